Background: an optimization exercise with open tools, aiming at small area, a short achievable clock period and few clock cycles per item. Do not read the settings as production practice.
Where RTL was checked, it was by simulation tests only, not by an equivalence proof against the original.
Order is by start time. A run may have started before the one above it ended, and the first run may already hold edits.
Some runs may be left out. An edit can pass the tests and still lose a function that they never use.
No functional check of the RTL was part of runs 4 to 6.
Power is estimated from default activity; no workload was simulated.

$ cat flow/run.sh
#!/bin/bash
# synth_recipe.tcl (not shown) runs the flow's synth.tcl, then flattens the netlist and writes it again
# the make line also repeats each setting of config.mk as NAME=value (left out here)
make -C /OpenROAD-flow-scripts/flow DESIGN_CONFIG=/design/flow/config.mk WORK_HOME=/design/flow/orfs CLKGATE_MAP_FILE= SYNTH_SCRIPT=/design/flow/synth_recipe.tcl finish
$ cat flow/config.mk
export PLATFORM = sky130hd
export DESIGN_NAME = oct_normal_encoder_unit
export DESIGN_NICKNAME = oct_normal_encoder_unit
export VERILOG_FILES = /design/flow/design.v
export SDC_FILE = /design/flow/constraint.sdc
export NUM_CORES = 4
export LEC_CHECK = 0
export CAP_MARGIN = 20
export CORE_MARGIN = 2
export CORE_UTILIZATION = 40
export SLEW_MARGIN = 20
$ cat flow/constraint.sdc
create_clock -name core_clock -period 7.5 [get_ports {clock}]
set_input_delay 1.5000 -clock core_clock [delete_from_list [all_inputs] [get_ports {clock}]]
set_output_delay 1.5000 -clock core_clock [all_outputs]
set_load 0.01 [all_outputs]
$ cat flow/design.v
package onu_pkg;
   localparam int RANGE_W = 16;
   localparam int ENC_W   = 16;
   localparam int CSR_DATA_W = 32;
   localparam int CSR_ADDR_W = 3;
   localparam logic [0:0] REG_RANGE_MAX = 1'b0;
   localparam logic [RANGE_W-1:0] RANGE_MAX_RESET = 16'd255;
   typedef struct packed {
      logic neg_x;
      logic neg_y;
      logic neg_z;
      logic zero;
   } onu_flags_type;
endpackage
module onu_front #(
   parameter int COMP_BITS = 16
) (
   input  logic                          clock,
   input  logic                          reset,
   input  logic                          in_valid,
   output logic                          in_ready,
   input  logic signed [COMP_BITS-1:0]   comp_x,
   input  logic signed [COMP_BITS-1:0]   comp_y,
   input  logic signed [COMP_BITS-1:0]   comp_z,
   output logic                          out_valid,
   input  logic                          out_ready,
   output onu_pkg::onu_flags_type        out_flags,
   output logic [COMP_BITS:0]            out_sum,
   output logic [COMP_BITS-1:0]          out_mag_x,
   output logic [COMP_BITS-1:0]          out_mag_y
);
   localparam int SUM_W = COMP_BITS + 1;
   logic                   valid_ff;
   logic                   valid_in;
   logic                   load;
   onu_pkg::onu_flags_type flags_ff;
   onu_pkg::onu_flags_type flags_in;
   logic [SUM_W-1:0]       sum_ff;
   logic [SUM_W-1:0]       sum_in;
   logic [COMP_BITS-1:0]   mag_x_ff;
   logic [COMP_BITS-1:0]   mag_x_in;
   logic [COMP_BITS-1:0]   mag_y_ff;
   logic [COMP_BITS-1:0]   mag_y_in;
   logic [COMP_BITS-1:0]   mag_z;
   assign in_ready = !valid_ff || out_ready;
   assign load     = in_valid && in_ready;
   assign valid_in = in_ready ? in_valid : valid_ff;
   assign mag_x_in = comp_x[COMP_BITS-1] ? (~$unsigned(comp_x) + COMP_BITS'(1))
                                         : $unsigned(comp_x);
   assign mag_y_in = comp_y[COMP_BITS-1] ? (~$unsigned(comp_y) + COMP_BITS'(1))
                                         : $unsigned(comp_y);
   assign mag_z    = comp_z[COMP_BITS-1] ? (~$unsigned(comp_z) + COMP_BITS'(1))
                                         : $unsigned(comp_z);
   assign sum_in = SUM_W'(mag_x_in) + SUM_W'(mag_y_in) + SUM_W'(mag_z);
   always_comb begin
      flags_in.neg_x = comp_x[COMP_BITS-1];
      flags_in.neg_y = comp_y[COMP_BITS-1];
      flags_in.neg_z = comp_z[COMP_BITS-1];
      flags_in.zero  = (comp_x == '0) && (comp_y == '0) && (comp_z == '0);
   end
   always_ff @(posedge clock) begin
      if (reset) begin
         valid_ff <= 1'b0;
      end else begin
         valid_ff <= valid_in;
      end
   end
   always_ff @(posedge clock) begin
      if (load) begin
         flags_ff <= flags_in;
         sum_ff   <= sum_in;
         mag_x_ff <= mag_x_in;
         mag_y_ff <= mag_y_in;
      end
   end
   assign out_valid = valid_ff;
   assign out_flags = flags_ff;
   assign out_sum   = sum_ff;
   assign out_mag_x = mag_x_ff;
   assign out_mag_y = mag_y_ff;
endmodule
module onu_div_step #(
   parameter int COMP_BITS = 16,
   parameter bit FIRST     = 1'b0
) (
   input  logic                      clock,
   input  logic                      reset,
   input  logic                      in_valid,
   output logic                      in_ready,
   input  onu_pkg::onu_flags_type    in_flags,
   input  logic [COMP_BITS:0]        in_sum,
   input  logic [COMP_BITS:0]        in_rem_x,
   input  logic [COMP_BITS:0]        in_rem_y,
   input  logic [COMP_BITS-1:0]      in_quo_x,
   input  logic [COMP_BITS-1:0]      in_quo_y,
   output logic                      out_valid,
   input  logic                      out_ready,
   output onu_pkg::onu_flags_type    out_flags,
   output logic [COMP_BITS:0]        out_sum,
   output logic [COMP_BITS:0]        out_rem_x,
   output logic [COMP_BITS:0]        out_rem_y,
   output logic [COMP_BITS-1:0]      out_quo_x,
   output logic [COMP_BITS-1:0]      out_quo_y
);
   localparam int SUM_W = COMP_BITS + 1;
   logic                   valid_ff;
   logic                   valid_in;
   logic                   load;
   onu_pkg::onu_flags_type flags_ff;
   logic [SUM_W-1:0]       sum_ff;
   logic [SUM_W-1:0]       rem_x_ff;
   logic [SUM_W-1:0]       rem_x_in;
   logic [SUM_W-1:0]       rem_y_ff;
   logic [SUM_W-1:0]       rem_y_in;
   logic [COMP_BITS-1:0]   quo_x_ff;
   logic [COMP_BITS-1:0]   quo_x_in;
   logic [COMP_BITS-1:0]   quo_y_ff;
   logic [COMP_BITS-1:0]   quo_y_in;
   logic [SUM_W:0]         sh_x;
   logic [SUM_W:0]         sh_y;
   logic [SUM_W:0]         diff_x;
   logic [SUM_W:0]         diff_y;
   logic                   bit_x;
   logic                   bit_y;
   assign in_ready = !valid_ff || out_ready;
   assign load     = in_valid && in_ready;
   assign valid_in = in_ready ? in_valid : valid_ff;
   assign sh_x = FIRST ? {1'b0, in_rem_x} : {in_rem_x, 1'b0};
   assign sh_y = FIRST ? {1'b0, in_rem_y} : {in_rem_y, 1'b0};
   assign diff_x = sh_x - {1'b0, in_sum};
   assign diff_y = sh_y - {1'b0, in_sum};
   assign bit_x  = !diff_x[SUM_W];
   assign bit_y  = !diff_y[SUM_W];
   assign rem_x_in = bit_x ? diff_x[SUM_W-1:0] : sh_x[SUM_W-1:0];
   assign rem_y_in = bit_y ? diff_y[SUM_W-1:0] : sh_y[SUM_W-1:0];
   assign quo_x_in = {in_quo_x[COMP_BITS-2:0], bit_x};
   assign quo_y_in = {in_quo_y[COMP_BITS-2:0], bit_y};
   always_ff @(posedge clock) begin
      if (reset) begin
         valid_ff <= 1'b0;
      end else begin
         valid_ff <= valid_in;
      end
   end
   always_ff @(posedge clock) begin
      if (load) begin
         flags_ff <= in_flags;
         sum_ff   <= in_sum;
         rem_x_ff <= rem_x_in;
         rem_y_ff <= rem_y_in;
         quo_x_ff <= quo_x_in;
         quo_y_ff <= quo_y_in;
      end
   end
   assign out_valid = valid_ff;
   assign out_flags = flags_ff;
   assign out_sum   = sum_ff;
   assign out_rem_x = rem_x_ff;
   assign out_rem_y = rem_y_ff;
   assign out_quo_x = quo_x_ff;
   assign out_quo_y = quo_y_ff;
endmodule
module onu_quant #(
   parameter int COMP_BITS = 16
) (
   input  logic                              clock,
   input  logic                              reset,
   input  logic                              in_valid,
   output logic                              in_ready,
   input  onu_pkg::onu_flags_type            in_flags,
   input  logic [COMP_BITS-1:0]              in_quo_x,
   input  logic [COMP_BITS-1:0]              in_quo_y,
   input  logic [onu_pkg::RANGE_W-1:0]       range_max,
   output logic                              out_valid,
   input  logic                              out_ready,
   output logic [onu_pkg::ENC_W-1:0]         out_enc_x,
   output logic [onu_pkg::ENC_W-1:0]         out_enc_y,
   output logic                              out_zero
);
   localparam int BIAS_W = COMP_BITS + 1;
   localparam int PROD_W = BIAS_W + onu_pkg::RANGE_W;
   localparam logic [BIAS_W-1:0] ONE = BIAS_W'(1) << (COMP_BITS - 1);
   localparam logic [BIAS_W-1:0] TWO = BIAS_W'(1) << COMP_BITS;
   logic                 v1_ff;
   logic                 rdy1;
   logic                 zero1_ff;
   logic [BIAS_W-1:0]    bx_ff;
   logic [BIAS_W-1:0]    bx_in;
   logic [BIAS_W-1:0]    by_ff;
   logic [BIAS_W-1:0]    by_in;
   logic [BIAS_W-1:0]    qx;
   logic [BIAS_W-1:0]    qy;
   logic                 v2_ff;
   logic                 rdy2;
   logic                 zero2_ff;
   logic [PROD_W-1:0]    px_ff;
   logic [PROD_W-1:0]    py_ff;
   logic                 v3_ff;
   logic                 rdy3;
   logic                 zero3_ff;
   logic [PROD_W-1:0]    rx;
   logic [PROD_W-1:0]    ry;
   logic [onu_pkg::ENC_W-1:0] ex_ff;
   logic [onu_pkg::ENC_W-1:0] ex_in;
   logic [onu_pkg::ENC_W-1:0] ey_ff;
   logic [onu_pkg::ENC_W-1:0] ey_in;
   assign rdy3     = !v3_ff || out_ready;
   assign rdy2     = !v2_ff || rdy3;
   assign rdy1     = !v1_ff || rdy2;
   assign in_ready = rdy1;
   assign qx = BIAS_W'(in_quo_x);
   assign qy = BIAS_W'(in_quo_y);
   always_comb begin
      if (in_flags.neg_z) begin
         bx_in = in_flags.neg_x ? qy : (TWO - qy);
         by_in = in_flags.neg_y ? qx : (TWO - qx);
      end else begin
         bx_in = in_flags.neg_x ? (ONE - qx) : (ONE + qx);
         by_in = in_flags.neg_y ? (ONE - qy) : (ONE + qy);
      end
   end
   assign rx    = px_ff + PROD_W'(ONE);
   assign ry    = py_ff + PROD_W'(ONE);
   assign ex_in = zero2_ff ? '0 : rx[COMP_BITS +: onu_pkg::ENC_W];
   assign ey_in = zero2_ff ? '0 : ry[COMP_BITS +: onu_pkg::ENC_W];
   always_ff @(posedge clock) begin
      if (reset) begin
         v1_ff <= 1'b0;
         v2_ff <= 1'b0;
         v3_ff <= 1'b0;
      end else begin
         if (rdy1) begin
            v1_ff <= in_valid;
         end
         if (rdy2) begin
            v2_ff <= v1_ff;
         end
         if (rdy3) begin
            v3_ff <= v2_ff;
         end
      end
   end
   always_ff @(posedge clock) begin
      if (in_valid && rdy1) begin
         bx_ff    <= bx_in;
         by_ff    <= by_in;
         zero1_ff <= in_flags.zero;
      end
      if (v1_ff && rdy2) begin
         px_ff    <= PROD_W'(bx_ff) * PROD_W'(range_max);
         py_ff    <= PROD_W'(by_ff) * PROD_W'(range_max);
         zero2_ff <= zero1_ff;
      end
      if (v2_ff && rdy3) begin
         ex_ff    <= ex_in;
         ey_ff    <= ey_in;
         zero3_ff <= zero2_ff;
      end
   end
   assign out_valid = v3_ff;
   assign out_enc_x = ex_ff;
   assign out_enc_y = ey_ff;
   assign out_zero  = zero3_ff;
endmodule
module oct_normal_encoder_unit #(
   parameter int COMP_BITS = 16
) (
   input  logic                                clock,
   input  logic                                reset,
   input  logic                                req_valid,
   output logic                                req_ready,
   input  logic signed [COMP_BITS-1:0]         req_comp_x,
   input  logic signed [COMP_BITS-1:0]         req_comp_y,
   input  logic signed [COMP_BITS-1:0]         req_comp_z,
   output logic                                rsp_valid,
   input  logic                                rsp_ready,
   output logic [onu_pkg::ENC_W-1:0]           rsp_enc_x,
   output logic [onu_pkg::ENC_W-1:0]           rsp_enc_y,
   output logic                                rsp_zero_vector,
   input  logic                                csr_psel,
   input  logic                                csr_penable,
   input  logic                                csr_pwrite,
   input  logic [onu_pkg::CSR_ADDR_W-1:0]      csr_paddr,
   input  logic [onu_pkg::CSR_DATA_W-1:0]      csr_pwdata,
   output logic [onu_pkg::CSR_DATA_W-1:0]      csr_prdata,
   output logic                                csr_pready
);
   localparam int SUM_W = COMP_BITS + 1;
   localparam int NDIV  = COMP_BITS;    
   logic [onu_pkg::RANGE_W-1:0] range_max_ff;
   logic [onu_pkg::RANGE_W-1:0] range_max_in;
   logic                        csr_write;
   logic                        csr_sel_range;
   assign csr_sel_range = (csr_paddr[onu_pkg::CSR_ADDR_W-1] == onu_pkg::REG_RANGE_MAX);
   assign csr_write     = csr_psel && csr_penable && csr_pwrite && csr_pready;
   assign csr_pready    = 1'b1;
   assign range_max_in = (csr_write && csr_sel_range)
                         ? csr_pwdata[onu_pkg::RANGE_W-1:0] : range_max_ff;
   always_ff @(posedge clock) begin
      if (reset) begin
         range_max_ff <= onu_pkg::RANGE_MAX_RESET;
      end else begin
         range_max_ff <= range_max_in;
      end
   end
   assign csr_prdata = csr_sel_range ? onu_pkg::CSR_DATA_W'(range_max_ff) : '0;
   logic                   d_valid [0:NDIV];
   logic                   d_ready [0:NDIV];
   logic [3:0]             d_flags [0:NDIV];    
   logic [SUM_W-1:0]       d_sum   [0:NDIV];
   logic [SUM_W-1:0]       d_rem_x [0:NDIV];
   logic [SUM_W-1:0]       d_rem_y [0:NDIV];
   logic [COMP_BITS-1:0]   d_quo_x [0:NDIV];
   logic [COMP_BITS-1:0]   d_quo_y [0:NDIV];
   logic [COMP_BITS-1:0]   mag_x;
   logic [COMP_BITS-1:0]   mag_y;
   onu_front #(
      .COMP_BITS (COMP_BITS)
   ) u_front (
      .clock     (clock),
      .reset     (reset),
      .in_valid  (req_valid),
      .in_ready  (req_ready),
      .comp_x    (req_comp_x),
      .comp_y    (req_comp_y),
      .comp_z    (req_comp_z),
      .out_valid (d_valid[0]),
      .out_ready (d_ready[0]),
      .out_flags (d_flags[0]),
      .out_sum   (d_sum[0]),
      .out_mag_x (mag_x),
      .out_mag_y (mag_y)
   );
   assign d_rem_x[0] = SUM_W'(mag_x);
   assign d_rem_y[0] = SUM_W'(mag_y);
   assign d_quo_x[0] = '0;
   assign d_quo_y[0] = '0;
   for (genvar i = 0; i < NDIV; i++) begin : g_div
      onu_div_step #(
         .COMP_BITS (COMP_BITS),
         .FIRST     (i == 0)
      ) u_step (
         .clock     (clock),
         .reset     (reset),
         .in_valid  (d_valid[i]),
         .in_ready  (d_ready[i]),
         .in_flags  (d_flags[i]),
         .in_sum    (d_sum[i]),
         .in_rem_x  (d_rem_x[i]),
         .in_rem_y  (d_rem_y[i]),
         .in_quo_x  (d_quo_x[i]),
         .in_quo_y  (d_quo_y[i]),
         .out_valid (d_valid[i+1]),
         .out_ready (d_ready[i+1]),
         .out_flags (d_flags[i+1]),
         .out_sum   (d_sum[i+1]),
         .out_rem_x (d_rem_x[i+1]),
         .out_rem_y (d_rem_y[i+1]),
         .out_quo_x (d_quo_x[i+1]),
         .out_quo_y (d_quo_y[i+1])
      );
   end
   onu_quant #(
      .COMP_BITS (COMP_BITS)
   ) u_quant (
      .clock     (clock),
      .reset     (reset),
      .in_valid  (d_valid[NDIV]),
      .in_ready  (d_ready[NDIV]),
      .in_flags  (d_flags[NDIV]),
      .in_quo_x  (d_quo_x[NDIV]),
      .in_quo_y  (d_quo_y[NDIV]),
      .range_max (range_max_ff),
      .out_valid (rsp_valid),
      .out_ready (rsp_ready),
      .out_enc_x (rsp_enc_x),
      .out_enc_y (rsp_enc_y),
      .out_zero  (rsp_zero_vector)
   );
   logic unused_tail;
   assign unused_tail = ^{d_rem_x[NDIV], d_rem_y[NDIV], d_sum[NDIV]};
endmodule
==> results of run 1 <==
-- kinds of logic after synthesis --
logic type | synth area share [%]
AOI/OAI and AO/OA | 9.07
xor gates and xnor gates | 5.50
adders and majority gates | 20.6
buffers and inverters | 4.61
DFF | 43.2
muxes | 6.04
other | 0.00844
and+or+nand+nor | 10.9
-- layout by cell type, fill, tap and decap left out, types with 33 or more instances in the layout --
| master | instances |
|---|---|
| edfxtp_1 | 1257 |
| inv_1 | 884 |
| ha_1 | 730 |
| nand2_1 | 622 |
| fa_1 | 459 |
| nor2_1 | 444 |
| mux2_2 | 436 |
| xnor2_1 | 393 |
| a21oi_1 | 356 |
| and2_1 | 283 |
| o21ai_0 | 258 |
| nand3_1 | 148 |
| clkbuf_16 | 146 |
| xor2_1 | 138 |
| o21a_1 | 122 |
| clkdlybuf4s50_1 | 121 |
| a21o_1 | 118 |
| nor3_1 | 112 |
| nor2b_1 | 106 |
| buf_4 | 86 |
| a31oi_1 | 53 |
| and3_1 | 50 |
| or3_1 | 50 |
| nand2b_1 | 50 |
| o31ai_1 | 45 |
| a211o_1 | 42 |
| mux2i_1 | 42 |
| dfxtp_1 | 36 |
| a211oi_1 | 34 |
| a21boi_0 | 33 |
-- worst max path at each step --
stage,from,endpoint
final,rsp_ready,req_ready
after global placement,rsp_ready,req_ready
after CTS,rsp_ready,req_ready
after detailed placement,rsp_ready,req_ready
after floorplan,rsp_ready,g_div[9].u_step.flags_ff[0]
after global routing,rsp_ready,req_ready
-- area by class of cell --
class | instances | area, um2 | area share, %
clock buffer | 175 | 3800 | 3.82
clock inverter | 94 | 1150 | 1.15
multi-input combinational | 5505 | 47000 | 47.2
tap | 2975 | 3720 | 3.74
inverter | 885 | 3320 | 3.34
sequential | 1293 | 38500 | 38.7
antenna | 1 | 2.50 | 0.00252
timing repair buffer | 216 | 2010 | 2.02
-- per-layer routing --
metal,track usage (%),vias to the layer above,wire length [um]
li1,-,28000,-
met1,20.8,28200,81100
met2,30.8,1131,97300
met3,2.78,291,8290
met4,4.80,0,4640
met5,0,-,0
-- metrics by stage --
step,power (W),cells,util (%)
after floorplan,0.0113,7867,-
after global placement,0.0122,10900,42.5
after detailed placement,0.0123,10900,42.6
after CTS,0.0197,11100,44.8
after global routing,0.0204,11100,44.9
final,0.0194,11100,44.9
-- sequential cells by signal, indices dropped and copies added, names as in the netlist, 4 cells and up --
name / count
g_div.u_step.flags_ff: 64
g_div.u_step.quo_x_ff: 136
g_div.u_step.quo_y_ff: 136
g_div.u_step.rem_x_ff: 255
g_div.u_step.rem_y_ff: 255
g_div.u_step.sum_ff: 255
g_div.u_step.valid_ff: 16
range_max_ff: 16
u_front.flags_ff: 4
u_front.mag_x_ff: 16
u_front.mag_y_ff: 16
u_front.sum_ff: 17
u_quant.bx_ff: 17
u_quant.by_ff: 17
u_quant.ex_ff: 16
u_quant.ey_ff: 16
u_quant.px_ff: 17
u_quant.py_ff: 17
-- power breakdown --
| part | switching (W) | leakage (nW) | internal [W] | total (W) |
|---|---|---|---|---|
| combinational | 0.00213 | 26.0 | 0.00174 | 0.00388 |
| sequential | 0.000108 | 11.8 | 0.00814 | 0.00825 |
| clock | 0.00307 | 2.37 | 0.00421 | 0.00727 |
==> metrics.md, run 1 <==
| Metric | Value |
|---|---|
| Root Driver | clkbuf_16 |
| Reg2reg start | u_quant.by_ff[2] |
| GPL Wtd Cong | 0.873 |
| Pleak | 40.2 nW |
| Die height | between 400 and 500 um |
| Post-synth EDFFs | 1257 |
| R2R Setup Slk | 0.58 ns |
| WHS Endpoint | g_div[11].u_step.quo_y_ff[8] |
| Data arrival, critical path | between 5 and 6 ns |
| CTS tree | built |
| RSZ-0062 raised after global routing | false |
| Post-Route WL | 191 mm |
| Bufs and invs on worst path | 2 |
| Min cycle time layout | 7.11 ns |
| Synth Cell Area | 89000 um2 |
| PD cells | 195 nW/um2 |
| Hold-fix buffers, CTS | 0 |
| Antenna violations before repair | 3 |
| # rows | 173 |
| CP cell instances | clkdlybuf4s50_1 -> and4b_1 -> and4_1 -> nand2_1 -> nor3_1 -> and2_1 -> and3_1 -> and3_1 -> nand3_1 -> clkdlybuf4s50_1 |
| #FFs+latches synth | around 1300 |
| Clock Skew | ~0.056 ns |
| Worst skew pair latency | ~0.80 ns |
| Final TNS setup | 0 ns |
| Dpl hpwl | ~150 mm |
| IO buf count | ~120 |
| Startpoint types | primary input |
| Commonest cells in the netlist | edfxtp_1 (1257), inv_1 (884), ha_1 (730), nand2_1 (622), fa_1 (459) |
| Yosys top cell by area | edfxtp_1 |
| Final setup viols | 0 |
| FF-to-FF path depth | 20 |
| Synthesized area per cell | 11.3 um2 |
| Hold WS | 0.394 ns |
| Kind of critical path | primary input to primary output |
| Maximum achievable frequency | 0.141 GHz |
| Max stage delay on crit path | 0.60 ns |
| Global-route usage over all layers | 17.0% |
| Top FF cell, synth | edfxtp_1 |
| Sequential-to-total area share from yosys stat | 43.2% |
| First-pass GRT wire length | between 300 and 400 mm |
| Max-slew violation count | 0 |
| Syn. warnings | 17 |
| Max FO, Critical Path | 6 |
| Status | complete, no violations |
| Area grow syn2layout | 11.8% |
| Gate count after technology mapping | approximately 8000 |
| Worst vdd ir | 0.000198 V |
| GRT overflow | 0 |
| Slowest CP cell | clkdlybuf4s50_1 |
| Resized Gates After CTS | 0 |
| Tcrit/Tclk final | 94.8% |
| Crit-path leading delay family | simple AND/OR/NAND/NOR gates |
| Share of the synthesized area in the top cell type | 42.4% |
| Sink Count | 1293 |
| Routed len/inst | ~17 um |
| H-tree levels | 4 |
| Worst-margin pin slew | 1.06 ns |
| Detail Route Antenna Nets | 0 |
| Share of cells above drive strength 1 | 10.5% |
| Design area | roughly 100000 um2 |
| DRC | 0 |
| Vias post-DR | 57600 |
| CTS max path bufs | 3 |
| Clk pin slew, worst setup/hold paths | 0.06 ns |
| Worst Hold Depth | 0 |
| Nets | 9326 |
| Fillcell total | slightly above 20000 |
| Vias per cell | 5.17 |
| Cell Area, Placed | 94400 um2 |
| Number of global-route vias before repair | 59700 |
| Critical path required time | roughly 6.0 ns |
| Max-Cap Viols | 0 |
| Yosys cell types | 74 |
| Fin worst setup slack | 0.389 ns |
| Post-CTS Setup Inserts | 0 |
| Worst R2R End | u_quant.py_ff[31] |
| Place WS | 0.383 ns |
| Initial DRC Count | between 3000 and 4000 |
| Initial Util | 40.1% |
| IO Count | 158 |
| Core area | about 220000 um2 |
| Die width | 476 um |
| Fraction of registers with async set/reset | 0% |
| TritonCTS Buffers | 146 |
| Slew Limit Headroom | between 20 and 30% |
| Final hold violation count | 0 |
| Hold path startpoint | g_div[10].u_step.quo_y_ff[7] |
| CP endpoint kind | primary output |
| Most frequent cell after synthesis | edfxtp_1 |
| Critical path depth in cells | 10 |
| Largest net degree at the start of global routing | 71 |
| Initial DRT Pass Iterations | 6 |
| Hold crit path type | flip-flop to flip-flop |
| Area contributors post-synth | edfxtp_1 (42%), fa_1 (10%), ha_1 (10%) |
| DIE AREA | 226000 um2 |
Testbench counts, summed over its fixed seeds: cycles 16,160, items 16,000.
==> run 2: changes to the inputs <==
==> flow/design.v (replaced) <==
package onu_pkg;
   localparam int RANGE_W = 16;
   localparam int ENC_W   = 16;
   localparam int CSR_DATA_W = 32;
   localparam int CSR_ADDR_W = 3;
   localparam logic [0:0] REG_RANGE_MAX = 1'b0;
   localparam logic [RANGE_W-1:0] RANGE_MAX_RESET = 16'd255;
   typedef struct packed {
      logic neg_x;
      logic neg_y;
      logic neg_z;
      logic zero;
   } onu_flags_type;
endpackage
module onu_front #(
   parameter int COMP_BITS = 16
) (
   input  logic                          clock,
   input  logic                          reset,
   input  logic                          adv,
   input  logic                          in_valid,
   input  logic [COMP_BITS-1:0]          comp_x,
   input  logic [COMP_BITS-1:0]          comp_y,
   input  logic [COMP_BITS-1:0]          comp_z,
   output logic                          out_valid,
   output logic [3:0]                    out_flags,    
   output logic [COMP_BITS:0]            out_sum,
   output logic [COMP_BITS:0]            out_rem_x,
   output logic [COMP_BITS:0]            out_rem_y,
   output logic                          out_one_x,
   output logic                          out_one_y
);
   localparam int SW = COMP_BITS + 1;
   logic                 a_valid;
   logic [COMP_BITS-1:0] a_mag_x, a_mag_y, a_mag_z;
   logic [3:0]           a_flags;
   logic                 a_one_x, a_one_y;
   logic                 zx, zy, zz;
   assign zx = (comp_x == '0);
   assign zy = (comp_y == '0);
   assign zz = (comp_z == '0);
   always_ff @(posedge clock) begin
      if (reset) a_valid <= 1'b0;
      else if (adv) a_valid <= in_valid;
   end
   always_ff @(posedge clock) begin
      if (adv) begin
         a_mag_x <= comp_x[COMP_BITS-1] ? (~comp_x + COMP_BITS'(1)) : comp_x;
         a_mag_y <= comp_y[COMP_BITS-1] ? (~comp_y + COMP_BITS'(1)) : comp_y;
         a_mag_z <= comp_z[COMP_BITS-1] ? (~comp_z + COMP_BITS'(1)) : comp_z;
         a_flags <= {comp_x[COMP_BITS-1], comp_y[COMP_BITS-1], comp_z[COMP_BITS-1],
                     zx && zy && zz};
         a_one_x <= zy && zz;
         a_one_y <= zx && zz;
      end
   end
   always_ff @(posedge clock) begin
      if (reset) out_valid <= 1'b0;
      else if (adv) out_valid <= a_valid;
   end
   always_ff @(posedge clock) begin
      if (adv) begin
         out_flags <= a_flags;
         out_sum   <= SW'(a_mag_x) + SW'(a_mag_y) + SW'(a_mag_z);
         out_rem_x <= a_one_x ? '0 : SW'(a_mag_x);
         out_rem_y <= a_one_y ? '0 : SW'(a_mag_y);
         out_one_x <= a_one_x;
         out_one_y <= a_one_y;
      end
   end
endmodule
module onu_div_first #(
   parameter int COMP_BITS = 16
) (
   input  logic                        clock,
   input  logic                        reset,
   input  logic                        adv,
   input  logic                        in_valid,
   input  logic [3:0]                  in_flags,
   input  logic                        in_one_x,
   input  logic                        in_one_y,
   input  logic [COMP_BITS:0]          in_sum,
   input  logic [COMP_BITS:0]          in_rem_x,
   input  logic [COMP_BITS:0]          in_rem_y,
   output logic                        out_valid,
   output logic [3:0]                  out_flags,
   output logic                        out_one_x,
   output logic                        out_one_y,
   output logic [COMP_BITS:0]          out_sum,
   output logic [COMP_BITS+2:0]        out_sum3,
   output logic [COMP_BITS:0]          out_rem_x,
   output logic [COMP_BITS:0]          out_rem_y,
   output logic                        out_quo_x,
   output logic                        out_quo_y
);
   localparam int SW = COMP_BITS + 1;
   function automatic logic [SW:0] step2(input logic [SW-1:0] rem, input logic [SW-1:0] sum);
      logic [SW:0] sh, d;
      sh = {rem, 1'b0};
      d  = sh - {1'b0, sum};
      if (d[SW]) step2 = {1'b0, sh[SW-1:0]};
      else       step2 = {1'b1, d[SW-1:0]};
   endfunction
   logic [SW:0] tx, ty;
   assign tx = step2(in_rem_x, in_sum);
   assign ty = step2(in_rem_y, in_sum);
   always_ff @(posedge clock) begin
      if (reset) out_valid <= 1'b0;
      else if (adv) out_valid <= in_valid;
   end
   always_ff @(posedge clock) begin
      if (adv) begin
         out_flags <= in_flags;
         out_one_x <= in_one_x;
         out_one_y <= in_one_y;
         out_sum   <= in_sum;
         out_sum3  <= (SW+2)'(in_sum) + {in_sum, 1'b0};
         out_rem_x <= tx[SW-1:0];
         out_rem_y <= ty[SW-1:0];
         out_quo_x <= tx[SW];
         out_quo_y <= ty[SW];
      end
   end
endmodule
module onu_div_step #(
   parameter int COMP_BITS = 16,
   parameter int QW_IN     = 1
) (
   input  logic                        clock,
   input  logic                        reset,
   input  logic                        adv,
   input  logic                        in_valid,
   input  logic [3:0]                  in_flags,
   input  logic                        in_one_x,
   input  logic                        in_one_y,
   input  logic [COMP_BITS:0]          in_sum,
   input  logic [COMP_BITS+2:0]        in_sum3,
   input  logic [COMP_BITS:0]          in_rem_x,
   input  logic [COMP_BITS:0]          in_rem_y,
   input  logic [QW_IN-1:0]            in_quo_x,
   input  logic [QW_IN-1:0]            in_quo_y,
   output logic                        out_valid,
   output logic [3:0]                  out_flags,
   output logic                        out_one_x,
   output logic                        out_one_y,
   output logic [COMP_BITS:0]          out_sum,
   output logic [COMP_BITS+2:0]        out_sum3,
   output logic [COMP_BITS:0]          out_rem_x,
   output logic [COMP_BITS:0]          out_rem_y,
   output logic [QW_IN+1:0]            out_quo_x,
   output logic [QW_IN+1:0]            out_quo_y
);
   localparam int SW = COMP_BITS + 1;
   function automatic logic [SW+1:0] step4(input logic [SW-1:0] rem,
                                           input logic [SW-1:0] sum,
                                           input logic [SW+1:0] sum3);
      logic [SW+2:0] a, d1, d2, d3;
      a  = {1'b0, rem, 2'b00};
      d1 = a - {3'b000, sum};
      d2 = a - {2'b00, sum, 1'b0};
      d3 = a - {1'b0, sum3};
      if (!d3[SW+2])      step4 = {2'd3, d3[SW-1:0]};
      else if (!d2[SW+2]) step4 = {2'd2, d2[SW-1:0]};
      else if (!d1[SW+2]) step4 = {2'd1, d1[SW-1:0]};
      else                step4 = {2'd0, a[SW-1:0]};
   endfunction
   logic [SW+1:0] tx, ty;
   assign tx = step4(in_rem_x, in_sum, in_sum3);
   assign ty = step4(in_rem_y, in_sum, in_sum3);
   always_ff @(posedge clock) begin
      if (reset) out_valid <= 1'b0;
      else if (adv) out_valid <= in_valid;
   end
   always_ff @(posedge clock) begin
      if (adv) begin
         out_flags <= in_flags;
         out_one_x <= in_one_x;
         out_one_y <= in_one_y;
         out_sum   <= in_sum;
         out_sum3  <= in_sum3;
         out_rem_x <= tx[SW-1:0];
         out_rem_y <= ty[SW-1:0];
         out_quo_x <= {in_quo_x, tx[SW+1:SW]};
         out_quo_y <= {in_quo_y, ty[SW+1:SW]};
      end
   end
endmodule
module onu_fold #(
   parameter int COMP_BITS = 16
) (
   input  logic                        clock,
   input  logic                        reset,
   input  logic                        adv,
   input  logic                        in_valid,
   input  logic [3:0]                  in_flags,
   input  logic                        in_one_x,
   input  logic                        in_one_y,
   input  logic [COMP_BITS-2:0]        in_quo_x,
   input  logic [COMP_BITS-2:0]        in_quo_y,
   output logic                        out_valid,
   output logic                        out_zero,
   output logic [29:0]                 out_dig_x,    
   output logic                        out_e_x,
   output logic [29:0]                 out_dig_y,
   output logic                        out_e_y
);
   localparam int QB = COMP_BITS - 1;
   logic neg_x, neg_y, neg_z, zero;
   assign {neg_x, neg_y, neg_z, zero} = in_flags;
   function automatic logic [17:0] fold(input logic nz, input logic n,
                                        input logic one, input logic [QB-1:0] q);
      logic       inv;
      logic [1:0] hi;
      inv = (nz ^ n) && !one;
      case ({nz, n})
         2'b00:   hi = one ? 2'd2 : 2'd1;
         2'b01:   hi = 2'd0;
         2'b11:   hi = one ? 2'd1 : 2'd0;
         default: hi = 2'd1;
      endcase
      fold = {inv, hi, q ^ {QB{inv}}};
   endfunction
   function automatic logic [29:0] booth8(input logic [16:0] m);
      logic [19:0] mm;
      logic [3:0]  g;
      logic [5:0]  s1, s2, s3, s4, neg;
      mm = {2'b00, m, 1'b0};
      for (int j = 0; j < 6; j++) begin
         g = mm[3*j +: 4];
         case (g)
            4'b0001, 4'b0010, 4'b1101, 4'b1110: {s1[j], s2[j], s3[j], s4[j]} = 4'b1000;
            4'b0011, 4'b0100, 4'b1011, 4'b1100: {s1[j], s2[j], s3[j], s4[j]} = 4'b0100;
            4'b0101, 4'b0110, 4'b1001, 4'b1010: {s1[j], s2[j], s3[j], s4[j]} = 4'b0010;
            4'b0111, 4'b1000:                   {s1[j], s2[j], s3[j], s4[j]} = 4'b0001;
            default:                            {s1[j], s2[j], s3[j], s4[j]} = 4'b0000;
         endcase
         neg[j] = g[3] && !(g[2] && g[1] && g[0]);
      end
      booth8 = {s1, s2, s3, s4, neg};
   endfunction
   logic [17:0] fx, fy;
   assign fx = neg_z ? fold(1'b1, neg_x, in_one_y, in_quo_y) : fold(1'b0, neg_x, in_one_x, in_quo_x);
   assign fy = neg_z ? fold(1'b1, neg_y, in_one_x, in_quo_x) : fold(1'b0, neg_y, in_one_y, in_quo_y);
   always_ff @(posedge clock) begin
      if (reset) out_valid <= 1'b0;
      else if (adv) out_valid <= in_valid;
   end
   always_ff @(posedge clock) begin
      if (adv) begin
         out_zero  <= zero;
         out_dig_x <= booth8(fx[16:0]);
         out_dig_y <= booth8(fy[16:0]);
         out_e_x   <= fx[17];
         out_e_y   <= fy[17];
      end
   end
endmodule
module onu_quant (
   input  logic                              clock,
   input  logic                              reset,
   input  logic                              adv,
   input  logic                              in_valid,
   input  logic                              in_zero,
   input  logic [29:0]                       in_dig_x,
   input  logic                              in_e_x,
   input  logic [29:0]                       in_dig_y,
   input  logic                              in_e_y,
   input  logic [onu_pkg::RANGE_W-1:0]       range_max,
   input  logic [onu_pkg::RANGE_W+1:0]       range_max3,
   output logic                              out_valid,
   output logic [onu_pkg::ENC_W-1:0]         out_enc_x,
   output logic [onu_pkg::ENC_W-1:0]         out_enc_y,
   output logic                              out_zero
);
   logic [31:0] ax0, ax1, ay0, ay1;
   logic [31:0] rx0, rx1, ry0, ry1;
   logic        zero_ff;
   logic [31:0] sx, sy;
   onu_mul_rows u_mx (
      .s1 (in_dig_x[29:24]), .s2 (in_dig_x[23:18]), .s3 (in_dig_x[17:12]),
      .s4 (in_dig_x[11:6]), .neg (in_dig_x[5:0]), .e (in_e_x),
      .r (range_max), .r3 (range_max3), .row0 (ax0), .row1 (ax1)
   );
   onu_mul_rows u_my (
      .s1 (in_dig_y[29:24]), .s2 (in_dig_y[23:18]), .s3 (in_dig_y[17:12]),
      .s4 (in_dig_y[11:6]), .neg (in_dig_y[5:0]), .e (in_e_y),
      .r (range_max), .r3 (range_max3), .row0 (ay0), .row1 (ay1)
   );
   always_ff @(posedge clock) begin
      if (reset) out_valid <= 1'b0;
      else if (adv) out_valid <= in_valid;
   end
   always_ff @(posedge clock) begin
      if (adv) begin
         rx0     <= ax0;
         rx1     <= ax1;
         ry0     <= ay0;
         ry1     <= ay1;
         zero_ff <= in_zero;
      end
   end
   assign sx = rx0 + rx1;
   assign sy = ry0 + ry1;
   assign out_enc_x = zero_ff ? '0 : sx[31:16];
   assign out_enc_y = zero_ff ? '0 : sy[31:16];
   assign out_zero  = zero_ff;
endmodule
module onu_mul_rows (
   input  logic [5:0]  s1,
   input  logic [5:0]  s2,
   input  logic [5:0]  s3,
   input  logic [5:0]  s4,
   input  logic [5:0]  neg,
   input  logic        e,
   input  logic [15:0] r,
   input  logic [17:0] r3,
   output logic [31:0] row0,
   output logic [31:0] row1
);
   logic [5:0]  nneg;
   logic [15:0] er;
   assign nneg = ~neg;
   assign er   = r & {16{e}};
   logic pp0_0;
   logic pp0_1;
   logic pp0_2;
   logic pp0_3;
   logic pp0_4;
   logic pp0_5;
   logic pp0_6;
   logic pp0_7;
   logic pp0_8;
   logic pp0_9;
   logic pp0_10;
   logic pp0_11;
   logic pp0_12;
   logic pp0_13;
   logic pp0_14;
   logic pp0_15;
   logic pp0_16;
   logic pp0_17;
   logic pp1_0;
   logic pp1_1;
   logic pp1_2;
   logic pp1_3;
   logic pp1_4;
   logic pp1_5;
   logic pp1_6;
   logic pp1_7;
   logic pp1_8;
   logic pp1_9;
   logic pp1_10;
   logic pp1_11;
   logic pp1_12;
   logic pp1_13;
   logic pp1_14;
   logic pp1_15;
   logic pp1_16;
   logic pp1_17;
   logic pp2_0;
   logic pp2_1;
   logic pp2_2;
   logic pp2_3;
   logic pp2_4;
   logic pp2_5;
   logic pp2_6;
   logic pp2_7;
   logic pp2_8;
   logic pp2_9;
   logic pp2_10;
   logic pp2_11;
   logic pp2_12;
   logic pp2_13;
   logic pp2_14;
   logic pp2_15;
   logic pp2_16;
   logic pp2_17;
   logic pp3_0;
   logic pp3_1;
   logic pp3_2;
   logic pp3_3;
   logic pp3_4;
   logic pp3_5;
   logic pp3_6;
   logic pp3_7;
   logic pp3_8;
   logic pp3_9;
   logic pp3_10;
   logic pp3_11;
   logic pp3_12;
   logic pp3_13;
   logic pp3_14;
   logic pp3_15;
   logic pp3_16;
   logic pp3_17;
   logic pp4_0;
   logic pp4_1;
   logic pp4_2;
   logic pp4_3;
   logic pp4_4;
   logic pp4_5;
   logic pp4_6;
   logic pp4_7;
   logic pp4_8;
   logic pp4_9;
   logic pp4_10;
   logic pp4_11;
   logic pp4_12;
   logic pp4_13;
   logic pp4_14;
   logic pp4_15;
   logic pp4_16;
   logic pp4_17;
   logic pp5_0;
   logic pp5_1;
   logic pp5_2;
   logic pp5_3;
   logic pp5_4;
   logic pp5_5;
   logic pp5_6;
   logic pp5_7;
   logic pp5_8;
   logic pp5_9;
   logic pp5_10;
   logic pp5_11;
   logic pp5_12;
   logic pp5_13;
   logic pp5_14;
   logic pp5_15;
   logic pp5_16;
   logic fs1;
   logic fc2;
   logic fs3;
   logic fc4;
   logic fs5;
   logic fc6;
   logic fs7;
   logic fc8;
   logic fs9;
   logic fc10;
   logic fs11;
   logic fc12;
   logic fs13;
   logic fc14;
   logic fs15;
   logic fc16;
   logic fs17;
   logic fc18;
   logic fs19;
   logic fc20;
   logic fs21;
   logic fc22;
   logic fs23;
   logic fc24;
   logic fs25;
   logic fc26;
   logic fs27;
   logic fc28;
   logic fs29;
   logic fc30;
   logic fs31;
   logic fc32;
   logic fs33;
   logic fc34;
   logic fs35;
   logic fc36;
   logic fs37;
   logic fc38;
   logic fs39;
   logic fc40;
   logic fs41;
   logic fc42;
   logic fs43;
   logic fc44;
   logic fs45;
   logic fc46;
   logic fs47;
   logic fc48;
   logic fs49;
   logic fc50;
   logic fs51;
   logic fc52;
   logic fs53;
   logic fc54;
   logic fs55;
   logic fc56;
   logic fs57;
   logic fc58;
   logic fs59;
   logic fc60;
   logic fs61;
   logic fc62;
   logic fs63;
   logic fc64;
   logic fs65;
   logic fc66;
   logic fs67;
   logic fc68;
   logic fs69;
   logic fc70;
   logic fs71;
   logic fc72;
   logic fs73;
   logic fc74;
   logic fs75;
   logic fc76;
   logic fs77;
   logic fc78;
   logic fs79;
   logic fc80;
   logic fs81;
   logic fc82;
   logic fs83;
   logic fc84;
   logic fs85;
   logic fc86;
   logic fs87;
   logic fc88;
   logic fs89;
   logic fc90;
   logic fs91;
   logic fc92;
   logic fs93;
   logic fc94;
   logic fs95;
   logic fc96;
   logic fs97;
   logic fc98;
   logic fs99;
   logic fc100;
   logic fs101;
   logic fc102;
   logic fs103;
   logic fc104;
   logic fs105;
   logic fc106;
   logic fs107;
   logic fc108;
   logic fs109;
   logic fc110;
   logic fs111;
   logic fc112;
   logic fs113;
   logic fc114;
   logic fs115;
   logic fc116;
   logic fs117;
   logic fc118;
   logic fs119;
   logic fc120;
   logic fs121;
   logic fc122;
   logic fs123;
   logic fc124;
   logic fs125;
   logic fc126;
   logic fs127;
   logic fc128;
   logic fs129;
   logic fc130;
   logic fs131;
   logic fc132;
   logic fs133;
   logic fc134;
   logic fs135;
   logic fc136;
   logic fs137;
   logic fc138;
   logic fs139;
   logic fc140;
   logic fs141;
   logic fc142;
   logic fs143;
   logic fc144;
   logic fs145;
   logic fc146;
   logic fs147;
   logic fc148;
   logic fs149;
   logic fc150;
   logic fs151;
   logic fc152;
   logic fs153;
   logic fc154;
   logic fs155;
   logic fc156;
   logic fs157;
   logic fc158;
   logic fs159;
   logic fc160;
   logic fs161;
   logic fc162;
   logic fs163;
   logic fc164;
   logic fs165;
   logic fc166;
   logic fs167;
   logic fc168;
   logic fs169;
   logic fc170;
   logic fs171;
   logic fc172;
   logic fs173;
   logic fc174;
   logic fs175;
   logic fc176;
   logic fs177;
   logic fc178;
   logic fs179;
   logic fc180;
   logic fs181;
   logic fc182;
   logic fs183;
   logic fc184;
   logic fs185;
   logic fc186;
   logic fs187;
   logic fc188;
   logic fs189;
   logic fc190;
   logic fs191;
   logic fc192;
   logic fs193;
   logic fc194;
   logic fs195;
   logic fc196;
   logic fs197;
   logic fc198;
   logic fs199;
   logic fc200;
   logic fs201;
   logic fc202;
   logic fs203;
   logic fc204;
   logic fs205;
   logic fc206;
   logic fs207;
   logic fc208;
   logic fs209;
   logic fc210;
   assign pp0_0 = ((s1[0] & r[0]) | (s3[0] & r3[0])) ^ neg[0];
   assign pp0_1 = ((s1[0] & r[1]) | (s2[0] & r[0]) | (s3[0] & r3[1])) ^ neg[0];
   assign pp0_2 = ((s1[0] & r[2]) | (s2[0] & r[1]) | (s3[0] & r3[2]) | (s4[0] & r[0])) ^ neg[0];
   assign pp0_3 = ((s1[0] & r[3]) | (s2[0] & r[2]) | (s3[0] & r3[3]) | (s4[0] & r[1])) ^ neg[0];
   assign pp0_4 = ((s1[0] & r[4]) | (s2[0] & r[3]) | (s3[0] & r3[4]) | (s4[0] & r[2])) ^ neg[0];
   assign pp0_5 = ((s1[0] & r[5]) | (s2[0] & r[4]) | (s3[0] & r3[5]) | (s4[0] & r[3])) ^ neg[0];
   assign pp0_6 = ((s1[0] & r[6]) | (s2[0] & r[5]) | (s3[0] & r3[6]) | (s4[0] & r[4])) ^ neg[0];
   assign pp0_7 = ((s1[0] & r[7]) | (s2[0] & r[6]) | (s3[0] & r3[7]) | (s4[0] & r[5])) ^ neg[0];
   assign pp0_8 = ((s1[0] & r[8]) | (s2[0] & r[7]) | (s3[0] & r3[8]) | (s4[0] & r[6])) ^ neg[0];
   assign pp0_9 = ((s1[0] & r[9]) | (s2[0] & r[8]) | (s3[0] & r3[9]) | (s4[0] & r[7])) ^ neg[0];
   assign pp0_10 = ((s1[0] & r[10]) | (s2[0] & r[9]) | (s3[0] & r3[10]) | (s4[0] & r[8])) ^ neg[0];
   assign pp0_11 = ((s1[0] & r[11]) | (s2[0] & r[10]) | (s3[0] & r3[11]) | (s4[0] & r[9])) ^ neg[0];
   assign pp0_12 = ((s1[0] & r[12]) | (s2[0] & r[11]) | (s3[0] & r3[12]) | (s4[0] & r[10])) ^ neg[0];
   assign pp0_13 = ((s1[0] & r[13]) | (s2[0] & r[12]) | (s3[0] & r3[13]) | (s4[0] & r[11])) ^ neg[0];
   assign pp0_14 = ((s1[0] & r[14]) | (s2[0] & r[13]) | (s3[0] & r3[14]) | (s4[0] & r[12])) ^ neg[0];
   assign pp0_15 = ((s1[0] & r[15]) | (s2[0] & r[14]) | (s3[0] & r3[15]) | (s4[0] & r[13])) ^ neg[0];
   assign pp0_16 = ((s2[0] & r[15]) | (s3[0] & r3[16]) | (s4[0] & r[14])) ^ neg[0];
   assign pp0_17 = ((s3[0] & r3[17]) | (s4[0] & r[15])) ^ neg[0];
   assign pp1_0 = ((s1[1] & r[0]) | (s3[1] & r3[0])) ^ neg[1];
   assign pp1_1 = ((s1[1] & r[1]) | (s2[1] & r[0]) | (s3[1] & r3[1])) ^ neg[1];
   assign pp1_2 = ((s1[1] & r[2]) | (s2[1] & r[1]) | (s3[1] & r3[2]) | (s4[1] & r[0])) ^ neg[1];
   assign pp1_3 = ((s1[1] & r[3]) | (s2[1] & r[2]) | (s3[1] & r3[3]) | (s4[1] & r[1])) ^ neg[1];
   assign pp1_4 = ((s1[1] & r[4]) | (s2[1] & r[3]) | (s3[1] & r3[4]) | (s4[1] & r[2])) ^ neg[1];
   assign pp1_5 = ((s1[1] & r[5]) | (s2[1] & r[4]) | (s3[1] & r3[5]) | (s4[1] & r[3])) ^ neg[1];
   assign pp1_6 = ((s1[1] & r[6]) | (s2[1] & r[5]) | (s3[1] & r3[6]) | (s4[1] & r[4])) ^ neg[1];
   assign pp1_7 = ((s1[1] & r[7]) | (s2[1] & r[6]) | (s3[1] & r3[7]) | (s4[1] & r[5])) ^ neg[1];
   assign pp1_8 = ((s1[1] & r[8]) | (s2[1] & r[7]) | (s3[1] & r3[8]) | (s4[1] & r[6])) ^ neg[1];
   assign pp1_9 = ((s1[1] & r[9]) | (s2[1] & r[8]) | (s3[1] & r3[9]) | (s4[1] & r[7])) ^ neg[1];
   assign pp1_10 = ((s1[1] & r[10]) | (s2[1] & r[9]) | (s3[1] & r3[10]) | (s4[1] & r[8])) ^ neg[1];
   assign pp1_11 = ((s1[1] & r[11]) | (s2[1] & r[10]) | (s3[1] & r3[11]) | (s4[1] & r[9])) ^ neg[1];
   assign pp1_12 = ((s1[1] & r[12]) | (s2[1] & r[11]) | (s3[1] & r3[12]) | (s4[1] & r[10])) ^ neg[1];
   assign pp1_13 = ((s1[1] & r[13]) | (s2[1] & r[12]) | (s3[1] & r3[13]) | (s4[1] & r[11])) ^ neg[1];
   assign pp1_14 = ((s1[1] & r[14]) | (s2[1] & r[13]) | (s3[1] & r3[14]) | (s4[1] & r[12])) ^ neg[1];
   assign pp1_15 = ((s1[1] & r[15]) | (s2[1] & r[14]) | (s3[1] & r3[15]) | (s4[1] & r[13])) ^ neg[1];
   assign pp1_16 = ((s2[1] & r[15]) | (s3[1] & r3[16]) | (s4[1] & r[14])) ^ neg[1];
   assign pp1_17 = ((s3[1] & r3[17]) | (s4[1] & r[15])) ^ neg[1];
   assign pp2_0 = ((s1[2] & r[0]) | (s3[2] & r3[0])) ^ neg[2];
   assign pp2_1 = ((s1[2] & r[1]) | (s2[2] & r[0]) | (s3[2] & r3[1])) ^ neg[2];
   assign pp2_2 = ((s1[2] & r[2]) | (s2[2] & r[1]) | (s3[2] & r3[2]) | (s4[2] & r[0])) ^ neg[2];
   assign pp2_3 = ((s1[2] & r[3]) | (s2[2] & r[2]) | (s3[2] & r3[3]) | (s4[2] & r[1])) ^ neg[2];
   assign pp2_4 = ((s1[2] & r[4]) | (s2[2] & r[3]) | (s3[2] & r3[4]) | (s4[2] & r[2])) ^ neg[2];
   assign pp2_5 = ((s1[2] & r[5]) | (s2[2] & r[4]) | (s3[2] & r3[5]) | (s4[2] & r[3])) ^ neg[2];
   assign pp2_6 = ((s1[2] & r[6]) | (s2[2] & r[5]) | (s3[2] & r3[6]) | (s4[2] & r[4])) ^ neg[2];
   assign pp2_7 = ((s1[2] & r[7]) | (s2[2] & r[6]) | (s3[2] & r3[7]) | (s4[2] & r[5])) ^ neg[2];
   assign pp2_8 = ((s1[2] & r[8]) | (s2[2] & r[7]) | (s3[2] & r3[8]) | (s4[2] & r[6])) ^ neg[2];
   assign pp2_9 = ((s1[2] & r[9]) | (s2[2] & r[8]) | (s3[2] & r3[9]) | (s4[2] & r[7])) ^ neg[2];
   assign pp2_10 = ((s1[2] & r[10]) | (s2[2] & r[9]) | (s3[2] & r3[10]) | (s4[2] & r[8])) ^ neg[2];
   assign pp2_11 = ((s1[2] & r[11]) | (s2[2] & r[10]) | (s3[2] & r3[11]) | (s4[2] & r[9])) ^ neg[2];
   assign pp2_12 = ((s1[2] & r[12]) | (s2[2] & r[11]) | (s3[2] & r3[12]) | (s4[2] & r[10])) ^ neg[2];
   assign pp2_13 = ((s1[2] & r[13]) | (s2[2] & r[12]) | (s3[2] & r3[13]) | (s4[2] & r[11])) ^ neg[2];
   assign pp2_14 = ((s1[2] & r[14]) | (s2[2] & r[13]) | (s3[2] & r3[14]) | (s4[2] & r[12])) ^ neg[2];
   assign pp2_15 = ((s1[2] & r[15]) | (s2[2] & r[14]) | (s3[2] & r3[15]) | (s4[2] & r[13])) ^ neg[2];
   assign pp2_16 = ((s2[2] & r[15]) | (s3[2] & r3[16]) | (s4[2] & r[14])) ^ neg[2];
   assign pp2_17 = ((s3[2] & r3[17]) | (s4[2] & r[15])) ^ neg[2];
   assign pp3_0 = ((s1[3] & r[0]) | (s3[3] & r3[0])) ^ neg[3];
   assign pp3_1 = ((s1[3] & r[1]) | (s2[3] & r[0]) | (s3[3] & r3[1])) ^ neg[3];
   assign pp3_2 = ((s1[3] & r[2]) | (s2[3] & r[1]) | (s3[3] & r3[2]) | (s4[3] & r[0])) ^ neg[3];
   assign pp3_3 = ((s1[3] & r[3]) | (s2[3] & r[2]) | (s3[3] & r3[3]) | (s4[3] & r[1])) ^ neg[3];
   assign pp3_4 = ((s1[3] & r[4]) | (s2[3] & r[3]) | (s3[3] & r3[4]) | (s4[3] & r[2])) ^ neg[3];
   assign pp3_5 = ((s1[3] & r[5]) | (s2[3] & r[4]) | (s3[3] & r3[5]) | (s4[3] & r[3])) ^ neg[3];
   assign pp3_6 = ((s1[3] & r[6]) | (s2[3] & r[5]) | (s3[3] & r3[6]) | (s4[3] & r[4])) ^ neg[3];
   assign pp3_7 = ((s1[3] & r[7]) | (s2[3] & r[6]) | (s3[3] & r3[7]) | (s4[3] & r[5])) ^ neg[3];
   assign pp3_8 = ((s1[3] & r[8]) | (s2[3] & r[7]) | (s3[3] & r3[8]) | (s4[3] & r[6])) ^ neg[3];
   assign pp3_9 = ((s1[3] & r[9]) | (s2[3] & r[8]) | (s3[3] & r3[9]) | (s4[3] & r[7])) ^ neg[3];
   assign pp3_10 = ((s1[3] & r[10]) | (s2[3] & r[9]) | (s3[3] & r3[10]) | (s4[3] & r[8])) ^ neg[3];
   assign pp3_11 = ((s1[3] & r[11]) | (s2[3] & r[10]) | (s3[3] & r3[11]) | (s4[3] & r[9])) ^ neg[3];
   assign pp3_12 = ((s1[3] & r[12]) | (s2[3] & r[11]) | (s3[3] & r3[12]) | (s4[3] & r[10])) ^ neg[3];
   assign pp3_13 = ((s1[3] & r[13]) | (s2[3] & r[12]) | (s3[3] & r3[13]) | (s4[3] & r[11])) ^ neg[3];
   assign pp3_14 = ((s1[3] & r[14]) | (s2[3] & r[13]) | (s3[3] & r3[14]) | (s4[3] & r[12])) ^ neg[3];
   assign pp3_15 = ((s1[3] & r[15]) | (s2[3] & r[14]) | (s3[3] & r3[15]) | (s4[3] & r[13])) ^ neg[3];
   assign pp3_16 = ((s2[3] & r[15]) | (s3[3] & r3[16]) | (s4[3] & r[14])) ^ neg[3];
   assign pp3_17 = ((s3[3] & r3[17]) | (s4[3] & r[15])) ^ neg[3];
   assign pp4_0 = ((s1[4] & r[0]) | (s3[4] & r3[0])) ^ neg[4];
   assign pp4_1 = ((s1[4] & r[1]) | (s2[4] & r[0]) | (s3[4] & r3[1])) ^ neg[4];
   assign pp4_2 = ((s1[4] & r[2]) | (s2[4] & r[1]) | (s3[4] & r3[2]) | (s4[4] & r[0])) ^ neg[4];
   assign pp4_3 = ((s1[4] & r[3]) | (s2[4] & r[2]) | (s3[4] & r3[3]) | (s4[4] & r[1])) ^ neg[4];
   assign pp4_4 = ((s1[4] & r[4]) | (s2[4] & r[3]) | (s3[4] & r3[4]) | (s4[4] & r[2])) ^ neg[4];
   assign pp4_5 = ((s1[4] & r[5]) | (s2[4] & r[4]) | (s3[4] & r3[5]) | (s4[4] & r[3])) ^ neg[4];
   assign pp4_6 = ((s1[4] & r[6]) | (s2[4] & r[5]) | (s3[4] & r3[6]) | (s4[4] & r[4])) ^ neg[4];
   assign pp4_7 = ((s1[4] & r[7]) | (s2[4] & r[6]) | (s3[4] & r3[7]) | (s4[4] & r[5])) ^ neg[4];
   assign pp4_8 = ((s1[4] & r[8]) | (s2[4] & r[7]) | (s3[4] & r3[8]) | (s4[4] & r[6])) ^ neg[4];
   assign pp4_9 = ((s1[4] & r[9]) | (s2[4] & r[8]) | (s3[4] & r3[9]) | (s4[4] & r[7])) ^ neg[4];
   assign pp4_10 = ((s1[4] & r[10]) | (s2[4] & r[9]) | (s3[4] & r3[10]) | (s4[4] & r[8])) ^ neg[4];
   assign pp4_11 = ((s1[4] & r[11]) | (s2[4] & r[10]) | (s3[4] & r3[11]) | (s4[4] & r[9])) ^ neg[4];
   assign pp4_12 = ((s1[4] & r[12]) | (s2[4] & r[11]) | (s3[4] & r3[12]) | (s4[4] & r[10])) ^ neg[4];
   assign pp4_13 = ((s1[4] & r[13]) | (s2[4] & r[12]) | (s3[4] & r3[13]) | (s4[4] & r[11])) ^ neg[4];
   assign pp4_14 = ((s1[4] & r[14]) | (s2[4] & r[13]) | (s3[4] & r3[14]) | (s4[4] & r[12])) ^ neg[4];
   assign pp4_15 = ((s1[4] & r[15]) | (s2[4] & r[14]) | (s3[4] & r3[15]) | (s4[4] & r[13])) ^ neg[4];
   assign pp4_16 = ((s2[4] & r[15]) | (s3[4] & r3[16]) | (s4[4] & r[14])) ^ neg[4];
   assign pp4_17 = ((s3[4] & r3[17]) | (s4[4] & r[15])) ^ neg[4];
   assign pp5_0 = ((s1[5] & r[0]) | (s3[5] & r3[0])) ^ neg[5];
   assign pp5_1 = ((s1[5] & r[1]) | (s2[5] & r[0]) | (s3[5] & r3[1])) ^ neg[5];
   assign pp5_2 = ((s1[5] & r[2]) | (s2[5] & r[1]) | (s3[5] & r3[2]) | (s4[5] & r[0])) ^ neg[5];
   assign pp5_3 = ((s1[5] & r[3]) | (s2[5] & r[2]) | (s3[5] & r3[3]) | (s4[5] & r[1])) ^ neg[5];
   assign pp5_4 = ((s1[5] & r[4]) | (s2[5] & r[3]) | (s3[5] & r3[4]) | (s4[5] & r[2])) ^ neg[5];
   assign pp5_5 = ((s1[5] & r[5]) | (s2[5] & r[4]) | (s3[5] & r3[5]) | (s4[5] & r[3])) ^ neg[5];
   assign pp5_6 = ((s1[5] & r[6]) | (s2[5] & r[5]) | (s3[5] & r3[6]) | (s4[5] & r[4])) ^ neg[5];
   assign pp5_7 = ((s1[5] & r[7]) | (s2[5] & r[6]) | (s3[5] & r3[7]) | (s4[5] & r[5])) ^ neg[5];
   assign pp5_8 = ((s1[5] & r[8]) | (s2[5] & r[7]) | (s3[5] & r3[8]) | (s4[5] & r[6])) ^ neg[5];
   assign pp5_9 = ((s1[5] & r[9]) | (s2[5] & r[8]) | (s3[5] & r3[9]) | (s4[5] & r[7])) ^ neg[5];
   assign pp5_10 = ((s1[5] & r[10]) | (s2[5] & r[9]) | (s3[5] & r3[10]) | (s4[5] & r[8])) ^ neg[5];
   assign pp5_11 = ((s1[5] & r[11]) | (s2[5] & r[10]) | (s3[5] & r3[11]) | (s4[5] & r[9])) ^ neg[5];
   assign pp5_12 = ((s1[5] & r[12]) | (s2[5] & r[11]) | (s3[5] & r3[12]) | (s4[5] & r[10])) ^ neg[5];
   assign pp5_13 = ((s1[5] & r[13]) | (s2[5] & r[12]) | (s3[5] & r3[13]) | (s4[5] & r[11])) ^ neg[5];
   assign pp5_14 = ((s1[5] & r[14]) | (s2[5] & r[13]) | (s3[5] & r3[14]) | (s4[5] & r[12])) ^ neg[5];
   assign pp5_15 = ((s1[5] & r[15]) | (s2[5] & r[14]) | (s3[5] & r3[15]) | (s4[5] & r[13])) ^ neg[5];
   assign pp5_16 = ((s2[5] & r[15]) | (s3[5] & r3[16]) | (s4[5] & r[14])) ^ neg[5];
   assign fs1 = pp0_12 ^ pp1_9;
   assign fc2 = pp0_12 & pp1_9;
   assign fs3 = pp0_13 ^ pp1_10;
   assign fc4 = pp0_13 & pp1_10;
   assign fs5 = pp0_14 ^ pp1_11;
   assign fc6 = pp0_14 & pp1_11;
   assign fs7 = pp0_15 ^ pp1_12 ^ pp2_9;
   assign fc8 = (pp0_15 & pp1_12) | (pp0_15 & pp2_9) | (pp1_12 & pp2_9);
   assign fs9 = pp3_6 ^ pp4_3 ^ pp5_0;
   assign fc10 = (pp3_6 & pp4_3) | (pp3_6 & pp5_0) | (pp4_3 & pp5_0);
   assign fs11 = pp0_16 ^ pp1_13 ^ pp2_10;
   assign fc12 = (pp0_16 & pp1_13) | (pp0_16 & pp2_10) | (pp1_13 & pp2_10);
   assign fs13 = pp0_17 ^ pp1_14;
   assign fc14 = pp0_17 & pp1_14;
   assign fs15 = nneg[0] ^ pp1_15 ^ pp2_12;
   assign fc16 = (nneg[0] & pp1_15) | (nneg[0] & pp2_12) | (pp1_15 & pp2_12);
   assign fs17 = pp1_16 ^ pp2_13;
   assign fc18 = pp1_16 & pp2_13;
   assign fs19 = pp1_17 ^ pp2_14;
   assign fc20 = pp1_17 & pp2_14;
   assign fs21 = pp0_6 ^ pp1_3;
   assign fc22 = pp0_6 & pp1_3;
   assign fs23 = pp0_7 ^ pp1_4;
   assign fc24 = pp0_7 & pp1_4;
   assign fs25 = pp0_8 ^ pp1_5;
   assign fc26 = pp0_8 & pp1_5;
   assign fs27 = pp0_9 ^ pp1_6 ^ pp2_3;
   assign fc28 = (pp0_9 & pp1_6) | (pp0_9 & pp2_3) | (pp1_6 & pp2_3);
   assign fs29 = pp3_0 ^ neg[3];
   assign fc30 = pp3_0 & neg[3];
   assign fs31 = pp0_10 ^ pp1_7 ^ pp2_4;
   assign fc32 = (pp0_10 & pp1_7) | (pp0_10 & pp2_4) | (pp1_7 & pp2_4);
   assign fs33 = pp3_1 ^ er[10];
   assign fc34 = pp3_1 & er[10];
   assign fs35 = pp0_11 ^ pp1_8 ^ pp2_5;
   assign fc36 = (pp0_11 & pp1_8) | (pp0_11 & pp2_5) | (pp1_8 & pp2_5);
   assign fs37 = pp3_2 ^ er[11];
   assign fc38 = pp3_2 & er[11];
   assign fs39 = pp2_6 ^ pp3_3 ^ pp4_0;
   assign fc40 = (pp2_6 & pp3_3) | (pp2_6 & pp4_0) | (pp3_3 & pp4_0);
   assign fs41 = neg[4] ^ er[12] ^ fs1;
   assign fc42 = (neg[4] & er[12]) | (neg[4] & fs1) | (er[12] & fs1);
   assign fs43 = fc2 ^ pp2_7 ^ pp3_4;
   assign fc44 = (fc2 & pp2_7) | (fc2 & pp3_4) | (pp2_7 & pp3_4);
   assign fs45 = pp4_1 ^ er[13] ^ fs3;
   assign fc46 = (pp4_1 & er[13]) | (pp4_1 & fs3) | (er[13] & fs3);
   assign fs47 = fc4 ^ pp2_8 ^ pp3_5;
   assign fc48 = (fc4 & pp2_8) | (fc4 & pp3_5) | (pp2_8 & pp3_5);
   assign fs49 = pp4_2 ^ er[14] ^ fs5;
   assign fc50 = (pp4_2 & er[14]) | (pp4_2 & fs5) | (er[14] & fs5);
   assign fs51 = fc6 ^ neg[5] ^ er[15];
   assign fc52 = (fc6 & neg[5]) | (fc6 & er[15]) | (neg[5] & er[15]);
   assign fs53 = 1'b1 ^ fs7 ^ fs9;
   assign fc54 = (1'b1 & fs7) | (1'b1 & fs9) | (fs7 & fs9);
   assign fs55 = fc8 ^ fc10 ^ pp3_7;
   assign fc56 = (fc8 & fc10) | (fc8 & pp3_7) | (fc10 & pp3_7);
   assign fs57 = pp4_4 ^ pp5_1 ^ fs11;
   assign fc58 = (pp4_4 & pp5_1) | (pp4_4 & fs11) | (pp5_1 & fs11);
   assign fs59 = fc12 ^ pp2_11 ^ pp3_8;
   assign fc60 = (fc12 & pp2_11) | (fc12 & pp3_8) | (pp2_11 & pp3_8);
   assign fs61 = pp4_5 ^ pp5_2 ^ fs13;
   assign fc62 = (pp4_5 & pp5_2) | (pp4_5 & fs13) | (pp5_2 & fs13);
   assign fs63 = fc14 ^ pp3_9 ^ pp4_6;
   assign fc64 = (fc14 & pp3_9) | (fc14 & pp4_6) | (pp3_9 & pp4_6);
   assign fs65 = pp5_3 ^ 1'b1 ^ fs15;
   assign fc66 = (pp5_3 & 1'b1) | (pp5_3 & fs15) | (1'b1 & fs15);
   assign fs67 = fc16 ^ pp3_10 ^ pp4_7;
   assign fc68 = (fc16 & pp3_10) | (fc16 & pp4_7) | (pp3_10 & pp4_7);
   assign fs69 = pp5_4 ^ 1'b1 ^ fs17;
   assign fc70 = (pp5_4 & 1'b1) | (pp5_4 & fs17) | (1'b1 & fs17);
   assign fs71 = fc18 ^ pp3_11 ^ pp4_8;
   assign fc72 = (fc18 & pp3_11) | (fc18 & pp4_8) | (pp3_11 & pp4_8);
   assign fs73 = pp5_5 ^ 1'b1 ^ fs19;
   assign fc74 = (pp5_5 & 1'b1) | (pp5_5 & fs19) | (1'b1 & fs19);
   assign fs75 = fc20 ^ nneg[1] ^ pp2_15;
   assign fc76 = (fc20 & nneg[1]) | (fc20 & pp2_15) | (nneg[1] & pp2_15);
   assign fs77 = pp3_12 ^ pp4_9 ^ pp5_6;
   assign fc78 = (pp3_12 & pp4_9) | (pp3_12 & pp5_6) | (pp4_9 & pp5_6);
   assign fs79 = pp2_16 ^ pp3_13 ^ pp4_10;
   assign fc80 = (pp2_16 & pp3_13) | (pp2_16 & pp4_10) | (pp3_13 & pp4_10);
   assign fs81 = pp5_7 ^ 1'b1;
   assign fc82 = pp5_7 & 1'b1;
   assign fs83 = pp2_17 ^ pp3_14 ^ pp4_11;
   assign fc84 = (pp2_17 & pp3_14) | (pp2_17 & pp4_11) | (pp3_14 & pp4_11);
   assign fs85 = pp5_8 ^ 1'b1;
   assign fc86 = pp5_8 & 1'b1;
   assign fs87 = nneg[2] ^ pp3_15 ^ pp4_12;
   assign fc88 = (nneg[2] & pp3_15) | (nneg[2] & pp4_12) | (pp3_15 & pp4_12);
   assign fs89 = pp3_16 ^ pp4_13;
   assign fc90 = pp3_16 & pp4_13;
   assign fs91 = pp3_17 ^ pp4_14;
   assign fc92 = pp3_17 & pp4_14;
   assign fs93 = pp0_3 ^ pp1_0;
   assign fc94 = pp0_3 & pp1_0;
   assign fs95 = pp0_4 ^ pp1_1;
   assign fc96 = pp0_4 & pp1_1;
   assign fs97 = pp0_5 ^ pp1_2;
   assign fc98 = pp0_5 & pp1_2;
   assign fs99 = pp2_0 ^ neg[2] ^ er[6];
   assign fc100 = (pp2_0 & neg[2]) | (pp2_0 & er[6]) | (neg[2] & er[6]);
   assign fs101 = fc22 ^ pp2_1 ^ er[7];
   assign fc102 = (fc22 & pp2_1) | (fc22 & er[7]) | (pp2_1 & er[7]);
   assign fs103 = fc24 ^ pp2_2 ^ er[8];
   assign fc104 = (fc24 & pp2_2) | (fc24 & er[8]) | (pp2_2 & er[8]);
   assign fs105 = fc26 ^ er[9] ^ fs27;
   assign fc106 = (fc26 & er[9]) | (fc26 & fs27) | (er[9] & fs27);
   assign fs107 = fc28 ^ fc30 ^ fs31;
   assign fc108 = (fc28 & fc30) | (fc28 & fs31) | (fc30 & fs31);
   assign fs109 = fc32 ^ fc34 ^ fs35;
   assign fc110 = (fc32 & fc34) | (fc32 & fs35) | (fc34 & fs35);
   assign fs111 = fc36 ^ fc38 ^ fs39;
   assign fc112 = (fc36 & fc38) | (fc36 & fs39) | (fc38 & fs39);
   assign fs113 = fc40 ^ fc42 ^ fs43;
   assign fc114 = (fc40 & fc42) | (fc40 & fs43) | (fc42 & fs43);
   assign fs115 = fc44 ^ fc46 ^ fs47;
   assign fc116 = (fc44 & fc46) | (fc44 & fs47) | (fc46 & fs47);
   assign fs117 = fc48 ^ fc50 ^ fs51;
   assign fc118 = (fc48 & fc50) | (fc48 & fs51) | (fc50 & fs51);
   assign fs119 = fc52 ^ fc54 ^ fs55;
   assign fc120 = (fc52 & fc54) | (fc52 & fs55) | (fc54 & fs55);
   assign fs121 = fc56 ^ fc58 ^ fs59;
   assign fc122 = (fc56 & fc58) | (fc56 & fs59) | (fc58 & fs59);
   assign fs123 = fc60 ^ fc62 ^ fs63;
   assign fc124 = (fc60 & fc62) | (fc60 & fs63) | (fc62 & fs63);
   assign fs125 = fc64 ^ fc66 ^ fs67;
   assign fc126 = (fc64 & fc66) | (fc64 & fs67) | (fc66 & fs67);
   assign fs127 = fc68 ^ fc70 ^ fs71;
   assign fc128 = (fc68 & fc70) | (fc68 & fs71) | (fc70 & fs71);
   assign fs129 = fc72 ^ fc74 ^ fs75;
   assign fc130 = (fc72 & fc74) | (fc72 & fs75) | (fc74 & fs75);
   assign fs131 = fc76 ^ fc78 ^ fs79;
   assign fc132 = (fc76 & fc78) | (fc76 & fs79) | (fc78 & fs79);
   assign fs133 = fc80 ^ fc82 ^ fs83;
   assign fc134 = (fc80 & fc82) | (fc80 & fs83) | (fc82 & fs83);
   assign fs135 = fc84 ^ fc86 ^ pp5_9;
   assign fc136 = (fc84 & fc86) | (fc84 & pp5_9) | (fc86 & pp5_9);
   assign fs137 = fc88 ^ pp5_10 ^ 1'b1;
   assign fc138 = (fc88 & pp5_10) | (fc88 & 1'b1) | (pp5_10 & 1'b1);
   assign fs139 = fc90 ^ pp5_11 ^ 1'b1;
   assign fc140 = (fc90 & pp5_11) | (fc90 & 1'b1) | (pp5_11 & 1'b1);
   assign fs141 = fc92 ^ nneg[3] ^ pp4_15;
   assign fc142 = (fc92 & nneg[3]) | (fc92 & pp4_15) | (nneg[3] & pp4_15);
   assign fs143 = pp4_16 ^ pp5_13;
   assign fc144 = pp4_16 & pp5_13;
   assign fs145 = pp4_17 ^ pp5_14;
   assign fc146 = pp4_17 & pp5_14;
   assign fs147 = pp0_0 ^ neg[0];
   assign fc148 = pp0_0 & neg[0];
   assign fs149 = pp0_1 ^ er[1];
   assign fc150 = pp0_1 & er[1];
   assign fs151 = pp0_2 ^ er[2];
   assign fc152 = pp0_2 & er[2];
   assign fs153 = neg[1] ^ er[3] ^ fs93;
   assign fc154 = (neg[1] & er[3]) | (neg[1] & fs93) | (er[3] & fs93);
   assign fs155 = fc94 ^ er[4] ^ fs95;
   assign fc156 = (fc94 & er[4]) | (fc94 & fs95) | (er[4] & fs95);
   assign fs157 = fc96 ^ er[5] ^ fs97;
   assign fc158 = (fc96 & er[5]) | (fc96 & fs97) | (er[5] & fs97);
   assign fs159 = fc98 ^ fs21 ^ fs99;
   assign fc160 = (fc98 & fs21) | (fc98 & fs99) | (fs21 & fs99);
   assign fs161 = fc100 ^ fs23 ^ fs101;
   assign fc162 = (fc100 & fs23) | (fc100 & fs101) | (fs23 & fs101);
   assign fs163 = fc102 ^ fs25 ^ fs103;
   assign fc164 = (fc102 & fs25) | (fc102 & fs103) | (fs25 & fs103);
   assign fs165 = fc104 ^ fs29 ^ fs105;
   assign fc166 = (fc104 & fs29) | (fc104 & fs105) | (fs29 & fs105);
   assign fs167 = fc106 ^ fs33 ^ fs107;
   assign fc168 = (fc106 & fs33) | (fc106 & fs107) | (fs33 & fs107);
   assign fs169 = fc108 ^ fs37 ^ fs109;
   assign fc170 = (fc108 & fs37) | (fc108 & fs109) | (fs37 & fs109);
   assign fs171 = fc110 ^ fs41 ^ fs111;
   assign fc172 = (fc110 & fs41) | (fc110 & fs111) | (fs41 & fs111);
   assign fs173 = fc112 ^ fs45 ^ fs113;
   assign fc174 = (fc112 & fs45) | (fc112 & fs113) | (fs45 & fs113);
   assign fs175 = fc114 ^ fs49 ^ fs115;
   assign fc176 = (fc114 & fs49) | (fc114 & fs115) | (fs49 & fs115);
   assign fs177 = fc116 ^ fs53 ^ fs117;
   assign fc178 = (fc116 & fs53) | (fc116 & fs117) | (fs53 & fs117);
   assign fs179 = fc118 ^ fs57 ^ fs119;
   assign fc180 = (fc118 & fs57) | (fc118 & fs119) | (fs57 & fs119);
   assign fs181 = fc120 ^ fs61 ^ fs121;
   assign fc182 = (fc120 & fs61) | (fc120 & fs121) | (fs61 & fs121);
   assign fs183 = fc122 ^ fs65 ^ fs123;
   assign fc184 = (fc122 & fs65) | (fc122 & fs123) | (fs65 & fs123);
   assign fs185 = fc124 ^ fs69 ^ fs125;
   assign fc186 = (fc124 & fs69) | (fc124 & fs125) | (fs69 & fs125);
   assign fs187 = fc126 ^ fs73 ^ fs127;
   assign fc188 = (fc126 & fs73) | (fc126 & fs127) | (fs73 & fs127);
   assign fs189 = fc128 ^ fs77 ^ fs129;
   assign fc190 = (fc128 & fs77) | (fc128 & fs129) | (fs77 & fs129);
   assign fs191 = fc130 ^ fs81 ^ fs131;
   assign fc192 = (fc130 & fs81) | (fc130 & fs131) | (fs81 & fs131);
   assign fs193 = fc132 ^ fs85 ^ fs133;
   assign fc194 = (fc132 & fs85) | (fc132 & fs133) | (fs85 & fs133);
   assign fs195 = fc134 ^ fs87 ^ fs135;
   assign fc196 = (fc134 & fs87) | (fc134 & fs135) | (fs87 & fs135);
   assign fs197 = fc136 ^ fs89 ^ fs137;
   assign fc198 = (fc136 & fs89) | (fc136 & fs137) | (fs89 & fs137);
   assign fs199 = fc138 ^ fs91 ^ fs139;
   assign fc200 = (fc138 & fs91) | (fc138 & fs139) | (fs91 & fs139);
   assign fs201 = fc140 ^ pp5_12 ^ fs141;
   assign fc202 = (fc140 & pp5_12) | (fc140 & fs141) | (pp5_12 & fs141);
   assign fs203 = fc142 ^ 1'b1 ^ fs143;
   assign fc204 = (fc142 & 1'b1) | (fc142 & fs143) | (1'b1 & fs143);
   assign fs205 = fc144 ^ 1'b1 ^ fs145;
   assign fc206 = (fc144 & 1'b1) | (fc144 & fs145) | (1'b1 & fs145);
   assign fs207 = fc146 ^ nneg[4] ^ pp5_15;
   assign fc208 = (fc146 & nneg[4]) | (fc146 & pp5_15) | (nneg[4] & pp5_15);
   assign fs209 = pp5_16 ^ 1'b1;
   assign fc210 = pp5_16 & 1'b1;
   assign row0 = {fc208, fc206, fc204, fc202, fc200, fc198, fc196, fc194, fc192, fc190, fc188, fc186, fc184, fc182, fc180, fc178, fc176, fc174, fc172, fc170, fc168, fc166, fc164, fc162, fc160, fc158, fc156, fc154, fc152, fc150, fc148, er[0]};
   assign row1 = {fs209, fs207, fs205, fs203, fs201, fs199, fs197, fs195, fs193, fs191, fs189, fs187, fs185, fs183, fs181, fs179, fs177, fs175, fs173, fs171, fs169, fs167, fs165, fs163, fs161, fs159, fs157, fs155, fs153, fs151, fs149, fs147};
endmodule
module oct_normal_encoder_unit #(
   parameter int COMP_BITS = 16
) (
   input  logic                                clock,
   input  logic                                reset,
   input  logic                                req_valid,
   output logic                                req_ready,
   input  logic signed [COMP_BITS-1:0]         req_comp_x,
   input  logic signed [COMP_BITS-1:0]         req_comp_y,
   input  logic signed [COMP_BITS-1:0]         req_comp_z,
   output logic                                rsp_valid,
   input  logic                                rsp_ready,
   output logic [onu_pkg::ENC_W-1:0]           rsp_enc_x,
   output logic [onu_pkg::ENC_W-1:0]           rsp_enc_y,
   output logic                                rsp_zero_vector,
   input  logic                                csr_psel,
   input  logic                                csr_penable,
   input  logic                                csr_pwrite,
   input  logic [onu_pkg::CSR_ADDR_W-1:0]      csr_paddr,
   input  logic [onu_pkg::CSR_DATA_W-1:0]      csr_pwdata,
   output logic [onu_pkg::CSR_DATA_W-1:0]      csr_prdata,
   output logic                                csr_pready
);
   localparam int SW  = COMP_BITS + 1;       
   localparam int NR4 = (COMP_BITS - 2) / 2;  
   logic [onu_pkg::RANGE_W-1:0] range_max_ff;
   logic                        rd_hi_ff;
   assign csr_pready = 1'b1;
   always_ff @(posedge clock) begin
      if (reset) begin
         range_max_ff <= onu_pkg::RANGE_MAX_RESET;
      end else if (csr_psel && csr_penable && csr_pwrite &&
                   (csr_paddr[onu_pkg::CSR_ADDR_W-1] == onu_pkg::REG_RANGE_MAX)) begin
         range_max_ff <= csr_pwdata[onu_pkg::RANGE_W-1:0];
      end
   end
   always_ff @(posedge clock) begin
      if (csr_psel) begin
         rd_hi_ff <= csr_paddr[onu_pkg::CSR_ADDR_W-1];
      end
   end
   assign csr_prdata = {{(onu_pkg::CSR_DATA_W-onu_pkg::RANGE_W){1'b0}},
                        range_max_ff & {onu_pkg::RANGE_W{!rd_hi_ff}}};
   logic [onu_pkg::RANGE_W+1:0] range_max3_ff;
   always_ff @(posedge clock) begin
      range_max3_ff <= (onu_pkg::RANGE_W+2)'(range_max_ff) + {range_max_ff, 1'b0};
   end
   logic adv;
   logic skid_valid;
   assign adv       = !skid_valid;
   assign req_ready = adv;
   logic          b_valid;
   logic [3:0]    b_flags;
   logic          b_one_x, b_one_y;
   logic [SW-1:0] b_sum, b_rem_x, b_rem_y;
   onu_front #(
      .COMP_BITS (COMP_BITS)
   ) u_front (
      .clock     (clock),
      .reset     (reset),
      .adv       (adv),
      .in_valid  (req_valid),
      .comp_x    (req_comp_x),
      .comp_y    (req_comp_y),
      .comp_z    (req_comp_z),
      .out_valid (b_valid),
      .out_flags (b_flags),
      .out_sum   (b_sum),
      .out_rem_x (b_rem_x),
      .out_rem_y (b_rem_y),
      .out_one_x (b_one_x),
      .out_one_y (b_one_y)
   );
   logic          d_valid [0:NR4];
   logic [3:0]    d_flags [0:NR4];
   logic          d_one_x [0:NR4];
   logic          d_one_y [0:NR4];
   logic [SW-1:0] d_sum   [0:NR4];
   logic [SW+1:0] d_sum3  [0:NR4];
   logic [SW-1:0] d_rem_x [0:NR4];
   logic [SW-1:0] d_rem_y [0:NR4];
   logic [COMP_BITS-2:0] d_quo_x [0:NR4];
   logic [COMP_BITS-2:0] d_quo_y [0:NR4];
   logic          q1_x, q1_y;
   onu_div_first #(
      .COMP_BITS (COMP_BITS)
   ) u_first (
      .clock     (clock),
      .reset     (reset),
      .adv       (adv),
      .in_valid  (b_valid),
      .in_flags  (b_flags),
      .in_one_x  (b_one_x),
      .in_one_y  (b_one_y),
      .in_sum    (b_sum),
      .in_rem_x  (b_rem_x),
      .in_rem_y  (b_rem_y),
      .out_valid (d_valid[0]),
      .out_flags (d_flags[0]),
      .out_one_x (d_one_x[0]),
      .out_one_y (d_one_y[0]),
      .out_sum   (d_sum[0]),
      .out_sum3  (d_sum3[0]),
      .out_rem_x (d_rem_x[0]),
      .out_rem_y (d_rem_y[0]),
      .out_quo_x (q1_x),
      .out_quo_y (q1_y)
   );
   assign d_quo_x[0] = (COMP_BITS-1)'(q1_x);
   assign d_quo_y[0] = (COMP_BITS-1)'(q1_y);
   for (genvar i = 0; i < NR4; i++) begin : g_div
      localparam int QI = 2 * i + 1;    
      onu_div_step #(
         .COMP_BITS (COMP_BITS),
         .QW_IN     (QI)
      ) u_step (
         .clock     (clock),
         .reset     (reset),
         .adv       (adv),
         .in_valid  (d_valid[i]),
         .in_flags  (d_flags[i]),
         .in_one_x  (d_one_x[i]),
         .in_one_y  (d_one_y[i]),
         .in_sum    (d_sum[i]),
         .in_sum3   (d_sum3[i]),
         .in_rem_x  (d_rem_x[i]),
         .in_rem_y  (d_rem_y[i]),
         .in_quo_x  (d_quo_x[i][QI-1:0]),
         .in_quo_y  (d_quo_y[i][QI-1:0]),
         .out_valid (d_valid[i+1]),
         .out_flags (d_flags[i+1]),
         .out_one_x (d_one_x[i+1]),
         .out_one_y (d_one_y[i+1]),
         .out_sum   (d_sum[i+1]),
         .out_sum3  (d_sum3[i+1]),
         .out_rem_x (d_rem_x[i+1]),
         .out_rem_y (d_rem_y[i+1]),
         .out_quo_x (d_quo_x[i+1][QI+1:0]),
         .out_quo_y (d_quo_y[i+1][QI+1:0])
      );
      if (QI + 2 < COMP_BITS - 1) begin : g_pad
         assign d_quo_x[i+1][COMP_BITS-2:QI+2] = '0;
         assign d_quo_y[i+1][COMP_BITS-2:QI+2] = '0;
      end
   end
   logic        f_valid, f_zero, f_e_x, f_e_y;
   logic [29:0] f_dig_x, f_dig_y;
   onu_fold #(
      .COMP_BITS (COMP_BITS)
   ) u_fold (
      .clock     (clock),
      .reset     (reset),
      .adv       (adv),
      .in_valid  (d_valid[NR4]),
      .in_flags  (d_flags[NR4]),
      .in_one_x  (d_one_x[NR4]),
      .in_one_y  (d_one_y[NR4]),
      .in_quo_x  (d_quo_x[NR4]),
      .in_quo_y  (d_quo_y[NR4]),
      .out_valid (f_valid),
      .out_zero  (f_zero),
      .out_dig_x (f_dig_x),
      .out_e_x   (f_e_x),
      .out_dig_y (f_dig_y),
      .out_e_y   (f_e_y)
   );
   logic                      q_valid;
   logic [onu_pkg::ENC_W-1:0] q_enc_x, q_enc_y;
   logic                      q_zero;
   onu_quant u_quant (
      .clock      (clock),
      .reset      (reset),
      .adv        (adv),
      .in_valid   (f_valid),
      .in_zero    (f_zero),
      .in_dig_x   (f_dig_x),
      .in_e_x     (f_e_x),
      .in_dig_y   (f_dig_y),
      .in_e_y     (f_e_y),
      .range_max  (range_max_ff),
      .range_max3 (range_max3_ff),
      .out_valid (q_valid),
      .out_enc_x (q_enc_x),
      .out_enc_y (q_enc_y),
      .out_zero  (q_zero)
   );
   logic [onu_pkg::ENC_W-1:0] k_enc_x, k_enc_y;
   logic                      k_zero;
   logic                      o_load;
   logic                      push;
   assign push   = adv && q_valid;
   assign o_load = !rsp_valid || rsp_ready;
   always_ff @(posedge clock) begin
      if (reset) begin
         rsp_valid  <= 1'b0;
         skid_valid <= 1'b0;
      end else begin
         if (o_load) rsp_valid <= skid_valid || push;
         skid_valid <= (skid_valid || push) && rsp_valid && !rsp_ready;
      end
   end
   always_ff @(posedge clock) begin
      if (o_load) begin
         rsp_enc_x       <= skid_valid ? k_enc_x : q_enc_x;
         rsp_enc_y       <= skid_valid ? k_enc_y : q_enc_y;
         rsp_zero_vector <= skid_valid ? k_zero  : q_zero;
      end
      if (adv) begin
         k_enc_x <= q_enc_x;
         k_enc_y <= q_enc_y;
         k_zero  <= q_zero;
      end
   end
   logic unused_tail;
   assign unused_tail = ^{d_sum[NR4], d_sum3[NR4], d_rem_x[NR4], d_rem_y[NR4]};
endmodule
==> metrics.md, run 2 <==
| Metric | Value |
|---|---|
| Status | complete, no violations |
| Reg2reg start | g_div[0].u_step.out_sum[3] |
| Data arrival, critical path | between 5 and 6 ns |
| Initial DRC Count | 5300 |
| Max reg flops | 113 |
| First-pass GRT wire length | roughly 380 mm |
| Commonest non-fill, non-tap cell in the layout | edfxtp_1 |
| Largest net degree at the start of global routing | 177 |
| Largest register by flop count | g_div.u_step.out_sum3 |
| Critical path depth in cells | 12 |
| Max-Cap Viols | 0 |
| Nets | 9602 |
| Hold crit path type | flip-flop to flip-flop |
| Dpl hpwl | 194 mm |
| Vias post-DR | roughly 66000 |
| Core area | 210000 um2 |
| IO buf count | 122 |
| Tcrit/Tclk final | 62.8% |
| DRC | 0 |
| Clock Skew | 0.0901 ns |
| Final core utilization | 44.2% |
| Hold WS | about 0.40 ns |
| Critical path required time | around 8 ns |
| Sequential-to-total area share from yosys stat | a little under two fifths |
| #FFs+latches synth | roughly 1100 |
| Syn. warnings | 24 |
| Synth Cell Area | 84500 um2 |
| Cell Area, Placed | 88600 um2 |
| Final TNS setup | 0 ns |
| Crit-path leading delay family | compound AO/OA/AOI/OAI gates |
| Fillcell total | approximately 20000 |
| Max-slew violation count | 0 |
| Global-route usage over all layers | between 20% and 30% |
| Antenna violations before repair | 13 |
| Most frequent cell after synthesis | edfxtp_1 |
| Commonest cells in the netlist | edfxtp_1 (992), ha_1 (907), inv_1 (597), nor2_1 (561), a21oi_1 (559) |
| Regs by FF count | g_div.u_step.out_sum3 x113, g_div.u_step.out_rem_x x102, g_div.u_step.out_rem_y x102 |
| Post-Route WL | 251 mm |
| Worst-margin pin slew | 1.15 ns |
| Sink Count | around 1100 |
| Min cycle time layout | 4.71 ns |
| Gate count after technology mapping | 8451 |
| Share of cells above drive strength 1 | under 10% |
| Initial DRT Pass Iterations | 8 |
| Area contributors post-synth | edfxtp_1 (35%), ha_1 (13%), xnor2_1 (5.6%) |
| Die height | 464 um |
| Slowest CP cell | nand2_1 |
| Maximum achievable frequency | ~0.21 GHz |
| Yosys top cell by area | edfxtp_1 |
| Initial Util | slightly above 40% |
| IO Count | 158 |
| Most frequent cells in the layout | edfxtp_1 (992), ha_1 (907), inv_1 (596) |
| Die width | about 460 um |
| GPL Wtd Cong | 0.942 |
| Hold-fix buffers, CTS | 0 |
| Fraction of registers with async set/reset | 0% |
| Clk pin slew, worst setup/hold paths | 0.06 ns |
| # rows | 168 |
| Hold path startpoint | g_div[1].u_step.out_quo_y[3] |
| Detail Route Antenna Nets | 0 |
| Post-CTS Setup Inserts | 0 |
| Post-synth EDFFs | 992 |
| Design area | a little over 90000 um2 |
| Bufs and invs on worst path | 1 |
| GRT overflow | 0 |
| Resized Gates After CTS | 0 |
| Area grow syn2layout | 9.75% |
| Max FO, Critical Path | 19 |
| Vias per cell | 5.79 |
| Max stage delay on crit path | 0.63 ns |
| Root Driver | clkbuf_16 |
| CP cell instances | inv_1 -> ha_1 -> a21o_1 -> a31oi_1 -> o2111ai_1 -> a31oi_1 -> o21ai_0 -> o2111ai_1 -> nand2_1 -> mux2_2 -> a211oi_1 -> a21oi_1 |
| TritonCTS Buffers | 117 |
| Share of the synthesized area in the top cell type | 35.3% |
| Startpoint types | flip-flop |
| Number of global-route vias before repair | about 64000 |
| Slew Limit Headroom | 23.5% |
| CTS max path bufs | 3 |
| R2R Setup Slk | 2.79 ns |
| Crit path from | g_div[0].u_step.out_sum[3] |
| Kind of critical path | flip-flop to flip-flop |
| Worst R2R End | g_div[1].u_step.out_rem_x[9] |
| H-tree levels | 3 |
| Final hold violation count | 0 |
| Top FF cell, synth | edfxtp_1 |
| CP endpoint kind | flip-flop |
| Synthesized area per cell | 9.99 um2 |
| DIE AREA | 215000 um2 |
| FF-to-FF path depth | 12 |
| Routed len/inst | 22.1 um |
| Worst skew pair latency | approximately 0.78 ns |
| RSZ-0062 raised after global routing | false |
| Final setup viols | 0 |
| CP Capture Point | g_div[1].u_step.out_rem_x[9] |
| CTS tree | built |
| Yosys cell types | 106 |
## run 2: layout make-up
cell class | instances | area, um2 | share of cell area, %
sequential | 1073 | 31400 | 33.9
timing repair buffer | 205 | 1890 | 2.04
inverter | 599 | 2250 | 2.43
antenna | 2 | 5.00 | 0.00540
tap | 2805 | 3510 | 3.79
multi-input combinational | 6442 | 49600 | 53.5
clock inverter | 83 | 983 | 1.06
clock buffer | 135 | 3070 | 3.31
## run 2: worst register-to-register path, cell delays in order, from the launching register on
cell	delay, ns
edfxtp_1	0.52
inv_1	0.19
ha_1	0.41
a21o_1	0.21
a31oi_1	0.27
o2111ai_1	0.25
a31oi_1	0.38
o21ai_0	0.26
o2111ai_1	0.18
nand2_1	0.63
mux2_2	0.54
a211oi_1	0.51
a21oi_1	0.08
## run 2: cells by family after synthesis
kind of cell | after synthesis | share of synthesized area [%]
AND/OR/NAND/NOR | 1917 | 10.9
multiplexers | 135 | 1.66
AO/OA/AOI/OAI | 2485 | 20.0
XOR/XNOR | 808 | 8.38
other | 2 | 0.00889
adder cells (fa/ha/maj) | 1078 | 17.4
flip-flops | 1073 | 37.2
buffers and inverters | 953 | 4.38
## run 2: worst min-delay path by stage
stage / endpoint / slack, ns / cells after the start
after floorplan: range_max3_ff[0] / 0.39 / 0
after global placement: g_div[3].u_step.out_flags[0] / 0.40 / 0
after detailed placement: g_div[1].u_step.out_one_x / 0.40 / 0
after CTS: g_div[2].u_step.out_quo_x[5] / 0.39 / 0
after global routing: g_div[1].u_step.out_quo_y[2] / 0.41 / 0
final: g_div[2].u_step.out_quo_y[5] / 0.40 / 0
## run 2: through the flow
step | instances | setup slack, ns
2_1_floorplan | 8468 | -8.11
3_3_place_gp | 11100 | 2.93
3_5_place_dp | 11100 | 2.87
4_1_cts | 11300 | 2.83
5_1_grt | 11300 | 2.63
6_report | 11300 | 2.79
## run 2: per-layer routing
metal  global-route usage [%]  up-vias  wire, um
li1                         -    31300         -
met1                     27.1    31500     99900
met2                     40.1     2150    124000
met3                     2.68      667     12500
met4                     11.5        4     14400
met5                        0        -        26
Testbench counts for the RTL of run 2, summed over its fixed seeds: cycles 16,104, items 16,000.
Power of run 2 is left out: the tool's default activity adds up to more than one toggle a clock period on the data nets, which glitch-free logic cannot reach.
==> run 3: changes to the inputs <==
--- a/flow/config.mk
+++ b/flow/config.mk
@@ -8,4 +8,5 @@
 export CAP_MARGIN = 20
 export CORE_MARGIN = 2
 export CORE_UTILIZATION = 40
+export SETUP_SLACK_MARGIN = 4.2
 export SLEW_MARGIN = 20
==> metrics.md, run 3 <==
| Metric | Value |
|---|---|
| Sequential-to-total area share from yosys stat | 37.2% |
| First-pass GRT wire length | 414 mm |
| Hold-fix buffers, CTS | 0 |
| Regs by FF count | g_div.u_step.out_sum3 x113, g_div.u_step.out_rem_x x102, g_div.u_step.out_rem_y x102 |
| CTS max path bufs | 3 |
| Final setup viols | 0 |
| Post-synth EDFFs | a little under 1000 |
| Compound-cell area share of the yosys netlist | 20.0% |
| Fraction of registers with async set/reset | 0% |
| Largest net degree at the start of global routing | 177 |
| Most frequent cells in the layout | edfxtp_1 (992), ha_1 (833), xnor2_1 (533) |
| Global-route usage over all layers | 25.0% |
| Status | complete, no violations |
| Final hold violation count | 0 |
| Fillcell total | 18900 |
| Vias post-DR | 70900 |
| DIE AREA | 215000 um2 |
| Antenna violations before repair | 11 |
| Die width | about 460 um |
| Critical path required time | between 8 and 9 ns |
| Max FO, Critical Path | 6 |
| Number of global-route vias before repair | 68300 |
| Area grow syn2layout | 24.2% |
| #FFs+latches synth | 1073 |
| Most frequent cell after synthesis | edfxtp_1 |
| Max-slew violation count | 0 |
| Max reg flops | 113 |
| Gate count after technology mapping | 8451 |
| Max-Cap Viols | 0 |
| Initial DRT Pass Iterations | 9 |
| Top FF cell, synth | edfxtp_1 |
| Die height | 464 um |
| Share of the synthesized area in the top cell type | 35.3% |
| Root Driver | clkbuf_16 |
| GRT overflow | 0 |
| Vias per cell | 5.90 |
| Simple-gate area share of the yosys netlist | between 10% and 20% |
| Clock Skew | 0.0916 ns |
| Post-Route WL | 287 mm |
| CTS tree | built |
| Hold WS | around 0.4 ns |
| Tcrit/Tclk final | 47.1% |
| Multiplexer share of the synthesized area | 1.66% |
| DRC | 0 |
| Syn. warnings | 24 |
| Slew Limit Headroom | 22.9% |
| Core area | 210000 um2 |
| RSZ-0062 raised after global routing | true |
| TritonCTS Buffers | 117 |
| Kind of critical path | flip-flop to flip-flop |
| Initial Util | between 40% and 50% |
| H-tree levels | 3 |
| IO Count | 158 |
| Share of cells above drive strength 1 | 20.1% |
| Area contributors post-synth | edfxtp_1 (35%), ha_1 (13%), xnor2_1 (5.6%) |
| Detail Route Antenna Nets | 0 |
| Largest family of logic cells by synthesized area | compound AO/OA/AOI/OAI gates |
| Synth Cell Area | 84500 um2 |
| # rows | around 170 |
| CP cell instances | buf_4 -> inv_2 -> ha_1 -> nor2b_1 -> o31a_1 -> o41a_1 -> and3_1 -> o31a_1 -> o31ai_2 -> a21boi_1 -> or3_1 -> a21oi_2 -> o31ai_4 |
| Largest register by flop count | g_div.u_step.out_sum3 |
| Final TNS setup | 0 ns |
| CP dominant cell by count | o31a_1 |
| Maximum achievable frequency | roughly 0.28 GHz |
| IO buf count | 122 |
| Max stage delay on crit path | 0.40 ns |
| Clk pin slew, worst setup/hold paths | about 0.06 ns |
| Nets | around 10000 |
| Crit-path leading delay family | compound AO/OA/AOI/OAI gates |
| Min cycle time layout | approximately 3.5 ns |
| Commonest non-fill, non-tap cell in the layout | edfxtp_1 |
| Initial DRC Count | 6571 |
| Yosys cell types | 106 |
| Slowest CP cell | o41a_1 |
| Adder-Cell Fraction of Synth Area | 17.4% |
| Bufs and invs on worst path | 2 |
| GPL Wtd Cong | 0.942 |
| Synthesized area per cell | approximately 10 um2 |
| Hold crit path type | flip-flop to flip-flop |
| Post-synthesis xor/xnor area fraction | 8.38% |
| Startpoint types | flip-flop |
| Worst-margin pin slew | 1.16 ns |
| Routed len/inst | roughly 24 um |
| CP endpoint kind | flip-flop |
| Worst skew pair latency | 0.79 ns |
| Commonest cells in the netlist | edfxtp_1 (992), ha_1 (907), inv_1 (597), nor2_1 (561), a21oi_1 (559) |
| Dpl hpwl | 194 mm |
| Final core utilization | 50.0% |
| Sink Count | 1073 |
| Data arrival, critical path | 4.05 ns |
| Yosys top cell by area | edfxtp_1 |
## run 3: cell counts after synthesis
Identical to the previous run, type by type.
## run 3: final timing paths
| kind | from | slack (ns) | cells past startpoint | to |
|---|---|---|---|---|
| worst max register to register | g_div[3].u_step.out_sum[1] | 3.97 | 13 | g_div[4].u_step.out_rem_x[16] |
| worst min register to register | g_div[1].u_step.out_quo_y[3] | 0.40 | 0 | g_div[2].u_step.out_quo_y[5] |
| worst max-delay path | g_div[3].u_step.out_sum[1] | 3.97 | 13 | g_div[4].u_step.out_rem_x[16] |
| worst min-delay path | g_div[1].u_step.out_quo_y[3] | 0.40 | 0 | g_div[2].u_step.out_quo_y[5] |
## run 3: routing by layer
layer	wire length [um]	vias up	global-route usage [%]
li1	-	32700	-
met1	111000	34300	29.5
met2	139000	2850	43.3
met3	17200	999	3.49
met4	20000	6	14.8
met5	37	-	0
## run 3: what timing repair did
action                                  CTS  global route
endpoints found under the setup margin  373           339
setup buffers                           385           206
resized for setup                       887           588
gates cloned                             46            27
pin swaps                               232           301
## run 3: stage by stage
stage	worst slack (ns)	instances	instance area (um2)
floorplan	-8.11	8468	84500
global placement	2.93	11100	88600
detailed placement	2.87	11100	88600
CTS	3.99	11800	100000
global route	3.86	12000	105000
finish	3.97	12000	105000
## run 3: final cells by class
class | count | area, um2 | area share, %
inverters | 599 | 2290 | 2.18
repair buffers | 858 | 9180 | 8.75
clock inverters | 83 | 983 | 0.937
multi-input cells | 6453 | 54400 | 51.8
flip-flops and latches | 1073 | 31500 | 30.0
diodes | 4 | 10.0 | 0.00954
well taps | 2805 | 3510 | 3.34
clock buffers | 135 | 3070 | 2.92
## run 3: cell families after synthesis
kind of cell | after synthesis
compound gates | 2485
xor+xnor | 808
fa+ha+maj | 1078
buf+inv | 953
flops | 1073
mux | 135
other cells | 2
simple gates | 1917
Power of run 3 is left out for the same reason.
==> run 4: changes to the inputs <==
--- a/flow/design.v
+++ b/flow/design.v
@@ -272,19 +272,19 @@
    output logic [onu_pkg::ENC_W-1:0]         out_enc_y,
    output logic                              out_zero
 );
-   logic [31:0] ax0, ax1, ay0, ay1;
-   logic [31:0] rx0, rx1, ry0, ry1;
+   logic [31:0] ax0, ax1, ax2, ay0, ay1, ay2;
+   logic [31:0] rx0, rx1, rx2, ry0, ry1, ry2;
    logic        zero_ff;
    logic [31:0] sx, sy;
    onu_mul_rows u_mx (
       .s1 (in_dig_x[29:24]), .s2 (in_dig_x[23:18]), .s3 (in_dig_x[17:12]),
       .s4 (in_dig_x[11:6]), .neg (in_dig_x[5:0]), .e (in_e_x),
-      .r (range_max), .r3 (range_max3), .row0 (ax0), .row1 (ax1)
+      .r (range_max), .r3 (range_max3), .row0 (ax0), .row1 (ax1), .row2 (ax2)
    );
    onu_mul_rows u_my (
       .s1 (in_dig_y[29:24]), .s2 (in_dig_y[23:18]), .s3 (in_dig_y[17:12]),
       .s4 (in_dig_y[11:6]), .neg (in_dig_y[5:0]), .e (in_e_y),
-      .r (range_max), .r3 (range_max3), .row0 (ay0), .row1 (ay1)
+      .r (range_max), .r3 (range_max3), .row0 (ay0), .row1 (ay1), .row2 (ay2)
    );
    always_ff @(posedge clock) begin
       if (reset) out_valid <= 1'b0;
@@ -294,13 +294,15 @@
       if (adv) begin
          rx0     <= ax0;
          rx1     <= ax1;
+         rx2     <= ax2;
          ry0     <= ay0;
          ry1     <= ay1;
+         ry2     <= ay2;
          zero_ff <= in_zero;
       end
    end
-   assign sx = rx0 + rx1;
-   assign sy = ry0 + ry1;
+   assign sx = rx0 + rx1 + rx2;
+   assign sy = ry0 + ry1 + ry2;
    assign out_enc_x = zero_ff ? '0 : sx[31:16];
    assign out_enc_y = zero_ff ? '0 : sy[31:16];
    assign out_zero  = zero_ff;
@@ -315,7 +317,8 @@
    input  logic [15:0] r,
    input  logic [17:0] r3,
    output logic [31:0] row0,
-   output logic [31:0] row1
+   output logic [31:0] row1,
+   output logic [31:0] row2
 );
    logic [5:0]  nneg;
    logic [15:0] er;
@@ -574,70 +577,6 @@
    logic fc144;
    logic fs145;
    logic fc146;
-   logic fs147;
-   logic fc148;
-   logic fs149;
-   logic fc150;
-   logic fs151;
-   logic fc152;
-   logic fs153;
-   logic fc154;
-   logic fs155;
-   logic fc156;
-   logic fs157;
-   logic fc158;
-   logic fs159;
-   logic fc160;
-   logic fs161;
-   logic fc162;
-   logic fs163;
-   logic fc164;
-   logic fs165;
-   logic fc166;
-   logic fs167;
-   logic fc168;
-   logic fs169;
-   logic fc170;
-   logic fs171;
-   logic fc172;
-   logic fs173;
-   logic fc174;
-   logic fs175;
-   logic fc176;
-   logic fs177;
-   logic fc178;
-   logic fs179;
-   logic fc180;
-   logic fs181;
-   logic fc182;
-   logic fs183;
-   logic fc184;
-   logic fs185;
-   logic fc186;
-   logic fs187;
-   logic fc188;
-   logic fs189;
-   logic fc190;
-   logic fs191;
-   logic fc192;
-   logic fs193;
-   logic fc194;
-   logic fs195;
-   logic fc196;
-   logic fs197;
-   logic fc198;
-   logic fs199;
-   logic fc200;
-   logic fs201;
-   logic fc202;
-   logic fs203;
-   logic fc204;
-   logic fs205;
-   logic fc206;
-   logic fs207;
-   logic fc208;
-   logic fs209;
-   logic fc210;
    assign pp0_0 = ((s1[0] & r[0]) | (s3[0] & r3[0])) ^ neg[0];
    assign pp0_1 = ((s1[0] & r[1]) | (s2[0] & r[0]) | (s3[0] & r3[1])) ^ neg[0];
    assign pp0_2 = ((s1[0] & r[2]) | (s2[0] & r[1]) | (s3[0] & r3[2]) | (s4[0] & r[0])) ^ neg[0];
@@ -891,72 +830,9 @@
    assign fc144 = pp4_16 & pp5_13;
    assign fs145 = pp4_17 ^ pp5_14;
    assign fc146 = pp4_17 & pp5_14;
-   assign fs147 = pp0_0 ^ neg[0];
-   assign fc148 = pp0_0 & neg[0];
-   assign fs149 = pp0_1 ^ er[1];
-   assign fc150 = pp0_1 & er[1];
-   assign fs151 = pp0_2 ^ er[2];
-   assign fc152 = pp0_2 & er[2];
-   assign fs153 = neg[1] ^ er[3] ^ fs93;
-   assign fc154 = (neg[1] & er[3]) | (neg[1] & fs93) | (er[3] & fs93);
-   assign fs155 = fc94 ^ er[4] ^ fs95;
-   assign fc156 = (fc94 & er[4]) | (fc94 & fs95) | (er[4] & fs95);
-   assign fs157 = fc96 ^ er[5] ^ fs97;
-   assign fc158 = (fc96 & er[5]) | (fc96 & fs97) | (er[5] & fs97);
-   assign fs159 = fc98 ^ fs21 ^ fs99;
-   assign fc160 = (fc98 & fs21) | (fc98 & fs99) | (fs21 & fs99);
-   assign fs161 = fc100 ^ fs23 ^ fs101;
-   assign fc162 = (fc100 & fs23) | (fc100 & fs101) | (fs23 & fs101);
-   assign fs163 = fc102 ^ fs25 ^ fs103;
-   assign fc164 = (fc102 & fs25) | (fc102 & fs103) | (fs25 & fs103);
-   assign fs165 = fc104 ^ fs29 ^ fs105;
-   assign fc166 = (fc104 & fs29) | (fc104 & fs105) | (fs29 & fs105);
-   assign fs167 = fc106 ^ fs33 ^ fs107;
-   assign fc168 = (fc106 & fs33) | (fc106 & fs107) | (fs33 & fs107);
-   assign fs169 = fc108 ^ fs37 ^ fs109;
-   assign fc170 = (fc108 & fs37) | (fc108 & fs109) | (fs37 & fs109);
-   assign fs171 = fc110 ^ fs41 ^ fs111;
-   assign fc172 = (fc110 & fs41) | (fc110 & fs111) | (fs41 & fs111);
-   assign fs173 = fc112 ^ fs45 ^ fs113;
-   assign fc174 = (fc112 & fs45) | (fc112 & fs113) | (fs45 & fs113);
-   assign fs175 = fc114 ^ fs49 ^ fs115;
-   assign fc176 = (fc114 & fs49) | (fc114 & fs115) | (fs49 & fs115);
-   assign fs177 = fc116 ^ fs53 ^ fs117;
-   assign fc178 = (fc116 & fs53) | (fc116 & fs117) | (fs53 & fs117);
-   assign fs179 = fc118 ^ fs57 ^ fs119;
-   assign fc180 = (fc118 & fs57) | (fc118 & fs119) | (fs57 & fs119);
-   assign fs181 = fc120 ^ fs61 ^ fs121;
-   assign fc182 = (fc120 & fs61) | (fc120 & fs121) | (fs61 & fs121);
-   assign fs183 = fc122 ^ fs65 ^ fs123;
-   assign fc184 = (fc122 & fs65) | (fc122 & fs123) | (fs65 & fs123);
-   assign fs185 = fc124 ^ fs69 ^ fs125;
-   assign fc186 = (fc124 & fs69) | (fc124 & fs125) | (fs69 & fs125);
-   assign fs187 = fc126 ^ fs73 ^ fs127;
-   assign fc188 = (fc126 & fs73) | (fc126 & fs127) | (fs73 & fs127);
-   assign fs189 = fc128 ^ fs77 ^ fs129;
-   assign fc190 = (fc128 & fs77) | (fc128 & fs129) | (fs77 & fs129);
-   assign fs191 = fc130 ^ fs81 ^ fs131;
-   assign fc192 = (fc130 & fs81) | (fc130 & fs131) | (fs81 & fs131);
-   assign fs193 = fc132 ^ fs85 ^ fs133;
-   assign fc194 = (fc132 & fs85) | (fc132 & fs133) | (fs85 & fs133);
-   assign fs195 = fc134 ^ fs87 ^ fs135;
-   assign fc196 = (fc134 & fs87) | (fc134 & fs135) | (fs87 & fs135);
-   assign fs197 = fc136 ^ fs89 ^ fs137;
-   assign fc198 = (fc136 & fs89) | (fc136 & fs137) | (fs89 & fs137);
-   assign fs199 = fc138 ^ fs91 ^ fs139;
-   assign fc200 = (fc138 & fs91) | (fc138 & fs139) | (fs91 & fs139);
-   assign fs201 = fc140 ^ pp5_12 ^ fs141;
-   assign fc202 = (fc140 & pp5_12) | (fc140 & fs141) | (pp5_12 & fs141);
-   assign fs203 = fc142 ^ 1'b1 ^ fs143;
-   assign fc204 = (fc142 & 1'b1) | (fc142 & fs143) | (1'b1 & fs143);
-   assign fs205 = fc144 ^ 1'b1 ^ fs145;
-   assign fc206 = (fc144 & 1'b1) | (fc144 & fs145) | (1'b1 & fs145);
-   assign fs207 = fc146 ^ nneg[4] ^ pp5_15;
-   assign fc208 = (fc146 & nneg[4]) | (fc146 & pp5_15) | (nneg[4] & pp5_15);
-   assign fs209 = pp5_16 ^ 1'b1;
-   assign fc210 = pp5_16 & 1'b1;
-   assign row0 = {fc208, fc206, fc204, fc202, fc200, fc198, fc196, fc194, fc192, fc190, fc188, fc186, fc184, fc182, fc180, fc178, fc176, fc174, fc172, fc170, fc168, fc166, fc164, fc162, fc160, fc158, fc156, fc154, fc152, fc150, fc148, er[0]};
-   assign row1 = {fs209, fs207, fs205, fs203, fs201, fs199, fs197, fs195, fs193, fs191, fs189, fs187, fs185, fs183, fs181, fs179, fs177, fs175, fs173, fs171, fs169, fs167, fs165, fs163, fs161, fs159, fs157, fs155, fs153, fs151, fs149, fs147};
+   assign row0 = {pp5_16, fc146, fc144, fc142, fc140, fc138, fc136, fc134, fc132, fc130, fc128, fc126, fc124, fc122, fc120, fc118, fc116, fc114, fc112, fc110, fc108, fc106, fc104, fc102, fc100, fc98, fc96, fc94, neg[1], pp0_2, pp0_1, pp0_0};
+   assign row1 = {1'b1, nneg[4], 1'b1, 1'b1, pp5_12, fs91, fs89, fs87, fs85, fs81, fs77, fs73, fs69, fs65, fs61, fs57, fs53, fs49, fs45, fs41, fs37, fs33, fs29, fs25, fs23, fs21, er[5], er[4], er[3], er[2], er[1], neg[0]};
+   assign row2 = {1'b0, pp5_15, fs145, fs143, fs141, fs139, fs137, fs135, fs133, fs131, fs129, fs127, fs125, fs123, fs121, fs119, fs117, fs115, fs113, fs111, fs109, fs107, fs105, fs103, fs101, fs99, fs97, fs95, fs93, 1'b0, 1'b0, er[0]};
 endmodule
 module oct_normal_encoder_unit #(
    parameter int COMP_BITS = 16
--- a/flow/config.mk
+++ b/flow/config.mk
@@ -5,6 +5,7 @@
 export SDC_FILE = /design/flow/constraint.sdc
 export NUM_CORES = 4
 export LEC_CHECK = 0
+export ABC_AREA = 1
 export CAP_MARGIN = 20
 export CORE_MARGIN = 2
 export CORE_UTILIZATION = 40
==> metrics.md, run 4 <==
| Metric | Value |
|---|---|
| Status | complete, no violations |
| IO Count | between 150 and 200 |
| Tcrit/Tclk final | 44.3% |
| Area grow syn2layout | 10.3% |
| Die height | 502 um |
| Worst R2R End | u_quant.ry2[17] |
| Synthesized area per cell | 7.63 um2 |
| Worst-margin pin slew | ~1.0 ns |
| Gate count after technology mapping | 13000 |
| IO buf count | 122 |
| Largest register by flop count | g_div.u_step.out_sum3 |
| Most frequent cell after synthesis | nand2_1 |
| Dpl hpwl | 264 mm |
| CTS max path bufs | 3 |
| Sink Count | 1125 |
| Hold path startpoint | g_div[5].u_step.out_quo_x[0] |
| Max reg flops | 113 |
| CP cell instances | buf_6 -> buf_6 -> nor2_4 -> buf_6 |
| Vias per cell | 5.36 |
| Kind of critical path | flip-flop to primary output |
| Largest net degree at the start of global routing | 162 |
| Multi-input logic area | 57200 um2 |
| Max-Cap Viols | 0 |
| Final hold violation count | 0 |
| Share of cells above drive strength 1 | between 5 and 6% |
| Most frequent cells in the layout | nand2_1 (3599), inv_1 (1958), edfxtp_1 (1044) |
| Data arrival, critical path | 1.82 ns |
| Commonest non-fill, non-tap cell in the layout | nand2_1 |
| GRT overflow | 0 |
| Antenna violations before repair | 7 |
| DIE AREA | 252000 um2 |
| Vias post-DR | 88500 |
| FF-to-FF path depth | 5 |
| Reg2reg start | u_fold.out_dig_y[2] |
| Min cycle time layout | 3.32 ns |
| Yosys cell types | 70 |
| Detail Route Antenna Nets | 0 |
| Final setup viols | 0 |
| Max FO, Critical Path | 5 |
| # rows | around 180 |
| First-pass GRT wire length | 500 mm |
| Commonest cells in the netlist | nand2_1 (3603), inv_1 (1976), edfxtp_1 (1044), nand3_1 (970), ha_1 (905) |
| Critical path required time | 6.00 ns |
| Synth Cell Area | a little under 100000 um2 |
| Nets | between 10000 and 15000 |
| Number of global-route vias before repair | 82600 |
| Share of the synthesized area in the top cell type | a little under a third |
| RSZ-0062 raised after global routing | true |
| Routed len/inst | 20.3 um |
| Initial Util | 40.3% |
| CTS tree | built |
| Max stage delay on crit path | about 0.38 ns |
| Slowest CP cell | edfxtp_1 |
| Clock Skew | 0.0525 ns |
| Worst skew pair latency | ~0.81 ns |
| WHS Endpoint | g_div[6].u_step.out_quo_x[2] |
| Final TNS setup | 0 ns |
| Fraction of registers with async set/reset | 0% |
| Hold-fix buffers, CTS | 0 |
| GPL Wtd Cong | 1.00 |
| Syn. warnings | 24 |
| Post-synth EDFFs | 1044 |
| Regs by FF count | g_div.u_step.out_sum3 x113, g_div.u_step.out_rem_x x102, g_div.u_step.out_rem_y x102 |
| H-tree levels | 4 |
| Die width | roughly 500 um |
| Initial DRC Count | 8879 |
| Startpoint types | flip-flop |
| Fillcell total | between 20000 and 25000 |
| R2R Setup Slk | 4.26 ns |
| Core area | roughly 250000 um2 |
| Global-route usage over all layers | 26.0% |
| Yosys top cell by area | edfxtp_1 |
| Fin worst setup slack | 4.18 ns |
| DRC | 0 |
| Clk pin slew, worst setup/hold paths | approximately 0.060 ns |
| Post-Route WL | 335 mm |
| Sequential-to-total area share from yosys stat | 33.2% |
| Slew Limit Headroom | 32.1% |
| Reg area | 33000 um2 |
| Hold crit path type | flip-flop to flip-flop |
| Area contributors post-synth | edfxtp_1 (32%), nand2_1 (14%), ha_1 (11%) |
| Place WS | between 3 and 4 ns |
| Root Driver | clkbuf_16 |
| CP dominant cell by count | buf_6 |
| CP endpoint kind | primary output |
| Max-slew violation count | 0 |
| Worst Hold Depth | 0 |
| Initial DRT Pass Iterations | 9 |
| #FFs+latches synth | 1125 |
| Top FF cell, synth | edfxtp_1 |
| Maximum achievable frequency | 0.301 GHz |
| TritonCTS Buffers | 132 |
[run 4: cell count changes in the layout (fill, tap and decap cells not counted), moves of 263 or more]
cell,delta
nand2_1,+3117
inv_1,+1426
nand3_1,+852
a21oi_1,+263
buf_4,-406
xnor2_1,-358
nor2_1,+285
[run 4: worst max path at each step]
| stage | slack (ns) | end | startpoint | cells past startpoint |
|---|---|---|---|---|
| floorplan | 3.06 | req_ready | skid_valid | 3 |
| detailed placement | 3.34 | u_front.a_flags[0] | req_comp_y[0] | 11 |
| global route | 4.10 | g_div[0].u_step.out_rem_x[7] | u_first.out_sum[9] | 12 |
| finish | 4.18 | csr_prdata[11] | rd_hi_ff | 4 |
| global placement | 3.37 | u_front.a_flags[0] | req_comp_y[0] | 11 |
| CTS | 3.97 | csr_prdata[8] | range_max_ff[8] | 5 |
[run 4: cells by family (layout without fill, tap and decap cells)]
| group | Yosys count | after routing | synth area share (%) |
|---|---|---|---|
| buffers and inverters | 2332 | 2530 | 9.35 |
| flip-flops | 1125 | 1125 | 33.2 |
| AO/OA/AOI/OAI | 1812 | 1812 | 11.0 |
| AND/OR/NAND/NOR | 5998 | 6001 | 25.8 |
| XOR/XNOR | 647 | 647 | 5.73 |
| adder cells (fa/ha/maj) | 1076 | 1076 | 14.9 |
| other | 2 | 21 | 0.00757 |
[run 4: area by class of cell]
class	instances	share of cell area, %
Sequential cell	1125	30.2
Inverter	2027	7.12
Antenna cell	2	0.00458
Timing Repair Buffer	260	2.45
Tap cell	3312	3.79
Timing Repair inverter	1	0.0149
Clock buffer	157	3.21
Multi-Input combinational cell	9555	52.3
Clock inverter	85	0.898
[run 4: what timing repair did]
item | in CTS | in global routing
resized for setup | 202 | 62
endpoints found under the setup margin | 354 | 238
cloned | 4 | 3
setup buffers | 29 | 33
pin swaps | 3 | 11
[run 4: metal layers]
layer  wire length (um)  GRT usage [%]  vias up
met2             150000           42.0     3512
met4              18900           12.5        2
met3              23900           3.78      906
met1             142000           34.0    40600
li1                   -              -    43500
met5                 12              0        -
[run 4: worst max-delay path: cells and delay by family (launching register included)]
family        cells  cell delay, ns
buf+inv           3            0.45
flops             1            0.38
simple gates      1            0.20
[run 4: through the flow]
stage | instance area (um2) | hold WS, ns | instances | utilization, %
finish | 109000 | 0.400 | 16500 | 44.4
floorplan | 99300 | 0.400 | 13000 | -
CTS | 109000 | 0.397 | 16500 | 44.2
detailed placement | 104000 | 0.405 | 16200 | 42.1
global placement | 104000 | 0.400 | 16200 | 42.1
global route | 109000 | 0.412 | 16500 | 44.4
Power of run 4 is left out for the same reason.
==> run 5: changes to the inputs <==
--- a/flow/design.v
+++ b/flow/design.v
@@ -155,14 +155,20 @@
                                            input logic [SW-1:0] sum,
                                            input logic [SW+1:0] sum3);
       logic [SW+2:0] a, d1, d2, d3;
+      logic          n1, n2, n3;
+      logic [SW-1:0] r;
       a  = {1'b0, rem, 2'b00};
       d1 = a - {3'b000, sum};
       d2 = a - {2'b00, sum, 1'b0};
       d3 = a - {1'b0, sum3};
-      if (!d3[SW+2])      step4 = {2'd3, d3[SW-1:0]};
-      else if (!d2[SW+2]) step4 = {2'd2, d2[SW-1:0]};
-      else if (!d1[SW+2]) step4 = {2'd1, d1[SW-1:0]};
-      else                step4 = {2'd0, a[SW-1:0]};
+      n1 = d1[SW+2];
+      n2 = d2[SW+2];
+      n3 = d3[SW+2];
+      r  = (d3[SW-1:0] & {SW{!n3}})
+         | (d2[SW-1:0] & {SW{n3 && !n2}})
+         | (d1[SW-1:0] & {SW{n2 && !n1}})
+         | (a[SW-1:0]  & {SW{n1}});
+      step4 = {!n2, !n3 || (n2 && !n1), r};
    endfunction
    logic [SW+1:0] tx, ty;
    assign tx = step4(in_rem_x, in_sum, in_sum3);
@@ -860,7 +866,7 @@
    localparam int SW  = COMP_BITS + 1;       
    localparam int NR4 = (COMP_BITS - 2) / 2;  
    logic [onu_pkg::RANGE_W-1:0] range_max_ff;
-   logic                        rd_hi_ff;
+   logic [onu_pkg::RANGE_W-1:0] rdata_ff;
    assign csr_pready = 1'b1;
    always_ff @(posedge clock) begin
       if (reset) begin
@@ -872,18 +878,17 @@
    end
    always_ff @(posedge clock) begin
       if (csr_psel) begin
-         rd_hi_ff <= csr_paddr[onu_pkg::CSR_ADDR_W-1];
+         rdata_ff <= (csr_paddr[onu_pkg::CSR_ADDR_W-1] == onu_pkg::REG_RANGE_MAX)
+                     ? range_max_ff : '0;
       end
    end
-   assign csr_prdata = {{(onu_pkg::CSR_DATA_W-onu_pkg::RANGE_W){1'b0}},
-                        range_max_ff & {onu_pkg::RANGE_W{!rd_hi_ff}}};
+   assign csr_prdata = {{(onu_pkg::CSR_DATA_W-onu_pkg::RANGE_W){1'b0}}, rdata_ff};
    logic [onu_pkg::RANGE_W+1:0] range_max3_ff;
    always_ff @(posedge clock) begin
       range_max3_ff <= (onu_pkg::RANGE_W+2)'(range_max_ff) + {range_max_ff, 1'b0};
    end
-   logic adv;
+   logic adv;           
    logic skid_valid;
-   assign adv       = !skid_valid;
    assign req_ready = adv;
    logic          b_valid;
    logic [3:0]    b_flags;
@@ -1030,9 +1035,11 @@
       if (reset) begin
          rsp_valid  <= 1'b0;
          skid_valid <= 1'b0;
+         adv        <= 1'b1;
       end else begin
          if (o_load) rsp_valid <= skid_valid || push;
          skid_valid <= (skid_valid || push) && rsp_valid && !rsp_ready;
+         adv        <= !((skid_valid || push) && rsp_valid && !rsp_ready);
       end
    end
    always_ff @(posedge clock) begin
--- a/flow/config.mk
+++ b/flow/config.mk
@@ -8,6 +8,7 @@
 export ABC_AREA = 1
 export CAP_MARGIN = 20
 export CORE_MARGIN = 2
-export CORE_UTILIZATION = 40
-export SETUP_SLACK_MARGIN = 4.2
+export CORE_UTILIZATION = 55
+export PLACE_DENSITY = 0.68
+export SETUP_SLACK_MARGIN = 4.4
 export SLEW_MARGIN = 20
==> metrics.md, run 5 <==
| Metric | Value |
|---|---|
| Slew Limit Headroom | between 20 and 30% |
| Gate count after technology mapping | 12000 |
| Vias post-DR | approximately 87000 |
| Sequential-to-total area share from yosys stat | 34.9% |
| Startpoint types | flip-flop |
| DRC | 0 |
| GRT overflow | 0 |
| Die width | around 420 um |
| Regs by FF count | g_div.u_step.out_sum3 x112, g_div.u_step.out_rem_x x102, g_div.u_step.out_rem_y x102 |
| Min cycle time layout | 3.32 ns |
| Final hold violation count | 0 |
| Commonest cells in the netlist | nand2_1 (3074), inv_1 (1463), edfxtp_1 (1092), ha_1 (905), nor2_1 (850) |
| Initial Util | a little under three fifths |
| Antenna violations before repair | 12 |
| Hold path startpoint | g_div[0].u_step.out_flags[1] |
| Vias per cell | between 5 and 6 |
| IO Count | 158 |
| Fraction of registers with async set/reset | 0% |
| Yosys cell types | 68 |
| Detail Route Antenna Nets | 0 |
| Data arrival, critical path | around 3.7 ns |
| Final setup viols | 0 |
| Top FF cell, synth | edfxtp_1 |
| Max FO, Critical Path | 5 |
| # rows | 153 |
| Maximum achievable frequency | 0.301 GHz |
| Tcrit/Tclk final | 44.3% |
| TritonCTS Buffers | 130 |
| Clk pin slew, worst setup/hold paths | approximately 0.06 ns |
| Status | complete, no violations |
| Post-Route WL | 327 mm |
| Number of global-route vias before repair | around 82000 |
| Placed Instances | 14300 |
| Final core utilization | 61.2% |
| Post-synth EDFFs | 1092 |
| Synth Cell Area | 96700 um2 |
| Hold-fix buffers, CTS | 0 |
| Yosys top cell by area | edfxtp_1 |
| Core area | 174000 um2 |
| Final non-filler cell total | 14700 |
| Nets | 13400 |
| GPL Wtd Cong | 1.03 |
| Clock Skew | 0.0292 ns |
| Worst Hold Depth | 0 |
| Area contributors post-synth | edfxtp_1 (34%), nand2_1 (12%), ha_1 (12%) |
| Area grow syn2layout | 10.2% |
| Root Driver | clkbuf_16 |
| Place WS | 3.61 ns |
| CTS max path bufs | 3 |
| Fillcell total | 15500 |
| First-pass GRT wire length | around 490 mm |
| CP endpoint kind | flip-flop |
| H-tree levels | 4 |
| R2R Setup Slk | 4.18 ns |
| #FFs+latches synth | 1141 |
| Reg2reg start | g_div[1].u_step.out_sum3[2] |
| Worst skew pair latency | 0.82 ns |
| Largest register by flop count | g_div.u_step.out_sum3 |
| Share of the synthesized area in the top cell type | 33.9% |
| Hold crit path type | flip-flop to flip-flop |
| CTS tree | built |
| Most frequent cell after synthesis | nand2_1 |
| WHS Endpoint | g_div[1].u_step.out_flags[1] |
| Syn. warnings | 24 |
| FF-to-FF path depth | 11 |
| Commonest non-fill, non-tap cell in the layout | nand2_1 |
| Initial DRC Count | 8533 |
| Sink Count | 1141 |
| Fin worst setup slack | 4.18 ns |
| Max-slew violation count | 0 |
| Most frequent cells in the layout | nand2_1 (3072), inv_1 (1417), edfxtp_1 (1092) |
| Critical path required time | 7.83 ns |
| Share of cells above drive strength 1 | 7.40% |
| Largest net degree at the start of global routing | 179 |
| Kind of critical path | flip-flop to flip-flop |
| RSZ-0062 raised after global routing | true |
| Max reg flops | 112 |
| DIE AREA | 179000 um2 |
| Worst R2R End | g_div[2].u_step.out_rem_y[14] |
| Dpl hpwl | 257 mm |
| Routed len/inst | 22.2 um |
| Die height | 423 um |
| Global-route usage over all layers | a little over a third |
| Max-Cap Viols | 0 |
| Worst-margin pin slew | 1.08 ns |
| Synthesized area per cell | 8.03 um2 |
| IO buf count | 122 |
| Initial DRT Pass Iterations | 8 |
run 5: how the worst max path moves through the flow:
stage                     slack [ns]                       endpoint                         start  depth (start not counted)
after CTS                       4.32                u_quant.rx2[16]               range_max_ff[3]                         10
after global routing            4.18   g_div[2].u_step.out_rem_y[6]  g_div[1].u_step.out_sum3[18]                         11
after global placement          3.60             u_front.a_flags[0]                 req_comp_y[0]                         11
after detailed placement        3.61             u_front.a_flags[0]                 req_comp_y[0]                         11
after floorplan                -1.20                      req_ready                           adv                          0
final                           4.18  g_div[2].u_step.out_rem_y[14]   g_div[1].u_step.out_sum3[2]                         11
run 5: logic make-up after synthesis:
kind of cell	after synthesis	synth area share (%)
XOR/XNOR	532	4.88
flip-flops	1141	34.9
AO/OA/AOI/OAI	1924	12.0
buffers and inverters	1788	7.45
AND/OR/NAND/NOR	5582	25.5
adder cells (fa/ha/maj)	1076	15.2
other	2	0.00777
run 5: worst max-delay path: stages, from the launching register on:
cell and delay (ns):
edfxtp_1 0.64, inv_1 0.15, ha_1 0.37, nand3_1 0.10, nand2_1 0.17, nand4_4 0.19
nand3_4 0.15, buf_4 0.18, buf_4 0.12, nand3_1 0.08, nand2_1 0.06, nand3b_1 0.63
run 5: routing by layer:
metal  share of wire, %  routed length, um  global-route usage [%]
met1                 39             129000                    44.8
met2                 45             147000                    58.0
met3                7.7              25300                    5.21
met4                7.7              25300                    22.0
met5              0.013                 43                       0
run 5: layout make-up:
| cell class | instances | area [um2] | share of cell area, % |
|---|---|---|---|
| flip-flops and latches | 1141 | 33800 | 31.7 |
| inverters | 1529 | 5920 | 5.55 |
| clock inverters | 78 | 897 | 0.842 |
| multi-input cells | 9135 | 56400 | 52.9 |
| repair buffers | 320 | 3220 | 3.02 |
| well taps | 2325 | 2910 | 2.73 |
| clock buffers | 158 | 3440 | 3.23 |
| diodes | 11 | 27.5 | 0.0258 |
run 5: through the flow:
stage,cell area (um2),setup TNS [ns],hold WS [ns]
floorplan,96800,-439.56,0.394
global placement,99900,0,0.401
detailed placement,99900,0,0.405
CTS,105000,0,0.401
global route,107000,0,0.410
finish,107000,0,0.406
run 5: what timing repair did:
| action | in CTS | in global routing |
|---|---|---|
| pin swaps | 7 | 26 |
| setup endpoints to repair | 764 | 609 |
| resized for setup | 124 | 149 |
| setup buffers | 22 | 117 |
| gates cloned | 3 | 3 |
Power of run 5 is left out for the same reason.
==> run 6: changes to the inputs <==
--- a/flow/design.v
+++ b/flow/design.v
@@ -206,8 +206,10 @@
    output logic                        out_valid,
    output logic                        out_zero,
    output logic [29:0]                 out_dig_x,    
+   output logic [29:0]                 out_dign_x,   
    output logic                        out_e_x,
    output logic [29:0]                 out_dig_y,
+   output logic [29:0]                 out_dign_y,
    output logic                        out_e_y
 );
    localparam int QB = COMP_BITS - 1;
@@ -254,8 +256,10 @@
    always_ff @(posedge clock) begin
       if (adv) begin
          out_zero  <= zero;
-         out_dig_x <= booth8(fx[16:0]);
-         out_dig_y <= booth8(fy[16:0]);
+         out_dig_x  <= booth8(fx[16:0]);
+         out_dig_y  <= booth8(fy[16:0]);
+         out_dign_x <= ~booth8(fx[16:0]);
+         out_dign_y <= ~booth8(fy[16:0]);
          out_e_x   <= fx[17];
          out_e_y   <= fy[17];
       end
@@ -268,8 +272,10 @@
    input  logic                              in_valid,
    input  logic                              in_zero,
    input  logic [29:0]                       in_dig_x,
+   input  logic [29:0]                       in_dign_x,
    input  logic                              in_e_x,
    input  logic [29:0]                       in_dig_y,
+   input  logic [29:0]                       in_dign_y,
    input  logic                              in_e_y,
    input  logic [onu_pkg::RANGE_W-1:0]       range_max,
    input  logic [onu_pkg::RANGE_W+1:0]       range_max3,
@@ -285,11 +291,15 @@
    onu_mul_rows u_mx (
       .s1 (in_dig_x[29:24]), .s2 (in_dig_x[23:18]), .s3 (in_dig_x[17:12]),
       .s4 (in_dig_x[11:6]), .neg (in_dig_x[5:0]), .e (in_e_x),
+      .s1n (in_dign_x[29:24]), .s2n (in_dign_x[23:18]), .s3n (in_dign_x[17:12]),
+      .s4n (in_dign_x[11:6]), .negn (in_dign_x[5:0]),
       .r (range_max), .r3 (range_max3), .row0 (ax0), .row1 (ax1), .row2 (ax2)
    );
    onu_mul_rows u_my (
       .s1 (in_dig_y[29:24]), .s2 (in_dig_y[23:18]), .s3 (in_dig_y[17:12]),
       .s4 (in_dig_y[11:6]), .neg (in_dig_y[5:0]), .e (in_e_y),
+      .s1n (in_dign_y[29:24]), .s2n (in_dign_y[23:18]), .s3n (in_dign_y[17:12]),
+      .s4n (in_dign_y[11:6]), .negn (in_dign_y[5:0]),
       .r (range_max), .r3 (range_max3), .row0 (ay0), .row1 (ay1), .row2 (ay2)
    );
    always_ff @(posedge clock) begin
@@ -319,6 +329,11 @@
    input  logic [5:0]  s3,
    input  logic [5:0]  s4,
    input  logic [5:0]  neg,
+   input  logic [5:0]  s1n,      
+   input  logic [5:0]  s2n,
+   input  logic [5:0]  s3n,
+   input  logic [5:0]  s4n,
+   input  logic [5:0]  negn,
    input  logic        e,
    input  logic [15:0] r,
    input  logic [17:0] r3,
@@ -327,6 +342,12 @@
    output logic [31:0] row2
 );
    logic [5:0]  nneg;
+   logic [5:0]  s1c, s2c, s3c, s4c, negc;
+   assign s1c  = ~s1n;
+   assign s2c  = ~s2n;
+   assign s3c  = ~s3n;
+   assign s4c  = ~s4n;
+   assign negc = ~negn;
    logic [15:0] er;
    assign nneg = ~neg;
    assign er   = r & {16{e}};
@@ -592,15 +613,15 @@
    assign pp0_6 = ((s1[0] & r[6]) | (s2[0] & r[5]) | (s3[0] & r3[6]) | (s4[0] & r[4])) ^ neg[0];
    assign pp0_7 = ((s1[0] & r[7]) | (s2[0] & r[6]) | (s3[0] & r3[7]) | (s4[0] & r[5])) ^ neg[0];
    assign pp0_8 = ((s1[0] & r[8]) | (s2[0] & r[7]) | (s3[0] & r3[8]) | (s4[0] & r[6])) ^ neg[0];
-   assign pp0_9 = ((s1[0] & r[9]) | (s2[0] & r[8]) | (s3[0] & r3[9]) | (s4[0] & r[7])) ^ neg[0];
-   assign pp0_10 = ((s1[0] & r[10]) | (s2[0] & r[9]) | (s3[0] & r3[10]) | (s4[0] & r[8])) ^ neg[0];
-   assign pp0_11 = ((s1[0] & r[11]) | (s2[0] & r[10]) | (s3[0] & r3[11]) | (s4[0] & r[9])) ^ neg[0];
-   assign pp0_12 = ((s1[0] & r[12]) | (s2[0] & r[11]) | (s3[0] & r3[12]) | (s4[0] & r[10])) ^ neg[0];
-   assign pp0_13 = ((s1[0] & r[13]) | (s2[0] & r[12]) | (s3[0] & r3[13]) | (s4[0] & r[11])) ^ neg[0];
-   assign pp0_14 = ((s1[0] & r[14]) | (s2[0] & r[13]) | (s3[0] & r3[14]) | (s4[0] & r[12])) ^ neg[0];
-   assign pp0_15 = ((s1[0] & r[15]) | (s2[0] & r[14]) | (s3[0] & r3[15]) | (s4[0] & r[13])) ^ neg[0];
-   assign pp0_16 = ((s2[0] & r[15]) | (s3[0] & r3[16]) | (s4[0] & r[14])) ^ neg[0];
-   assign pp0_17 = ((s3[0] & r3[17]) | (s4[0] & r[15])) ^ neg[0];
+   assign pp0_9 = ((s1c[0] & r[9]) | (s2c[0] & r[8]) | (s3c[0] & r3[9]) | (s4c[0] & r[7])) ^ negc[0];
+   assign pp0_10 = ((s1c[0] & r[10]) | (s2c[0] & r[9]) | (s3c[0] & r3[10]) | (s4c[0] & r[8])) ^ negc[0];
+   assign pp0_11 = ((s1c[0] & r[11]) | (s2c[0] & r[10]) | (s3c[0] & r3[11]) | (s4c[0] & r[9])) ^ negc[0];
+   assign pp0_12 = ((s1c[0] & r[12]) | (s2c[0] & r[11]) | (s3c[0] & r3[12]) | (s4c[0] & r[10])) ^ negc[0];
+   assign pp0_13 = ((s1c[0] & r[13]) | (s2c[0] & r[12]) | (s3c[0] & r3[13]) | (s4c[0] & r[11])) ^ negc[0];
+   assign pp0_14 = ((s1c[0] & r[14]) | (s2c[0] & r[13]) | (s3c[0] & r3[14]) | (s4c[0] & r[12])) ^ negc[0];
+   assign pp0_15 = ((s1c[0] & r[15]) | (s2c[0] & r[14]) | (s3c[0] & r3[15]) | (s4c[0] & r[13])) ^ negc[0];
+   assign pp0_16 = ((s2c[0] & r[15]) | (s3c[0] & r3[16]) | (s4c[0] & r[14])) ^ negc[0];
+   assign pp0_17 = ((s3c[0] & r3[17]) | (s4c[0] & r[15])) ^ negc[0];
    assign pp1_0 = ((s1[1] & r[0]) | (s3[1] & r3[0])) ^ neg[1];
    assign pp1_1 = ((s1[1] & r[1]) | (s2[1] & r[0]) | (s3[1] & r3[1])) ^ neg[1];
    assign pp1_2 = ((s1[1] & r[2]) | (s2[1] & r[1]) | (s3[1] & r3[2]) | (s4[1] & r[0])) ^ neg[1];
@@ -610,15 +631,15 @@
    assign pp1_6 = ((s1[1] & r[6]) | (s2[1] & r[5]) | (s3[1] & r3[6]) | (s4[1] & r[4])) ^ neg[1];
    assign pp1_7 = ((s1[1] & r[7]) | (s2[1] & r[6]) | (s3[1] & r3[7]) | (s4[1] & r[5])) ^ neg[1];
    assign pp1_8 = ((s1[1] & r[8]) | (s2[1] & r[7]) | (s3[1] & r3[8]) | (s4[1] & r[6])) ^ neg[1];
-   assign pp1_9 = ((s1[1] & r[9]) | (s2[1] & r[8]) | (s3[1] & r3[9]) | (s4[1] & r[7])) ^ neg[1];
-   assign pp1_10 = ((s1[1] & r[10]) | (s2[1] & r[9]) | (s3[1] & r3[10]) | (s4[1] & r[8])) ^ neg[1];
-   assign pp1_11 = ((s1[1] & r[11]) | (s2[1] & r[10]) | (s3[1] & r3[11]) | (s4[1] & r[9])) ^ neg[1];
-   assign pp1_12 = ((s1[1] & r[12]) | (s2[1] & r[11]) | (s3[1] & r3[12]) | (s4[1] & r[10])) ^ neg[1];
-   assign pp1_13 = ((s1[1] & r[13]) | (s2[1] & r[12]) | (s3[1] & r3[13]) | (s4[1] & r[11])) ^ neg[1];
-   assign pp1_14 = ((s1[1] & r[14]) | (s2[1] & r[13]) | (s3[1] & r3[14]) | (s4[1] & r[12])) ^ neg[1];
-   assign pp1_15 = ((s1[1] & r[15]) | (s2[1] & r[14]) | (s3[1] & r3[15]) | (s4[1] & r[13])) ^ neg[1];
-   assign pp1_16 = ((s2[1] & r[15]) | (s3[1] & r3[16]) | (s4[1] & r[14])) ^ neg[1];
-   assign pp1_17 = ((s3[1] & r3[17]) | (s4[1] & r[15])) ^ neg[1];
+   assign pp1_9 = ((s1c[1] & r[9]) | (s2c[1] & r[8]) | (s3c[1] & r3[9]) | (s4c[1] & r[7])) ^ negc[1];
+   assign pp1_10 = ((s1c[1] & r[10]) | (s2c[1] & r[9]) | (s3c[1] & r3[10]) | (s4c[1] & r[8])) ^ negc[1];
+   assign pp1_11 = ((s1c[1] & r[11]) | (s2c[1] & r[10]) | (s3c[1] & r3[11]) | (s4c[1] & r[9])) ^ negc[1];
+   assign pp1_12 = ((s1c[1] & r[12]) | (s2c[1] & r[11]) | (s3c[1] & r3[12]) | (s4c[1] & r[10])) ^ negc[1];
+   assign pp1_13 = ((s1c[1] & r[13]) | (s2c[1] & r[12]) | (s3c[1] & r3[13]) | (s4c[1] & r[11])) ^ negc[1];
+   assign pp1_14 = ((s1c[1] & r[14]) | (s2c[1] & r[13]) | (s3c[1] & r3[14]) | (s4c[1] & r[12])) ^ negc[1];
+   assign pp1_15 = ((s1c[1] & r[15]) | (s2c[1] & r[14]) | (s3c[1] & r3[15]) | (s4c[1] & r[13])) ^ negc[1];
+   assign pp1_16 = ((s2c[1] & r[15]) | (s3c[1] & r3[16]) | (s4c[1] & r[14])) ^ negc[1];
+   assign pp1_17 = ((s3c[1] & r3[17]) | (s4c[1] & r[15])) ^ negc[1];
    assign pp2_0 = ((s1[2] & r[0]) | (s3[2] & r3[0])) ^ neg[2];
    assign pp2_1 = ((s1[2] & r[1]) | (s2[2] & r[0]) | (s3[2] & r3[1])) ^ neg[2];
    assign pp2_2 = ((s1[2] & r[2]) | (s2[2] & r[1]) | (s3[2] & r3[2]) | (s4[2] & r[0])) ^ neg[2];
@@ -628,15 +649,15 @@
    assign pp2_6 = ((s1[2] & r[6]) | (s2[2] & r[5]) | (s3[2] & r3[6]) | (s4[2] & r[4])) ^ neg[2];
    assign pp2_7 = ((s1[2] & r[7]) | (s2[2] & r[6]) | (s3[2] & r3[7]) | (s4[2] & r[5])) ^ neg[2];
    assign pp2_8 = ((s1[2] & r[8]) | (s2[2] & r[7]) | (s3[2] & r3[8]) | (s4[2] & r[6])) ^ neg[2];
-   assign pp2_9 = ((s1[2] & r[9]) | (s2[2] & r[8]) | (s3[2] & r3[9]) | (s4[2] & r[7])) ^ neg[2];
-   assign pp2_10 = ((s1[2] & r[10]) | (s2[2] & r[9]) | (s3[2] & r3[10]) | (s4[2] & r[8])) ^ neg[2];
-   assign pp2_11 = ((s1[2] & r[11]) | (s2[2] & r[10]) | (s3[2] & r3[11]) | (s4[2] & r[9])) ^ neg[2];
-   assign pp2_12 = ((s1[2] & r[12]) | (s2[2] & r[11]) | (s3[2] & r3[12]) | (s4[2] & r[10])) ^ neg[2];
-   assign pp2_13 = ((s1[2] & r[13]) | (s2[2] & r[12]) | (s3[2] & r3[13]) | (s4[2] & r[11])) ^ neg[2];
-   assign pp2_14 = ((s1[2] & r[14]) | (s2[2] & r[13]) | (s3[2] & r3[14]) | (s4[2] & r[12])) ^ neg[2];
-   assign pp2_15 = ((s1[2] & r[15]) | (s2[2] & r[14]) | (s3[2] & r3[15]) | (s4[2] & r[13])) ^ neg[2];
-   assign pp2_16 = ((s2[2] & r[15]) | (s3[2] & r3[16]) | (s4[2] & r[14])) ^ neg[2];
-   assign pp2_17 = ((s3[2] & r3[17]) | (s4[2] & r[15])) ^ neg[2];
+   assign pp2_9 = ((s1c[2] & r[9]) | (s2c[2] & r[8]) | (s3c[2] & r3[9]) | (s4c[2] & r[7])) ^ negc[2];
+   assign pp2_10 = ((s1c[2] & r[10]) | (s2c[2] & r[9]) | (s3c[2] & r3[10]) | (s4c[2] & r[8])) ^ negc[2];
+   assign pp2_11 = ((s1c[2] & r[11]) | (s2c[2] & r[10]) | (s3c[2] & r3[11]) | (s4c[2] & r[9])) ^ negc[2];
+   assign pp2_12 = ((s1c[2] & r[12]) | (s2c[2] & r[11]) | (s3c[2] & r3[12]) | (s4c[2] & r[10])) ^ negc[2];
+   assign pp2_13 = ((s1c[2] & r[13]) | (s2c[2] & r[12]) | (s3c[2] & r3[13]) | (s4c[2] & r[11])) ^ negc[2];
+   assign pp2_14 = ((s1c[2] & r[14]) | (s2c[2] & r[13]) | (s3c[2] & r3[14]) | (s4c[2] & r[12])) ^ negc[2];
+   assign pp2_15 = ((s1c[2] & r[15]) | (s2c[2] & r[14]) | (s3c[2] & r3[15]) | (s4c[2] & r[13])) ^ negc[2];
+   assign pp2_16 = ((s2c[2] & r[15]) | (s3c[2] & r3[16]) | (s4c[2] & r[14])) ^ negc[2];
+   assign pp2_17 = ((s3c[2] & r3[17]) | (s4c[2] & r[15])) ^ negc[2];
    assign pp3_0 = ((s1[3] & r[0]) | (s3[3] & r3[0])) ^ neg[3];
    assign pp3_1 = ((s1[3] & r[1]) | (s2[3] & r[0]) | (s3[3] & r3[1])) ^ neg[3];
    assign pp3_2 = ((s1[3] & r[2]) | (s2[3] & r[1]) | (s3[3] & r3[2]) | (s4[3] & r[0])) ^ neg[3];
@@ -646,15 +667,15 @@
    assign pp3_6 = ((s1[3] & r[6]) | (s2[3] & r[5]) | (s3[3] & r3[6]) | (s4[3] & r[4])) ^ neg[3];
    assign pp3_7 = ((s1[3] & r[7]) | (s2[3] & r[6]) | (s3[3] & r3[7]) | (s4[3] & r[5])) ^ neg[3];
    assign pp3_8 = ((s1[3] & r[8]) | (s2[3] & r[7]) | (s3[3] & r3[8]) | (s4[3] & r[6])) ^ neg[3];
-   assign pp3_9 = ((s1[3] & r[9]) | (s2[3] & r[8]) | (s3[3] & r3[9]) | (s4[3] & r[7])) ^ neg[3];
-   assign pp3_10 = ((s1[3] & r[10]) | (s2[3] & r[9]) | (s3[3] & r3[10]) | (s4[3] & r[8])) ^ neg[3];
-   assign pp3_11 = ((s1[3] & r[11]) | (s2[3] & r[10]) | (s3[3] & r3[11]) | (s4[3] & r[9])) ^ neg[3];
-   assign pp3_12 = ((s1[3] & r[12]) | (s2[3] & r[11]) | (s3[3] & r3[12]) | (s4[3] & r[10])) ^ neg[3];
-   assign pp3_13 = ((s1[3] & r[13]) | (s2[3] & r[12]) | (s3[3] & r3[13]) | (s4[3] & r[11])) ^ neg[3];
-   assign pp3_14 = ((s1[3] & r[14]) | (s2[3] & r[13]) | (s3[3] & r3[14]) | (s4[3] & r[12])) ^ neg[3];
-   assign pp3_15 = ((s1[3] & r[15]) | (s2[3] & r[14]) | (s3[3] & r3[15]) | (s4[3] & r[13])) ^ neg[3];
-   assign pp3_16 = ((s2[3] & r[15]) | (s3[3] & r3[16]) | (s4[3] & r[14])) ^ neg[3];
-   assign pp3_17 = ((s3[3] & r3[17]) | (s4[3] & r[15])) ^ neg[3];
+   assign pp3_9 = ((s1c[3] & r[9]) | (s2c[3] & r[8]) | (s3c[3] & r3[9]) | (s4c[3] & r[7])) ^ negc[3];
+   assign pp3_10 = ((s1c[3] & r[10]) | (s2c[3] & r[9]) | (s3c[3] & r3[10]) | (s4c[3] & r[8])) ^ negc[3];
+   assign pp3_11 = ((s1c[3] & r[11]) | (s2c[3] & r[10]) | (s3c[3] & r3[11]) | (s4c[3] & r[9])) ^ negc[3];
+   assign pp3_12 = ((s1c[3] & r[12]) | (s2c[3] & r[11]) | (s3c[3] & r3[12]) | (s4c[3] & r[10])) ^ negc[3];
+   assign pp3_13 = ((s1c[3] & r[13]) | (s2c[3] & r[12]) | (s3c[3] & r3[13]) | (s4c[3] & r[11])) ^ negc[3];
+   assign pp3_14 = ((s1c[3] & r[14]) | (s2c[3] & r[13]) | (s3c[3] & r3[14]) | (s4c[3] & r[12])) ^ negc[3];
+   assign pp3_15 = ((s1c[3] & r[15]) | (s2c[3] & r[14]) | (s3c[3] & r3[15]) | (s4c[3] & r[13])) ^ negc[3];
+   assign pp3_16 = ((s2c[3] & r[15]) | (s3c[3] & r3[16]) | (s4c[3] & r[14])) ^ negc[3];
+   assign pp3_17 = ((s3c[3] & r3[17]) | (s4c[3] & r[15])) ^ negc[3];
    assign pp4_0 = ((s1[4] & r[0]) | (s3[4] & r3[0])) ^ neg[4];
    assign pp4_1 = ((s1[4] & r[1]) | (s2[4] & r[0]) | (s3[4] & r3[1])) ^ neg[4];
    assign pp4_2 = ((s1[4] & r[2]) | (s2[4] & r[1]) | (s3[4] & r3[2]) | (s4[4] & r[0])) ^ neg[4];
@@ -664,15 +685,15 @@
    assign pp4_6 = ((s1[4] & r[6]) | (s2[4] & r[5]) | (s3[4] & r3[6]) | (s4[4] & r[4])) ^ neg[4];
    assign pp4_7 = ((s1[4] & r[7]) | (s2[4] & r[6]) | (s3[4] & r3[7]) | (s4[4] & r[5])) ^ neg[4];
    assign pp4_8 = ((s1[4] & r[8]) | (s2[4] & r[7]) | (s3[4] & r3[8]) | (s4[4] & r[6])) ^ neg[4];
-   assign pp4_9 = ((s1[4] & r[9]) | (s2[4] & r[8]) | (s3[4] & r3[9]) | (s4[4] & r[7])) ^ neg[4];
-   assign pp4_10 = ((s1[4] & r[10]) | (s2[4] & r[9]) | (s3[4] & r3[10]) | (s4[4] & r[8])) ^ neg[4];
-   assign pp4_11 = ((s1[4] & r[11]) | (s2[4] & r[10]) | (s3[4] & r3[11]) | (s4[4] & r[9])) ^ neg[4];
-   assign pp4_12 = ((s1[4] & r[12]) | (s2[4] & r[11]) | (s3[4] & r3[12]) | (s4[4] & r[10])) ^ neg[4];
-   assign pp4_13 = ((s1[4] & r[13]) | (s2[4] & r[12]) | (s3[4] & r3[13]) | (s4[4] & r[11])) ^ neg[4];
-   assign pp4_14 = ((s1[4] & r[14]) | (s2[4] & r[13]) | (s3[4] & r3[14]) | (s4[4] & r[12])) ^ neg[4];
-   assign pp4_15 = ((s1[4] & r[15]) | (s2[4] & r[14]) | (s3[4] & r3[15]) | (s4[4] & r[13])) ^ neg[4];
-   assign pp4_16 = ((s2[4] & r[15]) | (s3[4] & r3[16]) | (s4[4] & r[14])) ^ neg[4];
-   assign pp4_17 = ((s3[4] & r3[17]) | (s4[4] & r[15])) ^ neg[4];
+   assign pp4_9 = ((s1c[4] & r[9]) | (s2c[4] & r[8]) | (s3c[4] & r3[9]) | (s4c[4] & r[7])) ^ negc[4];
+   assign pp4_10 = ((s1c[4] & r[10]) | (s2c[4] & r[9]) | (s3c[4] & r3[10]) | (s4c[4] & r[8])) ^ negc[4];
+   assign pp4_11 = ((s1c[4] & r[11]) | (s2c[4] & r[10]) | (s3c[4] & r3[11]) | (s4c[4] & r[9])) ^ negc[4];
+   assign pp4_12 = ((s1c[4] & r[12]) | (s2c[4] & r[11]) | (s3c[4] & r3[12]) | (s4c[4] & r[10])) ^ negc[4];
+   assign pp4_13 = ((s1c[4] & r[13]) | (s2c[4] & r[12]) | (s3c[4] & r3[13]) | (s4c[4] & r[11])) ^ negc[4];
+   assign pp4_14 = ((s1c[4] & r[14]) | (s2c[4] & r[13]) | (s3c[4] & r3[14]) | (s4c[4] & r[12])) ^ negc[4];
+   assign pp4_15 = ((s1c[4] & r[15]) | (s2c[4] & r[14]) | (s3c[4] & r3[15]) | (s4c[4] & r[13])) ^ negc[4];
+   assign pp4_16 = ((s2c[4] & r[15]) | (s3c[4] & r3[16]) | (s4c[4] & r[14])) ^ negc[4];
+   assign pp4_17 = ((s3c[4] & r3[17]) | (s4c[4] & r[15])) ^ negc[4];
    assign pp5_0 = ((s1[5] & r[0]) | (s3[5] & r3[0])) ^ neg[5];
    assign pp5_1 = ((s1[5] & r[1]) | (s2[5] & r[0]) | (s3[5] & r3[1])) ^ neg[5];
    assign pp5_2 = ((s1[5] & r[2]) | (s2[5] & r[1]) | (s3[5] & r3[2]) | (s4[5] & r[0])) ^ neg[5];
@@ -682,14 +703,14 @@
    assign pp5_6 = ((s1[5] & r[6]) | (s2[5] & r[5]) | (s3[5] & r3[6]) | (s4[5] & r[4])) ^ neg[5];
    assign pp5_7 = ((s1[5] & r[7]) | (s2[5] & r[6]) | (s3[5] & r3[7]) | (s4[5] & r[5])) ^ neg[5];
    assign pp5_8 = ((s1[5] & r[8]) | (s2[5] & r[7]) | (s3[5] & r3[8]) | (s4[5] & r[6])) ^ neg[5];
-   assign pp5_9 = ((s1[5] & r[9]) | (s2[5] & r[8]) | (s3[5] & r3[9]) | (s4[5] & r[7])) ^ neg[5];
-   assign pp5_10 = ((s1[5] & r[10]) | (s2[5] & r[9]) | (s3[5] & r3[10]) | (s4[5] & r[8])) ^ neg[5];
-   assign pp5_11 = ((s1[5] & r[11]) | (s2[5] & r[10]) | (s3[5] & r3[11]) | (s4[5] & r[9])) ^ neg[5];
-   assign pp5_12 = ((s1[5] & r[12]) | (s2[5] & r[11]) | (s3[5] & r3[12]) | (s4[5] & r[10])) ^ neg[5];
-   assign pp5_13 = ((s1[5] & r[13]) | (s2[5] & r[12]) | (s3[5] & r3[13]) | (s4[5] & r[11])) ^ neg[5];
-   assign pp5_14 = ((s1[5] & r[14]) | (s2[5] & r[13]) | (s3[5] & r3[14]) | (s4[5] & r[12])) ^ neg[5];
-   assign pp5_15 = ((s1[5] & r[15]) | (s2[5] & r[14]) | (s3[5] & r3[15]) | (s4[5] & r[13])) ^ neg[5];
-   assign pp5_16 = ((s2[5] & r[15]) | (s3[5] & r3[16]) | (s4[5] & r[14])) ^ neg[5];
+   assign pp5_9 = ((s1c[5] & r[9]) | (s2c[5] & r[8]) | (s3c[5] & r3[9]) | (s4c[5] & r[7])) ^ negc[5];
+   assign pp5_10 = ((s1c[5] & r[10]) | (s2c[5] & r[9]) | (s3c[5] & r3[10]) | (s4c[5] & r[8])) ^ negc[5];
+   assign pp5_11 = ((s1c[5] & r[11]) | (s2c[5] & r[10]) | (s3c[5] & r3[11]) | (s4c[5] & r[9])) ^ negc[5];
+   assign pp5_12 = ((s1c[5] & r[12]) | (s2c[5] & r[11]) | (s3c[5] & r3[12]) | (s4c[5] & r[10])) ^ negc[5];
+   assign pp5_13 = ((s1c[5] & r[13]) | (s2c[5] & r[12]) | (s3c[5] & r3[13]) | (s4c[5] & r[11])) ^ negc[5];
+   assign pp5_14 = ((s1c[5] & r[14]) | (s2c[5] & r[13]) | (s3c[5] & r3[14]) | (s4c[5] & r[12])) ^ negc[5];
+   assign pp5_15 = ((s1c[5] & r[15]) | (s2c[5] & r[14]) | (s3c[5] & r3[15]) | (s4c[5] & r[13])) ^ negc[5];
+   assign pp5_16 = ((s2c[5] & r[15]) | (s3c[5] & r3[16]) | (s4c[5] & r[14])) ^ negc[5];
    assign fs1 = pp0_12 ^ pp1_9;
    assign fc2 = pp0_12 & pp1_9;
    assign fs3 = pp0_13 ^ pp1_10;
@@ -985,7 +1006,7 @@
       end
    end
    logic        f_valid, f_zero, f_e_x, f_e_y;
-   logic [29:0] f_dig_x, f_dig_y;
+   logic [29:0] f_dig_x, f_dig_y, f_dign_x, f_dign_y;
    onu_fold #(
       .COMP_BITS (COMP_BITS)
    ) u_fold (
@@ -1001,8 +1022,10 @@
       .out_valid (f_valid),
       .out_zero  (f_zero),
       .out_dig_x (f_dig_x),
+      .out_dign_x (f_dign_x),
       .out_e_x   (f_e_x),
       .out_dig_y (f_dig_y),
+      .out_dign_y (f_dign_y),
       .out_e_y   (f_e_y)
    );
    logic                      q_valid;
@@ -1015,8 +1038,10 @@
       .in_valid   (f_valid),
       .in_zero    (f_zero),
       .in_dig_x   (f_dig_x),
+      .in_dign_x  (f_dign_x),
       .in_e_x     (f_e_x),
       .in_dig_y   (f_dig_y),
+      .in_dign_y  (f_dign_y),
       .in_e_y     (f_e_y),
       .range_max  (range_max_ff),
       .range_max3 (range_max3_ff),
==> metrics.md, run 6 <==
| Metric | Value |
|---|---|
| Slew Limit Headroom | 25.9% |
| Die width | 428 um |
| Syn. warnings | 24 |
| Share of cells above drive strength 1 | 6.74% |
| Area grow syn2layout | 9.25% |
| Most frequent cells in the layout | nand2_1 (3050), inv_1 (1520), edfxtp_1 (1150) |
| CTS max path bufs | 3 |
| Dpl hpwl | 271 mm |
| Die height | 428 um |
| Placed Instances | 14500 |
| Max-Cap Viols | 0 |
| Commonest non-fill, non-tap cell in the layout | nand2_1 |
| Hold-fix buffers, CTS | 0 |
| Post-synth EDFFs | 1150 |
| Most frequent cell after synthesis | nand2_1 |
| Synth Cell Area | 98900 um2 |
| GPL Wtd Cong | 1.05 |
| Detail Route Antenna Nets | 0 |
| Number of global-route vias before repair | 83200 |
| Sequential-to-total area share from yosys stat | 35.9% |
| Worst skew pair latency | 0.82 ns |
| Yosys cell types | 72 |
| Core area | 179000 um2 |
| Routed len/inst | 22.9 um |
| Fraction of registers with async set/reset | 0% |
| Data arrival, critical path | 3.68 ns |
| Max FO, Critical Path | 10 |
| Min cycle time layout | 3.13 ns |
| Tcrit/Tclk final | 41.7% |
| Yosys top cell by area | edfxtp_1 |
| Final setup viols | 0 |
| IO Count | between 150 and 200 |
| Design area | 108000 um2 |
| Startpoint types | flip-flop |
| Final non-filler cell total | 14800 |
| Regs by FF count | g_div.u_step.out_sum3 x113, g_div.u_step.out_rem_x x102, g_div.u_step.out_rem_y x102 |
| Antenna violations before repair | 29 |
| Max reg flops | between 100 and 150 |
| Final hold violation count | 0 |
| Worst-margin pin slew | 1.11 ns |
| Root Driver | clkbuf_16 |
| Critical path required time | 8.05 ns |
| Status | complete, no violations |
| RSZ-0062 raised after global routing | true |
| Sink Count | 1199 |
| Largest register by flop count | g_div.u_step.out_sum3 |
| GRT overflow | 0 |
| Place WS | 3.64 ns |
| Initial Util | 55.4% |
| Maximum achievable frequency | 0.320 GHz |
| Clk pin slew, worst setup/hold paths | 0.07 ns |
| Nets | about 14000 |
| Largest net degree at the start of global routing | 164 |
| Cell Area, Placed | 102000 um2 |
| Vias per cell | 5.92 |
| TritonCTS Buffers | 133 |
| Share of the synthesized area in the top cell type | 34.9% |
| CTS tree | built |
| IO buf count | approximately 120 |
| Gate count after technology mapping | about 12000 |
| Clock Skew | approximately 0.043 ns |
| Kind of critical path | flip-flop to flip-flop |
| #FFs+latches synth | between 1000 and 1500 |
| Commonest cells in the netlist | nand2_1 (3050), inv_1 (1534), edfxtp_1 (1150), ha_1 (905), nor2_1 (836) |
| Max-slew violation count | 0 |
| Top FF cell, synth | edfxtp_1 |
| # rows | roughly 160 |
| Area contributors post-synth | edfxtp_1 (35%), nand2_1 (12%), ha_1 (11%) |
| Vias post-DR | between 80000 and 90000 |
| H-tree levels | 4 |
| Synthesized area per cell | 8.13 um2 |
| Post-Route WL | 340 mm |
| CP endpoint kind | flip-flop |
| Fin worst setup slack | 4.37 ns |
| DIE AREA | 183000 um2 |
| Hold crit path type | flip-flop to flip-flop |
| Global-route usage over all layers | 36.1% |
| First-pass GRT wire length | 502 mm |
| DRC | 0 |
| Initial DRT Pass Iterations | 9 |
| Fillcell total | between 15000 and 20000 |
| Initial DRC Count | 9320 |
## run 6: cell types whose count changed in the layout (fill, tap and decap cells not counted), moves of 15 or more
cell | before | now
inv_1 | 1417 | 1520
edfxtp_1 | 1092 | 1150
buf_4 | 149 | 105
clkinvlp_4 | 42 | 16
ha_1 | 878 | 902
ha_4 | 24 | 0
nand2_2 | 28 | 51
nand2_1 | 3072 | 3050
nand3_1 | 825 | 803
o21ai_1 | 24 | 39
xor2_1 | 413 | 398
## run 6: layout make-up
class                   instances  area, um2  share of cell area [%]
well taps                    2355       2950                    2.73
repair buffers                265       2670                    2.47
inverters                    1615       6170                    5.71
diodes                         14       35.0                  0.0324
clock buffers                 161       3530                    3.27
clock inverters                84        991                   0.917
multi-input cells            9134      56200                    52.0
repair inverters                1       8.76                 0.00810
flip-flops and latches       1199      35500                    32.9
## run 6: kinds of logic after synthesis
| family | count (synthesis) | share of synthesized area [%] |
|---|---|---|
| and+or+nand+nor | 5569 | 25.2 |
| AOI/OAI and AO/OA | 1937 | 11.7 |
| buffers and inverters | 1850 | 7.56 |
| DFF | 1199 | 35.9 |
| adders and majority gates | 1078 | 14.9 |
| xor gates and xnor gates | 525 | 4.70 |
| other | 2 | 0.00759 |
## run 6: worst paths after layout
| kind | to | start | slack, ns | cells after the start |
|---|---|---|---|---|
| setup / recovery | u_quant.ry2[18] | range_max3_ff[14] | 4.37 | 9 |
| hold / removal | g_div[6].u_step.out_quo_y[9] | g_div[5].u_step.out_quo_y[7] | 0.39 | 0 |
| hold reg to reg | g_div[6].u_step.out_quo_y[9] | g_div[5].u_step.out_quo_y[7] | 0.39 | 0 |
| setup reg to reg | u_quant.ry2[18] | range_max3_ff[14] | 4.37 | 9 |
## run 6: timing repair
| action | in CTS | in global routing |
|---|---|---|
| gates resized for setup | 105 | 66 |
| setup buffers | 16 | 66 |
| pin swaps | 2 | 17 |
| endpoints found under the setup margin | 359 | 383 |
| gates cloned | 3 | 6 |
| endpoints found under the hold margin | 0 | 0 |
## run 6: stage by stage
step / hold WS, ns / utilization, % / setup TNS (ns)
6_report: 0.391 / 60.5 / 0
5_1_grt: 0.416 / 60.5 / 0
3_3_place_gp: 0.400 / 57.2 / 0
3_5_place_dp: 0.405 / 57.2 / 0
4_1_cts: 0.403 / 60.0 / 0
2_1_floorplan: 0.400 / - / -910.66
## run 6: layer usage
layer,global-route usage (%),wire [um],vias up
met3,6.46,28100,1133
met5,0,122,-
met1,45.0,134000,40700
li1,-,-,41800
met2,58.1,153000,4143
met4,22.5,25400,20
## run 6: worst max-delay path, stage by stage, from the launching register on
cell and delay, ns:
dfxtp_1 0.92, inv_1 0.22, o22ai_1 0.21, nor2_1 0.08, xor2_1 0.17, ha_1 0.17
inv_1 0.07, fa_1 0.53, inv_1 0.05, fa_1 0.43
Power of run 6 is left out for the same reason.
==> run 7: changes to the inputs <==
--- a/flow/design.v
+++ b/flow/design.v
@@ -910,7 +910,8 @@
    end
    logic adv;           
    logic skid_valid;
-   assign req_ready = adv;
+   logic ready_ff;      
+   assign req_ready = ready_ff;
    logic          b_valid;
    logic [3:0]    b_flags;
    logic          b_one_x, b_one_y;
@@ -921,7 +922,7 @@
       .clock     (clock),
       .reset     (reset),
       .adv       (adv),
-      .in_valid  (req_valid),
+      .in_valid  (req_valid && ready_ff),
       .comp_x    (req_comp_x),
       .comp_y    (req_comp_y),
       .comp_z    (req_comp_z),
@@ -1061,10 +1062,12 @@
          rsp_valid  <= 1'b0;
          skid_valid <= 1'b0;
          adv        <= 1'b1;
+         ready_ff   <= 1'b0;
       end else begin
          if (o_load) rsp_valid <= skid_valid || push;
          skid_valid <= (skid_valid || push) && rsp_valid && !rsp_ready;
          adv        <= !((skid_valid || push) && rsp_valid && !rsp_ready);
+         ready_ff   <= !((skid_valid || push) && rsp_valid && !rsp_ready);
       end
    end
    always_ff @(posedge clock) begin
==> metrics.md, run 7 <==
| Metric | Value |
|---|---|
| Synthesized area per cell | 8.12 um2 |
| Share of cells above drive strength 1 | 6.37% |
| Most frequent cells in the layout | nand2_1 (3099), inv_1 (1497), edfxtp_1 (1150) |
| Commonest cells in the netlist | nand2_1 (3099), inv_1 (1511), edfxtp_1 (1150), ha_1 (905), nor2_1 (867) |
| Commonest non-fill, non-tap cell in the layout | nand2_1 |
| Max FO, Critical Path | 6 |
| Root Driver | clkbuf_16 |
| GPL Wtd Cong | about 1 |
| Largest family of logic cells by synthesized area | simple AND/OR/NAND/NOR gates |
| Kind of critical path | flip-flop to flip-flop |
| Multiplexer share of the synthesized area | 0% |
| Post-synthesis xor/xnor area fraction | 4.72% |
| Min cycle time layout | ~3.1 ns |
| CTS tree | built |
| Tcrit/Tclk final | 41.5% |
| Largest register by flop count | g_div.u_step.out_sum3 |
| Max reg flops | 113 |
| Clock Skew | 0.0360 ns |
| Slew Limit Headroom | a little under a quarter |
| Area grow syn2layout | 9.41% |
| Detail Route Antenna Nets | 0 |
| Maximum achievable frequency | 0.321 GHz |
| Worst Hold Depth | 0 |
| Fillcell total | 15900 |
| Final hold violation count | 0 |
| First-pass GRT wire length | 489 mm |
| Hold WS | ~0.41 ns |
| Data arrival, critical path | ~3.6 ns |
| CP endpoint kind | flip-flop |
| Design area | between 100000 and 150000 um2 |
| Fraction of registers with async set/reset | 0% |
| Number of global-route vias before repair | 81800 |
| Routed len/inst | 22.3 um |
| Startpoint types | flip-flop |
| Global-route usage over all layers | 35.5% |
| Clk pin slew, worst setup/hold paths | 0.06 ns |
| Yosys cell types | about 70 |
| Critical path required time | 7.97 ns |
| Antenna violations before repair | 10 |
| H-tree levels | 4 |
| Initial DRC Count | 8513 |
| Most frequent cell after synthesis | nand2_1 |
| Worst skew pair latency | 0.83 ns |
| Nets | 13500 |
| TritonCTS Buffers | 136 |
| Yosys top cell by area | edfxtp_1 |
| GRT overflow | 0 |
| # rows | 155 |
| Synth Cell Area | 98700 um2 |
| DIE AREA | around 180000 um2 |
| Die width | 428 um |
| Die height | around 430 um |
| Final setup viols | 0 |
| Vias post-DR | 87200 |
| Largest net degree at the start of global routing | 165 |
| IO Count | between 150 and 200 |
| Regs by FF count | g_div.u_step.out_sum3 x113, g_div.u_step.out_rem_x x102, g_div.u_step.out_rem_y x102 |
| Vias per cell | 5.89 |
| Max-Cap Viols | 0 |
| Initial Util | between 50% and 60% |
| Top FF cell, synth | edfxtp_1 |
| Gate count after technology mapping | 12200 |
| Core area | 178000 um2 |
| Max-slew violation count | 0 |
| CTS max path bufs | 3 |
| Simple-gate area share of the yosys netlist | 25.3% |
| Placed Instances | 14500 |
| RSZ-0062 raised after global routing | true |
| Final TNS setup | 0 ns |
| Syn. warnings | 24 |
| Post-synth EDFFs | 1150 |
| Adder-Cell Fraction of Synth Area | roughly 15% |
| DRC | 0 |
| Status | complete, no violations |
| Post-Route WL | about 330 mm |
| IO buf count | 122 |
| Hold crit path type | flip-flop to flip-flop |
| Compound-cell area share of the yosys netlist | a little under an eighth |
| Sink Count | 1200 |
| Dpl hpwl | 264 mm |
| Worst-margin pin slew | 1.16 ns |
| FF-to-FF path depth | 11 |
| Area contributors post-synth | edfxtp_1 (35%), nand2_1 (12%), ha_1 (11%) |
| Initial DRT Pass Iterations | 9 |
| #FFs+latches synth | 1200 |
| Sequential-to-total area share from yosys stat | a little over a third |
| Final non-filler cell total | 14800 |
| Hold-fix buffers, CTS | 0 |
| Share of the synthesized area in the top cell type | 35.0% |
| Cell Area, Placed | 102000 um2 |
-- run 7: cell types whose count changed after synthesis, sizes merged, moves of 6 or more --
cell / change
nand4: -8
nand3: -6
o21a: +6
o21ai: -11
nand2: +33
a21o: -8
nor3: +9
nor2: +29
inv: -33
-- run 7: layer usage --
| metal | up-vias | track usage (%) | wire (um) |
|---|---|---|---|
| li1 | 41700 | - | - |
| met1 | 40700 | 44.6 | 131000 |
| met2 | 3766 | 58.3 | 152000 |
| met3 | 997 | 5.35 | 25000 |
| met4 | 0 | 20.5 | 22100 |
| met5 | - | 0 | 0 |
-- run 7: path summary, 6_finish.rpt --
check	start	to	slack [ns]
setup reg to reg	g_div[1].u_step.out_sum3[8]	g_div[2].u_step.out_rem_x[10]	4.38
hold / removal	g_div[1].u_step.out_quo_y[0]	g_div[2].u_step.out_quo_y[2]	0.41
hold reg to reg	g_div[1].u_step.out_quo_y[0]	g_div[2].u_step.out_quo_y[2]	0.41
setup / recovery	g_div[1].u_step.out_sum3[8]	g_div[2].u_step.out_rem_x[10]	4.38
-- run 7: worst max-delay path: stages, from the launching register on --
cell and delay, ns:
edfxtp_1 0.50, inv_1 0.19, ha_1 0.38, a21oi_1 0.21, o21ai_0 0.16, inv_1 0.13
nand2_1 0.06, nand2_1 0.17, nand2_1 0.09, nor2_1 0.42, o21a_1 0.20, nand3_1 0.24
-- run 7: timing repair --
action	CTS	global route
cloned	6	3
setup buffers	19	62
resized for setup	111	86
setup endpoints to repair	178	147
pin swaps	10	22
-- run 7: cell families after synthesis --
| logic type | after synthesis |
|---|---|
| flops | 1200 |
| simple gates | 5624 |
| xor+xnor | 527 |
| buf+inv | 1811 |
| compound gates | 1918 |
| other cells | 2 |
| fa+ha+maj | 1078 |
-- run 7: through the flow --
step,utilization [%],worst slack (ns)
final,60.5,4.38
after CTS,60.0,4.33
after global routing,60.5,4.35
after global placement,57.2,3.42
after floorplan,-,-1.31
after detailed placement,57.2,3.41
-- run 7: cell type report --
| class | instances | area [um2] | share of cell area (%) |
|---|---|---|---|
| multi-input cells | 9171 | 56200 | 52.1 |
| inverters | 1581 | 6030 | 5.58 |
| clock inverters | 75 | 982 | 0.910 |
| clock buffers | 161 | 3530 | 3.27 |
| repair buffers | 252 | 2650 | 2.45 |
| repair inverters | 2 | 17.5 | 0.0162 |
| well taps | 2355 | 2950 | 2.73 |
| diodes | 8 | 20.0 | 0.0185 |
| flip-flops and latches | 1200 | 35600 | 32.9 |
Testbench counts for the RTL of run 7, summed over its fixed seeds: cycles 16,104, items 16,000.
Power of run 7 is not shown: the default activity estimate is doubtful for this run.
==> run 8: changes to the inputs <==
--- a/flow/config.mk
+++ b/flow/config.mk
@@ -8,7 +8,7 @@
 export ABC_AREA = 1
 export CAP_MARGIN = 20
 export CORE_MARGIN = 2
-export CORE_UTILIZATION = 55
-export PLACE_DENSITY = 0.68
+export CORE_UTILIZATION = 62
+export PLACE_DENSITY = 0.74
 export SETUP_SLACK_MARGIN = 4.4
 export SLEW_MARGIN = 20
==> metrics.md, run 8 <==
| Metric | Value |
|---|---|
| Slew Limit Headroom | 21.6% |
| Tcrit/Tclk final | approximately two fifths |
| Min cycle time layout | 3.12 ns |
| Post-synth EDFFs | around 1200 |
| First-pass GRT wire length | 490 mm |
| CTS tree | built |
| Hold crit path type | flip-flop to flip-flop |
| DRC | 0 |
| Max-Cap Viols | 0 |
| Sink Count | 1200 |
| GPL Wtd Cong | 1.07 |
| Max reg flops | between 100 and 150 |
| Vias per cell | 6.15 |
| RSZ-0062 raised after global routing | false |
| Initial DRT Pass Iterations | 10 |
| Hold-fix buffers, CTS | 0 |
| Startpoint types | flip-flop |
| IO buf count | 122 |
| Max-slew violation count | 0 |
| # rows | approximately 150 |
| Clk pin slew, worst setup/hold paths | roughly 0.06 ns |
| FF-to-FF path depth | 10 |
| Worst skew pair latency | 0.83 ns |
| Maximum achievable frequency | 0.320 GHz |
| Gate count after technology mapping | 12200 |
| Vias post-DR | roughly 89000 |
| Post-Route WL | between 300 and 400 mm |
| Nets | 13500 |
| Routed len/inst | ~23 um |
| CTS max path bufs | 3 |
| Synthesized area per cell | 8.12 um2 |
| Die height | 403 um |
| Root Driver | clkbuf_16 |
| R2R Setup Slk | 4.38 ns |
| Critical path required time | 7.82 ns |
| Largest net degree at the start of global routing | 184 |
| Most frequent cells in the layout | nand2_1 (3099), inv_1 (1495), edfxtp_1 (1150) |
| CP endpoint kind | flip-flop |
| Yosys cell types | between 60 and 70 |
| GRT overflow | 0 |
| Status | complete, no violations |
| Design area | 107000 um2 |
| Regs by FF count | g_div.u_step.out_sum3 x113, g_div.u_step.out_rem_x x102, g_div.u_step.out_rem_y x102 |
| Final setup viols | 0 |
| IO Count | 158 |
| Area grow syn2layout | 8.63% |
| Initial Util | between 60% and 70% |
| Kind of critical path | flip-flop to flip-flop |
| Number of global-route vias before repair | 84700 |
| Worst-margin pin slew | 1.18 ns |
| Final hold violation count | 0 |
| Yosys top cell by area | edfxtp_1 |
| Clock Skew | 0.0544 ns |
| Sequential-to-total area share from yosys stat | 36.0% |
| Final core utilization | between 60% and 70% |
| Die width | 403 um |
| Dpl hpwl | 258 mm |
| Syn. warnings | 24 |
| Worst Hold Depth | 0 |
| Detail Route Antenna Nets | 0 |
| Global-route usage over all layers | 39.5% |
| Top FF cell, synth | edfxtp_1 |
| Max FO, Critical Path | 14 |
| Commonest cells in the netlist | nand2_1 (3099), inv_1 (1511), edfxtp_1 (1150), ha_1 (905), nor2_1 (867) |
| Fraction of registers with async set/reset | 0% |
| Commonest non-fill, non-tap cell in the layout | nand2_1 |
| Data arrival, critical path | roughly 3.4 ns |
| DIE AREA | roughly 160000 um2 |
| Synth Cell Area | about 99000 um2 |
| Share of cells above drive strength 1 | approximately 6.1% |
| Most frequent cell after synthesis | nand2_1 |
| #FFs+latches synth | 1200 |
| Cell Area, Placed | just over 100000 um2 |
| TritonCTS Buffers | 131 |
| Area contributors post-synth | edfxtp_1 (35%), nand2_1 (12%), ha_1 (11%) |
| H-tree levels | 4 |
| Initial DRC Count | about 11000 |
| Largest register by flop count | g_div.u_step.out_sum3 |
| Final TNS setup | 0 ns |
| Core area | 158000 um2 |
| Antenna violations before repair | 10 |
| Share of the synthesized area in the top cell type | 35.0% |
==> run 8: cell counts after synthesis <==
No cell type changed its count.
==> run 8: logic make-up after synthesis <==
logic type      synth area share, %
compound gates                 11.6
xor+xnor                       4.72
fa+ha+maj                      15.0
buf+inv                        7.41
flops                          36.0
other cells                 0.00761
simple gates                   25.3
==> run 8: final cells by class <==
class | instances | area (um2)
well taps | 2072 | 2590
inverters | 1581 | 6020
repair inverters | 2 | 13.8
clock inverters | 83 | 1000
diodes | 5 | 12.5
flip-flops and latches | 1200 | 35600
fillers | 12700 | 51000
clock buffers | 157 | 3400
multi-input cells | 9168 | 56100
repair buffers | 249 | 2500
==> run 8: timing repair <==
action,4_1_cts,5_1_grt
gates resized for setup,104,57
pin swaps,7,15
cloned,4,0
setup buffers,12,62
setup endpoints to repair,163,125
==> run 8: final timing paths <==
kind / start / endpoint
max: g_div[1].u_step.out_sum3[14] / g_div[2].u_step.out_rem_x[4]
max reg2reg: g_div[1].u_step.out_sum3[14] / g_div[2].u_step.out_rem_x[4]
min reg2reg: g_div[5].u_step.out_quo_x[0] / g_div[6].u_step.out_quo_x[2]
min: g_div[5].u_step.out_quo_x[0] / g_div[6].u_step.out_quo_x[2]
==> run 8: worst max-delay path: stages, from the launching register on <==
cell and delay (ns):
edfxtp_1 0.48, inv_1 0.22, ha_1 0.47, nand2_1 0.11
nor2_1 0.19, and2_1 0.20, nand4_2 0.13, nand3_4 0.19
nor2_8 0.09, nand2_1 0.07, nand4_1 0.48
==> run 8: layer usage <==
| metal | global-route usage [%] | vias up | share of wire (%) | routed length [um] |
|---|---|---|---|---|
| li1 | - | 41700 | - | - |
| met1 | 48.1 | 41200 | 37 | 122000 |
| met2 | 63.9 | 4954 | 45 | 149000 |
| met3 | 6.92 | 1382 | 9.1 | 29900 |
| met4 | 27.7 | 16 | 8.5 | 27700 |
| met5 | 0 | - | 0.030 | 98 |
==> run 8: per-stage QoR <==
stage	hold WS [ns]	setup slack, ns	std cells
2_1_floorplan	0.400	-1.31	12200
3_3_place_gp	0.400	3.60	14200
3_5_place_dp	0.405	3.59	14200
4_1_cts	0.417	4.40	14500
5_1_grt	0.418	4.39	14500
6_report	0.413	4.38	14500
Power of run 8 is not shown: the default activity estimate is doubtful for this run.

port drivers added, routing unchanged:
No port has a modelled driver above. Below, the same layouts with a new extraction and two added sets of constraints. Step 1 assumes that a clkbuf_16 drives the clock port and a buf_2 every other input. Step 2 moves the port delays by t, midway between the first and last clock arrival at a register: inputs arrive t later, outputs are due t later. That takes back most of the time a late clock gives input paths. a / b / c = no drivers / after step 1 / after step 2; a / b = the first two.
run	shift t [ns]	slack for setup (ns)	hold slack, ns	worst setup path at the end
run 1	0.869	0.389 / 0.366 / 0.366	0.394 / 0.394 / 0.394	input to output
run 2	0.824	2.791 / 2.791 / 2.791	0.398 / 0.398 / 0.398	register to register
run 3	0.830	3.965 / 3.965 / 3.426	0.400 / 0.400 / 0.400	input to register
run 4	0.877	4.179 / 4.087 / 3.594	0.400 / 0.400 / 0.400	input to register
run 5	0.903	4.176 / 4.176 / 3.794	0.406 / 0.406 / 0.406	input to register
run 6	0.893	4.371 / 4.351 / 3.838	0.391 / 0.391 / 0.391	input to register
run 7	0.911	4.384 / 4.372 / 3.695	0.405 / 0.405 / 0.405	input to register
run 8	0.895	4.377 / 4.371 / 3.719	0.413 / 0.413 / 0.413	input to register
After both steps every run listed still meets setup and hold. The setup slack of run 7, which loses most, moves by -0.012 ns with the drivers and by -0.689 ns with both steps.
